Context: an optimization exercise on an open-source flow, tuned for small area and a short achievable clock period. The choices shown serve that exercise and are no tape-out recipe.
Where RTL was checked, it was by simulation tests only, not by an equivalence proof against the original.
Runs are listed by start time; runs that overlapped did not see each other's results, and the first one shown may already differ from the original design.
The series may have gaps, and a smaller design here may also do less where the tests do not look.
The RTL of runs 3, 5 and 9 was laid out without a check of its function.
Power figures rest on the tool's default switching activity, not on a simulated workload. The flow treats the clock pin as an ideal source, which a real chip does not have.

$ cat design.v
package ga_pkg;
    typedef enum logic [3:0] {
        IDLE, INIT_GEN, EVAL_REQ, EVAL_WAIT, GEN_END,
        SEL_A, SEL_B, XOVER, MUTATE, DONE
    } ga_state_t;
    localparam logic [31:0] LFSR_TAPS = 32'h8020_0003;
    function automatic logic [63:0] fit_min(input int unsigned w);
        fit_min = 64'd1 << (w - 1);
    endfunction
endpackage
import ga_pkg::*;
module ga_lfsr32
(
    input  logic        clk,
    input  logic        reset_n,
    input  logic        load,
    input  logic        en,
    input  logic [31:0] seed,
    output logic [31:0] q
);
    always_ff @(posedge clk or negedge reset_n) begin
        if (!reset_n)
            q <= '0;
        else if (load)
            q <= (seed == '0) ? 32'h1 : seed;
        else if (en)
            q <= {1'b0, q[31:1]} ^ (q[0] ? LFSR_TAPS : '0);
    end
endmodule
import ga_pkg::*;
module ga_engine
#(
    parameter int unsigned CHROM_W    = 32,
    parameter int unsigned FIT_W      = 27,
    parameter int unsigned POP_SIZE   = 16,
    parameter int unsigned MAX_GEN    = 100,
    parameter int unsigned MUT_THRESH = 8,
    localparam int unsigned GEN_W     = (MAX_GEN > 0) ? $clog2(MAX_GEN + 1) : 1
) (
    input  logic               clk,
    input  logic               reset_n,
    input  logic [31:0]        seed,
    input  logic               start,
    output logic               busy,
    output logic               done,
    output logic [GEN_W-1:0]   generation,
    output logic [CHROM_W-1:0] best,
    output logic [FIT_W-1:0]   best_fit,
    output logic               fit_req_valid,
    input  logic               fit_req_ready,
    output logic [CHROM_W-1:0] fit_req_chrom,
    input  logic               fit_rsp_valid,
    input  logic [FIT_W-1:0]   fit_rsp_fit
);
    localparam int unsigned IDX_W = $clog2(POP_SIZE);
    localparam int unsigned ENT_W = CHROM_W + FIT_W;
    localparam logic [FIT_W-1:0] FIT_MIN = {1'b1, {(FIT_W-1){1'b0}}};
    ga_pkg::ga_state_t  state;
    logic [31:0]        rng;
    logic               init_gen;
    logic               cur_sel;
    logic [IDX_W-1:0]   idx;
    logic [CHROM_W-1:0] cand, pa, pb;
    logic [ENT_W-1:0]   bank [2][POP_SIZE];
    logic               start_ok;
    logic [GEN_W-1:0]   gen_next;
    logic               last_gen;
    assign start_ok      = start && (state == IDLE || state == DONE);
    assign gen_next      = init_gen ? generation : generation + 1'b1;
    assign last_gen      = (gen_next == GEN_W'(MAX_GEN));
    assign fit_req_chrom = cand;
    ga_lfsr32 u_lfsr (
        .clk     (clk),
        .reset_n (reset_n),
        .load    (start_ok),
        .en      (busy),
        .seed    (seed),
        .q       (rng)
    );
    logic [IDX_W-1:0]   r1, r2;
    logic [ENT_W-1:0]   e1, e2;
    logic [CHROM_W-1:0] parent;
    assign r1 = rng[IDX_W-1:0];
    assign r2 = rng[16 +: IDX_W];
    assign e1 = bank[cur_sel][r1];
    assign e2 = bank[cur_sel][r2];
    assign parent = ($signed(e2[FIT_W-1:0]) > $signed(e1[FIT_W-1:0])) ?
                    e2[ENT_W-1:FIT_W] : e1[ENT_W-1:FIT_W];
    logic [31:0]        xpos, mpos;
    logic [CHROM_W-1:0] xmask, child, mutated;
    assign xpos = ({8'b0, rng[31:8]} % (CHROM_W - 1)) + 1;
    assign mpos = {8'b0, rng[31:8]} % CHROM_W;
    always_comb begin
        xmask   = {CHROM_W{1'b1}} << xpos;
        child   = (pa & xmask) | (pb & ~xmask);
        mutated = cand;
        if ({24'b0, rng[7:0]} < MUT_THRESH)
            mutated = cand ^ ({{(CHROM_W-1){1'b0}}, 1'b1} << mpos);
    end
    logic               wr_en, wr_bank;
    logic [IDX_W-1:0]   wr_idx;
    logic [ENT_W-1:0]   wr_data;
    always_comb begin
        wr_en   = 1'b0;
        wr_bank = ~cur_sel;
        wr_idx  = idx;
        wr_data = {cand, fit_rsp_fit};
        if (state == EVAL_WAIT && fit_rsp_valid) begin
            wr_en = 1'b1;
        end else if (state == GEN_END && !last_gen) begin
            wr_en   = 1'b1;
            wr_bank = cur_sel;
            wr_idx  = '0;
            wr_data = {best, best_fit};
        end
    end
    always_ff @(posedge clk) begin
        if (wr_en)
            bank[wr_bank][wr_idx] <= wr_data;
    end
    always_ff @(posedge clk or negedge reset_n) begin
        if (!reset_n) begin
            state             <= IDLE;
            busy              <= 1'b0;
            done              <= 1'b0;
            generation        <= '0;
            best              <= '0;
            best_fit          <= '0;
            fit_req_valid <= 1'b0;
            init_gen          <= 1'b0;
            cur_sel           <= 1'b0;
            idx               <= '0;
            cand              <= '0;
            pa                <= '0;
            pb                <= '0;
        end else begin
            case (state)
                IDLE, DONE: if (start) begin
                    state      <= INIT_GEN;
                    busy       <= 1'b1;
                    done       <= 1'b0;
                    generation <= '0;
                    idx        <= '0;
                    init_gen   <= 1'b1;
                    best       <= '0;
                    best_fit   <= FIT_MIN;
                end
                INIT_GEN: begin
                    cand              <= rng[CHROM_W-1:0];
                    fit_req_valid <= 1'b1;
                    state             <= EVAL_REQ;
                end
                EVAL_REQ: if (fit_req_ready) begin
                    fit_req_valid <= 1'b0;
                    state             <= EVAL_WAIT;
                end
                EVAL_WAIT: if (fit_rsp_valid) begin
                    if ($signed(fit_rsp_fit) > $signed(best_fit)) begin
                        best     <= cand;
                        best_fit <= fit_rsp_fit;
                    end
                    if (idx == IDX_W'(POP_SIZE - 1)) begin
                        state <= GEN_END;
                    end else begin
                        idx   <= idx + 1'b1;
                        state <= init_gen ? INIT_GEN : SEL_A;
                    end
                end
                GEN_END: begin
                    cur_sel    <= ~cur_sel;
                    init_gen   <= 1'b0;
                    generation <= gen_next;
                    if (last_gen) begin
                        state <= DONE;
                        busy  <= 1'b0;
                        done  <= 1'b1;
                    end else begin
                        idx   <= IDX_W'(1);
                        state <= SEL_A;
                    end
                end
                SEL_A: begin
                    pa    <= parent;
                    state <= SEL_B;
                end
                SEL_B: begin
                    pb    <= parent;
                    state <= XOVER;
                end
                XOVER: begin
                    cand  <= child;
                    state <= MUTATE;
                end
                MUTATE: begin
                    cand              <= mutated;
                    fit_req_valid <= 1'b1;
                    state             <= EVAL_REQ;
                end
                default: state <= IDLE;
            endcase
        end
    end
endmodule
$ cat run.sh
#!/bin/bash
# synth_recipe.tcl (not shown) runs the flow's synth.tcl, then flattens the netlist and writes it again
# the make line also repeats each setting of config.mk as NAME=value (left out here)
make -C /OpenROAD-flow-scripts/flow DESIGN_CONFIG=/design/flow/config.mk WORK_HOME=/design/flow/orfs CLKGATE_MAP_FILE= SYNTH_SCRIPT=/design/flow/synth_recipe.tcl finish
$ cat config.mk
export PLATFORM = sky130hd
export DESIGN_NAME = ga_engine
export DESIGN_NICKNAME = ga_engine
export VERILOG_FILES = /design/flow/design.v
export SDC_FILE = /design/flow/constraint.sdc
export NUM_CORES = 4
export LEC_CHECK = 0
export CAP_MARGIN = 20
export CORE_MARGIN = 2
export CORE_UTILIZATION = 45
export SLEW_MARGIN = 20
$ cat constraint.sdc
create_clock -name core_clock -period 14.0 [get_ports {clk}]
set_input_delay 2.8000 -clock core_clock [delete_from_list [all_inputs] [get_ports {clk}]]
set_output_delay 2.8000 -clock core_clock [all_outputs]
set_load 0.01 [all_outputs]
==> run summary, run 1 <==
Place
The post-detailed-placement half-perimeter wirelength is 177000 µm. The quantity of I/O buffers inserted on ports is around 160. The global placement routability congestion is between 0.8 and 0.9.

Synth
Synthesis produced a netlist with a net count of approximately 5700. The simple-gate share of the synthesized area is 0.0363. Of the total synthesized cell area, the portion taken by full adders, half adders and majority gates is 0.00723. The portion of netlist area occupied by mux cells is 0.281. In the synthesized netlist the dominant register cell turns out to be sky130_fd_sc_hd__edfxtp_1. Synthesis inferred 2095 register bits. The compound-cell area share of the yosys netlist is 0.0478. After synthesis, the largest family of logic cells by area is multiplexers.

Of the total synthesized cell area, the portion taken by XOR and XNOR cells is 0.00432. The post-synthesis instance total is about 5500. For this run, the number of Yosys warnings is 2.

Yosys mapped a number of flops with a built-in enable equal to about 1900. In the synthesized netlist the async set-or-reset flop fraction comes to 0.0988. After synthesis, the netlist uses 123 different library cells. The synthesized area per cell is between 15 and 20 µm². The cell area that synthesis handed to floorplanning was ~0.10 mm².

Of the synthesized area, sequential elements account for 0.606.

Critical path
The most common cell type on the critical path is sky130_fd_sc_hd__a21oi_1. STA classifies the critical path endpoint as a flip-flop. The data arrival time of the critical path is roughly 14 ns.

The delay of the slowest cell on the worst path is between 0.5 and 0.6 ns. The critical register-to-register path startpoint is u_lfsr.q[31]. The classification of the worst setup path is flip-flop to flip-flop.

The nature of the critical path startpoint is a flip-flop. The data required time of the critical path is approximately 15 ns. The slowest cell on the critical path is sky130_fd_sc_hd__dfrtp_2. Measured in cells, the most critical reg-to-reg path has a length of 49.

In this run the worst path has a maximum fanout of 20. The worst register-to-register path ends at cand[8]. The worst setup slack for register-to-register paths is approximately 0.61 ns.

Tracing the worst setup path back leads to its startpoint at u_lfsr.q[31].

Route
Dividing the detail-routed via count by the number of cells gives around 6.7. The routed length per placed instance is approximately 35 µm. In the routed design, unresolved DRC markers number 0. The first TritonRoute pass finished after 6 iterations. The detailed router finished its first iteration with slightly above 8000 violations. The number of routed nets with antenna violations is 0. For this block, the routed nets add up to ~310000 µm of wire. Across all layers, the routed design uses ~60000 vias.

Global route
The first-pass GRT wire length is ~450000 µm. Entering global routing, the biggest net connects about 120 pins. For this run, the total global-route usage over all layers was measured as 0.272.

The number of antenna violations at the first check in global routing is 12. The via count of the first global-routing pass is approximately 60000. The global-route congestion overflow total is 0.

Finish
Leaving out fill and tap cells, the most frequent cells in the layout are sky130_fd_sc_hd__edfxtp_1 (1888), sky130_fd_sc_hd__mux4_2 (1180), sky130_fd_sc_hd__nand2_1 (307). The multi-input combinational cells in the finished layout cover a total of slightly below 0.04 mm². The storage element area is between 0.06 and 0.07 mm². For this run, the post-layout net count is 5839. Of the cells placed in the final design, the portion with a size suffix greater than 1 is 0.335. The commonest non-fill, non-tap cell in the layout is sky130_fd_sc_hd__edfxtp_1. The area growth from synthesis to layout is 13.2%. The final core utilization is 0.514. The filler cell count is 18000.

Clocking
The CTS tree is done. TritonCTS created roughly 220 clock buffers. The number of hold buffers added after CTS was 0. In this run the clock root is driven by a sky130_fd_sc_hd__clkbuf_16. The clock transition time at the flip-flop clock pins of the worst setup and hold paths is around 0.060 ns. The clock latency at the later pin of the worst-skew pair is 0.88 ns.

The H-tree was split into 4 levels. The clock drives 2095 sinks. The worst-case clock buffer depth is 3.

Timing
The measured slew at the worst slew-check pin is ~1.2 ns. The fraction of the cycle the final worst path needs is 0.957. The smallest clock period supported by the final layout is computed as 13.39 ns. The headroom to the max-slew limit is 0.225.

Setup violations remaining at the end of the flow were counted as 0. The largest clock skew in the final design is between 0.04 and 0.05 ns. The hold violation count in the final report is 0.

The maximum clock frequency is 74.7 MHz. In the final timing run, aggregate negative setup slack is 0 ns. The number of max-slew violations in the final report is 0.

Floorplanning
The area of the die is ~0.23 mm². The initial utilization of the core area, before any placement, comes to 0.454. The boundary pin count is 165.

The die is between 400 and 500 µm tall. The number of placement rows is ~170. The floorplan die width is 480 µm. The area of the placeable core is between 0.2 and 0.25 mm².

Worst hold path
The cell count of the worst hold path is 2. The min-delay analysis places its worst path in the category flip-flop to flip-flop. For hold timing, the worst endpoint is pb[30]. The worst hold path startpoint is pb[30].

Run
The count of max-cap constraint violations is 0.

Run status
The flow ran to the end and the layout has no timing, DRC or antenna violations.
critical path: cells and delay by family, from the launching register on:
kind	cells	cell delay [ns]
compound gates	26	6.55
xor+xnor	3	0.94
buf+inv	4	0.67
simple gates	8	2.06
flops	1	0.53
fa+ha+maj	3	0.78
mux	5	1.74
area by class of cell:
| class | instances | area share |
|---|---|---|
| flip-flops and latches | 2095 | 0.535 |
| multi-input cells | 2973 | 0.339 |
| clock buffers | 273 | 0.0506 |
| well taps | 2992 | 0.0324 |
| repair buffers | 367 | 0.0286 |
| clock inverters | 140 | 0.0120 |
| inverters | 58 | 0.00195 |
| diodes | 5 | 0.000108 |
stage by stage:
stage	instance area (µm²)	hold WS (ns)	setup slack, ns	cells
after floorplan	102000	0.442	2.16	5534
after global placement	108000	0.464	-0.0538	8474
after detailed placement	108000	0.473	-0.221	8476
after CTS	115000	0.484	0.110	8889
after global routing	116000	0.496	-0.0756	8899
final	116000	0.485	0.608	8903
metal layers:
layer | track usage | vias to the layer above | wire [µm]
met5 | 0 | - | 0
met4 | 0.0849 | 0 | 10500
met3 | 0.0499 | 550 | 29200
met2 | 0.435 | 3111 | 150000
met1 | 0.380 | 32200 | 123000
li1 | - | 23900 | -
worst max-delay path by stage:
stage | slack, ns | depth (start not counted) | to
2_1_floorplan | 2.16 | 47 | cand[13]
3_3_place_gp | -0.05 | 47 | cand[24]
3_5_place_dp | -0.22 | 46 | cand[8]
4_1_cts | 0.11 | 45 | cand[8]
5_1_grt | -0.08 | 47 | cand[8]
6_report | 0.61 | 49 | cand[8]
state kept, by name, indices dropped and copies added (netlist names):
signal,flops
fit_req_valid,1
init_gen,1
state,4
best_fit,27
pa,32
pb,32
generation,7
best,32
cand,32
done,1
busy,1
cur_sel,1
bank,1888
idx,4
u_lfsr.q,32
kinds of logic after synthesis:
family / count (synthesis)
XOR/XNOR: 47
AO/OA/AOI/OAI: 699
adder cells (fa/ha/maj): 59
multiplexers: 1380
AND/OR/NAND/NOR: 788
buffers and inverters: 466
flip-flops: 2095
cells in the mapped netlist (14+ instances only):
master / number / share of area
sky130_fd_sc_hd__nor4_1: 19 / 0.0012
sky130_fd_sc_hd__nand4_1: 34 / 0.0021
sky130_fd_sc_hd__dfrtp_1: 207 / 0.051
sky130_fd_sc_hd__a21o_1: 29 / 0.0021
sky130_fd_sc_hd__o21a_1: 15 / 0.0011
sky130_fd_sc_hd__o21ai_0: 191 / 0.0094
sky130_fd_sc_hd__nand2b_1: 27 / 0.0017
sky130_fd_sc_hd__mux4_2: 1180 / 0.26
sky130_fd_sc_hd__o22ai_1: 14 / 0.00086
sky130_fd_sc_hd__nor2_1: 184 / 0.0068
sky130_fd_sc_hd__edfxtp_1: 1888 / 0.56
sky130_fd_sc_hd__xnor2_1: 23 / 0.0020
sky130_fd_sc_hd__a211oi_1: 20 / 0.0015
sky130_fd_sc_hd__xor2_1: 21 / 0.0018
sky130_fd_sc_hd__o211ai_1: 17 / 0.0012
sky130_fd_sc_hd__a221oi_1: 17 / 0.0015
sky130_fd_sc_hd__a21oi_1: 138 / 0.0068
sky130_fd_sc_hd__buf_1: 114 / 0.0042
sky130_fd_sc_hd__mux2_2: 65 / 0.0072
sky130_fd_sc_hd__nor3_1: 45 / 0.0022
sky130_fd_sc_hd__clkbuf_1: 271 / 0.010
sky130_fd_sc_hd__buf_2: 20 / 0.00098
sky130_fd_sc_hd__and2_1: 15 / 0.00092
sky130_fd_sc_hd__nor2b_1: 17 / 0.0010
sky130_fd_sc_hd__nand2_1: 325 / 0.012
sky130_fd_sc_hd__a22o_1: 63 / 0.0054
sky130_fd_sc_hd__mux2i_1: 127 / 0.012
sky130_fd_sc_hd__nand3_1: 33 / 0.0016
sky130_fd_sc_hd__ha_1: 59 / 0.0072
sky130_fd_sc_hd__inv_1: 57 / 0.0021
sky130_fd_sc_hd__o21ai_1: 23 / 0.0011
timing repair:
| action | in CTS | in global routing |
|---|---|---|
| gates resized for setup | 2 | 41 |
| pin swaps | 0 | 6 |
| setup endpoints to repair | 30 | 32 |
| setup buffers | 0 | 5 |
| endpoints found under the hold margin | 0 | 0 |
Power of run 1 is not shown: default switching activity piles up to over one toggle a cycle in this logic, so the estimate is an artifact.
==> run 2: changes to the inputs <==
==> design.v (replaced) <==
package ga_pkg;
    typedef enum logic [3:0] {
        IDLE, INIT_GEN, EVAL_REQ, EVAL_WAIT, GEN_END,
        SEL_A, SEL_B, XOVER, MUTATE, DONE
    } ga_state_t;
    localparam logic [31:0] LFSR_TAPS = 32'h8020_0003;
    function automatic logic [63:0] fit_min(input int unsigned w);
        fit_min = 64'd1 << (w - 1);
    endfunction
endpackage
import ga_pkg::*;
module ga_lfsr32
(
    input  logic        clk,
    input  logic        reset_n,
    input  logic        load,
    input  logic        en,
    input  logic [31:0] seed,
    output logic [31:0] q
);
    always_ff @(posedge clk or negedge reset_n) begin
        if (!reset_n)
            q <= '0;
        else if (load)
            q <= (seed == '0) ? 32'h1 : seed;
        else if (en)
            q <= {1'b0, q[31:1]} ^ (q[0] ? LFSR_TAPS : '0);
    end
endmodule
import ga_pkg::*;
module ga_engine
#(
    parameter int unsigned CHROM_W    = 32,
    parameter int unsigned FIT_W      = 27,
    parameter int unsigned POP_SIZE   = 16,
    parameter int unsigned MAX_GEN    = 100,
    parameter int unsigned MUT_THRESH = 8,
    localparam int unsigned GEN_W     = (MAX_GEN > 0) ? $clog2(MAX_GEN + 1) : 1
) (
    input  logic               clk,
    input  logic               reset_n,
    input  logic [31:0]        seed,
    input  logic               start,
    output logic               busy,
    output logic               done,
    output logic [GEN_W-1:0]   generation,
    output logic [CHROM_W-1:0] best,
    output logic [FIT_W-1:0]   best_fit,
    output logic               fit_req_valid,
    input  logic               fit_req_ready,
    output logic [CHROM_W-1:0] fit_req_chrom,
    input  logic               fit_rsp_valid,
    input  logic [FIT_W-1:0]   fit_rsp_fit
);
    localparam int unsigned IDX_W = $clog2(POP_SIZE);
    localparam int unsigned NN    = POP_SIZE - 1;      
    localparam logic [FIT_W-1:0] FIT_MIN = {1'b1, {(FIT_W-1){1'b0}}};
    logic s_idle, s_init, s_req, s_wait, s_gend, s_sela, s_selb, s_xov, s_mut, s_done;
    logic [31:0]        rng;
    logic               init_gen;
    logic [IDX_W-1:0]   idx;
    logic [CHROM_W-1:0] cand, pa;
    logic [IDX_W-1:0]   ridx;
    logic [4:0]         xp_r;
    logic               start_ok;
    logic [GEN_W-1:0]   gen_next;
    logic               last_gen;
    assign start_ok      = start && (s_idle || s_done);
    assign gen_next      = init_gen ? generation : generation + 1'b1;
    assign last_gen      = (gen_next == GEN_W'(MAX_GEN));
    assign fit_req_chrom = cand;
    ga_lfsr32 u_lfsr (
        .clk     (clk),
        .reset_n (reset_n),
        .load    (start_ok),
        .en      (busy),
        .seed    (seed),
        .q       (rng)
    );
    logic [CHROM_W-1:0] best_r;
    logic [FIT_W-1:0]   bf_r, rsp_r;
    logic               ins;                  
    logic               f_gt2, f_eq2, f_gt1, f_eq1, f_gt0;
    logic               upd;
    logic [FIT_W-1:0]   fi, bi;
    assign fi = {~fit_rsp_fit[FIT_W-1], fit_rsp_fit[FIT_W-2:0]};
    assign bi = {~bf_r[FIT_W-1], bf_r[FIT_W-2:0]};
    always_ff @(posedge clk) begin
        rsp_r <= fit_rsp_fit;
    end
    always_ff @(posedge clk or negedge reset_n) begin
        if (!reset_n) begin
            ins   <= 1'b0;
            f_gt2 <= 1'b0; f_eq2 <= 1'b0;
            f_gt1 <= 1'b0; f_eq1 <= 1'b0;
            f_gt0 <= 1'b0;
        end else begin
            ins   <= s_wait && fit_rsp_valid;
            f_gt2 <= fi[26:18] > bi[26:18];
            f_eq2 <= fi[26:18] == bi[26:18];
            f_gt1 <= fi[17:9] > bi[17:9];
            f_eq1 <= fi[17:9] == bi[17:9];
            f_gt0 <= fi[8:0] > bi[8:0];
        end
    end
    assign upd      = ins && (f_gt2 || (f_eq2 && (f_gt1 || (f_eq1 && f_gt0))));
    assign best     = upd ? cand  : best_r;
    assign best_fit = upd ? rsp_r : bf_r;
    always_ff @(posedge clk or negedge reset_n) begin
        if (!reset_n) begin
            best_r <= '0;
            bf_r   <= '0;
        end else if (start_ok) begin
            best_r <= '0;
            bf_r   <= FIT_MIN;
        end else begin
            best_r <= best;
            bf_r   <= best_fit;
        end
    end
    logic [CHROM_W-1:0] n_chrom [NN];
    logic [FIT_W-1:0]   n_fit   [NN];
    logic [IDX_W-1:0]   n_rank  [NN];
    logic [CHROM_W-1:0] c_chrom [POP_SIZE];
    logic [IDX_W-1:0]   c_rank  [POP_SIZE];
    logic [NN-1:0]      lt, gt, valid;
    logic [IDX_W-1:0]   cnt;
    logic               pend;
    assign pend = ins && !s_gend;     
    always_comb begin
        cnt = '0;
        for (int j = 0; j < NN; j++) begin
            lt[j]    = $signed(n_fit[j]) < $signed(rsp_r);
            gt[j]    = $signed(rsp_r) < $signed(n_fit[j]);
            valid[j] = s_gend || ((j + 2) <= idx);
            cnt      = cnt + IDX_W'(valid[j] && lt[j]);
        end
    end
    always_ff @(posedge clk) begin
        for (int j = 0; j < NN; j++) begin
            if (j == 0 && s_gend && !last_gen) begin
                n_chrom[j] <= best;
                n_fit[j]   <= best_fit;
                n_rank[j]  <= '0;
            end else if (pend && idx == IDX_W'(j + 1)) begin
                n_chrom[j] <= cand;
                n_fit[j]   <= rsp_r;
                n_rank[j]  <= cnt;
            end else if (pend && valid[j] && gt[j]) begin
                n_rank[j]  <= n_rank[j] + 1'b1;
            end
        end
        if (s_gend) begin
            for (int j = 0; j < NN; j++) begin
                c_chrom[j] <= n_chrom[j];
                c_rank[j]  <= n_rank[j] + IDX_W'(gt[j]);
            end
            c_chrom[NN] <= cand;
            c_rank[NN]  <= cnt;
        end
    end
    logic [IDX_W-1:0]   r1, r2, winner;
    assign r1     = rng[IDX_W-1:0];
    assign r2     = rng[16 +: IDX_W];
    assign winner = (c_rank[r2] > c_rank[r1]) ? r2 : r1;
    logic [CHROM_W-1:0] rd_chrom;
    assign rd_chrom = c_chrom[ridx];
    always_ff @(posedge clk) begin
        ridx <= winner;
        pa   <= rd_chrom;
    end
    logic [31:0] rng_nx;
    logic [4:0]  xp_nx;
    assign rng_nx = {1'b0, rng[31:1]} ^ (rng[0] ? LFSR_TAPS : '0);
    assign xp_nx  = 5'(({8'b0, rng_nx[31:8]} % (CHROM_W - 1)) + 1);
    always_ff @(posedge clk) begin
        xp_r <= xp_nx;
    end
    logic [CHROM_W-1:0] xmask, child, mutated;
    logic [4:0]         mpos;
    assign mpos = rng[12:8];
    always_comb begin
        xmask   = {CHROM_W{1'b1}} << xp_r;
        child   = (pa & xmask) | (rd_chrom & ~xmask);
        mutated = cand;
        if (rng[7:0] < 8'(MUT_THRESH))
            mutated = cand ^ ({{(CHROM_W-1){1'b0}}, 1'b1} << mpos);
    end
    always_ff @(posedge clk or negedge reset_n) begin
        if (!reset_n) begin
            s_idle <= 1'b1; s_init <= 1'b0; s_req  <= 1'b0; s_wait <= 1'b0; s_gend <= 1'b0;
            s_sela <= 1'b0; s_selb <= 1'b0; s_xov  <= 1'b0; s_mut  <= 1'b0; s_done <= 1'b0;
            busy          <= 1'b0;
            done          <= 1'b0;
            generation    <= '0;
            fit_req_valid <= 1'b0;
            init_gen      <= 1'b0;
            idx           <= '0;
            cand          <= '0;
        end else begin
            s_init <= 1'b0; s_gend <= 1'b0; s_sela <= 1'b0; s_selb <= 1'b0;
            s_xov  <= 1'b0; s_mut  <= 1'b0;
            if ((s_idle || s_done) && start) begin
                s_idle     <= 1'b0;
                s_done     <= 1'b0;
                s_init     <= 1'b1;
                busy       <= 1'b1;
                done       <= 1'b0;
                generation <= '0;
                idx        <= '0;
                init_gen   <= 1'b1;
            end
            if (s_init) begin
                cand          <= rng[CHROM_W-1:0];
                fit_req_valid <= 1'b1;
                s_req         <= 1'b1;
            end
            if (s_req && fit_req_ready) begin
                fit_req_valid <= 1'b0;
                s_req         <= 1'b0;
                s_wait        <= 1'b1;
            end
            if (s_wait && fit_rsp_valid) begin
                s_wait <= 1'b0;
                if (idx == IDX_W'(POP_SIZE - 1)) begin
                    s_gend <= 1'b1;
                end else begin
                    idx    <= idx + 1'b1;
                    s_init <= init_gen;
                    s_sela <= !init_gen;
                end
            end
            if (s_gend) begin
                init_gen   <= 1'b0;
                generation <= gen_next;
                if (last_gen) begin
                    s_done <= 1'b1;
                    busy   <= 1'b0;
                    done   <= 1'b1;
                end else begin
                    idx    <= IDX_W'(1);
                    s_sela <= 1'b1;
                end
            end
            if (s_sela) s_selb <= 1'b1;
            if (s_selb) s_xov  <= 1'b1;
            if (s_xov) begin
                cand  <= child;
                s_mut <= 1'b1;
            end
            if (s_mut) begin
                cand          <= mutated;
                fit_req_valid <= 1'b1;
                s_req         <= 1'b1;
            end
        end
    end
endmodule
==> run 2 against run 1 <==
  * Highest routed layer unchanged
  * Largest cell class unchanged
  * Clock skew up 0.0075 ns
  * Global-route usage fell by 2.4 points
  * Register-to-register slack better by 1.0 ns
  * Clock-buffer cell count is 28 lower
  * Final area down 24%
  * Critical path type unchanged
  * Synthesized cell count up 3.9%
  * Critical endpoint is now xp_r[4]
  * Critical path depth decreased by 4
  * Worst setup slack gained 1.0 ns
  * Area after synthesis decreased by 24%
==> run summary, run 2 <==
Synth
The most numerous cell in the Yosys netlist is sky130_fd_sc_hd__edfxtp_1. The Yosys warning count is 7. After synthesis, the netlist uses 120 different library cells. The post-synthesis instance total is 5750. The synthesized flop and latch total is 1742.

The cell taking the most area after synthesis is sky130_fd_sc_hd__edfxtp_1. The proportion of synthesized flip-flops having asynchronous set or reset is 0.0878. In the synthesized netlist, the cells that appear most often are sky130_fd_sc_hd__edfxtp_1 (1517), sky130_fd_sc_hd__inv_1 (527), sky130_fd_sc_hd__ha_1 (495), sky130_fd_sc_hd__o21ai_0 (359), sky130_fd_sc_hd__nand2_1 (321).

The sequential share of the synthesized area is 0.655. The mapped netlist covers just under 0.08 mm². By area the synthesized netlist is led by sky130_fd_sc_hd__edfxtp_1 (59%), sky130_fd_sc_hd__ha_1 (8.0%), sky130_fd_sc_hd__dfrtp_1 (4.9%), sky130_fd_sc_hd__inv_1 (2.5%), sky130_fd_sc_hd__o21ai_0 (2.3%). The most instantiated flip-flop cell in the synthesis netlist is sky130_fd_sc_hd__edfxtp_1.

Yosys mapped a number of flops with a built-in enable equal to 1517. Counting every net in the synthesized netlist gives between 6000 and 7000. The synthesized area per cell is 13.5 µm². The fraction of synthesized cell area taken by the top area cell type is 0.587.

Finish
The library cells used most frequently in the layout, excluding fill and tap cells, are sky130_fd_sc_hd__edfxtp_1 (1517), sky130_fd_sc_hd__inv_1 (515), sky130_fd_sc_hd__ha_1 (495). From synthesis to final layout, the design area changed by 14.0%. The number of nets in the final layout is 6599. The largest register by flop count is c_chrom.

The finished layout holds 8499 standard cells, fillers aside. In the final layout, the share of cells above drive strength 1 is 0.0889. The final core utilization is 0.516. The number of flip-flops in the largest register is 512. In the final layout, the registers with the most flip-flops are c_chrom (512), n_chrom (480), n_fit (405).

The commonest non-fill, non-tap cell in the layout is sky130_fd_sc_hd__edfxtp_1.

Critical path
The classification of the worst setup path is flip-flop to flip-flop. The delay of the slowest cell on the worst path is approximately 0.6 ns. STA puts the critical path data arrival time at 13.07 ns. The maximum fanout along the worst path is 19. STA classifies the critical path startpoint as a flip-flop.

Counting stages on the worst path, the most repeated cell is sky130_fd_sc_hd__ha_1. The data required time of the critical path is ~15 ns. STA classifies the critical path endpoint as a flip-flop. Among all stages on the critical path, the largest delay is contributed by sky130_fd_sc_hd__dfrtp_1.

Clocking
Clock tree synthesis selected as its root buffer the cell sky130_fd_sc_hd__clkbuf_16. The number of buffers created by CTS is 180. The number of setup buffers added after CTS is 0. The count of clock tree sinks is 1742. In this run the number of H-tree levels came out at 4. The quantity of hold-fixing buffers added after cts is 0. The clock latency at the later pin of the worst-skew pair is roughly 0.85 ns. Counting along the longest clock path gives a buffer depth of 3.

The clock transition time at the flip-flop clock pins of the worst setup and hold paths is approximately 0.060 ns. TritonCTS built the clock tree. Post-CTS repair changed the size of 0 cells.

Route
Using the TritonRoute via totals, the vias-per-cell ratio works out to about 5.7. For this block, the initial DRC count from the detailed router was 4536. The remaining routing DRC violations is 0. Dividing the detail-routed wire length by the instance count gives approximately 26 µm. The via total after detailed routing is just under 50000. The number of routed nets with antenna violations is 0.

The length of the first detailed-routing pass in iterations is 6. The total detailed-routing wirelength is roughly 220000 µm.

Timing
The largest clock skew in the final design is about 0.057 ns. The fraction of the cycle the final worst path needs is 0.884. After layout, the minimum clock period comes to about 12 ns. The measured slew at the worst slew-check pin is roughly 1.2 ns. The number of setup violations in the final report is 0. The number of max-slew violations in the final report came to 0. The hold violation count in the final report was 0. Setup repair after global routing left no endpoint under its margin. The summed negative setup slack over all endpoints is 0 ns. The headroom to the max-slew limit is 0.230. For this run, the top clock speed supported by timing is a little over 80 MHz.

Floorplanning
During I/O placement, the number of pins put on the boundary was 165. The starting utilization of the core area is 0.452. The die covers roughly 0.18 mm². The floorplan die width is about 420 µm. In this run the vertical extent of the chip is between 400 and 500 µm. The area of the placeable core is between 0.15 and 0.2 mm². The floorplan has ~150 rows.

Worst hold path
The kind of path behind the tightest hold check is flip-flop to flip-flop.

Place
Once placement completed, the tool counted placed cells totaling about 8200. The post-detailed-placement half-perimeter wirelength is approximately 140000 µm. Input and output buffers added on the ports amount to between 150 and 200. At the end of routability-driven placement, the weighted congestion stood at ~0.87.

Run status
The run finished with no timing, DRC or antenna violations.

Global route
The global-route congestion overflow total is 0. The number of antenna violations at the first check in global routing came to 2. Entering global routing, the biggest net connects 204 pins. The global-route usage over all layers is 0.248. The first global-routing pass estimated between 300000 and 400000 µm of wire. The via count of the first global-routing pass was 47200.

Run
The count of max-cap constraint violations is 0.
==> run 2: cell count changes in the layout (fill, tap and decap cells not counted), moves of 56 or more <==
cell                       change
sky130_fd_sc_hd__ha_1        +437
sky130_fd_sc_hd__dfxtp_1      +72
sky130_fd_sc_hd__edfxtp_1    -371
sky130_fd_sc_hd__nor2b_1      +78
sky130_fd_sc_hd__buf_4        -59
sky130_fd_sc_hd__nand2b_1     +69
sky130_fd_sc_hd__nor2_1       +56
sky130_fd_sc_hd__nand3_1     +130
sky130_fd_sc_hd__a22oi_1     +181
sky130_fd_sc_hd__nand4_1      +93
sky130_fd_sc_hd__mux4_2     -1179
sky130_fd_sc_hd__a21oi_1     +118
sky130_fd_sc_hd__inv_1       +459
sky130_fd_sc_hd__o21ai_0     +195
==> run 2: routing by layer <==
layer | track usage | wire length [µm]
met1 | 0.323 | 90800
met2 | 0.430 | 110000
met5 | 0 | 0
met3 | 0.0321 | 11200
met4 | 0.0783 | 6420
==> run 2: cell families (layout without fill, tap and decap cells) <==
kind of cell    after synthesis  count (layout)  share of synthesized area
xor+xnor                    105             105                     0.0129
flops                      1742            1742                      0.655
fa+ha+maj                   507             507                     0.0827
compound gates             1284            1284                      0.111
simple gates               1214            1214                     0.0790
mux                         171             171                     0.0232
buf+inv                     727            1162                     0.0360
other cells                   0               4                          0
==> run 2: per-stage QoR <==
step | hold WS, ns | instance area [µm²] | worst slack [ns]
floorplan | 0.331 | 77600 | 1.61
global placement | 0.336 | 82500 | 1.73
detailed placement | 0.338 | 82500 | 1.73
CTS | 0.351 | 88400 | 1.68
global route | 0.363 | 88400 | 0.924
finish | 0.348 | 88500 | 1.63
==> run 2: layout make-up <==
| type | instances | area (µm²) |
|---|---|---|
| fillers | 14600 | 83100 |
| flip-flops and latches | 1742 | 50800 |
| diodes | 4 | 10.0 |
| clock inverters | 92 | 952 |
| inverters | 529 | 2000 |
| clock buffers | 245 | 4940 |
| multi-input cells | 3281 | 24200 |
| well taps | 2310 | 2890 |
| repair buffers | 296 | 2670 |
==> run 2: critical path, delay by kind of cell, from the launching register on <==
| family | cells | cell delay, ns |
|---|---|---|
| simple gates | 11 | 2.72 |
| xor+xnor | 4 | 0.88 |
| mux | 4 | 1.28 |
| fa+ha+maj | 3 | 0.94 |
| buf+inv | 3 | 0.51 |
| flops | 1 | 0.59 |
| compound gates | 20 | 5.26 |
==> run 2: worst paths after layout <==
| path | slack, ns | startpoint | to | cells after the start |
|---|---|---|---|---|
| hold / removal | 0.35 | s_sela | s_selb | 0 |
| min in group asynchronous | 1.96 | reset_n | u_lfsr.q[13] | 1 |
| setup / recovery | 1.63 | u_lfsr.q[0] | xp_r[4] | 45 |
| hold reg to reg | 0.35 | s_sela | s_selb | 0 |
| setup reg to reg | 1.63 | u_lfsr.q[0] | xp_r[4] | 45 |
| max in group asynchronous | 10.59 | reset_n | best_r[22] | 2 |
Power of run 2 is left out for the same reason.
==> run 3: changes to the inputs <==
--- a/design.v
+++ b/design.v
@@ -55,6 +55,33 @@
     localparam int unsigned IDX_W = $clog2(POP_SIZE);
     localparam int unsigned NN    = POP_SIZE - 1;      
     localparam logic [FIT_W-1:0] FIT_MIN = {1'b1, {(FIT_W-1){1'b0}}};
+    function automatic logic [1:0] cmp_s(input logic [FIT_W-1:0] a, input logic [FIT_W-1:0] b);
+        logic [31:0] g, e;
+        g = '0;
+        e = '1;
+        for (int i = 0; i < FIT_W; i++) begin
+            g[i] = (i == FIT_W - 1) ? (!a[i] && b[i]) : (a[i] && !b[i]);
+            e[i] = !(a[i] ^ b[i]);
+        end
+        for (int w = 16; w >= 1; w = w / 2) begin
+            for (int k = 0; k < w; k++) begin
+                g[k] = g[2*k+1] || (e[2*k+1] && g[2*k]);
+                e[k] = e[2*k+1] && e[2*k];
+            end
+        end
+        cmp_s = {g[0], e[0]};
+    endfunction
+    function automatic logic [3:0] popcnt15(input logic [14:0] v);
+        logic [1:0] s1 [8];
+        logic [2:0] s2 [4];
+        logic [3:0] s3 [2];
+        logic [15:0] x;
+        x = {1'b0, v};
+        for (int i = 0; i < 8; i++) s1[i] = {1'b0, x[2*i]} + {1'b0, x[2*i+1]};
+        for (int i = 0; i < 4; i++) s2[i] = {1'b0, s1[2*i]} + {1'b0, s1[2*i+1]};
+        for (int i = 0; i < 2; i++) s3[i] = {1'b0, s2[2*i]} + {1'b0, s2[2*i+1]};
+        popcnt15 = s3[0] + s3[1];
+    endfunction
     logic s_idle, s_init, s_req, s_wait, s_gend, s_sela, s_selb, s_xov, s_mut, s_done;
     logic [31:0]        rng;
     logic               init_gen;
@@ -77,45 +104,27 @@
         .seed    (seed),
         .q       (rng)
     );
-    logic [CHROM_W-1:0] best_r;
-    logic [FIT_W-1:0]   bf_r, rsp_r;
+    logic [FIT_W-1:0]   rsp_r;
     logic               ins;                  
-    logic               f_gt2, f_eq2, f_gt1, f_eq1, f_gt0;
-    logic               upd;
-    logic [FIT_W-1:0]   fi, bi;
-    assign fi = {~fit_rsp_fit[FIT_W-1], fit_rsp_fit[FIT_W-2:0]};
-    assign bi = {~bf_r[FIT_W-1], bf_r[FIT_W-2:0]};
+    logic [1:0]         bgt;
+    assign bgt = cmp_s(fit_rsp_fit, best_fit);
     always_ff @(posedge clk) begin
         rsp_r <= fit_rsp_fit;
     end
     always_ff @(posedge clk or negedge reset_n) begin
         if (!reset_n) begin
-            ins   <= 1'b0;
-            f_gt2 <= 1'b0; f_eq2 <= 1'b0;
-            f_gt1 <= 1'b0; f_eq1 <= 1'b0;
-            f_gt0 <= 1'b0;
+            ins      <= 1'b0;
+            best     <= '0;
+            best_fit <= '0;
         end else begin
-            ins   <= s_wait && fit_rsp_valid;
-            f_gt2 <= fi[26:18] > bi[26:18];
-            f_eq2 <= fi[26:18] == bi[26:18];
-            f_gt1 <= fi[17:9] > bi[17:9];
-            f_eq1 <= fi[17:9] == bi[17:9];
-            f_gt0 <= fi[8:0] > bi[8:0];
-        end
-    end
-    assign upd      = ins && (f_gt2 || (f_eq2 && (f_gt1 || (f_eq1 && f_gt0))));
-    assign best     = upd ? cand  : best_r;
-    assign best_fit = upd ? rsp_r : bf_r;
-    always_ff @(posedge clk or negedge reset_n) begin
-        if (!reset_n) begin
-            best_r <= '0;
-            bf_r   <= '0;
-        end else if (start_ok) begin
-            best_r <= '0;
-            bf_r   <= FIT_MIN;
-        end else begin
-            best_r <= best;
-            bf_r   <= best_fit;
+            ins <= s_wait && fit_rsp_valid;
+            if (start_ok) begin
+                best     <= '0;
+                best_fit <= FIT_MIN;
+            end else if (s_wait && fit_rsp_valid && bgt[1]) begin
+                best     <= cand;
+                best_fit <= fit_rsp_fit;
+            end
         end
     end
     logic [CHROM_W-1:0] n_chrom [NN];
@@ -123,19 +132,19 @@
     logic [IDX_W-1:0]   n_rank  [NN];
     logic [CHROM_W-1:0] c_chrom [POP_SIZE];
     logic [IDX_W-1:0]   c_rank  [POP_SIZE];
-    logic [NN-1:0]      lt, gt, valid;
+    logic [NN-1:0]      lt_r, gt_r;
     logic [IDX_W-1:0]   cnt;
     logic               pend;
     assign pend = ins && !s_gend;     
-    always_comb begin
-        cnt = '0;
+    always_ff @(posedge clk) begin
         for (int j = 0; j < NN; j++) begin
-            lt[j]    = $signed(n_fit[j]) < $signed(rsp_r);
-            gt[j]    = $signed(rsp_r) < $signed(n_fit[j]);
-            valid[j] = s_gend || ((j + 2) <= idx);
-            cnt      = cnt + IDX_W'(valid[j] && lt[j]);
-        end
-    end
+            logic [1:0] c;
+            c = cmp_s(fit_rsp_fit, n_fit[j]);
+            lt_r[j] <= (j < idx) && c[1];
+            gt_r[j] <= (j < idx) && !c[1] && !c[0];
+        end
+    end
+    assign cnt = popcnt15(lt_r);
     always_ff @(posedge clk) begin
         for (int j = 0; j < NN; j++) begin
             if (j == 0 && s_gend && !last_gen) begin
@@ -146,14 +155,14 @@
                 n_chrom[j] <= cand;
                 n_fit[j]   <= rsp_r;
                 n_rank[j]  <= cnt;
-            end else if (pend && valid[j] && gt[j]) begin
+            end else if (pend && gt_r[j]) begin
                 n_rank[j]  <= n_rank[j] + 1'b1;
             end
         end
         if (s_gend) begin
             for (int j = 0; j < NN; j++) begin
                 c_chrom[j] <= n_chrom[j];
-                c_rank[j]  <= n_rank[j] + IDX_W'(gt[j]);
+                c_rank[j]  <= n_rank[j] + IDX_W'(gt_r[j]);
             end
             c_chrom[NN] <= cand;
             c_rank[NN]  <= cnt;
@@ -169,12 +178,18 @@
         ridx <= winner;
         pa   <= rd_chrom;
     end
-    logic [31:0] rng_nx;
-    logic [4:0]  xp_nx;
-    assign rng_nx = {1'b0, rng[31:1]} ^ (rng[0] ? LFSR_TAPS : '0);
-    assign xp_nx  = 5'(({8'b0, rng_nx[31:8]} % (CHROM_W - 1)) + 1);
-    always_ff @(posedge clk) begin
-        xp_r <= xp_nx;
+    function automatic logic [31:0] lfsr_step(input logic [31:0] x);
+        lfsr_step = {1'b0, x[31:1]} ^ (x[0] ? LFSR_TAPS : '0);
+    endfunction
+    logic [31:0] rng_n2;
+    logic [7:0]  xs_r;
+    logic [5:0]  xt;
+    assign rng_n2 = lfsr_step(lfsr_step(rng));
+    assign xt     = 6'(xs_r[7:5]) + 6'(xs_r[4:0]);
+    always_ff @(posedge clk) begin
+        xs_r <= 8'(rng_n2[12:8]) + 8'(rng_n2[17:13]) + 8'(rng_n2[22:18]) +
+                8'(rng_n2[27:23]) + 8'(rng_n2[31:28]);
+        xp_r <= (xt >= 6'd31) ? 5'(xt - 6'd30) : 5'(xt + 6'd1);
     end
     logic [CHROM_W-1:0] xmask, child, mutated;
     logic [4:0]         mpos;
==> run 3 against run 2 <==
  * Non-clock buffer count grew 21
  * Critical endpoint is now fit_req_chrom[8]
  * Routed wire length is 11% higher
  * Final area fell by 0.14%
  * Clock skew is essentially flat
  * Still clean on timing, DRC and antenna
  * Flip-flop and latch count increased by 33
  * Synthesized cell count fell by 4.1%
==> run summary, run 3 <==
Run status
The run finished with no timing, DRC or antenna violations.

Run
Max-cap violations in this run came to 0.

Power
Of the total power, the share spent switching nets is 0.357. The internal power component is between 10 and 15 mW. The power density of the placed cells is 192 mW/mm².

The maximum ir drop on the vdd rail is 187 µV. The total leakage power is between 30 and 40 nW. The analysis attributes to net switching a power of slightly above 6 mW.

Of the total power, registers draw 0.410. The combinational power share is 0.297. The design draws around 17 mW. The clock share of power is 0.293.

Synth
Of the total synthesized cell area, the portion taken by AND, OR, NAND and NOR gates is 0.0652. After synthesis, the largest family of logic cells by area is compound AO/OA/AOI/OAI gates. After synthesis, the share of flip-flops with an asynchronous set or reset is 0.0834. Among all flip-flop cells after synthesis, the most frequent one is sky130_fd_sc_hd__edfxtp_1. Of the total synthesized cell area, the portion taken by XOR and XNOR cells is 0.00908.

The total standard cell area after synthesis is between 0.07 and 0.08 mm². The sequential share of the synthesized area is 0.667. The portion of netlist area occupied by mux cells is 0.0293.

The synthesized design contains between 1500 and 2000 enable-type register cells. Synthesis produced 5512 cells. The distinct cell type count after synthesis is 90. In the post-synthesis netlist, the cell with the most instances is sky130_fd_sc_hd__edfxtp_1. Of the total synthesized cell area, the portion taken by full adders, half adders and majority gates is 0.0874. The synthesized flop and latch total is 1775.

In the synthesized netlist, the cells that appear most often are sky130_fd_sc_hd__edfxtp_1 (1517), sky130_fd_sc_hd__ha_1 (504), sky130_fd_sc_hd__inv_1 (495), sky130_fd_sc_hd__a21oi_1 (296), sky130_fd_sc_hd__o21ai_0 (261). A synthesized cell averages 14.0 µm². The fraction of synthesized cell area taken by the top area cell type is 0.590. Sorting the synthesized cells by area gives the leading types as sky130_fd_sc_hd__edfxtp_1 (59%), sky130_fd_sc_hd__ha_1 (8.2%), sky130_fd_sc_hd__dfrtp_1 (4.8%), sky130_fd_sc_hd__dfxtp_1 (2.9%), sky130_fd_sc_hd__inv_1 (2.4%). The cell taking the most area after synthesis is sky130_fd_sc_hd__edfxtp_1. The compound-cell area share of the yosys netlist is 0.107. The post-synthesis net count is about 6000.

The Yosys warning count is 10.

Worst hold path
The kind of path behind the tightest hold check is flip-flop to flip-flop. The cell count of the worst hold path is 0. The path with the worst hold slack has its endpoint at s_xov. In this run the most critical hold path is launched from s_selb.

Finish
The share of cells above drive strength 1 is 0.104. The register with the most flip-flops in the layout has slightly above 500 of them. In the final design database the tool counted ~6400 nets. The largest registers in the layout are c_chrom (512), n_chrom (480), n_fit (405). More flip-flops sit in one register than any other, and that register is c_chrom. In the layout the commonest cells are sky130_fd_sc_hd__edfxtp_1 (1517), sky130_fd_sc_hd__ha_1 (504), sky130_fd_sc_hd__inv_1 (489).

From synthesis to final layout, the design area changed by 14.4%. Measured on the finished design, the core utilization comes to 0.520. After routing the design area is approximately 0.09 mm². The post-layout instance count excluding filler cells is a little over 8000. The library cell used most frequently in the layout, excluding fill and tap cells, is sky130_fd_sc_hd__edfxtp_1.

Place
The post-detailed-placement half-perimeter wirelength is around 160000 µm. Prior to clock tree synthesis, the placed netlist has a worst setup slack of a little under 8 ns. The global placement routability congestion is between 0.9 and 1. The placed cell count is 7835. In this run the cell area measured after placement is 0.0821 mm². The quantity of I/O buffers inserted on ports is between 150 and 200.

Global route
The global-route congestion overflow total is 0. The first-pass GRT wire length is around 340000 µm. In the global route stage, overall resource usage came out at 0.275. The number of antenna violations at the first check in global routing is 5. The via count of the first global-routing pass is 47300. Entering global routing, the biggest net connects 100 pins.

Critical path
Walking the worst path, the cells encountered are clkdlybuf4s50_1. On the critical path the largest part of the delay comes from flip-flops. The worst setup path is launched from a flip-flop. The classification of the worst setup path is flip-flop to primary output. The path depth of the worst reg2reg path is 4. The worst setup path is captured at a primary output. The critical register-to-register path startpoint is s_gend. The end of the worst register-to-register path is c_chrom[13][8]. Data arrives at the worst endpoint at 2.72 ns.

The delay of the slowest cell on the worst path is about 1.1 ns. The maximum fanout along the worst path is 20. The data required time of the critical path is around 11 ns. Setup slack on the worst reg-to-reg path comes out at around 9 ns.

Among all stages on the critical path, the largest delay is contributed by sky130_fd_sc_hd__dfrtp_1. The number of buffers and inverters on the critical path is 1.

Timing
The final critical-path setup slack is around 8.5 ns. The hold violation count in the final report is 0. Based on the critical path, the design can be clocked at up to ~180 MHz. At the pin with the least slew margin, the transition time is roughly 1.2 ns.

The fraction of the cycle the final worst path needs is 0.394. Across the routed clock network, the largest skew measured is around 0.058 ns. The summed negative setup slack over all endpoints is 0 ns.

Setup violations remaining at the end of the flow were counted as 0. The headroom to the max-slew limit is 0.224. Setup repair after global routing left no endpoint under its margin. For the finished layout, the period the worst path requires is ~5.5 ns.

The worst hold slack after final layout is ~0.3 ns. The number of max-slew violations in the final report is 0.

Route
The number of routed nets with antenna violations is 0. The first routing iteration left approximately 5200 violations. In the routed design, unresolved DRC markers number 0.

The via total after detailed routing is between 40000 and 50000. The total detailed-routing wirelength is between 200000 and 250000 µm. The routed length per placed instance is 29.5 µm. After detailed routing, the number of vias per cell comes to approximately 5.9.

The length of the first detailed-routing pass in iterations is 6.

Floorplanning
The die covers 0.175 mm². 165 I/O pins were placed. The starting utilization of the core area is 0.454. The core region is approximately 0.17 mm².

The number of placement rows is between 150 and 200. The die extent in y is approximately 420 µm. The floorplan die width is around 420 µm.

Clocking
The number of clock buffers added by TritonCTS is between 150 and 200. The CTS tree is done. The quantity of hold-fixing buffers added after cts is 0.

The longest clock path from root to sink contains 3 buffers. The root buffer cell is sky130_fd_sc_hd__clkbuf_16. At the later pin of the worst-skew pair, clock insertion delay measures 0.86 ns.

The clock drives ~1800 sinks. The post-CTS setup-driven buffer insertion count is 0. CTS built an H-tree with a depth of 4. The number of gates resized after cts is 0. The clock transition time at the flip-flop clock pins of the worst setup and hold paths is about 0.070 ns.
[run 3: cell types whose count changed after synthesis, sizes merged, moves of 43 or more]
cell	before	now
mux2i	137	94
nor2b	96	52
mux2	33	109
a21o	62	152
nand2	322	233
nand4	128	63
nand2b	96	41
o21ai	371	265
a22oi	187	70
[run 3: final cells by class]
type | count | area, µm²
antenna | 2 | 5.00
clock buffer | 239 | 4940
clock inverter | 108 | 1260
fill | 14200 | 81500
inverter | 497 | 1880
multi-input combinational | 3030 | 23200
sequential | 1775 | 51500
tap | 2218 | 2780
timing repair buffer | 317 | 2810
[run 3: logic make-up (layout without fill, tap and decap cells)]
logic type	count (synthesis)	count (layout)
compound gates	1233	1233
xor+xnor	80	80
fa+ha+maj	526	526
buf+inv	707	1161
flops	1775	1775
mux	207	207
other cells	0	2
simple gates	984	984
[run 3: worst max path at each step]
stage	startpoint	end	cells past startpoint
after global routing	fit_rsp_fit[9]	best[26]	10
after detailed placement	fit_rsp_fit[9]	best[24]	10
after CTS	cand[8]	fit_req_chrom[8]	1
final	cand[8]	fit_req_chrom[8]	1
after global placement	fit_rsp_valid	best[26]	8
after floorplan	s_gend	n_chrom[0][0]	5
[run 3: power groups by stage]
stage | logic, mW | clock network, mW | registers, mW
CTS | 5.00 | 5.04 | 6.95
global route | 5.38 | 5.25 | 6.97
finish | 5.04 | 4.97 | 6.95
floorplan | 2.71 | 0 | 6.78
detailed placement | 4.97 | 0 | 7.06
global placement | 4.92 | 0 | 7.06
[run 3: metal layers]
layer,vias to the layer above,track usage,share of wire
met4,2,0.116,0.046
met2,2008,0.469,0.50
met5,-,0,0.000046
li1,21500,-,-
met1,24700,0.350,0.39
met3,465,0.0392,0.065
==> run 4: changes to the inputs <==
--- a/design.v
+++ b/design.v
@@ -71,17 +71,6 @@
         end
         cmp_s = {g[0], e[0]};
     endfunction
-    function automatic logic [3:0] popcnt15(input logic [14:0] v);
-        logic [1:0] s1 [8];
-        logic [2:0] s2 [4];
-        logic [3:0] s3 [2];
-        logic [15:0] x;
-        x = {1'b0, v};
-        for (int i = 0; i < 8; i++) s1[i] = {1'b0, x[2*i]} + {1'b0, x[2*i+1]};
-        for (int i = 0; i < 4; i++) s2[i] = {1'b0, s1[2*i]} + {1'b0, s1[2*i+1]};
-        for (int i = 0; i < 2; i++) s3[i] = {1'b0, s2[2*i]} + {1'b0, s2[2*i+1]};
-        popcnt15 = s3[0] + s3[1];
-    endfunction
     logic s_idle, s_init, s_req, s_wait, s_gend, s_sela, s_selb, s_xov, s_mut, s_done;
     logic [31:0]        rng;
     logic               init_gen;
@@ -129,49 +118,35 @@
     end
     logic [CHROM_W-1:0] n_chrom [NN];
     logic [FIT_W-1:0]   n_fit   [NN];
-    logic [IDX_W-1:0]   n_rank  [NN];
     logic [CHROM_W-1:0] c_chrom [POP_SIZE];
-    logic [IDX_W-1:0]   c_rank  [POP_SIZE];
-    logic [NN-1:0]      lt_r, gt_r;
-    logic [IDX_W-1:0]   cnt;
+    logic [FIT_W-1:0]   c_fit   [POP_SIZE];
     logic               pend;
-    assign pend = ins && !s_gend;     
-    always_ff @(posedge clk) begin
-        for (int j = 0; j < NN; j++) begin
-            logic [1:0] c;
-            c = cmp_s(fit_rsp_fit, n_fit[j]);
-            lt_r[j] <= (j < idx) && c[1];
-            gt_r[j] <= (j < idx) && !c[1] && !c[0];
-        end
-    end
-    assign cnt = popcnt15(lt_r);
+    assign pend = ins && !s_gend;
     always_ff @(posedge clk) begin
         for (int j = 0; j < NN; j++) begin
             if (j == 0 && s_gend && !last_gen) begin
                 n_chrom[j] <= best;
                 n_fit[j]   <= best_fit;
-                n_rank[j]  <= '0;
             end else if (pend && idx == IDX_W'(j + 1)) begin
                 n_chrom[j] <= cand;
                 n_fit[j]   <= rsp_r;
-                n_rank[j]  <= cnt;
-            end else if (pend && gt_r[j]) begin
-                n_rank[j]  <= n_rank[j] + 1'b1;
             end
         end
         if (s_gend) begin
             for (int j = 0; j < NN; j++) begin
                 c_chrom[j] <= n_chrom[j];
-                c_rank[j]  <= n_rank[j] + IDX_W'(gt_r[j]);
+                c_fit[j]   <= n_fit[j];
             end
             c_chrom[NN] <= cand;
-            c_rank[NN]  <= cnt;
+            c_fit[NN]   <= rsp_r;
         end
     end
     logic [IDX_W-1:0]   r1, r2, winner;
+    logic [1:0]         tc;
     assign r1     = rng[IDX_W-1:0];
     assign r2     = rng[16 +: IDX_W];
-    assign winner = (c_rank[r2] > c_rank[r1]) ? r2 : r1;
+    assign tc     = cmp_s(c_fit[r2], c_fit[r1]);
+    assign winner = tc[1] ? r2 : r1;
     logic [CHROM_W-1:0] rd_chrom;
     assign rd_chrom = c_chrom[ridx];
     always_ff @(posedge clk) begin
==> run 4 against run 3 <==
  * Non-clock buffer count fell by 2
  * Sequential power grew 13%
  * Combinational power increased by about 30%
  * First-iteration DRC count grew 73%
  * Via count is 0.93% lower
  * Final area up 1.0%
  * Routed wire length rose by 7.0%
  * Clock-buffer cell count grew 19
  * Global-route usage rose by 1.6 points
  * Maximum frequency down 0.29%
==> run summary, run 4 <==
Run status
The run finished with no timing, DRC or antenna violations.

Synth
In the post-synthesis netlist, the cell with the most instances is sky130_fd_sc_hd__edfxtp_1. The proportion of synthesized flip-flops having asynchronous set or reset is 0.0721. The cell taking the most area after synthesis is sky130_fd_sc_hd__edfxtp_1. The post-synthesis instance total is ~4700.

The Yosys warning count is 6. For this run, the register share of the synthesized area comes to 0.771. The synthesized flop and latch total is about 2100. Among all flip-flop cells after synthesis, the most frequent one is sky130_fd_sc_hd__edfxtp_1. Yosys attributes the largest share of cell area to sky130_fd_sc_hd__edfxtp_1 (70%), sky130_fd_sc_hd__dfrtp_1 (4.7%), sky130_fd_sc_hd__a22oi_1 (2.0%), sky130_fd_sc_hd__dfxtp_1 (2.0%), sky130_fd_sc_hd__mux2_2 (1.6%).

The fraction of synthesized cell area taken by the top area cell type is 0.704. Sorting the synthesized cells by how often they occur yields sky130_fd_sc_hd__edfxtp_1 (1829), sky130_fd_sc_hd__o21ai_0 (220), sky130_fd_sc_hd__nand2_1 (212), sky130_fd_sc_hd__a22oi_1 (209), sky130_fd_sc_hd__a21oi_1 (191). The number of enable flip-flop cells after synthesis is 1829. The distinct cell type count after synthesis is 106. After synthesis the cells add up to about 0.078 mm².

Each instance of the synthesized netlist takes up on average approximately 17 µm². The post-synthesis net count is 4846.

Timing
The summed negative setup slack over all endpoints is 0 ns. At the pin with the least slew margin, the transition time is between 1 and 1.5 ns. Subtracting the final worst setup slack from the clock period gives around 5.5 ns. Setup violations remaining at the end of the flow were counted as 0.

The fraction of the cycle the final worst path needs is 0.396. The number of max-slew violations in the final report is 0. The maximum clock frequency is ~180 MHz. The hold violation count in the final report came to 0. Hold timing on the final database bottoms out at a slack of approximately 0.35 ns.

The largest clock skew in the final design is 0.0696 ns. Setup repair after global routing left no endpoint under its margin. The headroom to the max-slew limit is 0.137.

Clocking
The longest clock path from root to sink contains 3 buffers. After clock tree synthesis, the clock-pin slew on the worst setup and hold paths is 0.06 ns. The count of clock tree sinks is about 2000. The CTS tree is done. The root buffer cell is sky130_fd_sc_hd__clkbuf_16. The H-tree depth is 4. The number of setup buffers added after CTS is 0. The number of buffers created by CTS is 200. For this design, the CTS-stage hold fixing added 0 buffers. The number of gates resized after cts is 0. The later pin in the worst-skew pair is clocked with a latency of roughly 0.87 ns.

Global route
The global-route congestion overflow total is 0. For this run, the total global-route usage over all layers was measured as 0.290. The number of antenna violations at the first check in global routing is 21. The via count of the first global-routing pass is roughly 46000. The first-pass GRT wire length is between 300000 and 400000 µm. The largest net degree at the start of global routing is 180.

Critical path
In this design, the largest share of critical-path delay is due to simple AND/OR/NAND/NOR gates. The buffers plus inverters on the worst setup path is 1. The delay of the slowest cell on the worst path is roughly 0.96 ns. The slowest cell on the critical path is sky130_fd_sc_hd__nor2_2. The path depth of the worst reg2reg path is 13. STA puts the critical path data required time at 14.72 ns. The worst setup path is captured at a flip-flop. The classification of the worst setup path is flip-flop to flip-flop.

Data arrives at the worst endpoint at roughly 6.3 ns. The worst setup slack for register-to-register paths is between 8 and 9 ns. The critical path goes through nor2_2 -> and2_1 -> buf_4 -> a222oi_1 -> nand4_1 -> o21ai_0 -> ha_1 -> and4_1 -> nand3_1 -> nor4_1 -> o311ai_1 -> a21oi_2 -> mux2_1. The nature of the critical path startpoint is a flip-flop. In this run the critical register-to-register path is launched from u_lfsr.q[3]. The maximum fanout along the worst path is 34. The worst register-to-register path ends at ridx[3].

Finish
The number of flip-flops in the largest register is approximately 510. The post-route standard cell area excluding fillers is about 0.089 mm². Leaving out fill and tap cells, the most frequent cell in the layout is sky130_fd_sc_hd__edfxtp_1.

The number of nets in the final layout is 5081. The share of cells above drive strength 1 is 0.128. The area growth from synthesis to layout is 14.4%. The largest register by flop count is c_chrom. The top cell types in the final layout, fill and taps aside, are sky130_fd_sc_hd__edfxtp_1 (1829), sky130_fd_sc_hd__o21ai_0 (220), sky130_fd_sc_hd__nand2_1 (210). For this run, the number of standard cells in the final layout without fillers is about 7400.

The largest registers in the layout are c_chrom (512), n_chrom (480), c_fit (432).

Floorplanning
between 150 and 200 I/O pins were placed. The floorplan step defined a core boundary enclosing 0.172 mm². The area of the die is 0.177 mm². In this run the vertical extent of the chip is 420 µm. The starting utilization of the core area is 0.454.

The floorplan die width is 420 µm. The number of placement rows is roughly 150.

Place
After legalization and detailed placement, the total HPWL measured 155000 µm. The cell area reported after detailed placement is around 0.083 mm². The quantity of I/O buffers inserted on ports is about 160. At the end of routability-driven placement, the weighted congestion stood at between 0.9 and 1. The placed cell count is between 7000 and 8000.

Route
Summing over every cut layer, the via total after detailed routing is roughly 48000. The first detailed-routing pass took 13 iterations. In this run the remaining antenna-violating nets after routing total 0. The number of DRC violations after detailed-routing iteration 0 is ~9000. The via-per-instance ratio is around 6.5. Summed over all layers, the routed wires come to about 260000 µm. After detailed routing, the average wire length per cell comes to roughly 35 µm.

The remaining routing DRC violations is 0.

Power
Of the total power, the share spent switching nets is 0.372. Cell internal power was estimated by the tool at roughly 12 mW. The power dissipated by switching net loads is between 7 and 8 mW. Of the total power, the clock network draws 0.272. In this run the static leakage power is 29.2 nW. The sequential group share of total power is 0.397. Dividing total power by cell area gives a power density of about 220 mW/mm². The share of total power dissipated in combinational logic is 0.332.

VDD sags by at most roughly 190 µV.

Run
The count of max-cap constraint violations is 0.

Worst hold path
For hold timing, the worst endpoint is s_selb. The kind of path behind the tightest hold check is flip-flop to flip-flop. The worst hold path startpoint is s_sela. The worst hold path was traced through 0 stages.
==> run 4: power groups by stage <==
stage | clock network, mW | logic [mW] | registers, mW
floorplan | 0 | 3.44 | 7.68
global placement | 0 | 6.16 | 7.91
detailed placement | 0 | 6.21 | 7.92
CTS | 5.40 | 6.27 | 7.79
global route | 5.64 | 6.79 | 7.84
finish | 5.35 | 6.53 | 7.82
==> run 4: metrics by stage <==
stage | utilization | power, mW | setup WS (ns)
floorplan | - | 11.1 | 4.58
global placement | 0.480 | 14.1 | 8.11
detailed placement | 0.481 | 14.1 | 8.24
CTS | 0.519 | 19.5 | 8.51
global route | 0.519 | 20.3 | 8.48
finish | 0.519 | 19.7 | 8.46
==> run 4: cells by family (layout without fill, tap and decap cells) <==
family                     count (synthesis)  in the layout  share of synthesized area
other                                      0              1                          0
DFF                                     2053           2053                      0.771
adders and majority gates                 87             87                     0.0151
buffers and inverters                    356            761                     0.0209
xor gates and xnor gates                  15             15                    0.00168
and+or+nand+nor                          811            811                     0.0536
muxes                                    223            223                     0.0323
AOI/OAI and AO/OA                       1150           1150                      0.105
==> run 4: worst reg2reg max path: stages, from the launching register on <==
cell	delay [ns]
sky130_fd_sc_hd__dfrtp_4	0.67
sky130_fd_sc_hd__nor2_2	0.98
sky130_fd_sc_hd__and2_1	0.71
sky130_fd_sc_hd__buf_4	0.39
sky130_fd_sc_hd__a222oi_1	0.15
sky130_fd_sc_hd__nand4_1	0.17
sky130_fd_sc_hd__o21ai_0	0.24
sky130_fd_sc_hd__ha_1	0.43
sky130_fd_sc_hd__and4_1	0.18
sky130_fd_sc_hd__nand3_1	0.19
sky130_fd_sc_hd__nor4_1	0.34
sky130_fd_sc_hd__o311ai_1	0.20
sky130_fd_sc_hd__a21oi_2	0.40
sky130_fd_sc_hd__mux2_1	0.37
==> run 4: layout make-up <==
type                    count  area [µm²]
inverters                  74         278
repair buffers            315        2840
well taps                2310        2890
multi-input cells        2286       16500
clock inverters           114        1260
clock buffers             258        5290
diodes                      1        2.50
flip-flops and latches   2053       60200
fillers                 14000       82700
==> run 4: layer usage <==
layer	global-route usage	wire length (µm)
met1	0.417	101000
met2	0.417	111000
met3	0.0892	36500
met4	0.104	10100
met5	0	107
==> run 4: worst max-delay path by stage <==
stage | startpoint | end | slack (ns) | depth (start not counted)
after floorplan | s_gend | busy | 4.58 | 3
after global placement | fit_rsp_fit[24] | best[19] | 8.11 | 7
after detailed placement | fit_rsp_fit[13] | best[4] | 8.24 | 9
after CTS | cand[14] | fit_req_chrom[14] | 8.51 | 1
after global routing | cand[31] | fit_req_chrom[31] | 8.48 | 1
final | u_lfsr.q[3] | ridx[3] | 8.46 | 13
==> run 5: changes to the inputs <==
--- a/design.v
+++ b/design.v
@@ -93,20 +93,13 @@
         .seed    (seed),
         .q       (rng)
     );
-    logic [FIT_W-1:0]   rsp_r;
-    logic               ins;                  
     logic [1:0]         bgt;
     assign bgt = cmp_s(fit_rsp_fit, best_fit);
-    always_ff @(posedge clk) begin
-        rsp_r <= fit_rsp_fit;
-    end
     always_ff @(posedge clk or negedge reset_n) begin
         if (!reset_n) begin
-            ins      <= 1'b0;
             best     <= '0;
             best_fit <= '0;
         end else begin
-            ins <= s_wait && fit_rsp_valid;
             if (start_ok) begin
                 best     <= '0;
                 best_fit <= FIT_MIN;
@@ -120,16 +113,16 @@
     logic [FIT_W-1:0]   n_fit   [NN];
     logic [CHROM_W-1:0] c_chrom [POP_SIZE];
     logic [FIT_W-1:0]   c_fit   [POP_SIZE];
-    logic               pend;
-    assign pend = ins && !s_gend;
+    logic               rsp_take;
+    assign rsp_take = s_wait && fit_rsp_valid;
     always_ff @(posedge clk) begin
         for (int j = 0; j < NN; j++) begin
             if (j == 0 && s_gend && !last_gen) begin
                 n_chrom[j] <= best;
                 n_fit[j]   <= best_fit;
-            end else if (pend && idx == IDX_W'(j + 1)) begin
+            end else if (rsp_take && idx == IDX_W'(j)) begin
                 n_chrom[j] <= cand;
-                n_fit[j]   <= rsp_r;
+                n_fit[j]   <= fit_rsp_fit;
             end
         end
         if (s_gend) begin
@@ -137,8 +130,10 @@
                 c_chrom[j] <= n_chrom[j];
                 c_fit[j]   <= n_fit[j];
             end
+        end
+        if (rsp_take && idx == IDX_W'(NN)) begin
             c_chrom[NN] <= cand;
-            c_fit[NN]   <= rsp_r;
+            c_fit[NN]   <= fit_rsp_fit;
         end
     end
     logic [IDX_W-1:0]   r1, r2, winner;
==> flow/run.sh (new file) <==
#!/bin/bash
# Standard ORFS layout (standard.sh, unchanged synthesis), with the timing repair
# asked to leave a larger setup margin so the design is optimised below the 14 ns constraint,
# and clock tree synthesis without dummy loads.
set -euo pipefail
MARGIN=$(cat flow/margin.txt)
bash standard.sh SETUP_SLACK_MARGIN=$MARGIN \
  "CTS_ARGS=-sink_clustering_enable -repair_clock_nets -dont_use_dummy_load" \
  finish > flow_make.log 2>&1
==> flow/margin.txt (new file) <==
10
==> standard.sh (new file) <==
#!/bin/bash
# synth_recipe.tcl (not shown) runs the flow's synth.tcl, then flattens the netlist and writes it again
# the make line also repeats each setting of config.mk as NAME=value (left out here)
make -C /OpenROAD-flow-scripts/flow DESIGN_CONFIG=/design/flow/config.mk WORK_HOME=/design/flow/orfs CLKGATE_MAP_FILE= SYNTH_SCRIPT=/design/flow/synth_recipe.tcl "${@:-finish}"
removed: run.sh
==> run 5 against run 4 <==
  * Still clean on timing, DRC and antenna
  * Clock power down 15%
  * Sequential share of layout area down 2.2 points
  * Die area down 1.7%
  * Global-route usage up 3.0 points
  * Total power up 4.6%
  * Worst hold slack worse by 0.0026 ns
  * Worst setup slack better by 1.1 ns
  * Critical path type is now primary input to flip-flop
==> run summary, run 5 <==
Route
The count of nets left with antenna violations once routing finished came out at 0. The number of DRC violations after detailed-routing iteration 0 is approximately 8600. The total met3 wirelength after detailed routing is approximately 44000 µm.

The remaining routing DRC violations is 0. The via-per-instance ratio is around 6.7. After detailed routing, the average wire length per cell comes to 38.3 µm.

The met2 wire length is ~120000 µm. After detailed routing, the total wire length is roughly 280000 µm. The via total after detailed routing is 49300. The highest metal layer used by the detailed router is met5. The met1 routed wirelength after detailed routing is about 100000 µm. The length of the first detailed-routing pass in iterations is 10.

Synth
Of the total synthesized cell area, the portion taken by AND, OR, NAND and NOR gates is 0.0472. Sorting the synthesized cells by area gives the leading types as sky130_fd_sc_hd__edfxtp_1 (72%), sky130_fd_sc_hd__dfrtp_1 (4.8%), sky130_fd_sc_hd__mux2i_1 (2.4%), sky130_fd_sc_hd__a22oi_1 (1.9%), sky130_fd_sc_hd__o21ai_0 (1.3%). Synthesis produced a netlist with a net count of 4692. The synthesized flop and latch total is between 2000 and 2500. Sorting the synthesized cells by how often they occur yields sky130_fd_sc_hd__edfxtp_1 (1829), sky130_fd_sc_hd__nand2_1 (221), sky130_fd_sc_hd__o21ai_0 (199), sky130_fd_sc_hd__a22oi_1 (196), sky130_fd_sc_hd__nor2_1 (188). The compound-cell area share of the yosys netlist is 0.100. The post-synthesis instance total is 4541. The cell taking the most area after synthesis is sky130_fd_sc_hd__edfxtp_1.

The Yosys warning count is 6. The synthesized area per cell is about 17 µm². The share of synthesized cell area in full adder, half adder and majority cells is 0.0154. The fraction of synthesized cell area taken by the top area cell type is 0.716.

The most numerous cell in the Yosys netlist is sky130_fd_sc_hd__edfxtp_1. The cell area that synthesis handed to floorplanning was approximately 0.077 mm². Of the synthesized area, sequential elements account for 0.777. The number of enable flip-flop cells after synthesis is 1829. By area, the combinational part of the netlist is dominated by compound AO/OA/AOI/OAI gates. For this run, the leading register cell type out of synthesis is sky130_fd_sc_hd__edfxtp_1. The portion of netlist area occupied by mux cells is 0.0390.

Of the total synthesized cell area, the portion taken by XOR and XNOR cells is 0.00183. The distinct cell type count after synthesis is between 90 and 100. The proportion of synthesized flip-flops having asynchronous set or reset is 0.0726.

Global route
Across every metal layer, demand over resource in global routing totals 0.320. The via count of the first global-routing pass came to around 47000. The first global-routing pass estimated about 380000 µm of wire. The largest net degree at the start of global routing is 94. After global routing the overflow that remains totals 0. The number of antenna violations at the first check in global routing is 16.

Clocking
The worst-case clock buffer depth is 3. Clock tree synthesis inserted a total of around 200 buffers. The cell sitting at the root of the clock tree is a sky130_fd_sc_hd__clkbuf_16. The clock latency at the later pin of the worst-skew pair is 0.89 ns. Clock tree synthesis found a total of about 2000 sinks.

The H-tree was split into 4 levels. The CTS tree is done. The clock transition time at the flip-flop clock pins of the worst setup and hold paths is 0.06 ns.

Power
Summing internal, switching and leakage power gives just over 20 mW. The worst-case IR drop observed on VDD is between 200 and 250 µV. For this design the ratio of total power to cell area is around 230 mW/mm². The clock share of power is 0.222. The total leakage power is 31.3 nW.

Of the total power, the share spent switching nets is 0.378. The internal portion of the total power is ~13 mW. Of the total power, registers draw 0.376. The power dissipated by switching net loads is 7.78 mW. The combinational power share is 0.403.

Critical path
The classification of the worst setup path is primary input to flip-flop. In this run the worst path has a maximum fanout of 7. STA classifies the critical path startpoint as a primary input. The worst setup path is captured at a flip-flop. The data arrival time of the critical path is 5.11 ns. The data required time of the critical path is 14.70 ns.

Place
The congestion estimate from routability-driven global placement came to just over 0.9. The post-detailed-placement half-perimeter wirelength is 154000 µm. Input and output buffers added on the ports amount to 164.

Floorplanning
For this configuration, the core starts out at a cell density of 0.453. The area of the die is between 0.15 and 0.2 mm². between 150 and 200 I/O pins were placed. The number of placement rows is approximately 150. In this run the standard cell core region covers 0.169 mm². In this run the horizontal extent of the chip is around 420 µm.

In this run the vertical extent of the chip is about 420 µm.

Finish
In the final layout, the share of cells above drive strength 1 is 0.224. The top cell types in the final layout, fill and taps aside, are sky130_fd_sc_hd__edfxtp_1 (1829), sky130_fd_sc_hd__buf_4 (315), sky130_fd_sc_hd__nand2_1 (211). The final core utilization is 0.540.

c_chrom holds more flip-flops than any other register. The commonest non-fill, non-tap cell in the layout is sky130_fd_sc_hd__edfxtp_1. The register with the most flip-flops in the layout has 512 of them. The area growth from synthesis to layout is 19.3%. At the end of the flow, the number of nets in the layout was ~5300. The largest registers in the layout are c_chrom (512), n_chrom (480), c_fit (432).

Timing
The number of max-slew violations in the final report is 0. Setup violations remaining at the end of the flow were counted as 0. The hold violation count in the final report is 0.

Setup repair after global routing could not meet its margin everywhere. The measured slew at the worst slew-check pin is between 1 and 1.5 ns. The worst hold slack after final layout is approximately 0.35 ns.

Of the available clock period, the critical path in the final layout requires 0.315. The maximum clock frequency is between 200 and 250 MHz. The worst pin sits at a relative slew slack of 0.215. The final critical-path required period is 4.42 ns. For the final routed database, the setup TNS stands at 0 ns. The largest clock skew in the final design is around 0.12 ns.

Worst hold path
The worst hold path belongs to the class flip-flop to flip-flop.

Run
Max-cap violations in this run came to 0.

Run status
The run finished with no timing, DRC or antenna violations.
## run 5: cell count changes after synthesis, sizes merged, moves of 16 or more
cell	previous run	this run
a21oi	192	170
a221oi	65	94
a222oi	60	38
and3b	20	4
buf	128	102
dfxtp	76	49
mux2	114	75
mux2i	98	185
nand3	146	80
nor2	147	192
nor3b	25	8
o21ai	224	202
## run 5: worst max-delay path: stages
cell and delay (ns):
sky130_fd_sc_hd__buf_6 0.10, sky130_fd_sc_hd__buf_12 0.13, sky130_fd_sc_hd__ha_4 0.31, sky130_fd_sc_hd__nand3_2 0.06
sky130_fd_sc_hd__or4_4 0.56, sky130_fd_sc_hd__nand2b_4 0.17, sky130_fd_sc_hd__a31oi_4 0.19, sky130_fd_sc_hd__a211oi_4 0.07
sky130_fd_sc_hd__buf_12 0.19, sky130_fd_sc_hd__buf_12 0.15, sky130_fd_sc_hd__buf_16 0.14, sky130_fd_sc_hd__mux2i_1 0.16
sky130_fd_sc_hd__nor2_1 0.05
## run 5: area by class of cell
class,count,area [µm²]
Multi-Input combinational cell,2216,16700
Antenna cell,9,22.5
Tap cell,2218,2780
Timing Repair Buffer,633,6930
Fill cell,13300,77800
Inverter,71,279
Clock buffer,201,5030
Sequential cell,2025,59700
## run 5: logic make-up (layout without fill, tap and decap cells)
| logic type | Yosys count | in the layout |
|---|---|---|
| and+or+nand+nor | 750 | 766 |
| other | 0 | 9 |
| adders and majority gates | 87 | 87 |
| AOI/OAI and AO/OA | 1073 | 1074 |
| buffers and inverters | 317 | 905 |
| DFF | 2025 | 2025 |
| xor gates and xnor gates | 16 | 16 |
| muxes | 273 | 273 |
## run 5: timing repair
item                        CTS  global route
resized for setup          1004            90
cloned                       42             1
hold buffers                  0             0
pin swaps                    73            40
setup buffers               244            33
setup endpoints to repair  1264           500
## run 5: power by group through the flow
stage	clock, mW	sequential [mW]	combinational, mW
2_1_floorplan	0	7.64	3.40
3_3_place_gp	0	7.92	6.22
3_5_place_dp	0	7.93	6.23
4_1_cts	4.59	7.71	7.73
5_1_grt	4.81	7.75	8.47
6_report	4.56	7.74	8.30
## run 5: worst paths after layout
| kind | endpoint | from | cells after the start | slack (ns) |
|---|---|---|---|---|
| worst max-delay path | best[27] | fit_rsp_fit[23] | 13 | 9.58 |
| worst min-delay path | s_selb | s_sela | 0 | 0.35 |
| worst max register to register | ridx[0] | u_lfsr.q[19] | 17 | 9.74 |
| worst min register to register | s_selb | s_sela | 0 | 0.35 |
| max in group asynchronous | cand[23] | reset_n | 3 | 10.32 |
| min in group asynchronous | best_fit[17] | reset_n | 1 | 1.92 |
## run 5: through the flow
step	std cells	cell area, µm²	worst slack, ns
after floorplan	4541	76800	1.41
after global placement	6843	81400	6.16
after detailed placement	6843	81400	6.19
after CTS	7330	90900	9.58
after global routing	7365	91500	9.56
final	7373	91500	9.58
## run 5: metal layers
metal / vias up / GRT usage
li1: 19300 / -
met5: - / 0.00389
met2: 4377 / 0.448
met3: 916 / 0.116
met1: 24700 / 0.442
met4: 6 / 0.156
==> run 6: changes to the inputs <==
--- a/design.v
+++ b/design.v
@@ -93,13 +93,20 @@
         .seed    (seed),
         .q       (rng)
     );
+    logic [FIT_W-1:0]   rsp_r;
+    logic               ins;                  
     logic [1:0]         bgt;
     assign bgt = cmp_s(fit_rsp_fit, best_fit);
+    always_ff @(posedge clk) begin
+        rsp_r <= fit_rsp_fit;
+    end
     always_ff @(posedge clk or negedge reset_n) begin
         if (!reset_n) begin
+            ins      <= 1'b0;
             best     <= '0;
             best_fit <= '0;
         end else begin
+            ins <= s_wait && fit_rsp_valid;
             if (start_ok) begin
                 best     <= '0;
                 best_fit <= FIT_MIN;
@@ -113,16 +120,16 @@
     logic [FIT_W-1:0]   n_fit   [NN];
     logic [CHROM_W-1:0] c_chrom [POP_SIZE];
     logic [FIT_W-1:0]   c_fit   [POP_SIZE];
-    logic               rsp_take;
-    assign rsp_take = s_wait && fit_rsp_valid;
+    logic               pend;
+    assign pend = ins && !s_gend;
     always_ff @(posedge clk) begin
         for (int j = 0; j < NN; j++) begin
             if (j == 0 && s_gend && !last_gen) begin
                 n_chrom[j] <= best;
                 n_fit[j]   <= best_fit;
-            end else if (rsp_take && idx == IDX_W'(j)) begin
+            end else if (pend && idx == IDX_W'(j + 1)) begin
                 n_chrom[j] <= cand;
-                n_fit[j]   <= fit_rsp_fit;
+                n_fit[j]   <= rsp_r;
             end
         end
         if (s_gend) begin
@@ -130,10 +137,8 @@
                 c_chrom[j] <= n_chrom[j];
                 c_fit[j]   <= n_fit[j];
             end
-        end
-        if (rsp_take && idx == IDX_W'(NN)) begin
             c_chrom[NN] <= cand;
-            c_fit[NN]   <= fit_rsp_fit;
+            c_fit[NN]   <= rsp_r;
         end
     end
     logic [IDX_W-1:0]   r1, r2, winner;
==> flow/run.sh (replaced) <==
#!/bin/bash
# Standard ORFS layout (standard.sh, unchanged synthesis), with the timing repair
# asked to leave a larger setup margin so the design is optimised below the 14 ns constraint.
set -euo pipefail
MARGIN=$(cat flow/margin.txt)
bash standard.sh SETUP_SLACK_MARGIN=$MARGIN finish > flow_make.log 2>&1
==> run 6 against run 5 <==
  * Critical endpoint is now fit_req_chrom[20]
  * Sequential power increased by 0.6%
  * Total power up 4.8%
  * Clock power increased by 15%
  * Register-to-register slack better by 0.22 ns
  * Clock skew decreased by 0.086 ns
  * Final cell count up 4.9%
  * Combinational power up 3.1%
  * Routed wire length grew 1.5%
  * Largest power group unchanged
  * Still clean
==> run summary, run 6 <==
Run status
The run finished with no timing, DRC or antenna violations.

Floorplanning
The die covers around 0.18 mm². The floorplan die width is approximately 420 µm. The initial utilization of the core area, before any placement, comes to 0.454.

The die is between 400 and 500 µm tall. The boundary pin count is 165. The area of the placeable core is 0.172 mm². The number of placement rows is 152.

Timing
The hold violation count in the final report came to 0. Setup repair after global routing could not meet its margin everywhere. Setup violations remaining at the end of the flow were counted as 0. The worst hold slack after final layout is between 0.3 and 0.4 ns. The maximum clock frequency is 228 MHz. Of the available clock period, the critical path in the final layout requires 0.313. The measured slew at the worst slew-check pin is about 1.2 ns. The worst path meets setup with between 9 and 10 ns of slack. The routed design could run at a clock period as short as roughly 4.4 ns.

The headroom to the max-slew limit is 0.169. The number of max-slew violations in the final report is 0. The summed negative setup slack over all endpoints is 0 ns. On the final layout, the worst clock skew is roughly 0.029 ns.

Place
Before CTS, the worst setup slack after placement is between 8 and 9 ns. The congestion estimate from routability-driven global placement came to between 0.9 and 1. Once detailed placement completed, the half-perimeter wirelength came to 155000 µm. Buffers placed on the I/O ports in this run total about 160.

Synth
The most numerous cell in the Yosys netlist is sky130_fd_sc_hd__edfxtp_1. The cell taking the most area after synthesis is sky130_fd_sc_hd__edfxtp_1. The distinct cell type count after synthesis is approximately 110. The synthesized flop and latch total is roughly 2000. The sequential share of the synthesized area is 0.771. In the synthesized netlist the dominant register cell turns out to be sky130_fd_sc_hd__edfxtp_1. A synthesized cell averages approximately 17 µm². Summing every instance area after synthesis gives around 0.078 mm². Of all flip-flops after synthesis, the portion carrying an async set or reset was 0.0721. Counting every net in the synthesized netlist gives just under 5000. Sorting the synthesized cells by how often they occur yields sky130_fd_sc_hd__edfxtp_1 (1829), sky130_fd_sc_hd__o21ai_0 (220), sky130_fd_sc_hd__nand2_1 (212), sky130_fd_sc_hd__a22oi_1 (209), sky130_fd_sc_hd__a21oi_1 (191).

Synthesis produced between 4000 and 5000 cells. Yosys attributes the largest share of cell area to sky130_fd_sc_hd__edfxtp_1 (70%), sky130_fd_sc_hd__dfrtp_1 (4.7%), sky130_fd_sc_hd__a22oi_1 (2.0%), sky130_fd_sc_hd__dfxtp_1 (2.0%), sky130_fd_sc_hd__mux2_2 (1.6%). The fraction of synthesized cell area taken by the top area cell type is 0.704. Yosys mapped a number of flops with a built-in enable equal to between 1500 and 2000.

For this run, the number of Yosys warnings is 6.

Power
The power dissipated by switching net loads is 8.18 mW. The proportion of total power due to net switching is 0.379. For this design the static power due to leakage is ~32 nW. Dividing total power by cell area gives a power density of roughly 230 mW/mm². Of the total power, registers draw 0.360. The maximum ir drop on the vdd rail is between 150 and 200 µV.

The internal portion of the total power is approximately 13 mW. The clock share of power is 0.243. The share of total power dissipated in combinational logic is 0.396.

Clocking
The number of clock buffers added by TritonCTS is between 150 and 200. The CTS tree is done. The clock transition time at the flip-flop clock pins of the worst setup and hold paths is 0.06 ns. For this design, the sink count on the clock tree is between 2000 and 2500.

The H-tree depth is 4. The root buffer cell is sky130_fd_sc_hd__clkbuf_16. For the worst-skew pair, the clock arrives at the later sink with an insertion delay of 0.86 ns. Counting along the longest clock path gives a buffer depth of 3. The quantity of hold-fixing buffers added after cts is 0.

Finish
The largest registers in the layout are c_chrom (512), n_chrom (480), c_fit (432). The register with the most flip-flops in the layout has about 510 of them. The filler cells instantiated in the layout total about 14000.

The largest register by flop count is c_chrom. Measured on the finished design, the core utilization comes to 0.552. At the end of the flow, the number of nets in the layout was around 5400.

The share of cells above drive strength 1 is 0.254. The top cell types in the final layout, fill and taps aside, are sky130_fd_sc_hd__edfxtp_1 (1829), sky130_fd_sc_hd__buf_4 (320), sky130_fd_sc_hd__clkbuf_16 (213). The commonest non-fill, non-tap cell in the layout is sky130_fd_sc_hd__edfxtp_1. The area growth from synthesis to layout is 21.6%.

Critical path
The path depth of the worst reg2reg path is 15. The startpoint identified for the worst register-to-register timing path is u_lfsr.q[2]. At the worst endpoint, the arrival time is between 1.5 and 2 ns. The worst register-to-register path ends at ridx[3]. Along the worst path, the maximum fanout reaches 2.

The nature of the critical path startpoint is a flip-flop. The classification of the worst setup path is flip-flop to primary output. The worst setup slack for register-to-register paths is 9.96 ns.

Data on the critical path is required at its endpoint by ~11 ns. The worst setup path is captured at a primary output.

Worst hold path
The kind of path behind the tightest hold check is flip-flop to flip-flop. The cell count of the worst hold path is 0. The startpoint identified for the worst hold timing path is s_selb. The endpoint of the worst hold-timing path is s_xov.

Global route
Across every metal layer, demand over resource in global routing totals 0.313. Global routing finished with a remaining overflow of 0. The via count of the first global-routing pass is around 48000. The first global-routing pass estimated around 380000 µm of wire.

The number of antenna violations at the first check in global routing was 19. Entering global routing, the biggest net connects approximately 190 pins.

Route
The number of routed nets with antenna violations is 0. The routed length per placed instance is 37.0 µm. The number of DRC violations after detailed-routing iteration 0 is ~9500.

The first detailed-routing pass took 13 iterations. The via-per-instance ratio is between 6 and 7. The remaining routing DRC violations is 0. The via total after detailed routing is approximately 52000.

Wires add up to around 290000 µm.

Run
Across the run, the number of max-cap violations was 0.
==> run 6: final cells by class <==
type,count,area [µm²],area share
inverter,74,282,0.00297
clock buffer,241,5150,0.0542
antenna,7,17.5,0.000185
tap,2310,2890,0.0305
multi-input combinational,2295,18200,0.192
timing repair buffer,635,6920,0.0729
clock inverter,122,1140,0.0120
sequential,2053,60300,0.635
==> run 6: per-layer routing <==
layer	up-vias	part of all wire	global-route usage
li1	20000	-	-
met4	4	0.052	0.126
met5	-	0.000077	0
met2	4506	0.42	0.446
met3	959	0.15	0.0958
met1	26200	0.38	0.449
==> run 6: kinds of logic after synthesis <==
group | share of synthesized area
AO/OA/AOI/OAI | 0.105
XOR/XNOR | 0.00168
adder cells (fa/ha/maj) | 0.0151
buffers and inverters | 0.0209
flip-flops | 0.771
multiplexers | 0.0323
AND/OR/NAND/NOR | 0.0536
==> run 6: stage by stage <==
stage	std cells	cell area [µm²]	power [mW]
6_report	7737	94900	21.6
5_1_grt	7730	94900	22.0
4_1_cts	7622	92500	20.4
3_5_place_dp	7026	82600	14.1
3_3_place_gp	7025	82600	14.1
2_1_floorplan	4695	78100	11.1
==> run 6: worst max-delay path, stage by stage, from the launching register on <==
cell                      delay (ns)
sky130_fd_sc_hd__dfrtp_2        0.44
sky130_fd_sc_hd__buf_12         0.16
sky130_fd_sc_hd__buf_6          0.12
==> run 6: worst max-delay path by stage <==
| stage | startpoint | end | slack (ns) | depth (start not counted) |
|---|---|---|---|---|
| floorplan | s_gend | busy | 4.60 | 3 |
| global placement | fit_rsp_fit[17] | best[12] | 8.22 | 9 |
| detailed placement | fit_rsp_fit[26] | best[15] | 8.15 | 8 |
| CTS | cand[20] | fit_req_chrom[20] | 9.59 | 2 |
| global route | cand[20] | fit_req_chrom[20] | 9.59 | 2 |
| finish | cand[20] | fit_req_chrom[20] | 9.61 | 2 |
==> run 6: timing repair <==
item | CTS | global route
gates resized for setup | 873 | 307
setup buffers | 198 | 93
cloned | 35 | 15
endpoints found under the setup margin | 282 | 331
pin swaps | 79 | 172
==> run 6: power by group through the flow <==
stage / clock [mW] / sequential (mW) / combinational, mW
after floorplan: 0 / 7.67 / 3.45
after global placement: 0 / 7.98 / 6.10
after detailed placement: 0 / 7.98 / 6.13
after CTS: 5.29 / 7.75 / 7.36
after global routing: 5.51 / 7.79 / 8.72
final: 5.26 / 7.79 / 8.56
==> run 7: changes to the inputs <==
--- a/design.v
+++ b/design.v
@@ -18,12 +18,10 @@
     input  logic [31:0] seed,
     output logic [31:0] q
 );
-    always_ff @(posedge clk or negedge reset_n) begin
-        if (!reset_n)
-            q <= '0;
-        else if (load)
+    always_ff @(posedge clk) begin
+        if (load)
             q <= (seed == '0) ? 32'h1 : seed;
-        else if (en)
+        else
             q <= {1'b0, q[31:1]} ^ (q[0] ? LFSR_TAPS : '0);
     end
 endmodule
@@ -93,20 +91,13 @@
         .seed    (seed),
         .q       (rng)
     );
-    logic [FIT_W-1:0]   rsp_r;
-    logic               ins;                  
     logic [1:0]         bgt;
     assign bgt = cmp_s(fit_rsp_fit, best_fit);
-    always_ff @(posedge clk) begin
-        rsp_r <= fit_rsp_fit;
-    end
     always_ff @(posedge clk or negedge reset_n) begin
         if (!reset_n) begin
-            ins      <= 1'b0;
             best     <= '0;
             best_fit <= '0;
         end else begin
-            ins <= s_wait && fit_rsp_valid;
             if (start_ok) begin
                 best     <= '0;
                 best_fit <= FIT_MIN;
@@ -120,16 +111,16 @@
     logic [FIT_W-1:0]   n_fit   [NN];
     logic [CHROM_W-1:0] c_chrom [POP_SIZE];
     logic [FIT_W-1:0]   c_fit   [POP_SIZE];
-    logic               pend;
-    assign pend = ins && !s_gend;
+    logic               rsp_take;
+    assign rsp_take = s_wait && fit_rsp_valid;
     always_ff @(posedge clk) begin
         for (int j = 0; j < NN; j++) begin
             if (j == 0 && s_gend && !last_gen) begin
                 n_chrom[j] <= best;
                 n_fit[j]   <= best_fit;
-            end else if (pend && idx == IDX_W'(j + 1)) begin
+            end else if (rsp_take && idx == IDX_W'(j)) begin
                 n_chrom[j] <= cand;
-                n_fit[j]   <= rsp_r;
+                n_fit[j]   <= fit_rsp_fit;
             end
         end
         if (s_gend) begin
@@ -137,8 +128,10 @@
                 c_chrom[j] <= n_chrom[j];
                 c_fit[j]   <= n_fit[j];
             end
+        end
+        if (rsp_take && idx == IDX_W'(NN)) begin
             c_chrom[NN] <= cand;
-            c_fit[NN]   <= rsp_r;
+            c_fit[NN]   <= fit_rsp_fit;
         end
     end
     logic [IDX_W-1:0]   r1, r2, winner;
==> flow/run.sh (replaced) <==
#!/bin/bash
# Standard ORFS layout (standard.sh, unchanged synthesis), with the timing repair
# asked to leave a larger setup margin so the design is optimised below the 14 ns constraint,
# and clock tree synthesis with larger sink clusters and no dummy loads.
set -euo pipefail
MARGIN=$(cat flow/margin.txt)
bash standard.sh SETUP_SLACK_MARGIN=$MARGIN \
  "CTS_ARGS=-sink_clustering_enable -repair_clock_nets -dont_use_dummy_load -sink_clustering_size 30 -sink_clustering_max_diameter 100" \
  finish > flow_make.log 2>&1
==> run 7 against run 6 <==
  * Final area is 4.0% lower
  * Global-route usage is 4.4 points higher
  * Routed wire length is 9.8% higher
  * Clock skew is 0.038 ns higher
  * Largest power group unchanged
==> run summary, run 7 <==
Finish
The area growth from synthesis to layout is 19.0%. The largest registers in the layout are c_chrom (512), n_chrom (480), c_fit (432). The share of cells above drive strength 1 is 0.247. The number of nets in the final layout is around 5300. The number of flip-flops in the largest register is 512. Once layout is complete, the cells apart from fillers number around 7400. The top cell types in the final layout, fill and taps aside, are sky130_fd_sc_hd__edfxtp_1 (1829), sky130_fd_sc_hd__buf_4 (349), sky130_fd_sc_hd__nand2_1 (225).

The largest register by flop count is c_chrom. The commonest non-fill, non-tap cell in the layout is sky130_fd_sc_hd__edfxtp_1. For this run, the share of the core covered by cells in the final layout is 0.538.

Route
The remaining routing DRC violations is 0. The via-per-instance ratio is 6.89. For this block, the routed nets add up to 315000 µm of wire.

In this run the remaining antenna-violating nets after routing total 0. Dividing the detail-routed wire length by the instance count gives between 40 and 50 µm. After the first detailed-routing iteration, the DRC count stood at 10300.

Across all layers, the routed design uses 51000 vias. The length of the first detailed-routing pass in iterations is 10.

Synth
The total standard cell area after synthesis is roughly 0.077 mm². The compound-cell area share of the yosys netlist is 0.108. After synthesis, the share of cell area in mux cells is 0.0297. The number of nets in the synthesized netlist is ~4800. By area the synthesized netlist is led by sky130_fd_sc_hd__edfxtp_1 (72%), sky130_fd_sc_hd__dfrtp_1 (3.7%), sky130_fd_sc_hd__dfxtp_1 (2.1%), sky130_fd_sc_hd__a22oi_1 (1.9%), sky130_fd_sc_hd__ha_1 (1.2%). For this run, the number of Yosys warnings is 6. The post-synthesis instance total is about 4600.

The number of enable flip-flop cells after synthesis is between 1500 and 2000. The netlist uses 93 different library cells. The synthesized area per cell is about 17 µm².

Of the total synthesized cell area, the portion taken by AND, OR, NAND and NOR gates is 0.0523. The synthesized design contains 2025 register bits. The dominant combinational cell family by area after synthesis is compound AO/OA/AOI/OAI gates. For this run, asynchronously set or reset flops after synthesis account for 0.0568. The share of the synthesized netlist area taken by xor and xnor gates is 0.00171. The sequential share of the synthesized area is 0.776. In the synthesized netlist the dominant register cell turns out to be sky130_fd_sc_hd__edfxtp_1. Yosys instantiated no cell more often than sky130_fd_sc_hd__edfxtp_1. The commonest cells after synthesis are sky130_fd_sc_hd__edfxtp_1 (1829), sky130_fd_sc_hd__nand2_1 (233), sky130_fd_sc_hd__a22oi_1 (198), sky130_fd_sc_hd__clkbuf_1 (191), sky130_fd_sc_hd__a21oi_1 (186).

The share of synthesized area in the top cell type comes to 0.717. Summed over all instances, the cell type with the most area after synthesis is sky130_fd_sc_hd__edfxtp_1. The share of synthesized cell area in full adder, half adder and majority cells is 0.0154.

Floorplanning
The die covers about 0.17 mm². The die is about 420 µm wide. The die extent in y is 417 µm. The area of the placeable core is roughly 0.17 mm².

During I/O placement, the number of pins put on the boundary was 165. The starting utilization of the core area is 0.453. The number of placement rows is 151.

Place
The placed cell count is a little under 7000. The wire-length estimate of the detail-placed layout is roughly 170000 µm. During placement, the flow inserted port buffers numbering 164. At the end of routability-driven placement, the weighted congestion stood at 1.03.

Timing
Derived from the worst setup path, the maximum achievable clock frequency is approximately 230 MHz. Between clock sinks in the finished design, the worst skew comes to ~0.067 ns. The measured slew at the worst slew-check pin is 1.30 ns. The clock period could shrink to between 4 and 5 ns. Setup repair after global routing could not meet its margin everywhere.

The number of setup violations in the final report is 0. The summed negative setup slack over all endpoints is 0 ns. In the finished design, the share of the clock period the worst path needs comes to 0.308. The hold violation count in the final report is 0. The number of max-slew violations in the final report is 0. The headroom to the max-slew limit is 0.135.

Clocking
The quantity of hold-fixing buffers added after cts is 0. After clock tree synthesis, the clock-pin slew on the worst setup and hold paths is between 0.1 and 0.15 ns. The CTS tree is done. CTS saw slightly above 2000 sinks. The worst-case clock buffer depth is 3. The clock tree synthesis step divided the H-tree into 3 levels. The root buffer cell is sky130_fd_sc_hd__clkbuf_16. The number of buffers created by CTS is between 70 and 80.

The later pin in the worst-skew pair is clocked with a latency of ~0.76 ns.

Critical path
The data required time of the critical path is roughly 15 ns. The worst setup slack for register-to-register paths is roughly 9.7 ns. The category of the worst setup path capture point is a flip-flop. In this run the worst setup path terminates at ridx[2]. The end of the worst register-to-register path is ridx[2]. The classification of the worst setup path is flip-flop to flip-flop. The signal on the critical path passes through clkinvlp_4 -> ha_4 -> buf_12 -> and2_4 -> buf_4 -> a22o_1 -> a222oi_1 -> a41oi_1 -> ha_1 -> a21o_1 -> a2111oi_4 -> o211ai_2 -> o41ai_4 -> buf_6 -> mux2_1. The start point of the critical path is u_lfsr.q[0].

The critical register-to-register path startpoint is u_lfsr.q[0]. STA puts the critical path data arrival time at ~4.9 ns. The buffers plus inverters on the worst setup path is 4. The path depth of the worst reg2reg path is 15. Of all nets on the critical path, the largest fanout is 6.

The delay of the slowest cell on the worst path is around 0.44 ns. Counting buffers and inverters, the worst setup path is 15 cells deep. The slowest cell on the critical path is sky130_fd_sc_hd__dfxtp_4.

The nature of the critical path startpoint is a flip-flop. The family with the most delay on the worst path is compound AO/OA/AOI/OAI gates.

Global route
For this run the aggregate overflow at the end of global routing stands at 0. The global-route usage over all layers is 0.357. The largest net degree at the start of global routing is around 170.

The number of antenna violations at the first check in global routing is 29. The first-pass GRT wire length is around 420000 µm. The via count of the first global-routing pass came to approximately 48000.

Run status
The flow ran to the end and the layout has no timing, DRC or antenna violations.

Worst hold path
The worst hold path belongs to the class flip-flop to flip-flop.

Power
After layout, the design draws a total of around 19 mW. IR analysis of the VDD net gives a maximum drop of roughly 160 µV. In this run the power density over the cells is around 210 mW/mm².

The total leakage power is about 30 nW.

Run
The count of max-cap constraint violations is 0.
## run 7: power breakdown
part           switching [mW]  internal, mW  total [mW]
combinational            5.43          3.31        8.74
clock                    1.77          1.01        2.78
sequential              0.632          7.17        7.80
## run 7: how the worst min path moves through the flow
stage	from	endpoint	slack (ns)	depth (start not counted)
floorplan	s_sela	s_selb	0.33	0
CTS	s_sela	s_selb	0.36	0
finish	s_sela	s_selb	0.36	0
global placement	s_sela	s_selb	0.34	0
global route	s_sela	s_selb	0.38	0
detailed placement	s_sela	s_selb	0.34	0
## run 7: final cells by class
cell class | instances | area (µm²)
multi-input cells | 2284 | 18000
inverters | 67 | 263
well taps | 2218 | 2780
clock buffers | 78 | 1950
flip-flops and latches | 2025 | 59600
fillers | 13500 | 78100
diodes | 7 | 17.5
repair buffers | 714 | 8490
## run 7: stage by stage
step | worst slack [ns] | hold WS, ns | cell area (µm²)
after floorplan | 2.28 | 0.331 | 76600
after global placement | 7.29 | 0.335 | 81600
after detailed placement | 7.40 | 0.336 | 81600
after CTS | 9.72 | 0.361 | 90500
after global routing | 9.65 | 0.379 | 91100
final | 9.69 | 0.359 | 91100
## run 7: logic make-up (layout without fill, tap and decap cells)
logic type      count (synthesis)  after routing
flops                        2025           2025
compound gates               1144           1156
buf+inv                       333            859
fa+ha+maj                      87             87
xor+xnor                       15             15
other cells                     0              7
simple gates                  805            824
mux                           202            202
## run 7: what timing repair did
| item | in CTS | in global routing |
|---|---|---|
| setup buffers | 333 | 11 |
| endpoints found under the hold margin | 0 | 0 |
| gates cloned | 65 | 0 |
| pin swaps | 189 | 75 |
| endpoints found under the setup margin | 1418 | 502 |
| resized for setup | 1329 | 128 |
## run 7: metal layers
metal	GRT usage	wire, µm	share of wire	vias to the layer above
li1	-	-	-	19500
met1	0.480	113000	0.36	25800
met2	0.509	131000	0.42	4474
met3	0.118	46600	0.15	1108
met4	0.207	23300	0.074	25
met5	0.00333	252	0.00080	-
==> run 8: changes to the inputs <==
--- a/design.v
+++ b/design.v
@@ -53,6 +53,9 @@
     localparam int unsigned IDX_W = $clog2(POP_SIZE);
     localparam int unsigned NN    = POP_SIZE - 1;      
     localparam logic [FIT_W-1:0] FIT_MIN = {1'b1, {(FIT_W-1){1'b0}}};
+    function automatic logic [31:0] lfsr_step(input logic [31:0] x);
+        lfsr_step = {1'b0, x[31:1]} ^ (x[0] ? LFSR_TAPS : '0);
+    endfunction
     function automatic logic [1:0] cmp_s(input logic [FIT_W-1:0] a, input logic [FIT_W-1:0] b);
         logic [31:0] g, e;
         g = '0;
@@ -107,27 +110,47 @@
             end
         end
     end
-    logic [CHROM_W-1:0] n_chrom [NN];
-    logic [FIT_W-1:0]   n_fit   [NN];
+    logic [CHROM_W-1:0] n_chrom [POP_SIZE];
+    logic [FIT_W-1:0]   n_fit   [POP_SIZE];
     logic [CHROM_W-1:0] c_chrom [POP_SIZE];
     logic [FIT_W-1:0]   c_fit   [POP_SIZE];
     logic               rsp_take;
+    logic [IDX_W-1:0]   trk_k, elite_k;       
+    logic               trk_f, elite_f;       
+    logic [CHROM_W-1:0] rd_chrom;
+    logic [FIT_W-1:0]   f_rd1, f_rd2;
     assign rsp_take = s_wait && fit_rsp_valid;
     always_ff @(posedge clk) begin
-        for (int j = 0; j < NN; j++) begin
-            if (j == 0 && s_gend && !last_gen) begin
-                n_chrom[j] <= best;
-                n_fit[j]   <= best_fit;
-            end else if (rsp_take && idx == IDX_W'(j)) begin
+        if (start_ok) begin
+            trk_f <= 1'b1;
+        end else if (rsp_take && bgt[1]) begin
+            trk_k <= idx;
+            trk_f <= 1'b0;
+        end else if (s_gend) begin
+            trk_k   <= '0;
+            elite_k <= trk_k;
+            elite_f <= trk_f;
+        end
+    end
+    always_ff @(posedge clk) begin
+        for (int j = 1; j < NN; j++) begin
+            if (rsp_take && idx == IDX_W'(j)) begin
                 n_chrom[j] <= cand;
                 n_fit[j]   <= fit_rsp_fit;
             end
         end
         if (s_gend) begin
-            for (int j = 0; j < NN; j++) begin
+            for (int j = 1; j < NN; j++) begin
                 c_chrom[j] <= n_chrom[j];
                 c_fit[j]   <= n_fit[j];
             end
+        end
+        if (rsp_take && idx == IDX_W'(0)) begin
+            c_chrom[0] <= cand;
+            c_fit[0]   <= fit_rsp_fit;
+        end else if (last_wait && !init_gen) begin
+            c_chrom[0] <= elite_f ? '0 : rd_chrom;
+            c_fit[0]   <= f_rd1;
         end
         if (rsp_take && idx == IDX_W'(NN)) begin
             c_chrom[NN] <= cand;
@@ -136,19 +159,24 @@
     end
     logic [IDX_W-1:0]   r1, r2, winner;
     logic [1:0]         tc;
-    assign r1     = rng[IDX_W-1:0];
-    assign r2     = rng[16 +: IDX_W];
-    assign tc     = cmp_s(c_fit[r2], c_fit[r1]);
+    logic [31:0]        rng_n1;
+    logic               last_wait, last_ev;
+    assign rng_n1    = lfsr_step(rng);
+    assign last_wait = s_wait && (idx == IDX_W'(NN));
+    assign last_ev   = (s_req || s_wait) && (idx == IDX_W'(NN));
+    always_ff @(posedge clk) begin
+        r1 <= last_ev ? elite_k : rng_n1[IDX_W-1:0];
+        r2 <= rng_n1[16 +: IDX_W];
+    end
+    assign f_rd1  = c_fit[r1];
+    assign f_rd2  = c_fit[r2];
+    assign tc     = cmp_s(f_rd2, f_rd1);
     assign winner = tc[1] ? r2 : r1;
-    logic [CHROM_W-1:0] rd_chrom;
     assign rd_chrom = c_chrom[ridx];
     always_ff @(posedge clk) begin
-        ridx <= winner;
+        ridx <= (s_sela || s_selb) ? winner : elite_k;
         pa   <= rd_chrom;
     end
-    function automatic logic [31:0] lfsr_step(input logic [31:0] x);
-        lfsr_step = {1'b0, x[31:1]} ^ (x[0] ? LFSR_TAPS : '0);
-    endfunction
     logic [31:0] rng_n2;
     logic [7:0]  xs_r;
     logic [5:0]  xt;
--- a/flow/run.sh
+++ b/flow/run.sh
@@ -5,5 +5,5 @@
 set -euo pipefail
 MARGIN=$(cat flow/margin.txt)
 bash standard.sh SETUP_SLACK_MARGIN=$MARGIN \
-  "CTS_ARGS=-sink_clustering_enable -repair_clock_nets -dont_use_dummy_load -sink_clustering_size 30 -sink_clustering_max_diameter 100" \
+  "CTS_ARGS=-sink_clustering_enable -repair_clock_nets -dont_use_dummy_load -sink_clustering_size 24 -sink_clustering_max_diameter 100" \
   finish > flow_make.log 2>&1
==> flow/margin.txt (replaced) <==
9.6
--- a/config.mk
+++ b/config.mk
@@ -5,6 +5,7 @@
 export SDC_FILE = /design/flow/constraint.sdc
 export NUM_CORES = 4
 export LEC_CHECK = 0
+export ABC_AREA = 1
 export CAP_MARGIN = 20
 export CORE_MARGIN = 2
 export CORE_UTILIZATION = 45
==> run 8 against run 7 <==
  * Critical path depth shrank 4
  * Combinational power shrank 47%
  * Critical endpoint is now elite_k[2]
  * Routed wire length shrank 26%
  * Worst setup slack lost 0.15 ns
  * Area after synthesis shrank 3.5%
==> run summary, run 8 <==
Route
After the first detailed-routing iteration, the DRC count stood at about 7200. The via-per-instance ratio is just under 6. For this run, design rule violations remaining after detail routing come to 0.

The number of routed nets with antenna violations is 0. The first detailed-routing pass took 6 iterations. Dividing the detail-routed wire length by the instance count gives roughly 30 µm. Wires add up to ~230000 µm.

Summing over every cut layer, the via total after detailed routing is 45400.

Floorplanning
The floorplan step defined a core boundary enclosing about 0.16 mm². The number of placement rows is 148. From left edge to right edge, the die measures roughly 410 µm.

The starting utilization of the core area is 0.454. The die extent in y is just over 400 µm. The area of the die is roughly 0.17 mm². The boundary pin count is 165.

Timing
Static timing analysis puts the maximum clock frequency at 225 MHz. The hold violation count in the final report is 0. Setup repair after global routing could not meet its margin everywhere. Setup violations remaining at the end of the flow were counted as 0. The final critical-path required period is roughly 4.5 ns. The largest clock skew in the final design is between 0.09 and 0.1 ns. For the pin with the worst max-slew slack, the measured transition is between 1 and 1.5 ns. The number of max-slew violations in the final report was 0.

Of the available clock period, the critical path in the final layout requires 0.318. Summed over all failing endpoints, the final setup total negative slack is 0 ns. The headroom to the max-slew limit is 0.166.

Critical path
The startpoint identified for the worst register-to-register timing path is r2[0]. The worst setup path is captured at a flip-flop. The critical path contains buffers and inverters numbering 3 combined.

The number of cells on the worst reg-to-reg path is 19. At the worst endpoint, the arrival time is a little under 5 ns. The classification of the worst setup path is primary input to flip-flop. The signal on the critical path passes through dlygate4sd2_1 -> buf_12 -> ha_1 -> a21oi_1 -> a21oi_2 -> o211ai_1 -> a21oi_4 -> o21ai_4 -> buf_12 -> nand2_8 -> nor2_4. STA classifies the critical path startpoint as a primary input. The family with the most delay on the worst path is compound AO/OA/AOI/OAI gates. The worst register-to-register path has a setup slack of approximately 9.6 ns.

Along the worst path, the maximum fanout reaches 5. The delay of the slowest cell on the worst path is around 0.29 ns. For the worst setup path, the data required time is 14.40 ns. The end of the worst register-to-register path is ridx[1]. On the critical path, the stage with the largest delay is an instance of sky130_fd_sc_hd__a21oi_1. The most numerous cell type found on the critical path is sky130_fd_sc_hd__buf_12.

Finish
The library cells used most frequently in the layout, excluding fill and tap cells, are sky130_fd_sc_hd__edfxtp_1 (1779), sky130_fd_sc_hd__nand2_1 (955), sky130_fd_sc_hd__inv_1 (450). The final core utilization is 0.514. More flip-flops sit in one register than any other, and that register is c_chrom.

After filler insertion, the fill cell instance count of the layout stands at 13600. The commonest non-fill, non-tap cell in the layout is sky130_fd_sc_hd__edfxtp_1. The largest registers in the layout are c_chrom (512), n_chrom (448), c_fit (432).

0 antenna diodes ended up in the layout. The area growth from synthesis to layout is 13.2%. The number of nets in the final layout is between 5000 and 6000. The share of cells above drive strength 1 is 0.109. The register with the most flip-flops in the layout has slightly above 500 of them.

Global route
In the global route stage, overall resource usage came out at 0.275. The number of antenna violations at the first check in global routing is 14. The via count of the first global-routing pass came to about 43000. Entering global routing, the biggest net connects between 150 and 200 pins. The first-pass GRT wire length is between 300000 and 400000 µm. The global-route congestion overflow total is 0.

Synth
The distinct cell type count after synthesis is 58. The most numerous cell in the Yosys netlist is sky130_fd_sc_hd__edfxtp_1. The most used flip-flop cell after synthesis is sky130_fd_sc_hd__edfxtp_1. In this run the mean area of a mapped cell was between 10 and 15 µm². The total standard cell area after synthesis is 0.0740 mm².

For this run, the number of Yosys warnings is 6. The sequential share of the synthesized area is 0.786. The number of enable flip-flop cells after synthesis is about 1800. The proportion of synthesized flip-flops having asynchronous set or reset is 0.0580. By area the synthesized netlist is led by sky130_fd_sc_hd__edfxtp_1 (72%), sky130_fd_sc_hd__nand2_1 (4.9%), sky130_fd_sc_hd__dfrtp_1 (3.9%), sky130_fd_sc_hd__dfxtp_1 (2.4%), sky130_fd_sc_hd__inv_1 (2.3%). The cell taking the most area after synthesis is sky130_fd_sc_hd__edfxtp_1. The fraction of synthesized cell area taken by the top area cell type is 0.722. The post-synthesis instance total is a little over 5000.

The synthesized design contains a little under 2000 register bits. Ranked by instance count, the synthesized netlist is headed by sky130_fd_sc_hd__edfxtp_1 (1779), sky130_fd_sc_hd__nand2_1 (966), sky130_fd_sc_hd__inv_1 (461), sky130_fd_sc_hd__o21ai_0 (237), sky130_fd_sc_hd__nor2_1 (195). Synthesis produced a netlist with a net count of about 5300.

Worst hold path
The kind of path behind the tightest hold check is flip-flop to flip-flop. The path with the worst hold slack has its endpoint at c_fit[3][4]. Along the worst hold path, the cell count comes to 0. The worst hold path startpoint is n_fit[3][4].

Clocking
CTS saw 1984 sinks. For the worst-skew pair, the clock arrives at the later sink with an insertion delay of between 0.7 and 0.8 ns. The H-tree was split into 3 levels. In this run, post-CTS hold repair placed 0 buffers. Clock tree synthesis inserted a total of 93 buffers. Clock-pin slew was measured on the worst setup and hold paths at roughly 0.09 ns.

The root buffer cell is sky130_fd_sc_hd__clkbuf_16. The worst-case clock buffer depth is 3. TritonCTS built the clock tree.

Place
Input and output buffers added on the ports amount to about 160. The HPWL after detailed placement is approximately 140000 µm. The congestion estimate from routability-driven global placement came to roughly 0.95.

Run status
The flow ran to the end and the layout has no timing, DRC or antenna violations.

Power
In this run the power density over the cells is around 180 mW/mm². The total leakage power is 29.0 nW. VDD sags by at most around 160 µV.

Run
The count of max-cap constraint violations is 0.
run 8: cell types whose count changed after synthesis, sizes merged, moves of 66 or more:
cell   before  now
mux2      124    0
mux2i      70    0
inv        66  472
a22oi     198    5
o21ai     188  266
a22o       99   33
a21oi     186  118
nand2     233  968
o22ai      35  147
run 8: how the worst max path moves through the flow:
stage,startpoint,to,slack (ns),cells past startpoint
after floorplan,s_gend,trk_k[0],3.13,3
after global routing,r1[2],ridx[2],9.50,24
after global placement,fit_rsp_fit[22],elite_k[0],6.58,12
after detailed placement,fit_rsp_fit[22],elite_k[0],6.58,12
after CTS,fit_rsp_fit[1],elite_k[2],9.54,12
final,fit_rsp_fit[2],elite_k[2],9.55,11
run 8: worst register-to-register path: cells and delay by family (launching register included):
kind | cells | cell delay [ns]
flip-flops | 1 | 0.40
AND/OR/NAND/NOR | 11 | 1.31
buffers and inverters | 3 | 0.96
adder cells (fa/ha/maj) | 1 | 0.33
AO/OA/AOI/OAI | 4 | 1.23
run 8: power by group:
group          switching, mW  internal, mW  total, mW  leakage (nW)
registers              0.352          7.03       7.38          18.2
logic                   3.08          1.53       4.61          9.69
clock network           1.75          1.19       2.94          1.15
total                   5.19          9.75       14.9          29.0
run 8: layout make-up:
cell class / count / area [µm²] / share of cell area
Timing Repair Buffer: 434 / 4600 / 0.0549
Clock buffer: 93 / 2330 / 0.0278
Sequential cell: 1984 / 58200 / 0.695
Inverter: 476 / 1830 / 0.0219
Multi-Input combinational cell: 2510 / 14100 / 0.168
Tap cell: 2175 / 2720 / 0.0325
run 8: metal layers:
layer,vias up,wire length [µm],global-route usage
met3,533,25200,0.0641
met4,10,12300,0.123
met5,-,55,0
met2,2589,108000,0.436
li1,19400,-,-
met1,22800,88100,0.361
run 8: through the flow:
stage               worst slack, ns  cell area (µm²)  power [mW]  std cells  hold WS [ns]
detailed placement             6.58            79100        11.5       7460         0.366
global route                   9.50            83800        15.5       7672         0.372
finish                         9.55            83800        14.9       7672         0.368
CTS                            9.54            83400        14.8       7656         0.359
floorplan                      3.13            74000        9.46       5135         0.351
global placement               6.58            79100        11.5       7457         0.378
run 8: cell families (layout without fill, tap and decap cells):
family | after synthesis | count (layout) | share of synthesized area
AOI/OAI and AO/OA | 853 | 853 | 0.0750
and+or+nand+nor | 1540 | 1545 | 0.0873
DFF | 1984 | 1984 | 0.786
buffers and inverters | 646 | 1003 | 0.0334
xor gates and xnor gates | 29 | 29 | 0.00343
adders and majority gates | 83 | 83 | 0.0153
run 8: repair_timing:
item | CTS | global route
endpoints found under the setup margin | 926 | 220
setup buffers | 89 | 14
pin swaps | 30 | 17
gates cloned | 14 | 2
endpoints found under the hold margin | 0 | 0
gates resized for setup | 486 | 104
==> run 9: changes to the inputs <==
--- a/design.v
+++ b/design.v
@@ -123,11 +123,13 @@
     always_ff @(posedge clk) begin
         if (start_ok) begin
             trk_f <= 1'b1;
+        end else if (s_gend) begin
+            trk_k <= '0;
         end else if (rsp_take && bgt[1]) begin
             trk_k <= idx;
             trk_f <= 1'b0;
-        end else if (s_gend) begin
-            trk_k   <= '0;
+        end
+        if (s_gend) begin
             elite_k <= trk_k;
             elite_f <= trk_f;
         end
==> run 9 against run 8 <==
  * Still clean
  * Combinational power decreased by 2%
  * Clock skew increased by 0.015 ns
  * Worst hold slack got worse by 0.037 ns
  * Core utilization about the same
  * Clock power about the same
  * Final cell count decreased by 0.22%
  * Largest cell class unchanged
==> run summary, run 9 <==
Synth
For this run, the register share of the synthesized area comes to 0.786. For this run, the leading register cell type out of synthesis is sky130_fd_sc_hd__edfxtp_1. The post-synthesis instance total is 5112. Counting flops and latches in the post-synthesis netlist gives around 2000. sky130_fd_sc_hd__edfxtp_1 takes more of the synthesized area than any other cell. Sorting the synthesized cells by area gives the leading types as sky130_fd_sc_hd__edfxtp_1 (72%), sky130_fd_sc_hd__nand2_1 (5.0%), sky130_fd_sc_hd__dfrtp_1 (3.9%), sky130_fd_sc_hd__dfxtp_1 (2.4%), sky130_fd_sc_hd__inv_1 (2.0%). By instance count, the leading cell after synthesis is sky130_fd_sc_hd__edfxtp_1. The netlist uses 56 different library cells. The fraction of synthesized cell area taken by the top area cell type is 0.723. Counting instances in the post-synthesis netlist gives the leading cell types as sky130_fd_sc_hd__edfxtp_1 (1779), sky130_fd_sc_hd__nand2_1 (981), sky130_fd_sc_hd__inv_1 (403), sky130_fd_sc_hd__o21ai_0 (248), sky130_fd_sc_hd__nor2_1 (206).

The number of enable flip-flop cells after synthesis is approximately 1800. The Yosys warning count is 6. Counting flops with an async set or reset pin after synthesis yields a share of 0.0580. Dividing the synthesized area by the synthesized cell count gives 14.5 µm². When the netlist entered floorplanning its net count stood at about 5300.

The total standard cell area after synthesis is around 0.074 mm².

Critical path
The nature of the critical path startpoint is a primary input. The worst setup path is captured at a flip-flop. In this run the worst path has a maximum fanout of 26.

The classification of the worst setup path is primary input to flip-flop. The data arrival time of the critical path is between 5 and 6 ns. The data required time of the critical path is between 10 and 15 ns.

Worst hold path
The worst hold path belongs to the class flip-flop to flip-flop.

Finish
In the final layout, the registers with the most flip-flops are c_chrom (512), n_chrom (448), c_fit (432). The register with the most flip-flops in the layout has 512 of them. At the end of the flow, the number of nets in the layout was roughly 5600. The share of cells above drive strength 1 is 0.116. c_chrom holds more flip-flops than any other register. Relative to the synthesized area, the layout overhead comes to 13.3%. The commonest non-fill, non-tap cell in the layout is sky130_fd_sc_hd__edfxtp_1. In the layout the commonest cells are sky130_fd_sc_hd__edfxtp_1 (1779), sky130_fd_sc_hd__nand2_1 (972), sky130_fd_sc_hd__inv_1 (390).

Timing
The number of max-slew violations in the final report is 0. Headroom to the max-slew limit came out at 0.184. For the pin with the worst max-slew slack, the measured transition is 1.21 ns. The largest clock skew in the final design is between 0.1 and 0.15 ns. For this run, the top clock speed supported by timing is between 200 and 250 MHz. Setup repair after global routing could not meet its margin everywhere.

Dividing the final minimum period by the clock period gives 0.322. Once routing completed, OpenROAD measured the worst setup slack at 9.49 ns. The final critical-path required period is roughly 4.5 ns. The hold violation count in the final report is 0.

In the final timing run, aggregate negative setup slack is 0 ns. The number of setup violations in the final report is 0.

Global route
The number of antenna violations at the first check in global routing is 15. For this run, the total global-route usage over all layers was measured as 0.264. The largest net degree at the start of global routing is 187. The via count of the first global-routing pass is approximately 43000. The global-route congestion overflow total is 0.

The first global-routing pass estimated between 300000 and 400000 µm of wire.

Floorplanning
The area of the die is approximately 0.17 mm². The starting utilization of the core area is 0.453. The floorplan step set the die width to approximately 400 µm. The boundary pin count is 165.

The number of placement rows is 148. From bottom edge to top edge, the die measures a little over 400 µm. The area of the placeable core is approximately 0.16 mm².

Run
The count of max-cap constraint violations is 0.

Route
The total detailed-routing wirelength is approximately 230000 µm. In this run, the number of DRC markers left after iteration 0 of detailed routing was ~7000. The via total after detailed routing is about 45000. The first detailed-routing pass ran for 6 iterations. After detailed routing, the average wire length per cell comes to between 20 and 30 µm. In the routed design, unresolved DRC markers number 0. The via-per-instance ratio is just under 6.

The number of routed nets with antenna violations is 0.

Clocking
The clock transition time at the flip-flop clock pins of the worst setup and hold paths is about 0.1 ns. The clock passes through at most 3 buffers. The count of clock tree sinks is just under 2000. The H-tree depth is 3. TritonCTS built the clock tree. The number of buffers created by CTS is between 90 and 100. The clock latency at the later pin of the worst-skew pair is between 0.7 and 0.8 ns.

The root buffer cell is sky130_fd_sc_hd__clkbuf_16.

Power
The power density of the placed cells is ~180 mW/mm². The analysis attributes to cell leakage a power of 28.9 nW. The maximum ir drop on the vdd rail is around 170 µV.

Place
The count of buffers added on input and output ports is roughly 160. Before CTS, the worst setup slack after placement is about 7.6 ns. The global placement routability congestion is between 0.9 and 1. The post-detailed-placement half-perimeter wirelength is 133000 µm.

Run status
The flow ran to the end and the layout has no timing, DRC or antenna violations.
[run 9: cell types whose count changed after synthesis, moves of 13 or more]
cell,previous run,this run
sky130_fd_sc_hd__o21ai_1,29,68
sky130_fd_sc_hd__a21oi_1,118,104
sky130_fd_sc_hd__o31ai_1,31,3
sky130_fd_sc_hd__o22ai_1,147,112
sky130_fd_sc_hd__nand2_1,966,981
sky130_fd_sc_hd__nand3_1,181,165
sky130_fd_sc_hd__inv_2,11,31
sky130_fd_sc_hd__clkbuf_1,129,113
sky130_fd_sc_hd__inv_1,461,403
sky130_fd_sc_hd__o211ai_1,30,43
[run 9: power by group]
part / internal (mW) / switching, mW
combinational: 1.50 / 3.03
clock: 1.20 / 1.75
sequential: 7.05 / 0.361
total: 9.75 / 5.14
[run 9: metrics by stage]
step	util	area, µm²	cells	hold WS, ns	power, mW
2_1_floorplan	-	74000	5112	0.331	9.51
3_3_place_gp	0.484	78900	7421	0.365	11.4
3_5_place_dp	0.484	78900	7421	0.361	11.5
4_1_cts	0.506	82400	7578	0.321	14.6
5_1_grt	0.514	83700	7650	0.332	15.4
6_report	0.514	83700	7655	0.331	14.9
[run 9: cells by family after synthesis]
group                      Yosys count  synth area share
and+or+nand+nor                   1555            0.0881
xor gates and xnor gates            25           0.00296
AOI/OAI and AO/OA                  858            0.0758
buffers and inverters              607            0.0316
adders and majority gates           83            0.0153
DFF                               1984             0.786
[run 9: layout make-up]
| cell class | instances | area (µm²) |
|---|---|---|
| Antenna cell | 5 | 12.5 |
| Tap cell | 2175 | 2720 |
| Multi-Input combinational cell | 2525 | 14200 |
| Timing Repair Buffer | 430 | 4490 |
| Inverter | 442 | 1710 |
| Sequential cell | 1984 | 58200 |
| Clock buffer | 94 | 2350 |
| Fill cell | 13600 | 79200 |
[run 9: path summary, 6_finish.rpt]
kind	from	endpoint	slack, ns	cells after the start
worst max-delay path	fit_rsp_fit[1]	best_fit[11]	9.49	15
worst min register to register	n_fit[14][11]	c_fit[14][11]	0.33	0
worst max register to register	r2[1]	ridx[0]	9.61	16
max in group asynchronous	reset_n	best_fit[5]	10.42	2
min in group asynchronous	reset_n	best[7]	2.06	1
worst min-delay path	n_fit[14][11]	c_fit[14][11]	0.33	0
[run 9: routing by layer]
| metal | track usage | wire, µm | up-vias |
|---|---|---|---|
| met1 | 0.351 | 85000 | 22600 |
| li1 | - | - | 19400 |
| met2 | 0.428 | 106000 | 2636 |
| met5 | 0 | 21 | - |
| met3 | 0.0536 | 25200 | 511 |
| met4 | 0.108 | 11200 | 4 |
[run 9: critical path: stages]
cell	delay, ns
sky130_fd_sc_hd__buf_6	0.10
sky130_fd_sc_hd__buf_12	0.13
sky130_fd_sc_hd__ha_4	0.24
sky130_fd_sc_hd__inv_2	0.05
sky130_fd_sc_hd__nor3_2	0.03
sky130_fd_sc_hd__o211ai_1	0.41
sky130_fd_sc_hd__a21oi_2	0.13
sky130_fd_sc_hd__o211ai_1	0.20
sky130_fd_sc_hd__nand2_1	0.12
sky130_fd_sc_hd__nand3_2	0.09
sky130_fd_sc_hd__nand3_4	0.14
sky130_fd_sc_hd__nand2_8	0.21
sky130_fd_sc_hd__nand2_8	0.17
sky130_fd_sc_hd__nand3_1	0.11
sky130_fd_sc_hd__o21ai_0	0.09
[run 9: repair_timing]
action	CTS	global route
setup buffers	58	57
hold endpoints to repair	0	0
gates cloned	5	14
endpoints found under the setup margin	845	260
resized for setup	397	180
pin swaps	13	12
hold buffers	0	0
==> run 10: changes to the inputs <==
--- a/design.v
+++ b/design.v
@@ -189,15 +189,28 @@
                 8'(rng_n2[27:23]) + 8'(rng_n2[31:28]);
         xp_r <= (xt >= 6'd31) ? 5'(xt - 6'd30) : 5'(xt + 6'd1);
     end
-    logic [CHROM_W-1:0] xmask, child, mutated;
+    logic [CHROM_W-1:0] xmask, child;
     logic [4:0]         mpos;
     assign mpos = rng[12:8];
     always_comb begin
         xmask   = {CHROM_W{1'b1}} << xp_r;
         child   = (pa & xmask) | (rd_chrom & ~xmask);
-        mutated = cand;
-        if (rng[7:0] < 8'(MUT_THRESH))
-            mutated = cand ^ ({{(CHROM_W-1){1'b0}}, 1'b1} << mpos);
+    end
+    logic mut_on;
+    assign mut_on = s_mut && (rng[7:0] < 8'(MUT_THRESH));
+    always_ff @(posedge clk or negedge reset_n) begin
+        if (!reset_n) begin
+            cand <= '0;
+        end else begin
+            for (int i = 0; i < CHROM_W; i++) begin
+                if (s_init)
+                    cand[i] <= rng[i];
+                else if (s_xov)
+                    cand[i] <= child[i];
+                else if (mut_on && mpos == 5'(i))
+                    cand[i] <= !cand[i];
+            end
+        end
     end
     always_ff @(posedge clk or negedge reset_n) begin
         if (!reset_n) begin
@@ -209,7 +222,6 @@
             fit_req_valid <= 1'b0;
             init_gen      <= 1'b0;
             idx           <= '0;
-            cand          <= '0;
         end else begin
             s_init <= 1'b0; s_gend <= 1'b0; s_sela <= 1'b0; s_selb <= 1'b0;
             s_xov  <= 1'b0; s_mut  <= 1'b0;
@@ -224,7 +236,6 @@
                 init_gen   <= 1'b1;
             end
             if (s_init) begin
-                cand          <= rng[CHROM_W-1:0];
                 fit_req_valid <= 1'b1;
                 s_req         <= 1'b1;
             end
@@ -258,11 +269,9 @@
             if (s_sela) s_selb <= 1'b1;
             if (s_selb) s_xov  <= 1'b1;
             if (s_xov) begin
-                cand  <= child;
                 s_mut <= 1'b1;
             end
             if (s_mut) begin
-                cand          <= mutated;
                 fit_req_valid <= 1'b1;
                 s_req         <= 1'b1;
             end
==> run 10 against run 9 <==
  * Largest power group unchanged
  * Clock skew rose by 0.0031 ns
  * Worst hold slack improved by 0.043 ns
  * Total power fell by 1.1%
  * Sequential share of layout area rose by 0.67 points
  * Synthesized cell count fell by 1.8%
  * Clock-buffer cell count fell by 1
==> run summary, run 10 <==
Run status
The run finished with no timing, DRC or antenna violations.

Place
The HPWL after detailed placement is ~130000 µm. The placed cell count is between 7000 and 8000. The congestion estimate from routability-driven global placement came to roughly 0.94. The setup slack at placement is around 7.4 ns. The count of buffers added on input and output ports is approximately 160. Once placement finished, the instance area stood at slightly below 0.08 mm².

Critical path
The buffers plus inverters on the worst setup path is 4. Walking the worst path, the cells encountered are buf_12 -> ha_4 -> and3_4 -> o211ai_1 -> a21oi_1 -> o211ai_1 -> a21oi_4 -> o21ai_4 -> buf_6 -> buf_6 -> buf_12 -> nand2_8 -> nand3_1 -> o21ai_0. Data arrives at the worst endpoint at slightly above 5 ns. The path depth of the worst reg2reg path is 19. The slowest stage of the critical path belongs to the cell sky130_fd_sc_hd__o211ai_1. The end of the worst register-to-register path is ridx[3]. STA classifies the critical path startpoint as a primary input. The worst setup path is of the primary input to flip-flop kind.

The number of gates on the worst path with buffers counted is 14. The category of the worst setup path capture point is a flip-flop. The worst setup slack for register-to-register paths is 9.69 ns. Data on the critical path is required at its endpoint by between 10 and 15 ns. Of all nets on the critical path, the largest fanout is 7. The worst register-to-register path begins at r2[1]. Grouping stages by cell kind, the critical path spends the most delay in compound AO/OA/AOI/OAI gates.

The largest single stage delay on the critical path is ~0.48 ns.

Run
The count of max-cap constraint violations is 0.

Floorplanning
The area of the die is 0.167 mm². The floorplan has between 100 and 150 rows. The starting utilization of the core area is 0.453. The floorplan step set the die width to a little over 400 µm. The area of the placeable core is between 0.15 and 0.2 mm². The die is 409 µm tall. roughly 170 I/O pins were placed.

Synth
The synthesized flop and latch total is 1984. Synthesis produced between 5000 and 6000 cells. Summing every instance area after synthesis gives between 0.07 and 0.08 mm². The most numerous cell in the Yosys netlist is sky130_fd_sc_hd__edfxtp_1. The synthesized area per cell is about 15 µm². The biggest area contributor in the post-synthesis netlist is sky130_fd_sc_hd__edfxtp_1.

After synthesis, the most frequently instantiated cells are sky130_fd_sc_hd__edfxtp_1 (1779), sky130_fd_sc_hd__nand2_1 (1021), sky130_fd_sc_hd__inv_1 (353), sky130_fd_sc_hd__o21ai_0 (220), sky130_fd_sc_hd__nor2_1 (202). Of the post-synthesis cell area, the dominant cell type holds 0.725. Ranked by total cell area, the synthesized netlist is headed by sky130_fd_sc_hd__edfxtp_1 (72%), sky130_fd_sc_hd__nand2_1 (5.2%), sky130_fd_sc_hd__dfrtp_1 (3.9%), sky130_fd_sc_hd__dfxtp_1 (2.4%), sky130_fd_sc_hd__inv_1 (1.8%).

Counting every net in the synthesized netlist gives just over 5000. The proportion of synthesized flip-flops having asynchronous set or reset is 0.0580. The number of enable flip-flop cells after synthesis is 1779. The share of the Yosys chip area taken by registers is 0.788. Counting distinct cell types in the post-synthesis netlist gives 64. The most instantiated flip-flop cell in the synthesis netlist is sky130_fd_sc_hd__edfxtp_1. During synthesis, Yosys emitted a total of 6 warnings.

Finish
In the final layout, the registers with the most flip-flops are c_chrom (512), n_chrom (448), c_fit (432). The library cell used most frequently in the layout, excluding fill and tap cells, is sky130_fd_sc_hd__edfxtp_1. The number of flip-flops in the largest register is around 510. Of the cells placed in the final design, the portion with a size suffix greater than 1 is 0.112.

Leaving out fill and tap cells, the most frequent cells in the layout are sky130_fd_sc_hd__edfxtp_1 (1779), sky130_fd_sc_hd__nand2_1 (1009), sky130_fd_sc_hd__inv_1 (347). The final core utilization is 0.509. The post-layout instance count excluding filler cells is ~7500. The register with the most flip-flops in the final layout is c_chrom. The number of nets in the final layout is between 5000 and 6000. The post-route standard cell area excluding fillers is 0.0829 mm². The area growth from synthesis to layout is 12.5%.

Power
The power dissipated by switching net loads is 5.00 mW. The total leakage power is between 20 and 30 nW. The power density of the placed cells is 178 mW/mm². Of the total power, the clock network draws 0.198.

The internal portion of the total power is around 10 mW. Of the total power, registers draw 0.504. IR analysis of the VDD net gives a maximum drop of about 160 µV. After layout, the design draws a total of around 15 mW. The share of total power dissipated in combinational logic is 0.298. The proportion of total power due to net switching is 0.340.

Timing
The number of setup violations in the final report is 0. Setup total negative slack on the finished layout was measured at 0 ns. The measured slew at the worst slew-check pin is ~1.2 ns.

The maximum clock frequency is 224 MHz. Setup slack closes at between 9 and 10 ns. The hold violation count in the final report was 0.

Setup repair after global routing could not meet its margin everywhere. The headroom to the max-slew limit is 0.226. After layout, the minimum clock period comes to 4.47 ns. The number of max-slew violations in the final report was 0. The largest clock skew in the final design is ~0.11 ns. Of the available clock period, the critical path in the final layout requires 0.319. The worst hold slack after final layout is between 0.3 and 0.4 ns.

Route
The total detailed-routing wirelength is between 200000 and 250000 µm. The first routing iteration left roughly 6600 violations. The count of nets left with antenna violations once routing finished came out at 0. In the routed design, unresolved DRC markers number 0. The first detailed-routing pass took 6 iterations. Dividing the detail-routed wire length by the instance count gives 29.9 µm. The via total after detailed routing is roughly 45000. After detailed routing, the number of vias per cell comes to between 5 and 6.

Worst hold path
The startpoint identified for the worst hold timing path is n_chrom[13][4]. The endpoint of the worst hold-timing path is c_chrom[13][4]. The worst hold path passes through 0 cells.

The worst hold path belongs to the class flip-flop to flip-flop.

Global route
The via count of the first global-routing pass is 42900. The number of antenna violations at the first check in global routing is 10. Entering global routing, the biggest net connects ~180 pins. The global-route congestion overflow total is 0. The global-route usage over all layers is 0.265. The first global-routing pass estimated ~320000 µm of wire.

Clocking
TritonCTS created between 90 and 100 clock buffers. The clock transition time at the flip-flop clock pins of the worst setup and hold paths is 0.10 ns. The longest clock path from root to sink contains 3 buffers. The later pin in the worst-skew pair is clocked with a latency of slightly below 0.8 ns.

The root buffer cell is sky130_fd_sc_hd__clkbuf_16. The H-tree depth is 3. The CTS tree is done.

The count of clock tree sinks is slightly below 2000. The number of hold buffers added after CTS was 0.
run 10: routing by layer:
metal / global-route usage / share of wire / vias up / wire [µm]
met4: 0.104 / 0.048 / 0 / 10800
met1: 0.372 / 0.39 / 22700 / 88800
li1: - / - / 19100 / -
met5: 0 / 0 / - / 0
met3: 0.0465 / 0.10 / 518 / 23300
met2: 0.413 / 0.45 / 2668 / 102000
run 10: kinds of logic (layout without fill, tap and decap cells):
group / after synthesis / count (layout) / synth area share
other: 0 / 3 / 0
and+or+nand+nor: 1588 / 1602 / 0.0916
xor gates and xnor gates: 17 / 17 / 0.00202
adders and majority gates: 83 / 83 / 0.0153
AOI/OAI and AO/OA: 800 / 800 / 0.0733
DFF: 1984 / 1984 / 0.788
buffers and inverters: 549 / 864 / 0.0295
run 10: worst max path at each step:
| stage | from | endpoint | slack [ns] |
|---|---|---|---|
| 3_5_place_dp | fit_rsp_fit[10] | best_fit[18] | 7.42 |
| 6_report | fit_rsp_fit[1] | best_fit[1] | 9.53 |
| 5_1_grt | fit_rsp_fit[1] | best_fit[21] | 9.57 |
| 2_1_floorplan | s_gend | trk_k[0] | 3.44 |
| 3_3_place_gp | fit_rsp_fit[1] | best_fit[20] | 7.46 |
| 4_1_cts | fit_rsp_valid | n_fit[8][0] | 9.48 |
run 10: cell type report:
class / count / area, µm²
Antenna cell: 3 / 7.51
Clock buffer: 93 / 2330
Fill cell: 13500 / 79900
Inverter: 380 / 1460
Multi-Input combinational cell: 2502 / 14300
Sequential cell: 1984 / 58200
Tap cell: 2175 / 2720
Timing Repair Buffer: 391 / 3890
run 10: power by group through the flow:
stage / registers [mW] / logic, mW / clock network, mW
3_5_place_dp: 7.61 / 3.85 / 0
2_1_floorplan: 7.49 / 2.05 / 0
3_3_place_gp: 7.60 / 3.80 / 0
6_report: 7.42 / 4.38 / 2.92
5_1_grt: 7.44 / 4.70 / 3.15
4_1_cts: 7.41 / 4.21 / 2.96
run 10: repair_timing:
action | in CTS | in global routing
pin swaps | 38 | 24
cloned | 18 | 2
resized for setup | 482 | 84
endpoints found under the setup margin | 684 | 287
endpoints found under the hold margin | 0 | 0
setup buffers | 62 | 16
==> run 11: changes to the inputs <==
--- a/design.v
+++ b/design.v
@@ -119,7 +119,10 @@
     logic               trk_f, elite_f;       
     logic [CHROM_W-1:0] rd_chrom;
     logic [FIT_W-1:0]   f_rd1, f_rd2;
+    logic               c14_load, elite_14;
     assign rsp_take = s_wait && fit_rsp_valid;
+    assign c14_load = (s_xov || s_init) && (idx == IDX_W'(NN));
+    assign elite_14 = !init_gen && (elite_k == IDX_W'(NN - 1));
     always_ff @(posedge clk) begin
         if (start_ok) begin
             trk_f <= 1'b1;
@@ -137,21 +140,28 @@
     always_ff @(posedge clk) begin
         for (int j = 1; j < NN; j++) begin
             if (rsp_take && idx == IDX_W'(j)) begin
-                n_chrom[j] <= cand;
+                if (j != NN - 1)
+                    n_chrom[j] <= cand;
                 n_fit[j]   <= fit_rsp_fit;
             end
         end
         if (s_gend) begin
             for (int j = 1; j < NN; j++) begin
-                c_chrom[j] <= n_chrom[j];
+                if (j != NN - 1)
+                    c_chrom[j] <= n_chrom[j];
                 c_fit[j]   <= n_fit[j];
             end
         end
+        if (c14_load)
+            c_chrom[NN-1] <= cand;
         if (rsp_take && idx == IDX_W'(0)) begin
             c_chrom[0] <= cand;
             c_fit[0]   <= fit_rsp_fit;
+        end else if (c14_load && elite_14) begin
+            c_chrom[0] <= c_chrom[NN-1];
         end else if (last_wait && !init_gen) begin
-            c_chrom[0] <= elite_f ? '0 : rd_chrom;
+            if (!elite_14)
+                c_chrom[0] <= elite_f ? '0 : rd_chrom;
             c_fit[0]   <= f_rd1;
         end
         if (rsp_take && idx == IDX_W'(NN)) begin
==> run 11 against run 10 <==
  * Still clean
  * Clock skew decreased by 0.022 ns
  * First-iteration DRC count rose by 0.53%
  * Final area fell by 1.2%
  * Worst hold slack worse by 0.00078 ns
  * Final cell count fell by 0.84%
  * Synthesized cell count is 0.80% lower
  * Worst setup slack improved by 0.031 ns
  * Maximum frequency is 0.70% higher
  * Clock-buffer cell count down 1
  * Critical path depth up 3
  * Sequential power barely moved
  * Total power rose by 0.57%
  * Critical path type is now flip-flop to flip-flop
  * Largest cell class unchanged
==> run summary, run 11 <==
Timing
Setup total negative slack on the finished layout was measured at 0 ns. Setup violations remaining at the end of the flow were counted as 0. The headroom to the max-slew limit is 0.276. The hold violation count in the final report is 0. The worst hold slack after final layout is approximately 0.37 ns. The maximum clock frequency is about 230 MHz.

At the pin with the least slew margin, the transition time is 1.09 ns. The number of max-slew violations in the final report was 0. The fraction of the cycle the final worst path needs is 0.317. The largest clock skew in the final design is 0.0902 ns. Once routing completed, OpenROAD measured the worst setup slack at between 9 and 10 ns. The final critical-path required period is roughly 4.4 ns. Setup repair after global routing could not meet its margin everywhere.

Clocking
The clock latency at the later pin of the worst-skew pair is about 0.77 ns. The count of clock tree sinks is about 2000. The clock passes through at most 3 buffers. The number of buffers created by CTS is 92. The H-tree depth is 3. The root buffer cell is sky130_fd_sc_hd__clkbuf_16. The clock transition time at the flip-flop clock pins of the worst setup and hold paths is about 0.10 ns. The quantity of hold-fixing buffers added after cts is 0. The CTS tree is done.

Run status
The flow ran to the end and the layout has no timing, DRC or antenna violations.

Floorplanning
The boundary pin count is approximately 170. The initial utilization of the core area, before any placement, comes to 0.453. The die covers 0.165 mm².

In this run the vertical extent of the chip is ~410 µm. The floorplan die width is roughly 400 µm. The number of placement rows is approximately 150. The core region is 0.160 mm².

Power
Power spread over the standard cell area amounts to around 180 mW/mm². Summed over all cells, the static leakage comes to ~28 nW. The design draws about 15 mW.

The maximum ir drop on the vdd rail is around 120 µV.

Synth
The synthesized area per cell is between 10 and 15 µm². Counting instances in the post-synthesis netlist gives the leading cell types as sky130_fd_sc_hd__edfxtp_1 (1747), sky130_fd_sc_hd__nand2_1 (966), sky130_fd_sc_hd__inv_1 (393), sky130_fd_sc_hd__o21ai_0 (206), sky130_fd_sc_hd__nor2_1 (194). Synthesis inferred 1952 register bits. The most numerous cell in the Yosys netlist is sky130_fd_sc_hd__edfxtp_1. The cell taking the most area after synthesis is sky130_fd_sc_hd__edfxtp_1. The share of synthesized area in the top cell type comes to 0.722. The post-synthesis instance total is 4981. The Yosys warning count is 6. Of the synthesized area, sequential elements account for 0.786. Yosys mapped a number of flops with a built-in enable equal to approximately 1700. The most instantiated flip-flop cell in the synthesis netlist is sky130_fd_sc_hd__edfxtp_1.

Counting every net in the synthesized netlist gives 5128. By area the synthesized netlist is led by sky130_fd_sc_hd__edfxtp_1 (72%), sky130_fd_sc_hd__nand2_1 (5.0%), sky130_fd_sc_hd__dfrtp_1 (3.9%), sky130_fd_sc_hd__dfxtp_1 (2.5%), sky130_fd_sc_hd__inv_1 (2.0%). In this run the cell area of the synthesized design comes to slightly above 0.07 mm². The number of different library cells used by synthesis comes to 54. The proportion of synthesized flip-flops having asynchronous set or reset is 0.0589.

Finish
In the final layout, the share of cells above drive strength 1 is 0.111. The post-layout instance count excluding filler cells is between 7000 and 8000. The largest register by flop count is c_chrom. The largest registers in the layout are c_chrom (512), c_fit (432), n_chrom (416). The library cells used most frequently in the layout, excluding fill and tap cells, are sky130_fd_sc_hd__edfxtp_1 (1747), sky130_fd_sc_hd__nand2_1 (954), sky130_fd_sc_hd__inv_1 (383). From synthesis to final layout, the design area changed by 12.7%.

The number of nets in the final layout is between 5000 and 6000. The register with the most flip-flops in the layout has around 510 of them. The post-route standard cell area excluding fillers is approximately 0.08 mm². The final core utilization is 0.511. Leaving out fill and tap cells, the most frequent cell in the layout is sky130_fd_sc_hd__edfxtp_1.

Place
Summed over all nets, the half-perimeter wirelength after detailed placement is approximately 140000 µm. The cell area reported after detailed placement is just under 0.08 mm². Counting tap cells, the placed design contains a total of just over 7000 instances. Buffers placed on the I/O ports in this run total between 150 and 200.

The setup slack at placement is 6.55 ns. Routability-driven placement finished with a final weighted congestion of approximately 0.96.

Route
After detailed routing, the average wire length per cell comes to around 31 µm. The via-per-instance ratio is between 6 and 7. The final layout contains routed wiring with a total length of roughly 230000 µm. In the routed design, unresolved DRC markers number 0.

The via total after detailed routing is 45200. The detail route stage leaves a number of antenna-violating nets equal to 0. In this run, the number of DRC markers left after iteration 0 of detailed routing was ~6700.

The length of the first detailed-routing pass in iterations is 6.

Critical path
The critical register-to-register path startpoint is r1[2]. The end of the worst register-to-register path is ridx[3]. The worst setup slack for register-to-register paths is 9.56 ns. The slowest cell on the critical path is sky130_fd_sc_hd__nor2_4. The signal on the critical path passes through nor2_2 -> inv_2 -> nor2_4 -> buf_4 -> inv_2 -> o2111ai_1 -> a2111oi_2 -> ha_1 -> nand2_1 -> nor2_1 -> a211oi_1 -> o221a_2 -> nand2_1 -> nand2_2 -> nand3_1 -> nand3_1 -> nand2_1. The last element of the critical path is ridx[3]. The path depth of the worst reg2reg path is 17. The critical path in this run is classified as flip-flop to flip-flop. STA classifies the critical path endpoint as a flip-flop. The most numerous cell type found on the critical path is sky130_fd_sc_hd__nand2_1. The maximum fanout along the worst path is 12.

On the worst path, the slowest cell contributes a delay of between 0.6 and 0.7 ns. The data required time of the critical path is about 15 ns. STA classifies the critical path startpoint as a flip-flop. The start point of the critical path is r1[2].

The data arrival time of the critical path is 5.07 ns.

Global route
The first-pass GRT wire length is between 300000 and 400000 µm. The via count of the first global-routing pass is about 43000. The global-route usage over all layers is 0.280.

Entering global routing, the biggest net connects roughly 170 pins. The global-route congestion overflow total is 0. The number of antenna violations at the first check in global routing is 13.

Worst hold path
The path class of the tightest hold or removal check is flip-flop to flip-flop.

Run
Across the run, the number of max-cap violations was 0.
## run 11: cell count changes after synthesis, moves of 13 or more
cell / change
sky130_fd_sc_hd__edfxtp_1: -32
sky130_fd_sc_hd__o21ai_1: -13
sky130_fd_sc_hd__o21ai_0: -14
sky130_fd_sc_hd__nand3_1: +17
sky130_fd_sc_hd__o211ai_1: +30
sky130_fd_sc_hd__o22ai_1: +24
sky130_fd_sc_hd__nor2_4: -15
sky130_fd_sc_hd__inv_1: +40
sky130_fd_sc_hd__nand2_1: -55
## run 11: power by group
| part | switching [mW] | leakage, nW | internal, mW | total [mW] |
|---|---|---|---|---|
| Clock | 1.72 | 1.13 | 1.18 | 2.90 |
| Sequential | 0.399 | 17.9 | 6.99 | 7.39 |
| Combinational | 3.06 | 8.97 | 1.46 | 4.52 |
| Total | 5.18 | 28.0 | 9.63 | 14.8 |
## run 11: what timing repair did
| action | 4_1_cts | 5_1_grt |
|---|---|---|
| resized for setup | 409 | 131 |
| endpoints found under the setup margin | 747 | 117 |
| hold endpoints to repair | 0 | 0 |
| pin swaps | 35 | 25 |
| cloned | 7 | 4 |
| setup buffers | 75 | 20 |
## run 11: cell families (layout without fill, tap and decap cells)
| group | after synthesis | count (layout) | synth area share |
|---|---|---|---|
| flops | 1952 | 1952 | 0.786 |
| xor+xnor | 18 | 18 | 0.00217 |
| buf+inv | 586 | 902 | 0.0312 |
| mux | 1 | 1 | 0.000155 |
| other cells | 0 | 2 | 0 |
| compound gates | 824 | 824 | 0.0772 |
| fa+ha+maj | 83 | 83 | 0.0155 |
| simple gates | 1517 | 1523 | 0.0875 |
## run 11: worst min-delay path by stage
stage                         startpoint             end  cells past startpoint
after detailed placement          s_sela          s_selb                      0
final                     n_chrom[5][28]  c_chrom[5][28]                      0
after global routing      n_chrom[5][28]  c_chrom[5][28]                      0
after floorplan                   s_selb           s_xov                      0
after global placement            s_sela          s_selb                      0
after CTS                 n_chrom[5][28]  c_chrom[5][28]                      0
## run 11: metal layers
layer / up-vias / GRT usage / part of all wire
met5: - / 0 / 0.00042
met4: 10 / 0.113 / 0.048
met3: 563 / 0.0628 / 0.11
met2: 2728 / 0.442 / 0.46
met1: 22800 / 0.378 / 0.38
li1: 19000 / - / -
## run 11: final cells by class
type,instances,area (µm²)
Fill cell,13600,78500
Antenna cell,2,5.00
Timing Repair Buffer,399,3790
Clock buffer,92,2300
Sequential cell,1952,57200
Inverter,411,1580
Tap cell,2160,2700
Multi-Input combinational cell,2449,14300
## run 11: critical path: cells and delay by family, from the launching register on
family	cells	cell delay, ns
flops	1	0.39
simple gates	9	1.77
fa+ha+maj	1	0.36
compound gates	4	1.04
buf+inv	3	0.75
==> run 12: changes to the inputs <==
--- a/flow/run.sh
+++ b/flow/run.sh
@@ -5,5 +5,5 @@
 set -euo pipefail
 MARGIN=$(cat flow/margin.txt)
 bash standard.sh SETUP_SLACK_MARGIN=$MARGIN \
-  "CTS_ARGS=-sink_clustering_enable -repair_clock_nets -dont_use_dummy_load -sink_clustering_size 24 -sink_clustering_max_diameter 100" \
+  "CTS_ARGS=-sink_clustering_enable -repair_clock_nets -dont_use_dummy_load -sink_clustering_size 20 -sink_clustering_max_diameter 100" \
   finish > flow_make.log 2>&1
==> flow/margin.txt (replaced) <==
9.7
==> run 12 against run 11 <==
  * Area after synthesis unchanged
  * Combinational power increased by 7.1%
  * Total power up 3.8%
  * Register-to-register slack improved by 0.14 ns
  * Die area did not move
  * First-iteration DRC count up 5.8%
  * Sequential power about the same
  * Worst hold slack got worse by 0.011 ns
  * Final area grew 1.3%
  * Non-clock buffer count up 28
  * Clock skew is 0.0042 ns higher
  * Largest cell class unchanged
  * Largest power group unchanged
==> run summary, run 12 <==
Run status
The flow ran to the end and the layout has no timing, DRC or antenna violations.

Synth
Each instance of the synthesized netlist takes up on average around 15 µm². The commonest cells after synthesis are sky130_fd_sc_hd__edfxtp_1 (1747), sky130_fd_sc_hd__nand2_1 (966), sky130_fd_sc_hd__inv_1 (393), sky130_fd_sc_hd__o21ai_0 (206), sky130_fd_sc_hd__nor2_1 (194). Yosys printed 6 warnings. The cell taking the most area after synthesis is sky130_fd_sc_hd__edfxtp_1. In the synthesized netlist the async set-or-reset flop fraction comes to 0.0589. The most instantiated flip-flop cell in the synthesis netlist is sky130_fd_sc_hd__edfxtp_1. The sequential share of the synthesized area is 0.786. Among all cell types in the netlist, the one instantiated most often is sky130_fd_sc_hd__edfxtp_1. The fraction of synthesized cell area taken by the top area cell type is 0.722. The number of enable flip-flop cells after synthesis is between 1500 and 2000. The distinct cell type count after synthesis is 54.

Yosys attributes the largest share of cell area to sky130_fd_sc_hd__edfxtp_1 (72%), sky130_fd_sc_hd__nand2_1 (5.0%), sky130_fd_sc_hd__dfrtp_1 (3.9%), sky130_fd_sc_hd__dfxtp_1 (2.5%), sky130_fd_sc_hd__inv_1 (2.0%). The post-synthesis net count is 5128. The total standard cell area after synthesis is around 0.073 mm². The synthesized flop and latch total is 1952. The post-synthesis instance total is between 4000 and 5000.

Finish
The number of flip-flops in the largest register is around 510. The library cell used most frequently in the layout, excluding fill and tap cells, is sky130_fd_sc_hd__edfxtp_1. The register with the most flip-flops in the final layout is c_chrom. Counting the fill cells in the layout gives around 13000.

The post-route standard cell area excluding fillers is 0.0830 mm². The area growth from synthesis to layout is 14.2%. The largest registers in the layout are c_chrom (512), c_fit (432), n_chrom (416). Of the cells placed in the final design, the portion with a size suffix greater than 1 is 0.133. Leaving out fill and tap cells, the most frequent cells in the layout are sky130_fd_sc_hd__edfxtp_1 (1747), sky130_fd_sc_hd__nand2_1 (953), sky130_fd_sc_hd__inv_1 (382). The final layout contains approximately 5500 nets.

Timing
Across the routed clock network, the largest skew measured is between 0.09 and 0.1 ns. The summed negative setup slack over all endpoints is 0 ns. The final critical-path required period is approximately 4.4 ns.

After layout, the worst setup slack is about 9.6 ns. In the finished design, the share of the clock period the worst path needs comes to 0.313. The worst hold slack after final layout is 0.362 ns. For the pin with the worst max-slew slack, the measured transition is 1.08 ns. The number of max-slew violations in the final report is 0.

Setup repair after global routing could not meet its margin everywhere. Measured against its own limit, the worst slew margin works out to 0.278. Setup violations remaining at the end of the flow were counted as 0.

The hold violation count in the final report is 0. Derived from the worst setup path, the maximum achievable clock frequency is about 230 MHz.

Floorplanning
The area of the placeable core is roughly 0.16 mm². The number of placement rows is 147. The die is 406 µm tall. The starting utilization of the core area is 0.453. The floorplan die width is ~410 µm. During I/O placement, the number of pins put on the boundary was roughly 170. The floorplan step defined a die boundary enclosing 0.165 mm².

Route
The via-per-instance ratio is between 6 and 7. For this block, the via count after detailed routing is approximately 45000. The first detailed-routing pass took 9 iterations. The routed length per placed instance is slightly above 30 µm. The number of routed nets with antenna violations is 0.

The remaining routing DRC violations is 0. The routed design has between 200000 and 250000 µm of wire. In this run, the number of DRC markers left after iteration 0 of detailed routing was a little over 7000.

Critical path
The data arrival time of the critical path is 4.98 ns. The nature of the critical path startpoint is a primary input. The slowest cell on the critical path is sky130_fd_sc_hd__o211ai_1. The endpoint identified for the worst register-to-register timing path is ridx[2]. The critical path crosses 14 cells after its start point. For this run, the slowest stage of the critical path takes around 0.27 ns. The last element of the critical path is best_fit[24]. Across all register-to-register paths, the minimum setup slack is slightly below 10 ns. The buffers plus inverters on the worst setup path is 4. The start point of the critical path is fit_rsp_fit[1].

The maximum fanout along the worst path is 8. The signal on the critical path passes through buf_6 -> buf_12 -> ha_4 -> and3_4 -> o211ai_1 -> a21oi_2 -> o211ai_1 -> a21oi_4 -> o21ai_4 -> buf_12 -> buf_12 -> nand2_8 -> nand3_2 -> o21ai_1. The classification of the worst setup path is primary input to flip-flop.

The category of the worst setup path capture point is a flip-flop. The critical register-to-register path startpoint is r2[1]. The number of cells on the worst reg-to-reg path is 20. The most numerous cell type found on the critical path is sky130_fd_sc_hd__buf_12. The data required time of the critical path is roughly 15 ns. The cell family contributing the most delay on the critical path is compound AO/OA/AOI/OAI gates.

Clocking
In this run, CTS created clock tree buffers numbering roughly 110. In this run, post-CTS hold repair placed 0 buffers. The CTS tree is done. The worst-case clock buffer depth is 3.

After clock tree synthesis, the clock-pin slew on the worst setup and hold paths is 0.08 ns. The count of clock tree sinks is between 1500 and 2000. The root buffer cell is sky130_fd_sc_hd__clkbuf_16. The H-tree depth is 3. At the later pin of the worst-skew pair, clock insertion delay measures roughly 0.80 ns.

Power
For this design the ratio of total power to cell area is 185 mW/mm². The total power draw is 15.4 mW. The total leakage power is approximately 28 nW.

The maximum ir drop on the vdd rail is around 160 µV.

Global route
The number of antenna violations at the first check in global routing was 8. The largest net degree at the start of global routing is 180. The via count of the first global-routing pass is about 43000. The global-route usage over all layers is 0.282. For this run, global-route usage on met2 was measured as 0.441. The first global-routing pass estimated 323000 µm of wire.

The met3 routing resource usage after global routing is 0.0715. The layer flagged by global routing as most heavily used is met2. The global-route congestion overflow total is 0. The met1 layer usage reported by global route is 0.373.

Place
The global placement routability congestion is around 0.95. The quantity of I/O buffers inserted on ports is approximately 160. Detailed placement finished with a half-perimeter wire length of ~140000 µm. The setup slack at placement is roughly 7.0 ns. After detailed placement, the total cell area comes to between 0.07 and 0.08 mm².

Run
The count of max-cap constraint violations is 0.

Worst hold path
The kind of path behind the tightest hold check is flip-flop to flip-flop.
## run 12: cell types whose count changed in the layout (fill, tap and decap cells not counted), sizes merged
cell	previous run	this run
bufbuf	3	0
inv	400	398
clkbuf	114	123
dlymetal6s2s	2	0
dlygate4sd2	73	37
nand2	975	976
clkinvlp	6	8
clkdlybuf4s15	20	22
buf	245	319
nor2	207	211
## run 12: metal layers
metal	wire, µm	up-vias
met5	16	-
met4	12100	2
li1	-	19100
met3	26300	604
met1	89200	22700
met2	107000	2708
## run 12: power by group
part           total, mW  leakage [nW]  switching [mW]  internal (mW)
logic               4.84          9.23            3.24           1.60
clock network       3.14          1.33            1.78           1.37
registers           7.38          17.8           0.396           6.99
total               15.4          28.4            5.42           9.95
## run 12: what timing repair did
action                                  4_1_cts  5_1_grt
setup buffers                                99       19
pin swaps                                    50       23
endpoints found under the setup margin      921      322
endpoints found under the hold margin         0        0
gates cloned                                 15        3
resized for setup                           640      121
## run 12: kinds of logic after synthesis
kind of cell,synth area share
AO/OA/AOI/OAI,0.0772
XOR/XNOR,0.00217
adder cells (fa/ha/maj),0.0155
buffers and inverters,0.0312
flip-flops,0.786
multiplexers,0.000155
AND/OR/NAND/NOR,0.0875
## run 12: how the worst min path moves through the flow
stage                              start              to  slack [ns]  cells past startpoint
after floorplan                   s_selb           s_xov        0.35                      0
after global placement            s_sela          s_selb        0.36                      0
after detailed placement          s_sela          s_selb        0.36                      0
after CTS                    n_fit[7][1]     c_fit[7][1]        0.36                      0
after global routing      n_chrom[9][15]  c_chrom[9][15]        0.38                      0
final                        n_fit[7][1]     c_fit[7][1]        0.36                      0
## run 12: cell type report
cell class	count	area [µm²]	area share
Antenna cell	2	5.00	0.0000603
Sequential cell	1952	57200	0.689
Multi-Input combinational cell	2454	14600	0.176
Tap cell	2160	2700	0.0326
Clock buffer	108	2700	0.0326
Inverter	411	1580	0.0191
Timing Repair Buffer	427	4250	0.0512
## run 12: metrics by stage
step                instances  utilization
global placement         7264        0.485
floorplan                4981            -
CTS                      7489        0.514
finish                   7514        0.518
global route             7512        0.518
detailed placement       7267        0.485

-- what the ideal ports hide --
In the flow no input, the clock included, has a driving cell. The finished layouts below were timed again as built, in two steps. Step 1: set_driving_cell puts a clkbuf_16 on clk and a buf_2 on each other input, an assumption about the parent block. Step 2 times the ports against the registers' clock, not the clock port: input delays grow and output delays shrink by t, the midpoint of the rising clock arrivals with the driver on. Three values: no drivers, after step 1, after step 2; two values: the first two.
| run | t (ns) | setup slack, ns | hold slack, ns | worst setup path at the end | cell pins on the clock port's net |
|---|---|---|---|---|---|
| run 1 | 0.947 | 0.608 / 0.608 / 0.608 | 0.485 / 0.485 / 0.485 | register to register | 1 |
| run 2 | 0.904 | 1.629 / 1.629 / 1.629 | 0.348 / 0.348 / 0.348 | register to register | 1 |
| run 3 | 0.918 | 8.477 / 8.392 / 7.671 | 0.296 / 0.296 / 0.296 | input to register | 1 |
| run 4 | 0.916 | 8.461 / 8.454 / 8.207 | 0.348 / 0.348 / 0.348 | input to register | 1 |
| run 5 | 0.903 | 9.584 / 9.540 / 8.730 | 0.346 / 0.346 / 0.346 | input to register | 1 |
| run 6 | 0.922 | 9.613 / 9.535 / 8.973 | 0.356 / 0.356 / 0.356 | input to register | 1 |
| run 7 | 0.802 | 9.694 / 9.654 / 9.006 | 0.359 / 0.359 / 0.359 | input to register | 1 |
| run 8 | 0.797 | 9.548 / 9.555 / 8.786 | 0.368 / 0.368 / 0.368 | input to register | 1 |
| run 9 | 0.777 | 9.493 / 9.507 / 8.730 | 0.331 / 0.331 / 0.331 | input to register | 1 |
| run 10 | 0.799 | 9.529 / 9.550 / 8.751 | 0.374 / 0.374 / 0.374 | input to register | 1 |
| run 11 | 0.809 | 9.560 / 9.519 / 8.710 | 0.373 / 0.373 / 0.373 | input to register | 1 |
| run 12 | 0.825 | 9.622 / 9.550 / 8.725 | 0.362 / 0.362 / 0.362 | input to register | 1 |
After both steps setup and hold are still met in every run listed. The setup slack of run 12, which loses most, moves by -0.072 ns with the drivers and by -0.897 ns with both steps.
